From an optimization exercise on the open Yosys and OpenROAD flow, aimed at small area, a short achievable clock period and few clock cycles per item; shortcuts taken in it are not production practice.
Where RTL was checked, it was by simulation tests only, not by an equivalence proof against the original.
Order is by start time. A run may have started before the one above it ended, and the first run may already hold edits.
Not every run is shown, and edits may drop behaviour that the tests do not exercise.
Only the layout flow was run in runs 1 and 4 to 8; the RTL was not checked for function there.
Power figures rest on the tool's default switching activity, not on a simulated workload.

`run.sh`:
```
#!/bin/bash
# synth_recipe.tcl (not shown) runs the flow's synth.tcl, then flattens the netlist and writes it again
# the make line also repeats each setting of config.mk as NAME=value (left out here)
make -C /OpenROAD-flow-scripts/flow DESIGN_CONFIG=/design/flow/config.mk WORK_HOME=/design/flow/orfs CLKGATE_MAP_FILE= SYNTH_SCRIPT=/design/flow/synth_recipe.tcl finish
```
`config.mk`:
```
export PLATFORM = sky130hd
export DESIGN_NAME = acceptance_temperature_tuner
export DESIGN_NICKNAME = acceptance_temperature_tuner
export VERILOG_FILES = /design/flow/design.v
export SDC_FILE = /design/flow/constraint.sdc
export NUM_CORES = 4
export LEC_CHECK = 0
export CAP_MARGIN = 20
export CORE_MARGIN = 2
export CORE_UTILIZATION = 40
export SLEW_MARGIN = 20
```
`constraint.sdc`:
```
create_clock -name core_clock -period 10.0 [get_ports {i_clk}]
set_input_delay 2.0000 -clock core_clock [delete_from_list [all_inputs] [get_ports {i_clk}]]
set_output_delay 2.0000 -clock core_clock [all_outputs]
set_load 0.01 [all_outputs]
```
`design.v`:
```
package att_pkg;
    typedef logic [31:0] t_temp;      
    typedef logic [16:0] t_pct;       
    typedef logic [15:0] t_factor;    
    typedef logic [23:0] t_runs;
    typedef logic [15:0] t_count;
    typedef logic [1:0]  t_status;
    typedef logic [2:0]  t_cfg_idx;
    typedef logic [31:0] t_cfg_data;
    localparam t_cfg_idx CfgStepInitial   = 3'd0;
    localparam t_cfg_idx CfgStepFactor    = 3'd1;
    localparam t_cfg_idx CfgStepMinimum   = 3'd2;
    localparam t_cfg_idx CfgPctLow        = 3'd3;
    localparam t_cfg_idx CfgPctHigh       = 3'd4;
    localparam t_cfg_idx CfgRunsBase      = 3'd5;
    localparam t_cfg_idx CfgRunsIncrement = 3'd6;
    localparam t_cfg_idx CfgRunsCeiling   = 3'd7;
    localparam t_status StatusContinue = 2'd0;
    localparam t_status StatusSettled  = 2'd1;
    localparam t_status StatusGaveUp   = 2'd2;
    localparam logic KindStart   = 1'b0;
    localparam logic KindMeasure = 1'b1;
    typedef struct packed {
        logic accept_start;     
        logic accept_measure;   
        logic over;             
        logic below;            
        logic loop;             
        logic load_out;         
    } t_cmd;
    typedef struct packed {
        logic hold;             
        logic enter_loop;       
        logic loop_done;        
        logic over_band;        
        logic below_band;       
    } t_sts;
endpackage
module att_ctrl (
    input  logic          i_clk,
    input  logic          i_rst_n,
    input  logic          i_in_valid,
    input  logic          i_in_kind,
    output logic          o_in_ready,
    output logic          o_out_valid,
    input  logic          i_out_ready,
    output att_pkg::t_cmd o_cmd,
    input  att_pkg::t_sts i_sts
);
    logic r_loop;
    logic r_pend;
    logic r_out_valid;
    logic xfer;
    logic accept;
    logic enter;
    assign xfer       = r_pend && (!r_out_valid || i_out_ready);
    assign o_in_ready = !r_loop && !i_sts.hold && (!r_pend || xfer);
    assign accept     = i_in_valid && o_in_ready;
    assign enter      = accept && (i_in_kind == att_pkg::KindMeasure) &&
                        !i_sts.over_band && i_sts.below_band && i_sts.enter_loop;
    assign o_cmd.accept_start   = accept && (i_in_kind == att_pkg::KindStart);
    assign o_cmd.accept_measure = accept && (i_in_kind == att_pkg::KindMeasure);
    assign o_cmd.over           = i_sts.over_band;
    assign o_cmd.below          = !i_sts.over_band && i_sts.below_band;
    assign o_cmd.loop           = r_loop;
    assign o_cmd.load_out       = xfer;
    always_ff @(posedge i_clk) begin
        if (!i_rst_n) begin
            r_loop      <= 1'b0;
            r_pend      <= 1'b0;
            r_out_valid <= 1'b0;
        end else begin
            if (enter) begin
                r_loop <= 1'b1;
            end else if (r_loop && i_sts.loop_done) begin
                r_loop <= 1'b0;
            end
            r_pend      <= (accept && !enter) || (r_loop && i_sts.loop_done) || (r_pend && !xfer);
            r_out_valid <= xfer || (r_out_valid && !i_out_ready);
        end
    end
    assign o_out_valid = r_out_valid;
endmodule
module att_dp (
    input  logic                i_clk,
    input  logic                i_rst_n,
    input  logic                i_cfg_valid,
    input  att_pkg::t_cfg_idx   i_cfg_index,
    input  att_pkg::t_cfg_data  i_cfg_data,
    input  att_pkg::t_temp      i_start_temp,
    input  att_pkg::t_pct       i_measured_pct,
    input  att_pkg::t_cmd       i_cmd,
    output att_pkg::t_sts       o_sts,
    output att_pkg::t_temp      o_run_temp,
    output att_pkg::t_temp      o_end_temp,
    output att_pkg::t_runs      o_run_length,
    output att_pkg::t_status    o_status
);
    att_pkg::t_temp   r_step_initial;
    att_pkg::t_factor r_step_factor;
    att_pkg::t_temp   r_step_minimum;
    att_pkg::t_pct    r_pct_low;
    att_pkg::t_pct    r_pct_high;
    att_pkg::t_runs   r_runs_base;
    att_pkg::t_runs   r_runs_inc;
    att_pkg::t_runs   r_runs_ceiling;
    att_pkg::t_temp   r_temp;
    att_pkg::t_temp   r_step;
    att_pkg::t_temp   r_shr;       
    logic             r_stale;
    logic             r_up;
    logic             r_down;
    att_pkg::t_count  r_count;
    logic [24:0]      r_prod;      
    logic             r_pstale;    
    logic [3:0]       r_pbit;      
    att_pkg::t_runs   r_runs;
    att_pkg::t_status r_status;
    logic             r_start;     
    att_pkg::t_temp   mul_a;
    att_pkg::t_temp   mul_q;
    assign mul_a = r_stale ? r_step : r_shr;
    att_mul_shrink u_mul (
        .a (mul_a),
        .f (r_step_factor),
        .p (mul_q)
    );
    logic over_band;
    logic below_band;
    assign over_band  = i_measured_pct > r_pct_high;
    assign below_band = i_measured_pct < r_pct_low;
    att_pkg::t_temp   step_up;     
    att_pkg::t_temp   step_dn;     
    logic [32:0]      temp_sum;
    att_pkg::t_temp   temp_up;
    att_pkg::t_temp   temp_dn;
    logic             dn_loop;
    logic             adj_up;
    assign adj_up   = r_down || (r_up && below_band);
    assign step_up  = adj_up ? r_shr : r_step;
    assign step_dn  = r_up   ? r_shr : r_step;
    assign temp_sum = {1'b0, r_temp} + {1'b0, step_up};
    assign temp_up  = temp_sum[32] ? '1 : temp_sum[31:0];
    assign temp_dn  = r_temp - step_dn;
    assign dn_loop  = r_temp <= step_dn;
    logic             loop_done;
    assign loop_done = r_temp >= r_shr;
    logic             count_max;
    logic [25:0]      acc_a;
    logic [23:0]      acc_b;
    logic [25:0]      acc_s;
    logic [24:0]      prod_next;
    logic [24:0]      prod_meas;
    logic [25:0]      runs_sum;
    att_pkg::t_runs   runs_next;
    assign count_max = (r_count == '1);
    assign acc_a     = r_pstale ? {r_prod, 1'b0} : {1'b0, r_prod};
    assign acc_b     = (r_pstale && !r_count[15]) ? '0 : r_runs_inc;
    assign acc_s     = acc_a + {2'b0, acc_b};
    assign prod_next = (acc_s > 26'h1000000) ? 25'h1000000 : acc_s[24:0];
    assign prod_meas = count_max ? r_prod : prod_next;
    assign runs_sum  = {2'b0, r_runs_base} + {1'b0, prod_meas};
    assign runs_next = (runs_sum > 26'hFFFFFF) ? '1 : runs_sum[23:0];
    always_ff @(posedge i_clk) begin
        if (!i_rst_n) begin
            r_step_initial <= 32'd65536;
            r_step_factor  <= 16'd32768;
            r_step_minimum <= 32'd1;
            r_pct_low      <= 17'd19661;
            r_pct_high     <= 17'd32768;
            r_runs_base    <= 24'd1000;
            r_runs_inc     <= 24'd100;
            r_runs_ceiling <= 24'd10000;
            r_temp         <= '0;
            r_step         <= '0;
            r_shr          <= '0;
            r_stale        <= 1'b0;
            r_up           <= 1'b0;
            r_down         <= 1'b0;
            r_count        <= '0;
            r_prod         <= '0;
            r_pstale       <= 1'b0;
            r_pbit         <= '0;
            r_runs         <= '0;
        end else begin
            if (i_cfg_valid) begin
                case (i_cfg_index)
                    att_pkg::CfgStepInitial:   r_step_initial <= i_cfg_data;
                    att_pkg::CfgStepFactor:    r_step_factor  <= i_cfg_data[15:0];
                    att_pkg::CfgStepMinimum:   r_step_minimum <= i_cfg_data;
                    att_pkg::CfgPctLow:        r_pct_low      <= i_cfg_data[16:0];
                    att_pkg::CfgPctHigh:       r_pct_high     <= i_cfg_data[16:0];
                    att_pkg::CfgRunsBase:      r_runs_base    <= i_cfg_data[23:0];
                    att_pkg::CfgRunsIncrement: r_runs_inc     <= i_cfg_data[23:0];
                    att_pkg::CfgRunsCeiling:   r_runs_ceiling <= i_cfg_data[23:0];
                    default: begin
                    end
                endcase
            end
            if (r_stale) begin
                r_shr   <= mul_q;
                r_stale <= 1'b0;
            end
            if (r_pstale) begin
                r_prod  <= prod_next;
                r_count <= {r_count[14:0], r_count[15]};
                r_pbit <= r_pbit - 4'd1;
                if (r_pbit == 4'd0) begin
                    r_pstale <= 1'b0;
                end
            end
            if (i_cfg_valid && (i_cfg_index == att_pkg::CfgStepFactor)) begin
                r_stale <= 1'b1;
            end
            if (i_cfg_valid && (i_cfg_index == att_pkg::CfgRunsIncrement) && (r_count != '0)) begin
                r_pstale <= 1'b1;
                r_pbit   <= 4'd15;
                r_prod   <= '0;
            end
            if (i_cmd.accept_start) begin
                r_temp  <= i_start_temp;
                r_step  <= r_step_initial;
                r_stale <= 1'b1;
                r_up    <= 1'b0;
                r_down  <= 1'b0;
                r_count <= '0;
                r_prod  <= '0;
                r_runs  <= r_runs_base;
            end
            if (i_cmd.accept_measure) begin
                if (!count_max) begin
                    r_count <= r_count + 16'd1;
                    r_prod  <= prod_next;
                end
                if (r_runs < r_runs_ceiling) begin
                    r_runs <= runs_next;
                end
                if (i_cmd.over) begin
                    r_up   <= 1'b1;
                    r_down <= 1'b0;
                    r_temp <= temp_up;
                    r_step <= step_up;
                    if (adj_up) begin
                        r_shr <= mul_q;
                    end
                end else if (i_cmd.below) begin
                    r_up   <= 1'b0;
                    r_down <= 1'b1;
                    r_step <= step_dn;
                    if (r_up) begin
                        r_shr <= mul_q;
                    end
                    if (!dn_loop) begin
                        r_temp <= temp_dn;
                    end
                end else begin
                    r_up   <= 1'b0;
                    r_down <= 1'b0;
                end
            end
            if (i_cmd.loop) begin
                r_step <= r_shr;
                r_shr  <= mul_q;
                if (loop_done) begin
                    r_temp <= r_temp - r_shr;
                end
            end
        end
    end
    always_ff @(posedge i_clk) begin
        if (i_cmd.accept_start) begin
            r_status <= att_pkg::StatusContinue;
            r_start  <= 1'b1;
        end
        if (i_cmd.accept_measure) begin
            r_start <= 1'b0;
            if (i_cmd.over) begin
                r_status <= att_pkg::StatusContinue;
            end else if (i_cmd.below) begin
                r_status <= (step_dn < r_step_minimum) ? att_pkg::StatusGaveUp : att_pkg::StatusContinue;
            end else begin
                r_status <= att_pkg::StatusSettled;
            end
        end
        if (i_cmd.loop) begin
            r_status <= (r_shr < r_step_minimum) ? att_pkg::StatusGaveUp : att_pkg::StatusContinue;
        end
    end
    att_pkg::t_temp end_meas;
    att_pkg::t_temp end_start;
    att_end999 u_end (
        .x (r_temp),
        .y (end_meas)
    );
    assign end_start = r_temp - {31'b0, (r_temp != '0)};
    att_pkg::t_temp   r_out_temp;
    att_pkg::t_temp   r_out_end;
    att_pkg::t_runs   r_out_len;
    att_pkg::t_status r_out_status;
    always_ff @(posedge i_clk) begin
        if (i_cmd.load_out) begin
            r_out_temp   <= r_temp;
            r_out_end    <= r_start ? end_start : end_meas;
            r_out_len    <= r_runs;
            r_out_status <= r_status;
        end
    end
    assign o_sts.hold       = r_pstale || (r_stale && (r_up || r_down));
    assign o_sts.enter_loop = dn_loop;
    assign o_sts.loop_done  = loop_done;
    assign o_sts.over_band  = over_band;
    assign o_sts.below_band = below_band;
    assign o_run_temp   = r_out_temp;
    assign o_end_temp   = r_out_end;
    assign o_run_length = r_out_len;
    assign o_status     = r_out_status;
endmodule
module att_mul_shrink (
    input  logic [31:0] a,
    input  logic [15:0] f,
    output logic [31:0] p
);
    wire m_1, m_2;
    assign m_1 = (a[13] & f[0]) ^ (a[12] & f[1]);
    assign m_2 = (a[13] & f[0]) & (a[12] & f[1]);
    wire m_3, m_4;
    assign m_3 = (a[14] & f[0]) ^ (a[13] & f[1]) ^ (a[12] & f[2]);
    assign m_4 = ((a[14] & f[0]) & (a[13] & f[1])) | ((a[12] & f[2]) & ((a[14] & f[0]) ^ (a[13] & f[1])));
    wire m_5, m_6;
    assign m_5 = (a[11] & f[3]) ^ (a[10] & f[4]);
    assign m_6 = (a[11] & f[3]) & (a[10] & f[4]);
    wire m_7, m_8;
    assign m_7 = (a[15] & f[0]) ^ (a[14] & f[1]) ^ (a[13] & f[2]);
    assign m_8 = ((a[15] & f[0]) & (a[14] & f[1])) | ((a[13] & f[2]) & ((a[15] & f[0]) ^ (a[14] & f[1])));
    wire m_9, m_10;
    assign m_9 = (a[12] & f[3]) ^ (a[11] & f[4]) ^ (a[10] & f[5]);
    assign m_10 = ((a[12] & f[3]) & (a[11] & f[4])) | ((a[10] & f[5]) & ((a[12] & f[3]) ^ (a[11] & f[4])));
    wire m_11, m_12;
    assign m_11 = (a[9] & f[6]) ^ (a[8] & f[7]);
    assign m_12 = (a[9] & f[6]) & (a[8] & f[7]);
    wire m_13, m_14;
    assign m_13 = (a[16] & f[0]) ^ (a[15] & f[1]) ^ (a[14] & f[2]);
    assign m_14 = ((a[16] & f[0]) & (a[15] & f[1])) | ((a[14] & f[2]) & ((a[16] & f[0]) ^ (a[15] & f[1])));
    wire m_15, m_16;
    assign m_15 = (a[13] & f[3]) ^ (a[12] & f[4]) ^ (a[11] & f[5]);
    assign m_16 = ((a[13] & f[3]) & (a[12] & f[4])) | ((a[11] & f[5]) & ((a[13] & f[3]) ^ (a[12] & f[4])));
    wire m_17, m_18;
    assign m_17 = (a[10] & f[6]) ^ (a[9] & f[7]) ^ (a[8] & f[8]);
    assign m_18 = ((a[10] & f[6]) & (a[9] & f[7])) | ((a[8] & f[8]) & ((a[10] & f[6]) ^ (a[9] & f[7])));
    wire m_19, m_20;
    assign m_19 = (a[17] & f[0]) ^ (a[16] & f[1]) ^ (a[15] & f[2]);
    assign m_20 = ((a[17] & f[0]) & (a[16] & f[1])) | ((a[15] & f[2]) & ((a[17] & f[0]) ^ (a[16] & f[1])));
    wire m_21, m_22;
    assign m_21 = (a[14] & f[3]) ^ (a[13] & f[4]) ^ (a[12] & f[5]);
    assign m_22 = ((a[14] & f[3]) & (a[13] & f[4])) | ((a[12] & f[5]) & ((a[14] & f[3]) ^ (a[13] & f[4])));
    wire m_23, m_24;
    assign m_23 = (a[11] & f[6]) ^ (a[10] & f[7]) ^ (a[9] & f[8]);
    assign m_24 = ((a[11] & f[6]) & (a[10] & f[7])) | ((a[9] & f[8]) & ((a[11] & f[6]) ^ (a[10] & f[7])));
    wire m_25, m_26;
    assign m_25 = (a[18] & f[0]) ^ (a[17] & f[1]) ^ (a[16] & f[2]);
    assign m_26 = ((a[18] & f[0]) & (a[17] & f[1])) | ((a[16] & f[2]) & ((a[18] & f[0]) ^ (a[17] & f[1])));
    wire m_27, m_28;
    assign m_27 = (a[15] & f[3]) ^ (a[14] & f[4]) ^ (a[13] & f[5]);
    assign m_28 = ((a[15] & f[3]) & (a[14] & f[4])) | ((a[13] & f[5]) & ((a[15] & f[3]) ^ (a[14] & f[4])));
    wire m_29, m_30;
    assign m_29 = (a[12] & f[6]) ^ (a[11] & f[7]) ^ (a[10] & f[8]);
    assign m_30 = ((a[12] & f[6]) & (a[11] & f[7])) | ((a[10] & f[8]) & ((a[12] & f[6]) ^ (a[11] & f[7])));
    wire m_31, m_32;
    assign m_31 = (a[19] & f[0]) ^ (a[18] & f[1]) ^ (a[17] & f[2]);
    assign m_32 = ((a[19] & f[0]) & (a[18] & f[1])) | ((a[17] & f[2]) & ((a[19] & f[0]) ^ (a[18] & f[1])));
    wire m_33, m_34;
    assign m_33 = (a[16] & f[3]) ^ (a[15] & f[4]) ^ (a[14] & f[5]);
    assign m_34 = ((a[16] & f[3]) & (a[15] & f[4])) | ((a[14] & f[5]) & ((a[16] & f[3]) ^ (a[15] & f[4])));
    wire m_35, m_36;
    assign m_35 = (a[13] & f[6]) ^ (a[12] & f[7]) ^ (a[11] & f[8]);
    assign m_36 = ((a[13] & f[6]) & (a[12] & f[7])) | ((a[11] & f[8]) & ((a[13] & f[6]) ^ (a[12] & f[7])));
    wire m_37, m_38;
    assign m_37 = (a[20] & f[0]) ^ (a[19] & f[1]) ^ (a[18] & f[2]);
    assign m_38 = ((a[20] & f[0]) & (a[19] & f[1])) | ((a[18] & f[2]) & ((a[20] & f[0]) ^ (a[19] & f[1])));
    wire m_39, m_40;
    assign m_39 = (a[17] & f[3]) ^ (a[16] & f[4]) ^ (a[15] & f[5]);
    assign m_40 = ((a[17] & f[3]) & (a[16] & f[4])) | ((a[15] & f[5]) & ((a[17] & f[3]) ^ (a[16] & f[4])));
    wire m_41, m_42;
    assign m_41 = (a[14] & f[6]) ^ (a[13] & f[7]) ^ (a[12] & f[8]);
    assign m_42 = ((a[14] & f[6]) & (a[13] & f[7])) | ((a[12] & f[8]) & ((a[14] & f[6]) ^ (a[13] & f[7])));
    wire m_43, m_44;
    assign m_43 = (a[21] & f[0]) ^ (a[20] & f[1]) ^ (a[19] & f[2]);
    assign m_44 = ((a[21] & f[0]) & (a[20] & f[1])) | ((a[19] & f[2]) & ((a[21] & f[0]) ^ (a[20] & f[1])));
    wire m_45, m_46;
    assign m_45 = (a[18] & f[3]) ^ (a[17] & f[4]) ^ (a[16] & f[5]);
    assign m_46 = ((a[18] & f[3]) & (a[17] & f[4])) | ((a[16] & f[5]) & ((a[18] & f[3]) ^ (a[17] & f[4])));
    wire m_47, m_48;
    assign m_47 = (a[15] & f[6]) ^ (a[14] & f[7]) ^ (a[13] & f[8]);
    assign m_48 = ((a[15] & f[6]) & (a[14] & f[7])) | ((a[13] & f[8]) & ((a[15] & f[6]) ^ (a[14] & f[7])));
    wire m_49, m_50;
    assign m_49 = (a[22] & f[0]) ^ (a[21] & f[1]) ^ (a[20] & f[2]);
    assign m_50 = ((a[22] & f[0]) & (a[21] & f[1])) | ((a[20] & f[2]) & ((a[22] & f[0]) ^ (a[21] & f[1])));
    wire m_51, m_52;
    assign m_51 = (a[19] & f[3]) ^ (a[18] & f[4]) ^ (a[17] & f[5]);
    assign m_52 = ((a[19] & f[3]) & (a[18] & f[4])) | ((a[17] & f[5]) & ((a[19] & f[3]) ^ (a[18] & f[4])));
    wire m_53, m_54;
    assign m_53 = (a[16] & f[6]) ^ (a[15] & f[7]) ^ (a[14] & f[8]);
    assign m_54 = ((a[16] & f[6]) & (a[15] & f[7])) | ((a[14] & f[8]) & ((a[16] & f[6]) ^ (a[15] & f[7])));
    wire m_55, m_56;
    assign m_55 = (a[23] & f[0]) ^ (a[22] & f[1]) ^ (a[21] & f[2]);
    assign m_56 = ((a[23] & f[0]) & (a[22] & f[1])) | ((a[21] & f[2]) & ((a[23] & f[0]) ^ (a[22] & f[1])));
    wire m_57, m_58;
    assign m_57 = (a[20] & f[3]) ^ (a[19] & f[4]) ^ (a[18] & f[5]);
    assign m_58 = ((a[20] & f[3]) & (a[19] & f[4])) | ((a[18] & f[5]) & ((a[20] & f[3]) ^ (a[19] & f[4])));
    wire m_59, m_60;
    assign m_59 = (a[17] & f[6]) ^ (a[16] & f[7]) ^ (a[15] & f[8]);
    assign m_60 = ((a[17] & f[6]) & (a[16] & f[7])) | ((a[15] & f[8]) & ((a[17] & f[6]) ^ (a[16] & f[7])));
    wire m_61, m_62;
    assign m_61 = (a[24] & f[0]) ^ (a[23] & f[1]) ^ (a[22] & f[2]);
    assign m_62 = ((a[24] & f[0]) & (a[23] & f[1])) | ((a[22] & f[2]) & ((a[24] & f[0]) ^ (a[23] & f[1])));
    wire m_63, m_64;
    assign m_63 = (a[21] & f[3]) ^ (a[20] & f[4]) ^ (a[19] & f[5]);
    assign m_64 = ((a[21] & f[3]) & (a[20] & f[4])) | ((a[19] & f[5]) & ((a[21] & f[3]) ^ (a[20] & f[4])));
    wire m_65, m_66;
    assign m_65 = (a[18] & f[6]) ^ (a[17] & f[7]) ^ (a[16] & f[8]);
    assign m_66 = ((a[18] & f[6]) & (a[17] & f[7])) | ((a[16] & f[8]) & ((a[18] & f[6]) ^ (a[17] & f[7])));
    wire m_67, m_68;
    assign m_67 = (a[25] & f[0]) ^ (a[24] & f[1]) ^ (a[23] & f[2]);
    assign m_68 = ((a[25] & f[0]) & (a[24] & f[1])) | ((a[23] & f[2]) & ((a[25] & f[0]) ^ (a[24] & f[1])));
    wire m_69, m_70;
    assign m_69 = (a[22] & f[3]) ^ (a[21] & f[4]) ^ (a[20] & f[5]);
    assign m_70 = ((a[22] & f[3]) & (a[21] & f[4])) | ((a[20] & f[5]) & ((a[22] & f[3]) ^ (a[21] & f[4])));
    wire m_71, m_72;
    assign m_71 = (a[19] & f[6]) ^ (a[18] & f[7]) ^ (a[17] & f[8]);
    assign m_72 = ((a[19] & f[6]) & (a[18] & f[7])) | ((a[17] & f[8]) & ((a[19] & f[6]) ^ (a[18] & f[7])));
    wire m_73, m_74;
    assign m_73 = (a[26] & f[0]) ^ (a[25] & f[1]) ^ (a[24] & f[2]);
    assign m_74 = ((a[26] & f[0]) & (a[25] & f[1])) | ((a[24] & f[2]) & ((a[26] & f[0]) ^ (a[25] & f[1])));
    wire m_75, m_76;
    assign m_75 = (a[23] & f[3]) ^ (a[22] & f[4]) ^ (a[21] & f[5]);
    assign m_76 = ((a[23] & f[3]) & (a[22] & f[4])) | ((a[21] & f[5]) & ((a[23] & f[3]) ^ (a[22] & f[4])));
    wire m_77, m_78;
    assign m_77 = (a[20] & f[6]) ^ (a[19] & f[7]) ^ (a[18] & f[8]);
    assign m_78 = ((a[20] & f[6]) & (a[19] & f[7])) | ((a[18] & f[8]) & ((a[20] & f[6]) ^ (a[19] & f[7])));
    wire m_79, m_80;
    assign m_79 = (a[27] & f[0]) ^ (a[26] & f[1]) ^ (a[25] & f[2]);
    assign m_80 = ((a[27] & f[0]) & (a[26] & f[1])) | ((a[25] & f[2]) & ((a[27] & f[0]) ^ (a[26] & f[1])));
    wire m_81, m_82;
    assign m_81 = (a[24] & f[3]) ^ (a[23] & f[4]) ^ (a[22] & f[5]);
    assign m_82 = ((a[24] & f[3]) & (a[23] & f[4])) | ((a[22] & f[5]) & ((a[24] & f[3]) ^ (a[23] & f[4])));
    wire m_83, m_84;
    assign m_83 = (a[21] & f[6]) ^ (a[20] & f[7]) ^ (a[19] & f[8]);
    assign m_84 = ((a[21] & f[6]) & (a[20] & f[7])) | ((a[19] & f[8]) & ((a[21] & f[6]) ^ (a[20] & f[7])));
    wire m_85, m_86;
    assign m_85 = (a[28] & f[0]) ^ (a[27] & f[1]) ^ (a[26] & f[2]);
    assign m_86 = ((a[28] & f[0]) & (a[27] & f[1])) | ((a[26] & f[2]) & ((a[28] & f[0]) ^ (a[27] & f[1])));
    wire m_87, m_88;
    assign m_87 = (a[25] & f[3]) ^ (a[24] & f[4]) ^ (a[23] & f[5]);
    assign m_88 = ((a[25] & f[3]) & (a[24] & f[4])) | ((a[23] & f[5]) & ((a[25] & f[3]) ^ (a[24] & f[4])));
    wire m_89, m_90;
    assign m_89 = (a[22] & f[6]) ^ (a[21] & f[7]) ^ (a[20] & f[8]);
    assign m_90 = ((a[22] & f[6]) & (a[21] & f[7])) | ((a[20] & f[8]) & ((a[22] & f[6]) ^ (a[21] & f[7])));
    wire m_91, m_92;
    assign m_91 = (a[29] & f[0]) ^ (a[28] & f[1]) ^ (a[27] & f[2]);
    assign m_92 = ((a[29] & f[0]) & (a[28] & f[1])) | ((a[27] & f[2]) & ((a[29] & f[0]) ^ (a[28] & f[1])));
    wire m_93, m_94;
    assign m_93 = (a[26] & f[3]) ^ (a[25] & f[4]) ^ (a[24] & f[5]);
    assign m_94 = ((a[26] & f[3]) & (a[25] & f[4])) | ((a[24] & f[5]) & ((a[26] & f[3]) ^ (a[25] & f[4])));
    wire m_95, m_96;
    assign m_95 = (a[23] & f[6]) ^ (a[22] & f[7]) ^ (a[21] & f[8]);
    assign m_96 = ((a[23] & f[6]) & (a[22] & f[7])) | ((a[21] & f[8]) & ((a[23] & f[6]) ^ (a[22] & f[7])));
    wire m_97, m_98;
    assign m_97 = (a[30] & f[0]) ^ (a[29] & f[1]) ^ (a[28] & f[2]);
    assign m_98 = ((a[30] & f[0]) & (a[29] & f[1])) | ((a[28] & f[2]) & ((a[30] & f[0]) ^ (a[29] & f[1])));
    wire m_99, m_100;
    assign m_99 = (a[27] & f[3]) ^ (a[26] & f[4]) ^ (a[25] & f[5]);
    assign m_100 = ((a[27] & f[3]) & (a[26] & f[4])) | ((a[25] & f[5]) & ((a[27] & f[3]) ^ (a[26] & f[4])));
    wire m_101, m_102;
    assign m_101 = (a[24] & f[6]) ^ (a[23] & f[7]) ^ (a[22] & f[8]);
    assign m_102 = ((a[24] & f[6]) & (a[23] & f[7])) | ((a[22] & f[8]) & ((a[24] & f[6]) ^ (a[23] & f[7])));
    wire m_103, m_104;
    assign m_103 = (a[31] & f[0]) ^ (a[30] & f[1]) ^ (a[29] & f[2]);
    assign m_104 = ((a[31] & f[0]) & (a[30] & f[1])) | ((a[29] & f[2]) & ((a[31] & f[0]) ^ (a[30] & f[1])));
    wire m_105, m_106;
    assign m_105 = (a[28] & f[3]) ^ (a[27] & f[4]) ^ (a[26] & f[5]);
    assign m_106 = ((a[28] & f[3]) & (a[27] & f[4])) | ((a[26] & f[5]) & ((a[28] & f[3]) ^ (a[27] & f[4])));
    wire m_107, m_108;
    assign m_107 = (a[25] & f[6]) ^ (a[24] & f[7]) ^ (a[23] & f[8]);
    assign m_108 = ((a[25] & f[6]) & (a[24] & f[7])) | ((a[23] & f[8]) & ((a[25] & f[6]) ^ (a[24] & f[7])));
    wire m_109, m_110;
    assign m_109 = (a[31] & f[1]) ^ (a[30] & f[2]) ^ (a[29] & f[3]);
    assign m_110 = ((a[31] & f[1]) & (a[30] & f[2])) | ((a[29] & f[3]) & ((a[31] & f[1]) ^ (a[30] & f[2])));
    wire m_111, m_112;
    assign m_111 = (a[28] & f[4]) ^ (a[27] & f[5]) ^ (a[26] & f[6]);
    assign m_112 = ((a[28] & f[4]) & (a[27] & f[5])) | ((a[26] & f[6]) & ((a[28] & f[4]) ^ (a[27] & f[5])));
    wire m_113, m_114;
    assign m_113 = (a[25] & f[7]) ^ (a[24] & f[8]);
    assign m_114 = (a[25] & f[7]) & (a[24] & f[8]);
    wire m_115, m_116;
    assign m_115 = (a[31] & f[2]) ^ (a[30] & f[3]) ^ (a[29] & f[4]);
    assign m_116 = ((a[31] & f[2]) & (a[30] & f[3])) | ((a[29] & f[4]) & ((a[31] & f[2]) ^ (a[30] & f[3])));
    wire m_117, m_118;
    assign m_117 = (a[28] & f[5]) ^ (a[27] & f[6]) ^ (a[26] & f[7]);
    assign m_118 = ((a[28] & f[5]) & (a[27] & f[6])) | ((a[26] & f[7]) & ((a[28] & f[5]) ^ (a[27] & f[6])));
    wire m_119, m_120;
    assign m_119 = (a[31] & f[3]) ^ (a[30] & f[4]) ^ (a[29] & f[5]);
    assign m_120 = ((a[31] & f[3]) & (a[30] & f[4])) | ((a[29] & f[5]) & ((a[31] & f[3]) ^ (a[30] & f[4])));
    wire m_121, m_122;
    assign m_121 = (a[9] & f[0]) ^ (a[8] & f[1]);
    assign m_122 = (a[9] & f[0]) & (a[8] & f[1]);
    wire m_123, m_124;
    assign m_123 = (a[10] & f[0]) ^ (a[9] & f[1]) ^ (a[8] & f[2]);
    assign m_124 = ((a[10] & f[0]) & (a[9] & f[1])) | ((a[8] & f[2]) & ((a[10] & f[0]) ^ (a[9] & f[1])));
    wire m_125, m_126;
    assign m_125 = (a[7] & f[3]) ^ (a[6] & f[4]);
    assign m_126 = (a[7] & f[3]) & (a[6] & f[4]);
    wire m_127, m_128;
    assign m_127 = (a[11] & f[0]) ^ (a[10] & f[1]) ^ (a[9] & f[2]);
    assign m_128 = ((a[11] & f[0]) & (a[10] & f[1])) | ((a[9] & f[2]) & ((a[11] & f[0]) ^ (a[10] & f[1])));
    wire m_129, m_130;
    assign m_129 = (a[8] & f[3]) ^ (a[7] & f[4]) ^ (a[6] & f[5]);
    assign m_130 = ((a[8] & f[3]) & (a[7] & f[4])) | ((a[6] & f[5]) & ((a[8] & f[3]) ^ (a[7] & f[4])));
    wire m_131, m_132;
    assign m_131 = (a[5] & f[6]) ^ (a[4] & f[7]);
    assign m_132 = (a[5] & f[6]) & (a[4] & f[7]);
    wire m_133, m_134;
    assign m_133 = (a[12] & f[0]) ^ (a[11] & f[1]) ^ (a[10] & f[2]);
    assign m_134 = ((a[12] & f[0]) & (a[11] & f[1])) | ((a[10] & f[2]) & ((a[12] & f[0]) ^ (a[11] & f[1])));
    wire m_135, m_136;
    assign m_135 = (a[9] & f[3]) ^ (a[8] & f[4]) ^ (a[7] & f[5]);
    assign m_136 = ((a[9] & f[3]) & (a[8] & f[4])) | ((a[7] & f[5]) & ((a[9] & f[3]) ^ (a[8] & f[4])));
    wire m_137, m_138;
    assign m_137 = (a[6] & f[6]) ^ (a[5] & f[7]) ^ (a[4] & f[8]);
    assign m_138 = ((a[6] & f[6]) & (a[5] & f[7])) | ((a[4] & f[8]) & ((a[6] & f[6]) ^ (a[5] & f[7])));
    wire m_139, m_140;
    assign m_139 = (a[3] & f[9]) ^ (a[2] & f[10]);
    assign m_140 = (a[3] & f[9]) & (a[2] & f[10]);
    wire m_141, m_142;
    assign m_141 = m_1 ^ (a[11] & f[2]) ^ (a[10] & f[3]);
    assign m_142 = (m_1 & (a[11] & f[2])) | ((a[10] & f[3]) & (m_1 ^ (a[11] & f[2])));
    wire m_143, m_144;
    assign m_143 = (a[9] & f[4]) ^ (a[8] & f[5]) ^ (a[7] & f[6]);
    assign m_144 = ((a[9] & f[4]) & (a[8] & f[5])) | ((a[7] & f[6]) & ((a[9] & f[4]) ^ (a[8] & f[5])));
    wire m_145, m_146;
    assign m_145 = (a[6] & f[7]) ^ (a[5] & f[8]) ^ (a[4] & f[9]);
    assign m_146 = ((a[6] & f[7]) & (a[5] & f[8])) | ((a[4] & f[9]) & ((a[6] & f[7]) ^ (a[5] & f[8])));
    wire m_147, m_148;
    assign m_147 = (a[3] & f[10]) ^ (a[2] & f[11]) ^ (a[1] & f[12]);
    assign m_148 = ((a[3] & f[10]) & (a[2] & f[11])) | ((a[1] & f[12]) & ((a[3] & f[10]) ^ (a[2] & f[11])));
    wire m_149, m_150;
    assign m_149 = m_2 ^ m_3 ^ m_5;
    assign m_150 = (m_2 & m_3) | (m_5 & (m_2 ^ m_3));
    wire m_151, m_152;
    assign m_151 = (a[9] & f[5]) ^ (a[8] & f[6]) ^ (a[7] & f[7]);
    assign m_152 = ((a[9] & f[5]) & (a[8] & f[6])) | ((a[7] & f[7]) & ((a[9] & f[5]) ^ (a[8] & f[6])));
    wire m_153, m_154;
    assign m_153 = (a[6] & f[8]) ^ (a[5] & f[9]) ^ (a[4] & f[10]);
    assign m_154 = ((a[6] & f[8]) & (a[5] & f[9])) | ((a[4] & f[10]) & ((a[6] & f[8]) ^ (a[5] & f[9])));
    wire m_155, m_156;
    assign m_155 = (a[3] & f[11]) ^ (a[2] & f[12]) ^ (a[1] & f[13]);
    assign m_156 = ((a[3] & f[11]) & (a[2] & f[12])) | ((a[1] & f[13]) & ((a[3] & f[11]) ^ (a[2] & f[12])));
    wire m_157, m_158;
    assign m_157 = m_4 ^ m_6 ^ m_7;
    assign m_158 = (m_4 & m_6) | (m_7 & (m_4 ^ m_6));
    wire m_159, m_160;
    assign m_159 = m_9 ^ m_11 ^ (a[7] & f[8]);
    assign m_160 = (m_9 & m_11) | ((a[7] & f[8]) & (m_9 ^ m_11));
    wire m_161, m_162;
    assign m_161 = (a[6] & f[9]) ^ (a[5] & f[10]) ^ (a[4] & f[11]);
    assign m_162 = ((a[6] & f[9]) & (a[5] & f[10])) | ((a[4] & f[11]) & ((a[6] & f[9]) ^ (a[5] & f[10])));
    wire m_163, m_164;
    assign m_163 = (a[3] & f[12]) ^ (a[2] & f[13]) ^ (a[1] & f[14]);
    assign m_164 = ((a[3] & f[12]) & (a[2] & f[13])) | ((a[1] & f[14]) & ((a[3] & f[12]) ^ (a[2] & f[13])));
    wire m_165, m_166;
    assign m_165 = m_8 ^ m_10 ^ m_12;
    assign m_166 = (m_8 & m_10) | (m_12 & (m_8 ^ m_10));
    wire m_167, m_168;
    assign m_167 = m_13 ^ m_15 ^ m_17;
    assign m_168 = (m_13 & m_15) | (m_17 & (m_13 ^ m_15));
    wire m_169, m_170;
    assign m_169 = (a[7] & f[9]) ^ (a[6] & f[10]) ^ (a[5] & f[11]);
    assign m_170 = ((a[7] & f[9]) & (a[6] & f[10])) | ((a[5] & f[11]) & ((a[7] & f[9]) ^ (a[6] & f[10])));
    wire m_171, m_172;
    assign m_171 = (a[4] & f[12]) ^ (a[3] & f[13]) ^ (a[2] & f[14]);
    assign m_172 = ((a[4] & f[12]) & (a[3] & f[13])) | ((a[2] & f[14]) & ((a[4] & f[12]) ^ (a[3] & f[13])));
    wire m_173, m_174;
    assign m_173 = m_14 ^ m_16 ^ m_18;
    assign m_174 = (m_14 & m_16) | (m_18 & (m_14 ^ m_16));
    wire m_175, m_176;
    assign m_175 = m_19 ^ m_21 ^ m_23;
    assign m_176 = (m_19 & m_21) | (m_23 & (m_19 ^ m_21));
    wire m_177, m_178;
    assign m_177 = (a[8] & f[9]) ^ (a[7] & f[10]) ^ (a[6] & f[11]);
    assign m_178 = ((a[8] & f[9]) & (a[7] & f[10])) | ((a[6] & f[11]) & ((a[8] & f[9]) ^ (a[7] & f[10])));
    wire m_179, m_180;
    assign m_179 = (a[5] & f[12]) ^ (a[4] & f[13]) ^ (a[3] & f[14]);
    assign m_180 = ((a[5] & f[12]) & (a[4] & f[13])) | ((a[3] & f[14]) & ((a[5] & f[12]) ^ (a[4] & f[13])));
    wire m_181, m_182;
    assign m_181 = m_20 ^ m_22 ^ m_24;
    assign m_182 = (m_20 & m_22) | (m_24 & (m_20 ^ m_22));
    wire m_183, m_184;
    assign m_183 = m_25 ^ m_27 ^ m_29;
    assign m_184 = (m_25 & m_27) | (m_29 & (m_25 ^ m_27));
    wire m_185, m_186;
    assign m_185 = (a[9] & f[9]) ^ (a[8] & f[10]) ^ (a[7] & f[11]);
    assign m_186 = ((a[9] & f[9]) & (a[8] & f[10])) | ((a[7] & f[11]) & ((a[9] & f[9]) ^ (a[8] & f[10])));
    wire m_187, m_188;
    assign m_187 = (a[6] & f[12]) ^ (a[5] & f[13]) ^ (a[4] & f[14]);
    assign m_188 = ((a[6] & f[12]) & (a[5] & f[13])) | ((a[4] & f[14]) & ((a[6] & f[12]) ^ (a[5] & f[13])));
    wire m_189, m_190;
    assign m_189 = m_26 ^ m_28 ^ m_30;
    assign m_190 = (m_26 & m_28) | (m_30 & (m_26 ^ m_28));
    wire m_191, m_192;
    assign m_191 = m_31 ^ m_33 ^ m_35;
    assign m_192 = (m_31 & m_33) | (m_35 & (m_31 ^ m_33));
    wire m_193, m_194;
    assign m_193 = (a[10] & f[9]) ^ (a[9] & f[10]) ^ (a[8] & f[11]);
    assign m_194 = ((a[10] & f[9]) & (a[9] & f[10])) | ((a[8] & f[11]) & ((a[10] & f[9]) ^ (a[9] & f[10])));
    wire m_195, m_196;
    assign m_195 = (a[7] & f[12]) ^ (a[6] & f[13]) ^ (a[5] & f[14]);
    assign m_196 = ((a[7] & f[12]) & (a[6] & f[13])) | ((a[5] & f[14]) & ((a[7] & f[12]) ^ (a[6] & f[13])));
    wire m_197, m_198;
    assign m_197 = m_32 ^ m_34 ^ m_36;
    assign m_198 = (m_32 & m_34) | (m_36 & (m_32 ^ m_34));
    wire m_199, m_200;
    assign m_199 = m_37 ^ m_39 ^ m_41;
    assign m_200 = (m_37 & m_39) | (m_41 & (m_37 ^ m_39));
    wire m_201, m_202;
    assign m_201 = (a[11] & f[9]) ^ (a[10] & f[10]) ^ (a[9] & f[11]);
    assign m_202 = ((a[11] & f[9]) & (a[10] & f[10])) | ((a[9] & f[11]) & ((a[11] & f[9]) ^ (a[10] & f[10])));
    wire m_203, m_204;
    assign m_203 = (a[8] & f[12]) ^ (a[7] & f[13]) ^ (a[6] & f[14]);
    assign m_204 = ((a[8] & f[12]) & (a[7] & f[13])) | ((a[6] & f[14]) & ((a[8] & f[12]) ^ (a[7] & f[13])));
    wire m_205, m_206;
    assign m_205 = m_38 ^ m_40 ^ m_42;
    assign m_206 = (m_38 & m_40) | (m_42 & (m_38 ^ m_40));
    wire m_207, m_208;
    assign m_207 = m_43 ^ m_45 ^ m_47;
    assign m_208 = (m_43 & m_45) | (m_47 & (m_43 ^ m_45));
    wire m_209, m_210;
    assign m_209 = (a[12] & f[9]) ^ (a[11] & f[10]) ^ (a[10] & f[11]);
    assign m_210 = ((a[12] & f[9]) & (a[11] & f[10])) | ((a[10] & f[11]) & ((a[12] & f[9]) ^ (a[11] & f[10])));
    wire m_211, m_212;
    assign m_211 = (a[9] & f[12]) ^ (a[8] & f[13]) ^ (a[7] & f[14]);
    assign m_212 = ((a[9] & f[12]) & (a[8] & f[13])) | ((a[7] & f[14]) & ((a[9] & f[12]) ^ (a[8] & f[13])));
    wire m_213, m_214;
    assign m_213 = m_44 ^ m_46 ^ m_48;
    assign m_214 = (m_44 & m_46) | (m_48 & (m_44 ^ m_46));
    wire m_215, m_216;
    assign m_215 = m_49 ^ m_51 ^ m_53;
    assign m_216 = (m_49 & m_51) | (m_53 & (m_49 ^ m_51));
    wire m_217, m_218;
    assign m_217 = (a[13] & f[9]) ^ (a[12] & f[10]) ^ (a[11] & f[11]);
    assign m_218 = ((a[13] & f[9]) & (a[12] & f[10])) | ((a[11] & f[11]) & ((a[13] & f[9]) ^ (a[12] & f[10])));
    wire m_219, m_220;
    assign m_219 = (a[10] & f[12]) ^ (a[9] & f[13]) ^ (a[8] & f[14]);
    assign m_220 = ((a[10] & f[12]) & (a[9] & f[13])) | ((a[8] & f[14]) & ((a[10] & f[12]) ^ (a[9] & f[13])));
    wire m_221, m_222;
    assign m_221 = m_50 ^ m_52 ^ m_54;
    assign m_222 = (m_50 & m_52) | (m_54 & (m_50 ^ m_52));
    wire m_223, m_224;
    assign m_223 = m_55 ^ m_57 ^ m_59;
    assign m_224 = (m_55 & m_57) | (m_59 & (m_55 ^ m_57));
    wire m_225, m_226;
    assign m_225 = (a[14] & f[9]) ^ (a[13] & f[10]) ^ (a[12] & f[11]);
    assign m_226 = ((a[14] & f[9]) & (a[13] & f[10])) | ((a[12] & f[11]) & ((a[14] & f[9]) ^ (a[13] & f[10])));
    wire m_227, m_228;
    assign m_227 = (a[11] & f[12]) ^ (a[10] & f[13]) ^ (a[9] & f[14]);
    assign m_228 = ((a[11] & f[12]) & (a[10] & f[13])) | ((a[9] & f[14]) & ((a[11] & f[12]) ^ (a[10] & f[13])));
    wire m_229, m_230;
    assign m_229 = m_56 ^ m_58 ^ m_60;
    assign m_230 = (m_56 & m_58) | (m_60 & (m_56 ^ m_58));
    wire m_231, m_232;
    assign m_231 = m_61 ^ m_63 ^ m_65;
    assign m_232 = (m_61 & m_63) | (m_65 & (m_61 ^ m_63));
    wire m_233, m_234;
    assign m_233 = (a[15] & f[9]) ^ (a[14] & f[10]) ^ (a[13] & f[11]);
    assign m_234 = ((a[15] & f[9]) & (a[14] & f[10])) | ((a[13] & f[11]) & ((a[15] & f[9]) ^ (a[14] & f[10])));
    wire m_235, m_236;
    assign m_235 = (a[12] & f[12]) ^ (a[11] & f[13]) ^ (a[10] & f[14]);
    assign m_236 = ((a[12] & f[12]) & (a[11] & f[13])) | ((a[10] & f[14]) & ((a[12] & f[12]) ^ (a[11] & f[13])));
    wire m_237, m_238;
    assign m_237 = m_62 ^ m_64 ^ m_66;
    assign m_238 = (m_62 & m_64) | (m_66 & (m_62 ^ m_64));
    wire m_239, m_240;
    assign m_239 = m_67 ^ m_69 ^ m_71;
    assign m_240 = (m_67 & m_69) | (m_71 & (m_67 ^ m_69));
    wire m_241, m_242;
    assign m_241 = (a[16] & f[9]) ^ (a[15] & f[10]) ^ (a[14] & f[11]);
    assign m_242 = ((a[16] & f[9]) & (a[15] & f[10])) | ((a[14] & f[11]) & ((a[16] & f[9]) ^ (a[15] & f[10])));
    wire m_243, m_244;
    assign m_243 = (a[13] & f[12]) ^ (a[12] & f[13]) ^ (a[11] & f[14]);
    assign m_244 = ((a[13] & f[12]) & (a[12] & f[13])) | ((a[11] & f[14]) & ((a[13] & f[12]) ^ (a[12] & f[13])));
    wire m_245, m_246;
    assign m_245 = m_68 ^ m_70 ^ m_72;
    assign m_246 = (m_68 & m_70) | (m_72 & (m_68 ^ m_70));
    wire m_247, m_248;
    assign m_247 = m_73 ^ m_75 ^ m_77;
    assign m_248 = (m_73 & m_75) | (m_77 & (m_73 ^ m_75));
    wire m_249, m_250;
    assign m_249 = (a[17] & f[9]) ^ (a[16] & f[10]) ^ (a[15] & f[11]);
    assign m_250 = ((a[17] & f[9]) & (a[16] & f[10])) | ((a[15] & f[11]) & ((a[17] & f[9]) ^ (a[16] & f[10])));
    wire m_251, m_252;
    assign m_251 = (a[14] & f[12]) ^ (a[13] & f[13]) ^ (a[12] & f[14]);
    assign m_252 = ((a[14] & f[12]) & (a[13] & f[13])) | ((a[12] & f[14]) & ((a[14] & f[12]) ^ (a[13] & f[13])));
    wire m_253, m_254;
    assign m_253 = m_74 ^ m_76 ^ m_78;
    assign m_254 = (m_74 & m_76) | (m_78 & (m_74 ^ m_76));
    wire m_255, m_256;
    assign m_255 = m_79 ^ m_81 ^ m_83;
    assign m_256 = (m_79 & m_81) | (m_83 & (m_79 ^ m_81));
    wire m_257, m_258;
    assign m_257 = (a[18] & f[9]) ^ (a[17] & f[10]) ^ (a[16] & f[11]);
    assign m_258 = ((a[18] & f[9]) & (a[17] & f[10])) | ((a[16] & f[11]) & ((a[18] & f[9]) ^ (a[17] & f[10])));
    wire m_259, m_260;
    assign m_259 = (a[15] & f[12]) ^ (a[14] & f[13]) ^ (a[13] & f[14]);
    assign m_260 = ((a[15] & f[12]) & (a[14] & f[13])) | ((a[13] & f[14]) & ((a[15] & f[12]) ^ (a[14] & f[13])));
    wire m_261, m_262;
    assign m_261 = m_80 ^ m_82 ^ m_84;
    assign m_262 = (m_80 & m_82) | (m_84 & (m_80 ^ m_82));
    wire m_263, m_264;
    assign m_263 = m_85 ^ m_87 ^ m_89;
    assign m_264 = (m_85 & m_87) | (m_89 & (m_85 ^ m_87));
    wire m_265, m_266;
    assign m_265 = (a[19] & f[9]) ^ (a[18] & f[10]) ^ (a[17] & f[11]);
    assign m_266 = ((a[19] & f[9]) & (a[18] & f[10])) | ((a[17] & f[11]) & ((a[19] & f[9]) ^ (a[18] & f[10])));
    wire m_267, m_268;
    assign m_267 = (a[16] & f[12]) ^ (a[15] & f[13]) ^ (a[14] & f[14]);
    assign m_268 = ((a[16] & f[12]) & (a[15] & f[13])) | ((a[14] & f[14]) & ((a[16] & f[12]) ^ (a[15] & f[13])));
    wire m_269, m_270;
    assign m_269 = m_86 ^ m_88 ^ m_90;
    assign m_270 = (m_86 & m_88) | (m_90 & (m_86 ^ m_88));
    wire m_271, m_272;
    assign m_271 = m_91 ^ m_93 ^ m_95;
    assign m_272 = (m_91 & m_93) | (m_95 & (m_91 ^ m_93));
    wire m_273, m_274;
    assign m_273 = (a[20] & f[9]) ^ (a[19] & f[10]) ^ (a[18] & f[11]);
    assign m_274 = ((a[20] & f[9]) & (a[19] & f[10])) | ((a[18] & f[11]) & ((a[20] & f[9]) ^ (a[19] & f[10])));
    wire m_275, m_276;
    assign m_275 = (a[17] & f[12]) ^ (a[16] & f[13]) ^ (a[15] & f[14]);
    assign m_276 = ((a[17] & f[12]) & (a[16] & f[13])) | ((a[15] & f[14]) & ((a[17] & f[12]) ^ (a[16] & f[13])));
    wire m_277, m_278;
    assign m_277 = m_92 ^ m_94 ^ m_96;
    assign m_278 = (m_92 & m_94) | (m_96 & (m_92 ^ m_94));
    wire m_279, m_280;
    assign m_279 = m_97 ^ m_99 ^ m_101;
    assign m_280 = (m_97 & m_99) | (m_101 & (m_97 ^ m_99));
    wire m_281, m_282;
    assign m_281 = (a[21] & f[9]) ^ (a[20] & f[10]) ^ (a[19] & f[11]);
    assign m_282 = ((a[21] & f[9]) & (a[20] & f[10])) | ((a[19] & f[11]) & ((a[21] & f[9]) ^ (a[20] & f[10])));
    wire m_283, m_284;
    assign m_283 = (a[18] & f[12]) ^ (a[17] & f[13]) ^ (a[16] & f[14]);
    assign m_284 = ((a[18] & f[12]) & (a[17] & f[13])) | ((a[16] & f[14]) & ((a[18] & f[12]) ^ (a[17] & f[13])));
    wire m_285, m_286;
    assign m_285 = m_98 ^ m_100 ^ m_102;
    assign m_286 = (m_98 & m_100) | (m_102 & (m_98 ^ m_100));
    wire m_287, m_288;
    assign m_287 = m_103 ^ m_105 ^ m_107;
    assign m_288 = (m_103 & m_105) | (m_107 & (m_103 ^ m_105));
    wire m_289, m_290;
    assign m_289 = (a[22] & f[9]) ^ (a[21] & f[10]) ^ (a[20] & f[11]);
    assign m_290 = ((a[22] & f[9]) & (a[21] & f[10])) | ((a[20] & f[11]) & ((a[22] & f[9]) ^ (a[21] & f[10])));
    wire m_291, m_292;
    assign m_291 = (a[19] & f[12]) ^ (a[18] & f[13]) ^ (a[17] & f[14]);
    assign m_292 = ((a[19] & f[12]) & (a[18] & f[13])) | ((a[17] & f[14]) & ((a[19] & f[12]) ^ (a[18] & f[13])));
    wire m_293, m_294;
    assign m_293 = m_104 ^ m_106 ^ m_108;
    assign m_294 = (m_104 & m_106) | (m_108 & (m_104 ^ m_106));
    wire m_295, m_296;
    assign m_295 = m_109 ^ m_111 ^ m_113;
    assign m_296 = (m_109 & m_111) | (m_113 & (m_109 ^ m_111));
    wire m_297, m_298;
    assign m_297 = (a[23] & f[9]) ^ (a[22] & f[10]) ^ (a[21] & f[11]);
    assign m_298 = ((a[23] & f[9]) & (a[22] & f[10])) | ((a[21] & f[11]) & ((a[23] & f[9]) ^ (a[22] & f[10])));
    wire m_299, m_300;
    assign m_299 = (a[20] & f[12]) ^ (a[19] & f[13]) ^ (a[18] & f[14]);
    assign m_300 = ((a[20] & f[12]) & (a[19] & f[13])) | ((a[18] & f[14]) & ((a[20] & f[12]) ^ (a[19] & f[13])));
    wire m_301, m_302;
    assign m_301 = m_110 ^ m_112 ^ m_114;
    assign m_302 = (m_110 & m_112) | (m_114 & (m_110 ^ m_112));
    wire m_303, m_304;
    assign m_303 = m_115 ^ m_117 ^ (a[25] & f[8]);
    assign m_304 = (m_115 & m_117) | ((a[25] & f[8]) & (m_115 ^ m_117));
    wire m_305, m_306;
    assign m_305 = (a[24] & f[9]) ^ (a[23] & f[10]) ^ (a[22] & f[11]);
    assign m_306 = ((a[24] & f[9]) & (a[23] & f[10])) | ((a[22] & f[11]) & ((a[24] & f[9]) ^ (a[23] & f[10])));
    wire m_307, m_308;
    assign m_307 = (a[21] & f[12]) ^ (a[20] & f[13]) ^ (a[19] & f[14]);
    assign m_308 = ((a[21] & f[12]) & (a[20] & f[13])) | ((a[19] & f[14]) & ((a[21] & f[12]) ^ (a[20] & f[13])));
    wire m_309, m_310;
    assign m_309 = m_116 ^ m_118 ^ m_119;
    assign m_310 = (m_116 & m_118) | (m_119 & (m_116 ^ m_118));
    wire m_311, m_312;
    assign m_311 = (a[28] & f[6]) ^ (a[27] & f[7]) ^ (a[26] & f[8]);
    assign m_312 = ((a[28] & f[6]) & (a[27] & f[7])) | ((a[26] & f[8]) & ((a[28] & f[6]) ^ (a[27] & f[7])));
    wire m_313, m_314;
    assign m_313 = (a[25] & f[9]) ^ (a[24] & f[10]) ^ (a[23] & f[11]);
    assign m_314 = ((a[25] & f[9]) & (a[24] & f[10])) | ((a[23] & f[11]) & ((a[25] & f[9]) ^ (a[24] & f[10])));
    wire m_315, m_316;
    assign m_315 = (a[22] & f[12]) ^ (a[21] & f[13]) ^ (a[20] & f[14]);
    assign m_316 = ((a[22] & f[12]) & (a[21] & f[13])) | ((a[20] & f[14]) & ((a[22] & f[12]) ^ (a[21] & f[13])));
    wire m_317, m_318;
    assign m_317 = m_120 ^ (a[31] & f[4]) ^ (a[30] & f[5]);
    assign m_318 = (m_120 & (a[31] & f[4])) | ((a[30] & f[5]) & (m_120 ^ (a[31] & f[4])));
    wire m_319, m_320;
    assign m_319 = (a[29] & f[6]) ^ (a[28] & f[7]) ^ (a[27] & f[8]);
    assign m_320 = ((a[29] & f[6]) & (a[28] & f[7])) | ((a[27] & f[8]) & ((a[29] & f[6]) ^ (a[28] & f[7])));
    wire m_321, m_322;
    assign m_321 = (a[26] & f[9]) ^ (a[25] & f[10]) ^ (a[24] & f[11]);
    assign m_322 = ((a[26] & f[9]) & (a[25] & f[10])) | ((a[24] & f[11]) & ((a[26] & f[9]) ^ (a[25] & f[10])));
    wire m_323, m_324;
    assign m_323 = (a[23] & f[12]) ^ (a[22] & f[13]) ^ (a[21] & f[14]);
    assign m_324 = ((a[23] & f[12]) & (a[22] & f[13])) | ((a[21] & f[14]) & ((a[23] & f[12]) ^ (a[22] & f[13])));
    wire m_325, m_326;
    assign m_325 = (a[31] & f[5]) ^ (a[30] & f[6]) ^ (a[29] & f[7]);
    assign m_326 = ((a[31] & f[5]) & (a[30] & f[6])) | ((a[29] & f[7]) & ((a[31] & f[5]) ^ (a[30] & f[6])));
    wire m_327, m_328;
    assign m_327 = (a[28] & f[8]) ^ (a[27] & f[9]) ^ (a[26] & f[10]);
    assign m_328 = ((a[28] & f[8]) & (a[27] & f[9])) | ((a[26] & f[10]) & ((a[28] & f[8]) ^ (a[27] & f[9])));
    wire m_329, m_330;
    assign m_329 = (a[25] & f[11]) ^ (a[24] & f[12]) ^ (a[23] & f[13]);
    assign m_330 = ((a[25] & f[11]) & (a[24] & f[12])) | ((a[23] & f[13]) & ((a[25] & f[11]) ^ (a[24] & f[12])));
    wire m_331, m_332;
    assign m_331 = (a[31] & f[6]) ^ (a[30] & f[7]) ^ (a[29] & f[8]);
    assign m_332 = ((a[31] & f[6]) & (a[30] & f[7])) | ((a[29] & f[8]) & ((a[31] & f[6]) ^ (a[30] & f[7])));
    wire m_333, m_334;
    assign m_333 = (a[28] & f[9]) ^ (a[27] & f[10]) ^ (a[26] & f[11]);
    assign m_334 = ((a[28] & f[9]) & (a[27] & f[10])) | ((a[26] & f[11]) & ((a[28] & f[9]) ^ (a[27] & f[10])));
    wire m_335, m_336;
    assign m_335 = (a[31] & f[7]) ^ (a[30] & f[8]) ^ (a[29] & f[9]);
    assign m_336 = ((a[31] & f[7]) & (a[30] & f[8])) | ((a[29] & f[9]) & ((a[31] & f[7]) ^ (a[30] & f[8])));
    wire m_337, m_338;
    assign m_337 = (a[6] & f[0]) ^ (a[5] & f[1]);
    assign m_338 = (a[6] & f[0]) & (a[5] & f[1]);
    wire m_339, m_340;
    assign m_339 = (a[7] & f[0]) ^ (a[6] & f[1]) ^ (a[5] & f[2]);
    assign m_340 = ((a[7] & f[0]) & (a[6] & f[1])) | ((a[5] & f[2]) & ((a[7] & f[0]) ^ (a[6] & f[1])));
    wire m_341, m_342;
    assign m_341 = (a[4] & f[3]) ^ (a[3] & f[4]);
    assign m_342 = (a[4] & f[3]) & (a[3] & f[4]);
    wire m_343, m_344;
    assign m_343 = (a[8] & f[0]) ^ (a[7] & f[1]) ^ (a[6] & f[2]);
    assign m_344 = ((a[8] & f[0]) & (a[7] & f[1])) | ((a[6] & f[2]) & ((a[8] & f[0]) ^ (a[7] & f[1])));
    wire m_345, m_346;
    assign m_345 = (a[5] & f[3]) ^ (a[4] & f[4]) ^ (a[3] & f[5]);
    assign m_346 = ((a[5] & f[3]) & (a[4] & f[4])) | ((a[3] & f[5]) & ((a[5] & f[3]) ^ (a[4] & f[4])));
    wire m_347, m_348;
    assign m_347 = (a[2] & f[6]) ^ (a[1] & f[7]);
    assign m_348 = (a[2] & f[6]) & (a[1] & f[7]);
    wire m_349, m_350;
    assign m_349 = m_121 ^ (a[7] & f[2]) ^ (a[6] & f[3]);
    assign m_350 = (m_121 & (a[7] & f[2])) | ((a[6] & f[3]) & (m_121 ^ (a[7] & f[2])));
    wire m_351, m_352;
    assign m_351 = (a[5] & f[4]) ^ (a[4] & f[5]) ^ (a[3] & f[6]);
    assign m_352 = ((a[5] & f[4]) & (a[4] & f[5])) | ((a[3] & f[6]) & ((a[5] & f[4]) ^ (a[4] & f[5])));
    wire m_353, m_354;
    assign m_353 = (a[2] & f[7]) ^ (a[1] & f[8]) ^ (a[0] & f[9]);
    assign m_354 = ((a[2] & f[7]) & (a[1] & f[8])) | ((a[0] & f[9]) & ((a[2] & f[7]) ^ (a[1] & f[8])));
    wire m_355, m_356;
    assign m_355 = m_122 ^ m_123 ^ m_125;
    assign m_356 = (m_122 & m_123) | (m_125 & (m_122 ^ m_123));
    wire m_357, m_358;
    assign m_357 = (a[5] & f[5]) ^ (a[4] & f[6]) ^ (a[3] & f[7]);
    assign m_358 = ((a[5] & f[5]) & (a[4] & f[6])) | ((a[3] & f[7]) & ((a[5] & f[5]) ^ (a[4] & f[6])));
    wire m_359, m_360;
    assign m_359 = (a[2] & f[8]) ^ (a[1] & f[9]) ^ (a[0] & f[10]);
    assign m_360 = ((a[2] & f[8]) & (a[1] & f[9])) | ((a[0] & f[10]) & ((a[2] & f[8]) ^ (a[1] & f[9])));
    wire m_361, m_362;
    assign m_361 = m_124 ^ m_126 ^ m_127;
    assign m_362 = (m_124 & m_126) | (m_127 & (m_124 ^ m_126));
    wire m_363, m_364;
    assign m_363 = m_129 ^ m_131 ^ (a[3] & f[8]);
    assign m_364 = (m_129 & m_131) | ((a[3] & f[8]) & (m_129 ^ m_131));
    wire m_365, m_366;
    assign m_365 = (a[2] & f[9]) ^ (a[1] & f[10]) ^ (a[0] & f[11]);
    assign m_366 = ((a[2] & f[9]) & (a[1] & f[10])) | ((a[0] & f[11]) & ((a[2] & f[9]) ^ (a[1] & f[10])));
    wire m_367, m_368;
    assign m_367 = m_128 ^ m_130 ^ m_132;
    assign m_368 = (m_128 & m_130) | (m_132 & (m_128 ^ m_130));
    wire m_369, m_370;
    assign m_369 = m_133 ^ m_135 ^ m_137;
    assign m_370 = (m_133 & m_135) | (m_137 & (m_133 ^ m_135));
    wire m_371, m_372;
    assign m_371 = m_139 ^ (a[1] & f[11]) ^ (a[0] & f[12]);
    assign m_372 = (m_139 & (a[1] & f[11])) | ((a[0] & f[12]) & (m_139 ^ (a[1] & f[11])));
    wire m_373, m_374;
    assign m_373 = m_134 ^ m_136 ^ m_138;
    assign m_374 = (m_134 & m_136) | (m_138 & (m_134 ^ m_136));
    wire m_375, m_376;
    assign m_375 = m_140 ^ m_141 ^ m_143;
    assign m_376 = (m_140 & m_141) | (m_143 & (m_140 ^ m_141));
    wire m_377, m_378;
    assign m_377 = m_145 ^ m_147 ^ (a[0] & f[13]);
    assign m_378 = (m_145 & m_147) | ((a[0] & f[13]) & (m_145 ^ m_147));
    wire m_379, m_380;
    assign m_379 = m_142 ^ m_144 ^ m_146;
    assign m_380 = (m_142 & m_144) | (m_146 & (m_142 ^ m_144));
    wire m_381, m_382;
    assign m_381 = m_148 ^ m_149 ^ m_151;
    assign m_382 = (m_148 & m_149) | (m_151 & (m_148 ^ m_149));
    wire m_383, m_384;
    assign m_383 = m_153 ^ m_155 ^ (a[0] & f[14]);
    assign m_384 = (m_153 & m_155) | ((a[0] & f[14]) & (m_153 ^ m_155));
    wire m_385, m_386;
    assign m_385 = m_150 ^ m_152 ^ m_154;
    assign m_386 = (m_150 & m_152) | (m_154 & (m_150 ^ m_152));
    wire m_387, m_388;
    assign m_387 = m_156 ^ m_157 ^ m_159;
    assign m_388 = (m_156 & m_157) | (m_159 & (m_156 ^ m_157));
    wire m_389, m_390;
    assign m_389 = m_161 ^ m_163 ^ (a[0] & f[15]);
    assign m_390 = (m_161 & m_163) | ((a[0] & f[15]) & (m_161 ^ m_163));
    wire m_391, m_392;
    assign m_391 = m_158 ^ m_160 ^ m_162;
    assign m_392 = (m_158 & m_160) | (m_162 & (m_158 ^ m_160));
    wire m_393, m_394;
    assign m_393 = m_164 ^ m_165 ^ m_167;
    assign m_394 = (m_164 & m_165) | (m_167 & (m_164 ^ m_165));
    wire m_395, m_396;
    assign m_395 = m_169 ^ m_171 ^ (a[1] & f[15]);
    assign m_396 = (m_169 & m_171) | ((a[1] & f[15]) & (m_169 ^ m_171));
    wire m_397, m_398;
    assign m_397 = m_166 ^ m_168 ^ m_170;
    assign m_398 = (m_166 & m_168) | (m_170 & (m_166 ^ m_168));
    wire m_399, m_400;
    assign m_399 = m_172 ^ m_173 ^ m_175;
    assign m_400 = (m_172 & m_173) | (m_175 & (m_172 ^ m_173));
    wire m_401, m_402;
    assign m_401 = m_177 ^ m_179 ^ (a[2] & f[15]);
    assign m_402 = (m_177 & m_179) | ((a[2] & f[15]) & (m_177 ^ m_179));
    wire m_403, m_404;
    assign m_403 = m_174 ^ m_176 ^ m_178;
    assign m_404 = (m_174 & m_176) | (m_178 & (m_174 ^ m_176));
    wire m_405, m_406;
    assign m_405 = m_180 ^ m_181 ^ m_183;
    assign m_406 = (m_180 & m_181) | (m_183 & (m_180 ^ m_181));
    wire m_407, m_408;
    assign m_407 = m_185 ^ m_187 ^ (a[3] & f[15]);
    assign m_408 = (m_185 & m_187) | ((a[3] & f[15]) & (m_185 ^ m_187));
    wire m_409, m_410;
    assign m_409 = m_182 ^ m_184 ^ m_186;
    assign m_410 = (m_182 & m_184) | (m_186 & (m_182 ^ m_184));
    wire m_411, m_412;
    assign m_411 = m_188 ^ m_189 ^ m_191;
    assign m_412 = (m_188 & m_189) | (m_191 & (m_188 ^ m_189));
    wire m_413, m_414;
    assign m_413 = m_193 ^ m_195 ^ (a[4] & f[15]);
    assign m_414 = (m_193 & m_195) | ((a[4] & f[15]) & (m_193 ^ m_195));
    wire m_415, m_416;
    assign m_415 = m_190 ^ m_192 ^ m_194;
    assign m_416 = (m_190 & m_192) | (m_194 & (m_190 ^ m_192));
    wire m_417, m_418;
    assign m_417 = m_196 ^ m_197 ^ m_199;
    assign m_418 = (m_196 & m_197) | (m_199 & (m_196 ^ m_197));
    wire m_419, m_420;
    assign m_419 = m_201 ^ m_203 ^ (a[5] & f[15]);
    assign m_420 = (m_201 & m_203) | ((a[5] & f[15]) & (m_201 ^ m_203));
    wire m_421, m_422;
    assign m_421 = m_198 ^ m_200 ^ m_202;
    assign m_422 = (m_198 & m_200) | (m_202 & (m_198 ^ m_200));
    wire m_423, m_424;
    assign m_423 = m_204 ^ m_205 ^ m_207;
    assign m_424 = (m_204 & m_205) | (m_207 & (m_204 ^ m_205));
    wire m_425, m_426;
    assign m_425 = m_209 ^ m_211 ^ (a[6] & f[15]);
    assign m_426 = (m_209 & m_211) | ((a[6] & f[15]) & (m_209 ^ m_211));
    wire m_427, m_428;
    assign m_427 = m_206 ^ m_208 ^ m_210;
    assign m_428 = (m_206 & m_208) | (m_210 & (m_206 ^ m_208));
    wire m_429, m_430;
    assign m_429 = m_212 ^ m_213 ^ m_215;
    assign m_430 = (m_212 & m_213) | (m_215 & (m_212 ^ m_213));
    wire m_431, m_432;
    assign m_431 = m_217 ^ m_219 ^ (a[7] & f[15]);
    assign m_432 = (m_217 & m_219) | ((a[7] & f[15]) & (m_217 ^ m_219));
    wire m_433, m_434;
    assign m_433 = m_214 ^ m_216 ^ m_218;
    assign m_434 = (m_214 & m_216) | (m_218 & (m_214 ^ m_216));
    wire m_435, m_436;
    assign m_435 = m_220 ^ m_221 ^ m_223;
    assign m_436 = (m_220 & m_221) | (m_223 & (m_220 ^ m_221));
    wire m_437, m_438;
    assign m_437 = m_225 ^ m_227 ^ (a[8] & f[15]);
    assign m_438 = (m_225 & m_227) | ((a[8] & f[15]) & (m_225 ^ m_227));
    wire m_439, m_440;
    assign m_439 = m_222 ^ m_224 ^ m_226;
    assign m_440 = (m_222 & m_224) | (m_226 & (m_222 ^ m_224));
    wire m_441, m_442;
    assign m_441 = m_228 ^ m_229 ^ m_231;
    assign m_442 = (m_228 & m_229) | (m_231 & (m_228 ^ m_229));
    wire m_443, m_444;
    assign m_443 = m_233 ^ m_235 ^ (a[9] & f[15]);
    assign m_444 = (m_233 & m_235) | ((a[9] & f[15]) & (m_233 ^ m_235));
    wire m_445, m_446;
    assign m_445 = m_230 ^ m_232 ^ m_234;
    assign m_446 = (m_230 & m_232) | (m_234 & (m_230 ^ m_232));
    wire m_447, m_448;
    assign m_447 = m_236 ^ m_237 ^ m_239;
    assign m_448 = (m_236 & m_237) | (m_239 & (m_236 ^ m_237));
    wire m_449, m_450;
    assign m_449 = m_241 ^ m_243 ^ (a[10] & f[15]);
    assign m_450 = (m_241 & m_243) | ((a[10] & f[15]) & (m_241 ^ m_243));
    wire m_451, m_452;
    assign m_451 = m_238 ^ m_240 ^ m_242;
    assign m_452 = (m_238 & m_240) | (m_242 & (m_238 ^ m_240));
    wire m_453, m_454;
    assign m_453 = m_244 ^ m_245 ^ m_247;
    assign m_454 = (m_244 & m_245) | (m_247 & (m_244 ^ m_245));
    wire m_455, m_456;
    assign m_455 = m_249 ^ m_251 ^ (a[11] & f[15]);
    assign m_456 = (m_249 & m_251) | ((a[11] & f[15]) & (m_249 ^ m_251));
    wire m_457, m_458;
    assign m_457 = m_246 ^ m_248 ^ m_250;
    assign m_458 = (m_246 & m_248) | (m_250 & (m_246 ^ m_248));
    wire m_459, m_460;
    assign m_459 = m_252 ^ m_253 ^ m_255;
    assign m_460 = (m_252 & m_253) | (m_255 & (m_252 ^ m_253));
    wire m_461, m_462;
    assign m_461 = m_257 ^ m_259 ^ (a[12] & f[15]);
    assign m_462 = (m_257 & m_259) | ((a[12] & f[15]) & (m_257 ^ m_259));
    wire m_463, m_464;
    assign m_463 = m_254 ^ m_256 ^ m_258;
    assign m_464 = (m_254 & m_256) | (m_258 & (m_254 ^ m_256));
    wire m_465, m_466;
    assign m_465 = m_260 ^ m_261 ^ m_263;
    assign m_466 = (m_260 & m_261) | (m_263 & (m_260 ^ m_261));
    wire m_467, m_468;
    assign m_467 = m_265 ^ m_267 ^ (a[13] & f[15]);
    assign m_468 = (m_265 & m_267) | ((a[13] & f[15]) & (m_265 ^ m_267));
    wire m_469, m_470;
    assign m_469 = m_262 ^ m_264 ^ m_266;
    assign m_470 = (m_262 & m_264) | (m_266 & (m_262 ^ m_264));
    wire m_471, m_472;
    assign m_471 = m_268 ^ m_269 ^ m_271;
    assign m_472 = (m_268 & m_269) | (m_271 & (m_268 ^ m_269));
    wire m_473, m_474;
    assign m_473 = m_273 ^ m_275 ^ (a[14] & f[15]);
    assign m_474 = (m_273 & m_275) | ((a[14] & f[15]) & (m_273 ^ m_275));
    wire m_475, m_476;
    assign m_475 = m_270 ^ m_272 ^ m_274;
    assign m_476 = (m_270 & m_272) | (m_274 & (m_270 ^ m_272));
    wire m_477, m_478;
    assign m_477 = m_276 ^ m_277 ^ m_279;
    assign m_478 = (m_276 & m_277) | (m_279 & (m_276 ^ m_277));
    wire m_479, m_480;
    assign m_479 = m_281 ^ m_283 ^ (a[15] & f[15]);
    assign m_480 = (m_281 & m_283) | ((a[15] & f[15]) & (m_281 ^ m_283));
    wire m_481, m_482;
    assign m_481 = m_278 ^ m_280 ^ m_282;
    assign m_482 = (m_278 & m_280) | (m_282 & (m_278 ^ m_280));
    wire m_483, m_484;
    assign m_483 = m_284 ^ m_285 ^ m_287;
    assign m_484 = (m_284 & m_285) | (m_287 & (m_284 ^ m_285));
    wire m_485, m_486;
    assign m_485 = m_289 ^ m_291 ^ (a[16] & f[15]);
    assign m_486 = (m_289 & m_291) | ((a[16] & f[15]) & (m_289 ^ m_291));
    wire m_487, m_488;
    assign m_487 = m_286 ^ m_288 ^ m_290;
    assign m_488 = (m_286 & m_288) | (m_290 & (m_286 ^ m_288));
    wire m_489, m_490;
    assign m_489 = m_292 ^ m_293 ^ m_295;
    assign m_490 = (m_292 & m_293) | (m_295 & (m_292 ^ m_293));
    wire m_491, m_492;
    assign m_491 = m_297 ^ m_299 ^ (a[17] & f[15]);
    assign m_492 = (m_297 & m_299) | ((a[17] & f[15]) & (m_297 ^ m_299));
    wire m_493, m_494;
    assign m_493 = m_294 ^ m_296 ^ m_298;
    assign m_494 = (m_294 & m_296) | (m_298 & (m_294 ^ m_296));
    wire m_495, m_496;
    assign m_495 = m_300 ^ m_301 ^ m_303;
    assign m_496 = (m_300 & m_301) | (m_303 & (m_300 ^ m_301));
    wire m_497, m_498;
    assign m_497 = m_305 ^ m_307 ^ (a[18] & f[15]);
    assign m_498 = (m_305 & m_307) | ((a[18] & f[15]) & (m_305 ^ m_307));
    wire m_499, m_500;
    assign m_499 = m_302 ^ m_304 ^ m_306;
    assign m_500 = (m_302 & m_304) | (m_306 & (m_302 ^ m_304));
    wire m_501, m_502;
    assign m_501 = m_308 ^ m_309 ^ m_311;
    assign m_502 = (m_308 & m_309) | (m_311 & (m_308 ^ m_309));
    wire m_503, m_504;
    assign m_503 = m_313 ^ m_315 ^ (a[19] & f[15]);
    assign m_504 = (m_313 & m_315) | ((a[19] & f[15]) & (m_313 ^ m_315));
    wire m_505, m_506;
    assign m_505 = m_310 ^ m_312 ^ m_314;
    assign m_506 = (m_310 & m_312) | (m_314 & (m_310 ^ m_312));
    wire m_507, m_508;
    assign m_507 = m_316 ^ m_317 ^ m_319;
    assign m_508 = (m_316 & m_317) | (m_319 & (m_316 ^ m_317));
    wire m_509, m_510;
    assign m_509 = m_321 ^ m_323 ^ (a[20] & f[15]);
    assign m_510 = (m_321 & m_323) | ((a[20] & f[15]) & (m_321 ^ m_323));
    wire m_511, m_512;
    assign m_511 = m_318 ^ m_320 ^ m_322;
    assign m_512 = (m_318 & m_320) | (m_322 & (m_318 ^ m_320));
    wire m_513, m_514;
    assign m_513 = m_324 ^ m_325 ^ m_327;
    assign m_514 = (m_324 & m_325) | (m_327 & (m_324 ^ m_325));
    wire m_515, m_516;
    assign m_515 = m_329 ^ (a[22] & f[14]) ^ (a[21] & f[15]);
    assign m_516 = (m_329 & (a[22] & f[14])) | ((a[21] & f[15]) & (m_329 ^ (a[22] & f[14])));
    wire m_517, m_518;
    assign m_517 = m_326 ^ m_328 ^ m_330;
    assign m_518 = (m_326 & m_328) | (m_330 & (m_326 ^ m_328));
    wire m_519, m_520;
    assign m_519 = m_331 ^ m_333 ^ (a[25] & f[12]);
    assign m_520 = (m_331 & m_333) | ((a[25] & f[12]) & (m_331 ^ m_333));
    wire m_521, m_522;
    assign m_521 = (a[24] & f[13]) ^ (a[23] & f[14]) ^ (a[22] & f[15]);
    assign m_522 = ((a[24] & f[13]) & (a[23] & f[14])) | ((a[22] & f[15]) & ((a[24] & f[13]) ^ (a[23] & f[14])));
    wire m_523, m_524;
    assign m_523 = m_332 ^ m_334 ^ m_335;
    assign m_524 = (m_332 & m_334) | (m_335 & (m_332 ^ m_334));
    wire m_525, m_526;
    assign m_525 = (a[28] & f[10]) ^ (a[27] & f[11]) ^ (a[26] & f[12]);
    assign m_526 = ((a[28] & f[10]) & (a[27] & f[11])) | ((a[26] & f[12]) & ((a[28] & f[10]) ^ (a[27] & f[11])));
    wire m_527, m_528;
    assign m_527 = (a[25] & f[13]) ^ (a[24] & f[14]) ^ (a[23] & f[15]);
    assign m_528 = ((a[25] & f[13]) & (a[24] & f[14])) | ((a[23] & f[15]) & ((a[25] & f[13]) ^ (a[24] & f[14])));
    wire m_529, m_530;
    assign m_529 = m_336 ^ (a[31] & f[8]) ^ (a[30] & f[9]);
    assign m_530 = (m_336 & (a[31] & f[8])) | ((a[30] & f[9]) & (m_336 ^ (a[31] & f[8])));
    wire m_531, m_532;
    assign m_531 = (a[29] & f[10]) ^ (a[28] & f[11]) ^ (a[27] & f[12]);
    assign m_532 = ((a[29] & f[10]) & (a[28] & f[11])) | ((a[27] & f[12]) & ((a[29] & f[10]) ^ (a[28] & f[11])));
    wire m_533, m_534;
    assign m_533 = (a[26] & f[13]) ^ (a[25] & f[14]) ^ (a[24] & f[15]);
    assign m_534 = ((a[26] & f[13]) & (a[25] & f[14])) | ((a[24] & f[15]) & ((a[26] & f[13]) ^ (a[25] & f[14])));
    wire m_535, m_536;
    assign m_535 = (a[31] & f[9]) ^ (a[30] & f[10]) ^ (a[29] & f[11]);
    assign m_536 = ((a[31] & f[9]) & (a[30] & f[10])) | ((a[29] & f[11]) & ((a[31] & f[9]) ^ (a[30] & f[10])));
    wire m_537, m_538;
    assign m_537 = (a[28] & f[12]) ^ (a[27] & f[13]) ^ (a[26] & f[14]);
    assign m_538 = ((a[28] & f[12]) & (a[27] & f[13])) | ((a[26] & f[14]) & ((a[28] & f[12]) ^ (a[27] & f[13])));
    wire m_539, m_540;
    assign m_539 = (a[31] & f[10]) ^ (a[30] & f[11]) ^ (a[29] & f[12]);
    assign m_540 = ((a[31] & f[10]) & (a[30] & f[11])) | ((a[29] & f[12]) & ((a[31] & f[10]) ^ (a[30] & f[11])));
    wire m_541, m_542;
    assign m_541 = (a[4] & f[0]) ^ (a[3] & f[1]);
    assign m_542 = (a[4] & f[0]) & (a[3] & f[1]);
    wire m_543, m_544;
    assign m_543 = (a[5] & f[0]) ^ (a[4] & f[1]) ^ (a[3] & f[2]);
    assign m_544 = ((a[5] & f[0]) & (a[4] & f[1])) | ((a[3] & f[2]) & ((a[5] & f[0]) ^ (a[4] & f[1])));
    wire m_545, m_546;
    assign m_545 = (a[2] & f[3]) ^ (a[1] & f[4]);
    assign m_546 = (a[2] & f[3]) & (a[1] & f[4]);
    wire m_547, m_548;
    assign m_547 = m_337 ^ (a[4] & f[2]) ^ (a[3] & f[3]);
    assign m_548 = (m_337 & (a[4] & f[2])) | ((a[3] & f[3]) & (m_337 ^ (a[4] & f[2])));
    wire m_549, m_550;
    assign m_549 = (a[2] & f[4]) ^ (a[1] & f[5]) ^ (a[0] & f[6]);
    assign m_550 = ((a[2] & f[4]) & (a[1] & f[5])) | ((a[0] & f[6]) & ((a[2] & f[4]) ^ (a[1] & f[5])));
    wire m_551, m_552;
    assign m_551 = m_338 ^ m_339 ^ m_341;
    assign m_552 = (m_338 & m_339) | (m_341 & (m_338 ^ m_339));
    wire m_553, m_554;
    assign m_553 = (a[2] & f[5]) ^ (a[1] & f[6]) ^ (a[0] & f[7]);
    assign m_554 = ((a[2] & f[5]) & (a[1] & f[6])) | ((a[0] & f[7]) & ((a[2] & f[5]) ^ (a[1] & f[6])));
    wire m_555, m_556;
    assign m_555 = m_340 ^ m_342 ^ m_343;
    assign m_556 = (m_340 & m_342) | (m_343 & (m_340 ^ m_342));
    wire m_557, m_558;
    assign m_557 = m_345 ^ m_347 ^ (a[0] & f[8]);
    assign m_558 = (m_345 & m_347) | ((a[0] & f[8]) & (m_345 ^ m_347));
    wire m_559, m_560;
    assign m_559 = m_344 ^ m_346 ^ m_348;
    assign m_560 = (m_344 & m_346) | (m_348 & (m_344 ^ m_346));
    wire m_561, m_562;
    assign m_561 = m_349 ^ m_351 ^ m_353;
    assign m_562 = (m_349 & m_351) | (m_353 & (m_349 ^ m_351));
    wire m_563, m_564;
    assign m_563 = m_350 ^ m_352 ^ m_354;
    assign m_564 = (m_350 & m_352) | (m_354 & (m_350 ^ m_352));
    wire m_565, m_566;
    assign m_565 = m_355 ^ m_357 ^ m_359;
    assign m_566 = (m_355 & m_357) | (m_359 & (m_355 ^ m_357));
    wire m_567, m_568;
    assign m_567 = m_356 ^ m_358 ^ m_360;
    assign m_568 = (m_356 & m_358) | (m_360 & (m_356 ^ m_358));
    wire m_569, m_570;
    assign m_569 = m_361 ^ m_363 ^ m_365;
    assign m_570 = (m_361 & m_363) | (m_365 & (m_361 ^ m_363));
    wire m_571, m_572;
    assign m_571 = m_362 ^ m_364 ^ m_366;
    assign m_572 = (m_362 & m_364) | (m_366 & (m_362 ^ m_364));
    wire m_573, m_574;
    assign m_573 = m_367 ^ m_369 ^ m_371;
    assign m_574 = (m_367 & m_369) | (m_371 & (m_367 ^ m_369));
    wire m_575, m_576;
    assign m_575 = m_368 ^ m_370 ^ m_372;
    assign m_576 = (m_368 & m_370) | (m_372 & (m_368 ^ m_370));
    wire m_577, m_578;
    assign m_577 = m_373 ^ m_375 ^ m_377;
    assign m_578 = (m_373 & m_375) | (m_377 & (m_373 ^ m_375));
    wire m_579, m_580;
    assign m_579 = m_374 ^ m_376 ^ m_378;
    assign m_580 = (m_374 & m_376) | (m_378 & (m_374 ^ m_376));
    wire m_581, m_582;
    assign m_581 = m_379 ^ m_381 ^ m_383;
    assign m_582 = (m_379 & m_381) | (m_383 & (m_379 ^ m_381));
    wire m_583, m_584;
    assign m_583 = m_380 ^ m_382 ^ m_384;
    assign m_584 = (m_380 & m_382) | (m_384 & (m_380 ^ m_382));
    wire m_585, m_586;
    assign m_585 = m_385 ^ m_387 ^ m_389;
    assign m_586 = (m_385 & m_387) | (m_389 & (m_385 ^ m_387));
    wire m_587, m_588;
    assign m_587 = m_386 ^ m_388 ^ m_390;
    assign m_588 = (m_386 & m_388) | (m_390 & (m_386 ^ m_388));
    wire m_589, m_590;
    assign m_589 = m_391 ^ m_393 ^ m_395;
    assign m_590 = (m_391 & m_393) | (m_395 & (m_391 ^ m_393));
    wire m_591, m_592;
    assign m_591 = m_392 ^ m_394 ^ m_396;
    assign m_592 = (m_392 & m_394) | (m_396 & (m_392 ^ m_394));
    wire m_593, m_594;
    assign m_593 = m_397 ^ m_399 ^ m_401;
    assign m_594 = (m_397 & m_399) | (m_401 & (m_397 ^ m_399));
    wire m_595, m_596;
    assign m_595 = m_398 ^ m_400 ^ m_402;
    assign m_596 = (m_398 & m_400) | (m_402 & (m_398 ^ m_400));
    wire m_597, m_598;
    assign m_597 = m_403 ^ m_405 ^ m_407;
    assign m_598 = (m_403 & m_405) | (m_407 & (m_403 ^ m_405));
    wire m_599, m_600;
    assign m_599 = m_404 ^ m_406 ^ m_408;
    assign m_600 = (m_404 & m_406) | (m_408 & (m_404 ^ m_406));
    wire m_601, m_602;
    assign m_601 = m_409 ^ m_411 ^ m_413;
    assign m_602 = (m_409 & m_411) | (m_413 & (m_409 ^ m_411));
    wire m_603, m_604;
    assign m_603 = m_410 ^ m_412 ^ m_414;
    assign m_604 = (m_410 & m_412) | (m_414 & (m_410 ^ m_412));
    wire m_605, m_606;
    assign m_605 = m_415 ^ m_417 ^ m_419;
    assign m_606 = (m_415 & m_417) | (m_419 & (m_415 ^ m_417));
    wire m_607, m_608;
    assign m_607 = m_416 ^ m_418 ^ m_420;
    assign m_608 = (m_416 & m_418) | (m_420 & (m_416 ^ m_418));
    wire m_609, m_610;
    assign m_609 = m_421 ^ m_423 ^ m_425;
    assign m_610 = (m_421 & m_423) | (m_425 & (m_421 ^ m_423));
    wire m_611, m_612;
    assign m_611 = m_422 ^ m_424 ^ m_426;
    assign m_612 = (m_422 & m_424) | (m_426 & (m_422 ^ m_424));
    wire m_613, m_614;
    assign m_613 = m_427 ^ m_429 ^ m_431;
    assign m_614 = (m_427 & m_429) | (m_431 & (m_427 ^ m_429));
    wire m_615, m_616;
    assign m_615 = m_428 ^ m_430 ^ m_432;
    assign m_616 = (m_428 & m_430) | (m_432 & (m_428 ^ m_430));
    wire m_617, m_618;
    assign m_617 = m_433 ^ m_435 ^ m_437;
    assign m_618 = (m_433 & m_435) | (m_437 & (m_433 ^ m_435));
    wire m_619, m_620;
    assign m_619 = m_434 ^ m_436 ^ m_438;
    assign m_620 = (m_434 & m_436) | (m_438 & (m_434 ^ m_436));
    wire m_621, m_622;
    assign m_621 = m_439 ^ m_441 ^ m_443;
    assign m_622 = (m_439 & m_441) | (m_443 & (m_439 ^ m_441));
    wire m_623, m_624;
    assign m_623 = m_440 ^ m_442 ^ m_444;
    assign m_624 = (m_440 & m_442) | (m_444 & (m_440 ^ m_442));
    wire m_625, m_626;
    assign m_625 = m_445 ^ m_447 ^ m_449;
    assign m_626 = (m_445 & m_447) | (m_449 & (m_445 ^ m_447));
    wire m_627, m_628;
    assign m_627 = m_446 ^ m_448 ^ m_450;
    assign m_628 = (m_446 & m_448) | (m_450 & (m_446 ^ m_448));
    wire m_629, m_630;
    assign m_629 = m_451 ^ m_453 ^ m_455;
    assign m_630 = (m_451 & m_453) | (m_455 & (m_451 ^ m_453));
    wire m_631, m_632;
    assign m_631 = m_452 ^ m_454 ^ m_456;
    assign m_632 = (m_452 & m_454) | (m_456 & (m_452 ^ m_454));
    wire m_633, m_634;
    assign m_633 = m_457 ^ m_459 ^ m_461;
    assign m_634 = (m_457 & m_459) | (m_461 & (m_457 ^ m_459));
    wire m_635, m_636;
    assign m_635 = m_458 ^ m_460 ^ m_462;
    assign m_636 = (m_458 & m_460) | (m_462 & (m_458 ^ m_460));
    wire m_637, m_638;
    assign m_637 = m_463 ^ m_465 ^ m_467;
    assign m_638 = (m_463 & m_465) | (m_467 & (m_463 ^ m_465));
    wire m_639, m_640;
    assign m_639 = m_464 ^ m_466 ^ m_468;
    assign m_640 = (m_464 & m_466) | (m_468 & (m_464 ^ m_466));
    wire m_641, m_642;
    assign m_641 = m_469 ^ m_471 ^ m_473;
    assign m_642 = (m_469 & m_471) | (m_473 & (m_469 ^ m_471));
    wire m_643, m_644;
    assign m_643 = m_470 ^ m_472 ^ m_474;
    assign m_644 = (m_470 & m_472) | (m_474 & (m_470 ^ m_472));
    wire m_645, m_646;
    assign m_645 = m_475 ^ m_477 ^ m_479;
    assign m_646 = (m_475 & m_477) | (m_479 & (m_475 ^ m_477));
    wire m_647, m_648;
    assign m_647 = m_476 ^ m_478 ^ m_480;
    assign m_648 = (m_476 & m_478) | (m_480 & (m_476 ^ m_478));
    wire m_649, m_650;
    assign m_649 = m_481 ^ m_483 ^ m_485;
    assign m_650 = (m_481 & m_483) | (m_485 & (m_481 ^ m_483));
    wire m_651, m_652;
    assign m_651 = m_482 ^ m_484 ^ m_486;
    assign m_652 = (m_482 & m_484) | (m_486 & (m_482 ^ m_484));
    wire m_653, m_654;
    assign m_653 = m_487 ^ m_489 ^ m_491;
    assign m_654 = (m_487 & m_489) | (m_491 & (m_487 ^ m_489));
    wire m_655, m_656;
    assign m_655 = m_488 ^ m_490 ^ m_492;
    assign m_656 = (m_488 & m_490) | (m_492 & (m_488 ^ m_490));
    wire m_657, m_658;
    assign m_657 = m_493 ^ m_495 ^ m_497;
    assign m_658 = (m_493 & m_495) | (m_497 & (m_493 ^ m_495));
    wire m_659, m_660;
    assign m_659 = m_494 ^ m_496 ^ m_498;
    assign m_660 = (m_494 & m_496) | (m_498 & (m_494 ^ m_496));
    wire m_661, m_662;
    assign m_661 = m_499 ^ m_501 ^ m_503;
    assign m_662 = (m_499 & m_501) | (m_503 & (m_499 ^ m_501));
    wire m_663, m_664;
    assign m_663 = m_500 ^ m_502 ^ m_504;
    assign m_664 = (m_500 & m_502) | (m_504 & (m_500 ^ m_502));
    wire m_665, m_666;
    assign m_665 = m_505 ^ m_507 ^ m_509;
    assign m_666 = (m_505 & m_507) | (m_509 & (m_505 ^ m_507));
    wire m_667, m_668;
    assign m_667 = m_506 ^ m_508 ^ m_510;
    assign m_668 = (m_506 & m_508) | (m_510 & (m_506 ^ m_508));
    wire m_669, m_670;
    assign m_669 = m_511 ^ m_513 ^ m_515;
    assign m_670 = (m_511 & m_513) | (m_515 & (m_511 ^ m_513));
    wire m_671, m_672;
    assign m_671 = m_512 ^ m_514 ^ m_516;
    assign m_672 = (m_512 & m_514) | (m_516 & (m_512 ^ m_514));
    wire m_673, m_674;
    assign m_673 = m_517 ^ m_519 ^ m_521;
    assign m_674 = (m_517 & m_519) | (m_521 & (m_517 ^ m_519));
    wire m_675, m_676;
    assign m_675 = m_518 ^ m_520 ^ m_522;
    assign m_676 = (m_518 & m_520) | (m_522 & (m_518 ^ m_520));
    wire m_677, m_678;
    assign m_677 = m_523 ^ m_525 ^ m_527;
    assign m_678 = (m_523 & m_525) | (m_527 & (m_523 ^ m_525));
    wire m_679, m_680;
    assign m_679 = m_524 ^ m_526 ^ m_528;
    assign m_680 = (m_524 & m_526) | (m_528 & (m_524 ^ m_526));
    wire m_681, m_682;
    assign m_681 = m_529 ^ m_531 ^ m_533;
    assign m_682 = (m_529 & m_531) | (m_533 & (m_529 ^ m_531));
    wire m_683, m_684;
    assign m_683 = m_530 ^ m_532 ^ m_534;
    assign m_684 = (m_530 & m_532) | (m_534 & (m_530 ^ m_532));
    wire m_685, m_686;
    assign m_685 = m_535 ^ m_537 ^ (a[25] & f[15]);
    assign m_686 = (m_535 & m_537) | ((a[25] & f[15]) & (m_535 ^ m_537));
    wire m_687, m_688;
    assign m_687 = m_536 ^ m_538 ^ m_539;
    assign m_688 = (m_536 & m_538) | (m_539 & (m_536 ^ m_538));
    wire m_689, m_690;
    assign m_689 = (a[28] & f[13]) ^ (a[27] & f[14]) ^ (a[26] & f[15]);
    assign m_690 = ((a[28] & f[13]) & (a[27] & f[14])) | ((a[26] & f[15]) & ((a[28] & f[13]) ^ (a[27] & f[14])));
    wire m_691, m_692;
    assign m_691 = m_540 ^ (a[31] & f[11]) ^ (a[30] & f[12]);
    assign m_692 = (m_540 & (a[31] & f[11])) | ((a[30] & f[12]) & (m_540 ^ (a[31] & f[11])));
    wire m_693, m_694;
    assign m_693 = (a[29] & f[13]) ^ (a[28] & f[14]) ^ (a[27] & f[15]);
    assign m_694 = ((a[29] & f[13]) & (a[28] & f[14])) | ((a[27] & f[15]) & ((a[29] & f[13]) ^ (a[28] & f[14])));
    wire m_695, m_696;
    assign m_695 = (a[31] & f[12]) ^ (a[30] & f[13]) ^ (a[29] & f[14]);
    assign m_696 = ((a[31] & f[12]) & (a[30] & f[13])) | ((a[29] & f[14]) & ((a[31] & f[12]) ^ (a[30] & f[13])));
    wire m_697, m_698;
    assign m_697 = (a[3] & f[0]) ^ (a[2] & f[1]);
    assign m_698 = (a[3] & f[0]) & (a[2] & f[1]);
    wire m_699, m_700;
    assign m_699 = m_541 ^ (a[2] & f[2]) ^ (a[1] & f[3]);
    assign m_700 = (m_541 & (a[2] & f[2])) | ((a[1] & f[3]) & (m_541 ^ (a[2] & f[2])));
    wire m_701, m_702;
    assign m_701 = m_542 ^ m_543 ^ m_545;
    assign m_702 = (m_542 & m_543) | (m_545 & (m_542 ^ m_543));
    wire m_703, m_704;
    assign m_703 = m_544 ^ m_546 ^ m_547;
    assign m_704 = (m_544 & m_546) | (m_547 & (m_544 ^ m_546));
    wire m_705, m_706;
    assign m_705 = m_548 ^ m_550 ^ m_551;
    assign m_706 = (m_548 & m_550) | (m_551 & (m_548 ^ m_550));
    wire m_707, m_708;
    assign m_707 = m_552 ^ m_554 ^ m_555;
    assign m_708 = (m_552 & m_554) | (m_555 & (m_552 ^ m_554));
    wire m_709, m_710;
    assign m_709 = m_556 ^ m_558 ^ m_559;
    assign m_710 = (m_556 & m_558) | (m_559 & (m_556 ^ m_558));
    wire m_711, m_712;
    assign m_711 = m_560 ^ m_562 ^ m_563;
    assign m_712 = (m_560 & m_562) | (m_563 & (m_560 ^ m_562));
    wire m_713, m_714;
    assign m_713 = m_564 ^ m_566 ^ m_567;
    assign m_714 = (m_564 & m_566) | (m_567 & (m_564 ^ m_566));
    wire m_715, m_716;
    assign m_715 = m_568 ^ m_570 ^ m_571;
    assign m_716 = (m_568 & m_570) | (m_571 & (m_568 ^ m_570));
    wire m_717, m_718;
    assign m_717 = m_572 ^ m_574 ^ m_575;
    assign m_718 = (m_572 & m_574) | (m_575 & (m_572 ^ m_574));
    wire m_719, m_720;
    assign m_719 = m_576 ^ m_578 ^ m_579;
    assign m_720 = (m_576 & m_578) | (m_579 & (m_576 ^ m_578));
    wire m_721, m_722;
    assign m_721 = m_580 ^ m_582 ^ m_583;
    assign m_722 = (m_580 & m_582) | (m_583 & (m_580 ^ m_582));
    wire m_723, m_724;
    assign m_723 = m_584 ^ m_586 ^ m_587;
    assign m_724 = (m_584 & m_586) | (m_587 & (m_584 ^ m_586));
    wire m_725, m_726;
    assign m_725 = m_588 ^ m_590 ^ m_591;
    assign m_726 = (m_588 & m_590) | (m_591 & (m_588 ^ m_590));
    wire m_727, m_728;
    assign m_727 = m_592 ^ m_594 ^ m_595;
    assign m_728 = (m_592 & m_594) | (m_595 & (m_592 ^ m_594));
    wire m_729, m_730;
    assign m_729 = m_596 ^ m_598 ^ m_599;
    assign m_730 = (m_596 & m_598) | (m_599 & (m_596 ^ m_598));
    wire m_731, m_732;
    assign m_731 = m_600 ^ m_602 ^ m_603;
    assign m_732 = (m_600 & m_602) | (m_603 & (m_600 ^ m_602));
    wire m_733, m_734;
    assign m_733 = m_604 ^ m_606 ^ m_607;
    assign m_734 = (m_604 & m_606) | (m_607 & (m_604 ^ m_606));
    wire m_735, m_736;
    assign m_735 = m_608 ^ m_610 ^ m_611;
    assign m_736 = (m_608 & m_610) | (m_611 & (m_608 ^ m_610));
    wire m_737, m_738;
    assign m_737 = m_612 ^ m_614 ^ m_615;
    assign m_738 = (m_612 & m_614) | (m_615 & (m_612 ^ m_614));
    wire m_739, m_740;
    assign m_739 = m_616 ^ m_618 ^ m_619;
    assign m_740 = (m_616 & m_618) | (m_619 & (m_616 ^ m_618));
    wire m_741, m_742;
    assign m_741 = m_620 ^ m_622 ^ m_623;
    assign m_742 = (m_620 & m_622) | (m_623 & (m_620 ^ m_622));
    wire m_743, m_744;
    assign m_743 = m_624 ^ m_626 ^ m_627;
    assign m_744 = (m_624 & m_626) | (m_627 & (m_624 ^ m_626));
    wire m_745, m_746;
    assign m_745 = m_628 ^ m_630 ^ m_631;
    assign m_746 = (m_628 & m_630) | (m_631 & (m_628 ^ m_630));
    wire m_747, m_748;
    assign m_747 = m_632 ^ m_634 ^ m_635;
    assign m_748 = (m_632 & m_634) | (m_635 & (m_632 ^ m_634));
    wire m_749, m_750;
    assign m_749 = m_636 ^ m_638 ^ m_639;
    assign m_750 = (m_636 & m_638) | (m_639 & (m_636 ^ m_638));
    wire m_751, m_752;
    assign m_751 = m_640 ^ m_642 ^ m_643;
    assign m_752 = (m_640 & m_642) | (m_643 & (m_640 ^ m_642));
    wire m_753, m_754;
    assign m_753 = m_644 ^ m_646 ^ m_647;
    assign m_754 = (m_644 & m_646) | (m_647 & (m_644 ^ m_646));
    wire m_755, m_756;
    assign m_755 = m_648 ^ m_650 ^ m_651;
    assign m_756 = (m_648 & m_650) | (m_651 & (m_648 ^ m_650));
    wire m_757, m_758;
    assign m_757 = m_652 ^ m_654 ^ m_655;
    assign m_758 = (m_652 & m_654) | (m_655 & (m_652 ^ m_654));
    wire m_759, m_760;
    assign m_759 = m_656 ^ m_658 ^ m_659;
    assign m_760 = (m_656 & m_658) | (m_659 & (m_656 ^ m_658));
    wire m_761, m_762;
    assign m_761 = m_660 ^ m_662 ^ m_663;
    assign m_762 = (m_660 & m_662) | (m_663 & (m_660 ^ m_662));
    wire m_763, m_764;
    assign m_763 = m_664 ^ m_666 ^ m_667;
    assign m_764 = (m_664 & m_666) | (m_667 & (m_664 ^ m_666));
    wire m_765, m_766;
    assign m_765 = m_668 ^ m_670 ^ m_671;
    assign m_766 = (m_668 & m_670) | (m_671 & (m_668 ^ m_670));
    wire m_767, m_768;
    assign m_767 = m_672 ^ m_674 ^ m_675;
    assign m_768 = (m_672 & m_674) | (m_675 & (m_672 ^ m_674));
    wire m_769, m_770;
    assign m_769 = m_676 ^ m_678 ^ m_679;
    assign m_770 = (m_676 & m_678) | (m_679 & (m_676 ^ m_678));
    wire m_771, m_772;
    assign m_771 = m_680 ^ m_682 ^ m_683;
    assign m_772 = (m_680 & m_682) | (m_683 & (m_680 ^ m_682));
    wire m_773, m_774;
    assign m_773 = m_684 ^ m_686 ^ m_687;
    assign m_774 = (m_684 & m_686) | (m_687 & (m_684 ^ m_686));
    wire m_775, m_776;
    assign m_775 = m_688 ^ m_690 ^ m_691;
    assign m_776 = (m_688 & m_690) | (m_691 & (m_688 ^ m_690));
    wire m_777, m_778;
    assign m_777 = m_692 ^ m_694 ^ m_695;
    assign m_778 = (m_692 & m_694) | (m_695 & (m_692 ^ m_694));
    wire m_779, m_780;
    assign m_779 = m_696 ^ (a[31] & f[13]) ^ (a[30] & f[14]);
    assign m_780 = (m_696 & (a[31] & f[13])) | ((a[30] & f[14]) & (m_696 ^ (a[31] & f[13])));
    wire m_781, m_782;
    assign m_781 = (a[2] & f[0]) ^ (a[1] & f[1]);
    assign m_782 = (a[2] & f[0]) & (a[1] & f[1]);
    wire m_783, m_784;
    assign m_783 = m_697 ^ (a[1] & f[2]) ^ (a[0] & f[3]);
    assign m_784 = (m_697 & (a[1] & f[2])) | ((a[0] & f[3]) & (m_697 ^ (a[1] & f[2])));
    wire m_785, m_786;
    assign m_785 = m_698 ^ m_699 ^ (a[0] & f[4]);
    assign m_786 = (m_698 & m_699) | ((a[0] & f[4]) & (m_698 ^ m_699));
    wire m_787, m_788;
    assign m_787 = m_700 ^ m_701 ^ (a[0] & f[5]);
    assign m_788 = (m_700 & m_701) | ((a[0] & f[5]) & (m_700 ^ m_701));
    wire m_789, m_790;
    assign m_789 = m_702 ^ m_703 ^ m_549;
    assign m_790 = (m_702 & m_703) | (m_549 & (m_702 ^ m_703));
    wire m_791, m_792;
    assign m_791 = m_704 ^ m_705 ^ m_553;
    assign m_792 = (m_704 & m_705) | (m_553 & (m_704 ^ m_705));
    wire m_793, m_794;
    assign m_793 = m_706 ^ m_707 ^ m_557;
    assign m_794 = (m_706 & m_707) | (m_557 & (m_706 ^ m_707));
    wire m_795, m_796;
    assign m_795 = m_708 ^ m_709 ^ m_561;
    assign m_796 = (m_708 & m_709) | (m_561 & (m_708 ^ m_709));
    wire m_797, m_798;
    assign m_797 = m_710 ^ m_711 ^ m_565;
    assign m_798 = (m_710 & m_711) | (m_565 & (m_710 ^ m_711));
    wire m_799, m_800;
    assign m_799 = m_712 ^ m_713 ^ m_569;
    assign m_800 = (m_712 & m_713) | (m_569 & (m_712 ^ m_713));
    wire m_801, m_802;
    assign m_801 = m_714 ^ m_715 ^ m_573;
    assign m_802 = (m_714 & m_715) | (m_573 & (m_714 ^ m_715));
    wire m_803, m_804;
    assign m_803 = m_716 ^ m_717 ^ m_577;
    assign m_804 = (m_716 & m_717) | (m_577 & (m_716 ^ m_717));
    wire m_805, m_806;
    assign m_805 = m_718 ^ m_719 ^ m_581;
    assign m_806 = (m_718 & m_719) | (m_581 & (m_718 ^ m_719));
    wire m_807, m_808;
    assign m_807 = m_720 ^ m_721 ^ m_585;
    assign m_808 = (m_720 & m_721) | (m_585 & (m_720 ^ m_721));
    wire m_809, m_810;
    assign m_809 = m_722 ^ m_723 ^ m_589;
    assign m_810 = (m_722 & m_723) | (m_589 & (m_722 ^ m_723));
    wire m_811, m_812;
    assign m_811 = m_724 ^ m_725 ^ m_593;
    assign m_812 = (m_724 & m_725) | (m_593 & (m_724 ^ m_725));
    wire m_813, m_814;
    assign m_813 = m_726 ^ m_727 ^ m_597;
    assign m_814 = (m_726 & m_727) | (m_597 & (m_726 ^ m_727));
    wire m_815, m_816;
    assign m_815 = m_728 ^ m_729 ^ m_601;
    assign m_816 = (m_728 & m_729) | (m_601 & (m_728 ^ m_729));
    wire m_817, m_818;
    assign m_817 = m_730 ^ m_731 ^ m_605;
    assign m_818 = (m_730 & m_731) | (m_605 & (m_730 ^ m_731));
    wire m_819, m_820;
    assign m_819 = m_732 ^ m_733 ^ m_609;
    assign m_820 = (m_732 & m_733) | (m_609 & (m_732 ^ m_733));
    wire m_821, m_822;
    assign m_821 = m_734 ^ m_735 ^ m_613;
    assign m_822 = (m_734 & m_735) | (m_613 & (m_734 ^ m_735));
    wire m_823, m_824;
    assign m_823 = m_736 ^ m_737 ^ m_617;
    assign m_824 = (m_736 & m_737) | (m_617 & (m_736 ^ m_737));
    wire m_825, m_826;
    assign m_825 = m_738 ^ m_739 ^ m_621;
    assign m_826 = (m_738 & m_739) | (m_621 & (m_738 ^ m_739));
    wire m_827, m_828;
    assign m_827 = m_740 ^ m_741 ^ m_625;
    assign m_828 = (m_740 & m_741) | (m_625 & (m_740 ^ m_741));
    wire m_829, m_830;
    assign m_829 = m_742 ^ m_743 ^ m_629;
    assign m_830 = (m_742 & m_743) | (m_629 & (m_742 ^ m_743));
    wire m_831, m_832;
    assign m_831 = m_744 ^ m_745 ^ m_633;
    assign m_832 = (m_744 & m_745) | (m_633 & (m_744 ^ m_745));
    wire m_833, m_834;
    assign m_833 = m_746 ^ m_747 ^ m_637;
    assign m_834 = (m_746 & m_747) | (m_637 & (m_746 ^ m_747));
    wire m_835, m_836;
    assign m_835 = m_748 ^ m_749 ^ m_641;
    assign m_836 = (m_748 & m_749) | (m_641 & (m_748 ^ m_749));
    wire m_837, m_838;
    assign m_837 = m_750 ^ m_751 ^ m_645;
    assign m_838 = (m_750 & m_751) | (m_645 & (m_750 ^ m_751));
    wire m_839, m_840;
    assign m_839 = m_752 ^ m_753 ^ m_649;
    assign m_840 = (m_752 & m_753) | (m_649 & (m_752 ^ m_753));
    wire m_841, m_842;
    assign m_841 = m_754 ^ m_755 ^ m_653;
    assign m_842 = (m_754 & m_755) | (m_653 & (m_754 ^ m_755));
    wire m_843, m_844;
    assign m_843 = m_756 ^ m_757 ^ m_657;
    assign m_844 = (m_756 & m_757) | (m_657 & (m_756 ^ m_757));
    wire m_845, m_846;
    assign m_845 = m_758 ^ m_759 ^ m_661;
    assign m_846 = (m_758 & m_759) | (m_661 & (m_758 ^ m_759));
    wire m_847, m_848;
    assign m_847 = m_760 ^ m_761 ^ m_665;
    assign m_848 = (m_760 & m_761) | (m_665 & (m_760 ^ m_761));
    wire m_849, m_850;
    assign m_849 = m_762 ^ m_763 ^ m_669;
    assign m_850 = (m_762 & m_763) | (m_669 & (m_762 ^ m_763));
    wire m_851, m_852;
    assign m_851 = m_764 ^ m_765 ^ m_673;
    assign m_852 = (m_764 & m_765) | (m_673 & (m_764 ^ m_765));
    wire m_853, m_854;
    assign m_853 = m_766 ^ m_767 ^ m_677;
    assign m_854 = (m_766 & m_767) | (m_677 & (m_766 ^ m_767));
    wire m_855, m_856;
    assign m_855 = m_768 ^ m_769 ^ m_681;
    assign m_856 = (m_768 & m_769) | (m_681 & (m_768 ^ m_769));
    wire m_857, m_858;
    assign m_857 = m_770 ^ m_771 ^ m_685;
    assign m_858 = (m_770 & m_771) | (m_685 & (m_770 ^ m_771));
    wire m_859, m_860;
    assign m_859 = m_772 ^ m_773 ^ m_689;
    assign m_860 = (m_772 & m_773) | (m_689 & (m_772 ^ m_773));
    wire m_861, m_862;
    assign m_861 = m_774 ^ m_775 ^ m_693;
    assign m_862 = (m_774 & m_775) | (m_693 & (m_774 ^ m_775));
    wire m_863, m_864;
    assign m_863 = m_776 ^ m_777 ^ (a[28] & f[15]);
    assign m_864 = (m_776 & m_777) | ((a[28] & f[15]) & (m_776 ^ m_777));
    wire m_865, m_866;
    assign m_865 = m_778 ^ m_779 ^ (a[29] & f[15]);
    assign m_866 = (m_778 & m_779) | ((a[29] & f[15]) & (m_778 ^ m_779));
    wire m_867, m_868;
    assign m_867 = m_780 ^ (a[31] & f[14]) ^ (a[30] & f[15]);
    assign m_868 = (m_780 & (a[31] & f[14])) | ((a[30] & f[15]) & (m_780 ^ (a[31] & f[14])));
    wire [47:0] sa = {1'b0, m_868, m_866, m_864, m_862, m_860, m_858, m_856, m_854, m_852, m_850, m_848, m_846, m_844, m_842, m_840, m_838, m_836, m_834, m_832, m_830, m_828, m_826, m_824, m_822, m_820, m_818, m_816, m_814, m_812, m_810, m_808, m_806, m_804, m_802, m_800, m_798, m_796, m_794, m_792, m_790, m_788, m_786, m_784, m_782, m_781, (a[1] & f[0]), (a[0] & f[0])};
    wire [47:0] sb = {1'b0, (a[31] & f[15]), m_867, m_865, m_863, m_861, m_859, m_857, m_855, m_853, m_851, m_849, m_847, m_845, m_843, m_841, m_839, m_837, m_835, m_833, m_831, m_829, m_827, m_825, m_823, m_821, m_819, m_817, m_815, m_813, m_811, m_809, m_807, m_805, m_803, m_801, m_799, m_797, m_795, m_793, m_791, m_789, m_787, m_785, m_783, (a[0] & f[2]), (a[0] & f[1]), 1'b0};
    wire [47:0] sum = sa + sb;
    assign p = sum[47:16];
endmodule
module att_end999 (
    input  logic [31:0] x,
    output logic [31:0] y
);
    wire [31:0] xn = ~x;
    wire e_1, e_2;
    assign e_1 = x[28] ^ x[24] ^ xn[22];
    assign e_2 = (x[28] & x[24]) | (xn[22] & (x[28] ^ x[24]));
    wire e_3, e_4;
    assign e_3 = xn[20] ^ x[18];
    assign e_4 = xn[20] & x[18];
    wire e_5, e_6;
    assign e_5 = x[29] ^ x[25] ^ xn[23];
    assign e_6 = (x[29] & x[25]) | (xn[23] & (x[29] ^ x[25]));
    wire e_7, e_8;
    assign e_7 = xn[21] ^ x[19] ^ x[16];
    assign e_8 = (xn[21] & x[19]) | (x[16] & (xn[21] ^ x[19]));
    wire e_9, e_10;
    assign e_9 = xn[13] ^ xn[11];
    assign e_10 = xn[13] & xn[11];
    wire e_11, e_12;
    assign e_11 = x[30] ^ x[26] ^ xn[24];
    assign e_12 = (x[30] & x[26]) | (xn[24] & (x[30] ^ x[26]));
    wire e_13, e_14;
    assign e_13 = xn[22] ^ x[20] ^ x[17];
    assign e_14 = (xn[22] & x[20]) | (x[17] & (xn[22] ^ x[20]));
    wire e_15, e_16;
    assign e_15 = xn[14] ^ xn[12];
    assign e_16 = xn[14] & xn[12];
    wire e_17, e_18;
    assign e_17 = x[31] ^ x[27] ^ xn[25];
    assign e_18 = (x[31] & x[27]) | (xn[25] & (x[31] ^ x[27]));
    wire e_19, e_20;
    assign e_19 = xn[23] ^ x[21] ^ x[18];
    assign e_20 = (xn[23] & x[21]) | (x[18] & (xn[23] ^ x[21]));
    wire e_21, e_22;
    assign e_21 = xn[15] ^ xn[13] ^ xn[10];
    assign e_22 = (xn[15] & xn[13]) | (xn[10] & (xn[15] ^ xn[13]));
    wire e_23, e_24;
    assign e_23 = x[28] ^ xn[26] ^ xn[24];
    assign e_24 = (x[28] & xn[26]) | (xn[24] & (x[28] ^ xn[26]));
    wire e_25, e_26;
    assign e_25 = x[22] ^ x[19] ^ xn[16];
    assign e_26 = (x[22] & x[19]) | (xn[16] & (x[22] ^ x[19]));
    wire e_27, e_28;
    assign e_27 = xn[14] ^ xn[11] ^ x[7];
    assign e_28 = (xn[14] & xn[11]) | (x[7] & (xn[14] ^ xn[11]));
    wire e_29, e_30;
    assign e_29 = x[29] ^ xn[27] ^ xn[25];
    assign e_30 = (x[29] & xn[27]) | (xn[25] & (x[29] ^ xn[27]));
    wire e_31, e_32;
    assign e_31 = x[23] ^ x[20] ^ xn[17];
    assign e_32 = (x[23] & x[20]) | (xn[17] & (x[23] ^ x[20]));
    wire e_33, e_34;
    assign e_33 = xn[15] ^ xn[12];
    assign e_34 = xn[15] & xn[12];
    wire e_35, e_36;
    assign e_35 = x[30] ^ xn[28] ^ xn[26];
    assign e_36 = (x[30] & xn[28]) | (xn[26] & (x[30] ^ xn[28]));
    wire e_37, e_38;
    assign e_37 = x[24] ^ x[21] ^ xn[18];
    assign e_38 = (x[24] & x[21]) | (xn[18] & (x[24] ^ x[21]));
    wire e_39, e_40;
    assign e_39 = xn[16] ^ xn[13];
    assign e_40 = xn[16] & xn[13];
    wire e_41, e_42;
    assign e_41 = x[31] ^ xn[29] ^ xn[27];
    assign e_42 = (x[31] & xn[29]) | (xn[27] & (x[31] ^ xn[29]));
    wire e_43, e_44;
    assign e_43 = x[25] ^ x[22] ^ xn[19];
    assign e_44 = (x[25] & x[22]) | (xn[19] & (x[25] ^ x[22]));
    wire e_45, e_46;
    assign e_45 = xn[17] ^ xn[14];
    assign e_46 = xn[17] & xn[14];
    wire e_47, e_48;
    assign e_47 = xn[30] ^ xn[28] ^ x[26];
    assign e_48 = (xn[30] & xn[28]) | (x[26] & (xn[30] ^ xn[28]));
    wire e_49, e_50;
    assign e_49 = x[23] ^ xn[20] ^ xn[18];
    assign e_50 = (x[23] & xn[20]) | (xn[18] & (x[23] ^ xn[20]));
    wire e_51, e_52;
    assign e_51 = xn[31] ^ xn[29] ^ x[27];
    assign e_52 = (xn[31] & xn[29]) | (x[27] & (xn[31] ^ xn[29]));
    wire e_53, e_54;
    assign e_53 = x[24] ^ xn[21];
    assign e_54 = x[24] & xn[21];
    wire e_55, e_56;
    assign e_55 = xn[30] ^ x[28] ^ x[25];
    assign e_56 = (xn[30] & x[28]) | (x[25] & (xn[30] ^ x[28]));
    wire e_57, e_58;
    assign e_57 = xn[22] ^ xn[20];
    assign e_58 = xn[22] & xn[20];
    wire e_59, e_60;
    assign e_59 = xn[31] ^ x[29] ^ x[26];
    assign e_60 = (xn[31] & x[29]) | (x[26] & (xn[31] ^ x[29]));
    wire e_61, e_62;
    assign e_61 = xn[23] ^ xn[21];
    assign e_62 = xn[23] & xn[21];
    wire e_63, e_64;
    assign e_63 = x[30] ^ x[27];
    assign e_64 = x[30] & x[27];
    wire e_65, e_66;
    assign e_65 = x[31] ^ x[28];
    assign e_66 = x[31] & x[28];
    wire e_67, e_68;
    assign e_67 = x[29] ^ xn[26];
    assign e_68 = x[29] & xn[26];
    wire e_69, e_70;
    assign e_69 = x[30] ^ xn[27];
    assign e_70 = x[30] & xn[27];
    wire e_71, e_72;
    assign e_71 = x[31] ^ xn[28];
    assign e_72 = x[31] & xn[28];
    wire e_73, e_74;
    assign e_73 = e_1 ^ e_3 ^ x[15];
    assign e_74 = (e_1 & e_3) | (x[15] & (e_1 ^ e_3));
    wire e_75, e_76;
    assign e_75 = xn[12] ^ xn[10];
    assign e_76 = xn[12] & xn[10];
    wire e_77, e_78;
    assign e_77 = e_2 ^ e_4 ^ e_5;
    assign e_78 = (e_2 & e_4) | (e_5 & (e_2 ^ e_4));
    wire e_79, e_80;
    assign e_79 = e_7 ^ e_9 ^ xn[8];
    assign e_80 = (e_7 & e_9) | (xn[8] & (e_7 ^ e_9));
    wire e_81, e_82;
    assign e_81 = x[4] ^ xn[2];
    assign e_82 = x[4] & xn[2];
    wire e_83, e_84;
    assign e_83 = e_6 ^ e_8 ^ e_10;
    assign e_84 = (e_6 & e_8) | (e_10 & (e_6 ^ e_8));
    wire e_85, e_86;
    assign e_85 = e_11 ^ e_13 ^ e_15;
    assign e_86 = (e_11 & e_13) | (e_15 & (e_11 ^ e_13));
    wire e_87, e_88;
    assign e_87 = xn[9] ^ x[5] ^ xn[3];
    assign e_88 = (xn[9] & x[5]) | (xn[3] & (xn[9] ^ x[5]));
    wire e_89, e_90;
    assign e_89 = e_12 ^ e_14 ^ e_16;
    assign e_90 = (e_12 & e_14) | (e_16 & (e_12 ^ e_14));
    wire e_91, e_92;
    assign e_91 = e_17 ^ e_19 ^ e_21;
    assign e_92 = (e_17 & e_19) | (e_21 & (e_17 ^ e_19));
    wire e_93, e_94;
    assign e_93 = x[6] ^ xn[4] ^ 1'b1;
    assign e_94 = (x[6] & xn[4]) | (1'b1 & (x[6] ^ xn[4]));
    wire e_95, e_96;
    assign e_95 = e_18 ^ e_20 ^ e_22;
    assign e_96 = (e_18 & e_20) | (e_22 & (e_18 ^ e_20));
    wire e_97, e_98;
    assign e_97 = e_23 ^ e_25 ^ e_27;
    assign e_98 = (e_23 & e_25) | (e_27 & (e_23 ^ e_25));
    wire e_99, e_100;
    assign e_99 = xn[5] ^ xn[0] ^ 1'b1;
    assign e_100 = (xn[5] & xn[0]) | (1'b1 & (xn[5] ^ xn[0]));
    wire e_101, e_102;
    assign e_101 = e_24 ^ e_26 ^ e_28;
    assign e_102 = (e_24 & e_26) | (e_28 & (e_24 ^ e_26));
    wire e_103, e_104;
    assign e_103 = e_29 ^ e_31 ^ e_33;
    assign e_104 = (e_29 & e_31) | (e_33 & (e_29 ^ e_31));
    wire e_105, e_106;
    assign e_105 = x[8] ^ xn[6] ^ xn[1];
    assign e_106 = (x[8] & xn[6]) | (xn[1] & (x[8] ^ xn[6]));
    wire e_107, e_108;
    assign e_107 = e_30 ^ e_32 ^ e_34;
    assign e_108 = (e_30 & e_32) | (e_34 & (e_30 ^ e_32));
    wire e_109, e_110;
    assign e_109 = e_35 ^ e_37 ^ e_39;
    assign e_110 = (e_35 & e_37) | (e_39 & (e_35 ^ e_37));
    wire e_111, e_112;
    assign e_111 = x[9] ^ xn[7] ^ xn[2];
    assign e_112 = (x[9] & xn[7]) | (xn[2] & (x[9] ^ xn[7]));
    wire e_113, e_114;
    assign e_113 = e_36 ^ e_38 ^ e_40;
    assign e_114 = (e_36 & e_38) | (e_40 & (e_36 ^ e_38));
    wire e_115, e_116;
    assign e_115 = e_41 ^ e_43 ^ e_45;
    assign e_116 = (e_41 & e_43) | (e_45 & (e_41 ^ e_43));
    wire e_117, e_118;
    assign e_117 = x[10] ^ xn[8] ^ xn[3];
    assign e_118 = (x[10] & xn[8]) | (xn[3] & (x[10] ^ xn[8]));
    wire e_119, e_120;
    assign e_119 = e_42 ^ e_44 ^ e_46;
    assign e_120 = (e_42 & e_44) | (e_46 & (e_42 ^ e_44));
    wire e_121, e_122;
    assign e_121 = e_47 ^ e_49 ^ xn[15];
    assign e_122 = (e_47 & e_49) | (xn[15] & (e_47 ^ e_49));
    wire e_123, e_124;
    assign e_123 = x[11] ^ xn[9] ^ xn[4];
    assign e_124 = (x[11] & xn[9]) | (xn[4] & (x[11] ^ xn[9]));
    wire e_125, e_126;
    assign e_125 = e_48 ^ e_50 ^ e_51;
    assign e_126 = (e_48 & e_50) | (e_51 & (e_48 ^ e_50));
    wire e_127, e_128;
    assign e_127 = e_53 ^ xn[19] ^ xn[16];
    assign e_128 = (e_53 & xn[19]) | (xn[16] & (e_53 ^ xn[19]));
    wire e_129, e_130;
    assign e_129 = x[12] ^ xn[10] ^ xn[5];
    assign e_130 = (x[12] & xn[10]) | (xn[5] & (x[12] ^ xn[10]));
    wire e_131, e_132;
    assign e_131 = e_52 ^ e_54 ^ e_55;
    assign e_132 = (e_52 & e_54) | (e_55 & (e_52 ^ e_54));
    wire e_133, e_134;
    assign e_133 = e_57 ^ xn[17] ^ x[13];
    assign e_134 = (e_57 & xn[17]) | (x[13] & (e_57 ^ xn[17]));
    wire e_135, e_136;
    assign e_135 = xn[11] ^ xn[6] ^ 1'b1;
    assign e_136 = (xn[11] & xn[6]) | (1'b1 & (xn[11] ^ xn[6]));
    wire e_137, e_138;
    assign e_137 = e_56 ^ e_58 ^ e_59;
    assign e_138 = (e_56 & e_58) | (e_59 & (e_56 ^ e_58));
    wire e_139, e_140;
    assign e_139 = e_61 ^ xn[18] ^ x[14];
    assign e_140 = (e_61 & xn[18]) | (x[14] & (e_61 ^ xn[18]));
    wire e_141, e_142;
    assign e_141 = xn[12] ^ xn[7] ^ 1'b1;
    assign e_142 = (xn[12] & xn[7]) | (1'b1 & (xn[12] ^ xn[7]));
    wire e_143, e_144;
    assign e_143 = e_60 ^ e_62 ^ e_63;
    assign e_144 = (e_60 & e_62) | (e_63 & (e_60 ^ e_62));
    wire e_145, e_146;
    assign e_145 = xn[24] ^ xn[22] ^ xn[19];
    assign e_146 = (xn[24] & xn[22]) | (xn[19] & (xn[24] ^ xn[22]));
    wire e_147, e_148;
    assign e_147 = x[15] ^ xn[13] ^ xn[8];
    assign e_148 = (x[15] & xn[13]) | (xn[8] & (x[15] ^ xn[13]));
    wire e_149, e_150;
    assign e_149 = e_64 ^ e_65 ^ xn[25];
    assign e_150 = (e_64 & e_65) | (xn[25] & (e_64 ^ e_65));
    wire e_151, e_152;
    assign e_151 = xn[23] ^ xn[20] ^ x[16];
    assign e_152 = (xn[23] & xn[20]) | (x[16] & (xn[23] ^ xn[20]));
    wire e_153, e_154;
    assign e_153 = xn[14] ^ xn[9] ^ 1'b1;
    assign e_154 = (xn[14] & xn[9]) | (1'b1 & (xn[14] ^ xn[9]));
    wire e_155, e_156;
    assign e_155 = e_66 ^ e_67 ^ xn[24];
    assign e_156 = (e_66 & e_67) | (xn[24] & (e_66 ^ e_67));
    wire e_157, e_158;
    assign e_157 = xn[21] ^ x[17] ^ xn[15];
    assign e_158 = (xn[21] & x[17]) | (xn[15] & (xn[21] ^ x[17]));
    wire e_159, e_160;
    assign e_159 = xn[10] ^ x[0] ^ 1'b1;
    assign e_160 = (xn[10] & x[0]) | (1'b1 & (xn[10] ^ x[0]));
    wire e_161, e_162;
    assign e_161 = e_68 ^ e_69 ^ xn[25];
    assign e_162 = (e_68 & e_69) | (xn[25] & (e_68 ^ e_69));
    wire e_163, e_164;
    assign e_163 = xn[22] ^ x[18] ^ xn[16];
    assign e_164 = (xn[22] & x[18]) | (xn[16] & (xn[22] ^ x[18]));
    wire e_165, e_166;
    assign e_165 = xn[11] ^ x[1] ^ 1'b1;
    assign e_166 = (xn[11] & x[1]) | (1'b1 & (xn[11] ^ x[1]));
    wire e_167, e_168;
    assign e_167 = e_70 ^ e_71 ^ xn[26];
    assign e_168 = (e_70 & e_71) | (xn[26] & (e_70 ^ e_71));
    wire e_169, e_170;
    assign e_169 = xn[23] ^ x[19] ^ xn[17];
    assign e_170 = (xn[23] & x[19]) | (xn[17] & (xn[23] ^ x[19]));
    wire e_171, e_172;
    assign e_171 = xn[12] ^ x[2] ^ 1'b1;
    assign e_172 = (xn[12] & x[2]) | (1'b1 & (xn[12] ^ x[2]));
    wire e_173, e_174;
    assign e_173 = e_72 ^ xn[29] ^ xn[27];
    assign e_174 = (e_72 & xn[29]) | (xn[27] & (e_72 ^ xn[29]));
    wire e_175, e_176;
    assign e_175 = xn[24] ^ x[20] ^ xn[18];
    assign e_176 = (xn[24] & x[20]) | (xn[18] & (xn[24] ^ x[20]));
    wire e_177, e_178;
    assign e_177 = xn[13] ^ x[3] ^ 1'b1;
    assign e_178 = (xn[13] & x[3]) | (1'b1 & (xn[13] ^ x[3]));
    wire e_179, e_180;
    assign e_179 = xn[30] ^ xn[28] ^ xn[25];
    assign e_180 = (xn[30] & xn[28]) | (xn[25] & (xn[30] ^ xn[28]));
    wire e_181, e_182;
    assign e_181 = x[21] ^ xn[19] ^ xn[14];
    assign e_182 = (x[21] & xn[19]) | (xn[14] & (x[21] ^ xn[19]));
    wire e_183, e_184;
    assign e_183 = x[4] ^ 1'b1;
    assign e_184 = x[4] & 1'b1;
    wire e_185, e_186;
    assign e_185 = xn[31] ^ xn[29] ^ xn[26];
    assign e_186 = (xn[31] & xn[29]) | (xn[26] & (xn[31] ^ xn[29]));
    wire e_187, e_188;
    assign e_187 = x[22] ^ xn[20] ^ xn[15];
    assign e_188 = (x[22] & xn[20]) | (xn[15] & (x[22] ^ xn[20]));
    wire e_189, e_190;
    assign e_189 = x[5] ^ 1'b1;
    assign e_190 = x[5] & 1'b1;
    wire e_191, e_192;
    assign e_191 = xn[30] ^ xn[27] ^ x[23];
    assign e_192 = (xn[30] & xn[27]) | (x[23] & (xn[30] ^ xn[27]));
    wire e_193, e_194;
    assign e_193 = xn[21] ^ xn[16];
    assign e_194 = xn[21] & xn[16];
    wire e_195, e_196;
    assign e_195 = xn[31] ^ xn[28] ^ x[24];
    assign e_196 = (xn[31] & xn[28]) | (x[24] & (xn[31] ^ xn[28]));
    wire e_197, e_198;
    assign e_197 = xn[22] ^ xn[17];
    assign e_198 = xn[22] & xn[17];
    wire e_199, e_200;
    assign e_199 = xn[29] ^ x[25];
    assign e_200 = xn[29] & x[25];
    wire e_201, e_202;
    assign e_201 = xn[30] ^ x[26];
    assign e_202 = xn[30] & x[26];
    wire e_203, e_204;
    assign e_203 = xn[31] ^ x[27];
    assign e_204 = xn[31] & x[27];
    wire e_205, e_206;
    assign e_205 = e_73 ^ e_75 ^ xn[7];
    assign e_206 = (e_73 & e_75) | (xn[7] & (e_73 ^ e_75));
    wire e_207, e_208;
    assign e_207 = e_74 ^ e_76 ^ e_77;
    assign e_208 = (e_74 & e_76) | (e_77 & (e_74 ^ e_76));
    wire e_209, e_210;
    assign e_209 = e_79 ^ e_81;
    assign e_210 = e_79 & e_81;
    wire e_211, e_212;
    assign e_211 = e_78 ^ e_80 ^ e_82;
    assign e_212 = (e_78 & e_80) | (e_82 & (e_78 ^ e_80));
    wire e_213, e_214;
    assign e_213 = e_83 ^ e_85 ^ e_87;
    assign e_214 = (e_83 & e_85) | (e_87 & (e_83 ^ e_85));
    wire e_215, e_216;
    assign e_215 = e_84 ^ e_86 ^ e_88;
    assign e_216 = (e_84 & e_86) | (e_88 & (e_84 ^ e_86));
    wire e_217, e_218;
    assign e_217 = e_89 ^ e_91 ^ e_93;
    assign e_218 = (e_89 & e_91) | (e_93 & (e_89 ^ e_91));
    wire e_219, e_220;
    assign e_219 = e_90 ^ e_92 ^ e_94;
    assign e_220 = (e_90 & e_92) | (e_94 & (e_90 ^ e_92));
    wire e_221, e_222;
    assign e_221 = e_95 ^ e_97 ^ e_99;
    assign e_222 = (e_95 & e_97) | (e_99 & (e_95 ^ e_97));
    wire e_223, e_224;
    assign e_223 = e_96 ^ e_98 ^ e_100;
    assign e_224 = (e_96 & e_98) | (e_100 & (e_96 ^ e_98));
    wire e_225, e_226;
    assign e_225 = e_101 ^ e_103 ^ e_105;
    assign e_226 = (e_101 & e_103) | (e_105 & (e_101 ^ e_103));
    wire e_227, e_228;
    assign e_227 = e_102 ^ e_104 ^ e_106;
    assign e_228 = (e_102 & e_104) | (e_106 & (e_102 ^ e_104));
    wire e_229, e_230;
    assign e_229 = e_107 ^ e_109 ^ e_111;
    assign e_230 = (e_107 & e_109) | (e_111 & (e_107 ^ e_109));
    wire e_231, e_232;
    assign e_231 = e_108 ^ e_110 ^ e_112;
    assign e_232 = (e_108 & e_110) | (e_112 & (e_108 ^ e_110));
    wire e_233, e_234;
    assign e_233 = e_113 ^ e_115 ^ e_117;
    assign e_234 = (e_113 & e_115) | (e_117 & (e_113 ^ e_115));
    wire e_235, e_236;
    assign e_235 = e_114 ^ e_116 ^ e_118;
    assign e_236 = (e_114 & e_116) | (e_118 & (e_114 ^ e_116));
    wire e_237, e_238;
    assign e_237 = e_119 ^ e_121 ^ e_123;
    assign e_238 = (e_119 & e_121) | (e_123 & (e_119 ^ e_121));
    wire e_239, e_240;
    assign e_239 = e_120 ^ e_122 ^ e_124;
    assign e_240 = (e_120 & e_122) | (e_124 & (e_120 ^ e_122));
    wire e_241, e_242;
    assign e_241 = e_125 ^ e_127 ^ e_129;
    assign e_242 = (e_125 & e_127) | (e_129 & (e_125 ^ e_127));
    wire e_243, e_244;
    assign e_243 = e_126 ^ e_128 ^ e_130;
    assign e_244 = (e_126 & e_128) | (e_130 & (e_126 ^ e_128));
    wire e_245, e_246;
    assign e_245 = e_131 ^ e_133 ^ e_135;
    assign e_246 = (e_131 & e_133) | (e_135 & (e_131 ^ e_133));
    wire e_247, e_248;
    assign e_247 = e_132 ^ e_134 ^ e_136;
    assign e_248 = (e_132 & e_134) | (e_136 & (e_132 ^ e_134));
    wire e_249, e_250;
    assign e_249 = e_137 ^ e_139 ^ e_141;
    assign e_250 = (e_137 & e_139) | (e_141 & (e_137 ^ e_139));
    wire e_251, e_252;
    assign e_251 = e_138 ^ e_140 ^ e_142;
    assign e_252 = (e_138 & e_140) | (e_142 & (e_138 ^ e_140));
    wire e_253, e_254;
    assign e_253 = e_143 ^ e_145 ^ e_147;
    assign e_254 = (e_143 & e_145) | (e_147 & (e_143 ^ e_145));
    wire e_255, e_256;
    assign e_255 = e_144 ^ e_146 ^ e_148;
    assign e_256 = (e_144 & e_146) | (e_148 & (e_144 ^ e_146));
    wire e_257, e_258;
    assign e_257 = e_149 ^ e_151 ^ e_153;
    assign e_258 = (e_149 & e_151) | (e_153 & (e_149 ^ e_151));
    wire e_259, e_260;
    assign e_259 = e_150 ^ e_152 ^ e_154;
    assign e_260 = (e_150 & e_152) | (e_154 & (e_150 ^ e_152));
    wire e_261, e_262;
    assign e_261 = e_155 ^ e_157 ^ e_159;
    assign e_262 = (e_155 & e_157) | (e_159 & (e_155 ^ e_157));
    wire e_263, e_264;
    assign e_263 = e_156 ^ e_158 ^ e_160;
    assign e_264 = (e_156 & e_158) | (e_160 & (e_156 ^ e_158));
    wire e_265, e_266;
    assign e_265 = e_161 ^ e_163 ^ e_165;
    assign e_266 = (e_161 & e_163) | (e_165 & (e_161 ^ e_163));
    wire e_267, e_268;
    assign e_267 = e_162 ^ e_164 ^ e_166;
    assign e_268 = (e_162 & e_164) | (e_166 & (e_162 ^ e_164));
    wire e_269, e_270;
    assign e_269 = e_167 ^ e_169 ^ e_171;
    assign e_270 = (e_167 & e_169) | (e_171 & (e_167 ^ e_169));
    wire e_271, e_272;
    assign e_271 = e_168 ^ e_170 ^ e_172;
    assign e_272 = (e_168 & e_170) | (e_172 & (e_168 ^ e_170));
    wire e_273, e_274;
    assign e_273 = e_173 ^ e_175 ^ e_177;
    assign e_274 = (e_173 & e_175) | (e_177 & (e_173 ^ e_175));
    wire e_275, e_276;
    assign e_275 = e_174 ^ e_176 ^ e_178;
    assign e_276 = (e_174 & e_176) | (e_178 & (e_174 ^ e_176));
    wire e_277, e_278;
    assign e_277 = e_179 ^ e_181 ^ e_183;
    assign e_278 = (e_179 & e_181) | (e_183 & (e_179 ^ e_181));
    wire e_279, e_280;
    assign e_279 = e_180 ^ e_182 ^ e_184;
    assign e_280 = (e_180 & e_182) | (e_184 & (e_180 ^ e_182));
    wire e_281, e_282;
    assign e_281 = e_185 ^ e_187 ^ e_189;
    assign e_282 = (e_185 & e_187) | (e_189 & (e_185 ^ e_187));
    wire e_283, e_284;
    assign e_283 = e_186 ^ e_188 ^ e_190;
    assign e_284 = (e_186 & e_188) | (e_190 & (e_186 ^ e_188));
    wire e_285, e_286;
    assign e_285 = e_191 ^ e_193 ^ x[6];
    assign e_286 = (e_191 & e_193) | (x[6] & (e_191 ^ e_193));
    wire e_287, e_288;
    assign e_287 = e_192 ^ e_194 ^ e_195;
    assign e_288 = (e_192 & e_194) | (e_195 & (e_192 ^ e_194));
    wire e_289, e_290;
    assign e_289 = e_197 ^ x[7] ^ 1'b1;
    assign e_290 = (e_197 & x[7]) | (1'b1 & (e_197 ^ x[7]));
    wire e_291, e_292;
    assign e_291 = e_196 ^ e_198 ^ e_199;
    assign e_292 = (e_196 & e_198) | (e_199 & (e_196 ^ e_198));
    wire e_293, e_294;
    assign e_293 = xn[23] ^ xn[18] ^ x[8];
    assign e_294 = (xn[23] & xn[18]) | (x[8] & (xn[23] ^ xn[18]));
    wire e_295, e_296;
    assign e_295 = e_200 ^ e_201 ^ xn[24];
    assign e_296 = (e_200 & e_201) | (xn[24] & (e_200 ^ e_201));
    wire e_297, e_298;
    assign e_297 = xn[19] ^ x[9] ^ 1'b1;
    assign e_298 = (xn[19] & x[9]) | (1'b1 & (xn[19] ^ x[9]));
    wire e_299, e_300;
    assign e_299 = e_202 ^ e_203 ^ xn[25];
    assign e_300 = (e_202 & e_203) | (xn[25] & (e_202 ^ e_203));
    wire e_301, e_302;
    assign e_301 = xn[20] ^ x[10] ^ 1'b1;
    assign e_302 = (xn[20] & x[10]) | (1'b1 & (xn[20] ^ x[10]));
    wire e_303, e_304;
    assign e_303 = e_204 ^ x[28] ^ xn[26];
    assign e_304 = (e_204 & x[28]) | (xn[26] & (e_204 ^ x[28]));
    wire e_305, e_306;
    assign e_305 = xn[21] ^ x[11];
    assign e_306 = xn[21] & x[11];
    wire e_307, e_308;
    assign e_307 = x[29] ^ xn[27] ^ xn[22];
    assign e_308 = (x[29] & xn[27]) | (xn[22] & (x[29] ^ xn[27]));
    wire e_309, e_310;
    assign e_309 = x[12] ^ 1'b1;
    assign e_310 = x[12] & 1'b1;
    wire e_311, e_312;
    assign e_311 = x[30] ^ xn[28] ^ xn[23];
    assign e_312 = (x[30] & xn[28]) | (xn[23] & (x[30] ^ xn[28]));
    wire e_313, e_314;
    assign e_313 = x[13] ^ 1'b1;
    assign e_314 = x[13] & 1'b1;
    wire e_315, e_316;
    assign e_315 = x[31] ^ xn[29] ^ xn[24];
    assign e_316 = (x[31] & xn[29]) | (xn[24] & (x[31] ^ xn[29]));
    wire e_317, e_318;
    assign e_317 = x[14] ^ 1'b1;
    assign e_318 = x[14] & 1'b1;
    wire e_319, e_320;
    assign e_319 = xn[30] ^ xn[25] ^ x[15];
    assign e_320 = (xn[30] & xn[25]) | (x[15] & (xn[30] ^ xn[25]));
    wire e_321, e_322;
    assign e_321 = xn[31] ^ xn[26];
    assign e_322 = xn[31] & xn[26];
    wire e_323, e_324;
    assign e_323 = e_205 ^ x[3];
    assign e_324 = e_205 & x[3];
    wire e_325, e_326;
    assign e_325 = e_206 ^ e_207 ^ e_209;
    assign e_326 = (e_206 & e_207) | (e_209 & (e_206 ^ e_207));
    wire e_327, e_328;
    assign e_327 = e_208 ^ e_210 ^ e_211;
    assign e_328 = (e_208 & e_210) | (e_211 & (e_208 ^ e_210));
    wire e_329, e_330;
    assign e_329 = e_212 ^ e_214 ^ e_215;
    assign e_330 = (e_212 & e_214) | (e_215 & (e_212 ^ e_214));
    wire e_331, e_332;
    assign e_331 = e_216 ^ e_218 ^ e_219;
    assign e_332 = (e_216 & e_218) | (e_219 & (e_216 ^ e_218));
    wire e_333, e_334;
    assign e_333 = e_220 ^ e_222 ^ e_223;
    assign e_334 = (e_220 & e_222) | (e_223 & (e_220 ^ e_222));
    wire e_335, e_336;
    assign e_335 = e_224 ^ e_226 ^ e_227;
    assign e_336 = (e_224 & e_226) | (e_227 & (e_224 ^ e_226));
    wire e_337, e_338;
    assign e_337 = e_228 ^ e_230 ^ e_231;
    assign e_338 = (e_228 & e_230) | (e_231 & (e_228 ^ e_230));
    wire e_339, e_340;
    assign e_339 = e_232 ^ e_234 ^ e_235;
    assign e_340 = (e_232 & e_234) | (e_235 & (e_232 ^ e_234));
    wire e_341, e_342;
    assign e_341 = e_236 ^ e_238 ^ e_239;
    assign e_342 = (e_236 & e_238) | (e_239 & (e_236 ^ e_238));
    wire e_343, e_344;
    assign e_343 = e_240 ^ e_242 ^ e_243;
    assign e_344 = (e_240 & e_242) | (e_243 & (e_240 ^ e_242));
    wire e_345, e_346;
    assign e_345 = e_244 ^ e_246 ^ e_247;
    assign e_346 = (e_244 & e_246) | (e_247 & (e_244 ^ e_246));
    wire e_347, e_348;
    assign e_347 = e_248 ^ e_250 ^ e_251;
    assign e_348 = (e_248 & e_250) | (e_251 & (e_248 ^ e_250));
    wire e_349, e_350;
    assign e_349 = e_252 ^ e_254 ^ e_255;
    assign e_350 = (e_252 & e_254) | (e_255 & (e_252 ^ e_254));
    wire e_351, e_352;
    assign e_351 = e_256 ^ e_258 ^ e_259;
    assign e_352 = (e_256 & e_258) | (e_259 & (e_256 ^ e_258));
    wire e_353, e_354;
    assign e_353 = e_260 ^ e_262 ^ e_263;
    assign e_354 = (e_260 & e_262) | (e_263 & (e_260 ^ e_262));
    wire e_355, e_356;
    assign e_355 = e_264 ^ e_266 ^ e_267;
    assign e_356 = (e_264 & e_266) | (e_267 & (e_264 ^ e_266));
    wire e_357, e_358;
    assign e_357 = e_268 ^ e_270 ^ e_271;
    assign e_358 = (e_268 & e_270) | (e_271 & (e_268 ^ e_270));
    wire e_359, e_360;
    assign e_359 = e_272 ^ e_274 ^ e_275;
    assign e_360 = (e_272 & e_274) | (e_275 & (e_272 ^ e_274));
    wire e_361, e_362;
    assign e_361 = e_276 ^ e_278 ^ e_279;
    assign e_362 = (e_276 & e_278) | (e_279 & (e_276 ^ e_278));
    wire e_363, e_364;
    assign e_363 = e_280 ^ e_282 ^ e_283;
    assign e_364 = (e_280 & e_282) | (e_283 & (e_280 ^ e_282));
    wire e_365, e_366;
    assign e_365 = e_284 ^ e_286 ^ e_287;
    assign e_366 = (e_284 & e_286) | (e_287 & (e_284 ^ e_286));
    wire e_367, e_368;
    assign e_367 = e_288 ^ e_290 ^ e_291;
    assign e_368 = (e_288 & e_290) | (e_291 & (e_288 ^ e_290));
    wire e_369, e_370;
    assign e_369 = e_292 ^ e_294 ^ e_295;
    assign e_370 = (e_292 & e_294) | (e_295 & (e_292 ^ e_294));
    wire e_371, e_372;
    assign e_371 = e_296 ^ e_298 ^ e_299;
    assign e_372 = (e_296 & e_298) | (e_299 & (e_296 ^ e_298));
    wire e_373, e_374;
    assign e_373 = e_300 ^ e_302 ^ e_303;
    assign e_374 = (e_300 & e_302) | (e_303 & (e_300 ^ e_302));
    wire e_375, e_376;
    assign e_375 = e_304 ^ e_306 ^ e_307;
    assign e_376 = (e_304 & e_306) | (e_307 & (e_304 ^ e_306));
    wire e_377, e_378;
    assign e_377 = e_308 ^ e_310 ^ e_311;
    assign e_378 = (e_308 & e_310) | (e_311 & (e_308 ^ e_310));
    wire e_379, e_380;
    assign e_379 = e_312 ^ e_314 ^ e_315;
    assign e_380 = (e_312 & e_314) | (e_315 & (e_312 ^ e_314));
    wire e_381, e_382;
    assign e_381 = e_316 ^ e_318 ^ e_319;
    assign e_382 = (e_316 & e_318) | (e_319 & (e_316 ^ e_318));
    wire e_383, e_384;
    assign e_383 = e_320 ^ e_321 ^ x[16];
    assign e_384 = (e_320 & e_321) | (x[16] & (e_320 ^ e_321));
    wire e_385, e_386;
    assign e_385 = e_322 ^ xn[27];
    assign e_386 = e_322 & xn[27];
    wire e_387, e_388;
    assign e_387 = xn[28] ^ x[18];
    assign e_388 = xn[28] & x[18];
    wire e_389, e_390;
    assign e_389 = xn[29] ^ x[19];
    assign e_390 = xn[29] & x[19];
    wire e_391, e_392;
    assign e_391 = xn[30] ^ x[20];
    assign e_392 = xn[30] & x[20];
    wire e_393, e_394;
    assign e_393 = xn[31] ^ x[21];
    assign e_394 = xn[31] & x[21];
    wire e_395, e_396;
    assign e_395 = e_323 ^ xn[1];
    assign e_396 = e_323 & xn[1];
    wire e_397, e_398;
    assign e_397 = e_324 ^ e_325 ^ 1'b1;
    assign e_398 = (e_324 & e_325) | (1'b1 & (e_324 ^ e_325));
    wire e_399, e_400;
    assign e_399 = e_326 ^ e_327 ^ e_213;
    assign e_400 = (e_326 & e_327) | (e_213 & (e_326 ^ e_327));
    wire e_401, e_402;
    assign e_401 = e_328 ^ e_329 ^ e_217;
    assign e_402 = (e_328 & e_329) | (e_217 & (e_328 ^ e_329));
    wire e_403, e_404;
    assign e_403 = e_330 ^ e_331 ^ e_221;
    assign e_404 = (e_330 & e_331) | (e_221 & (e_330 ^ e_331));
    wire e_405, e_406;
    assign e_405 = e_332 ^ e_333 ^ e_225;
    assign e_406 = (e_332 & e_333) | (e_225 & (e_332 ^ e_333));
    wire e_407, e_408;
    assign e_407 = e_334 ^ e_335 ^ e_229;
    assign e_408 = (e_334 & e_335) | (e_229 & (e_334 ^ e_335));
    wire e_409, e_410;
    assign e_409 = e_336 ^ e_337 ^ e_233;
    assign e_410 = (e_336 & e_337) | (e_233 & (e_336 ^ e_337));
    wire e_411, e_412;
    assign e_411 = e_338 ^ e_339 ^ e_237;
    assign e_412 = (e_338 & e_339) | (e_237 & (e_338 ^ e_339));
    wire e_413, e_414;
    assign e_413 = e_340 ^ e_341 ^ e_241;
    assign e_414 = (e_340 & e_341) | (e_241 & (e_340 ^ e_341));
    wire e_415, e_416;
    assign e_415 = e_342 ^ e_343 ^ e_245;
    assign e_416 = (e_342 & e_343) | (e_245 & (e_342 ^ e_343));
    wire e_417, e_418;
    assign e_417 = e_344 ^ e_345 ^ e_249;
    assign e_418 = (e_344 & e_345) | (e_249 & (e_344 ^ e_345));
    wire e_419, e_420;
    assign e_419 = e_346 ^ e_347 ^ e_253;
    assign e_420 = (e_346 & e_347) | (e_253 & (e_346 ^ e_347));
    wire e_421, e_422;
    assign e_421 = e_348 ^ e_349 ^ e_257;
    assign e_422 = (e_348 & e_349) | (e_257 & (e_348 ^ e_349));
    wire e_423, e_424;
    assign e_423 = e_350 ^ e_351 ^ e_261;
    assign e_424 = (e_350 & e_351) | (e_261 & (e_350 ^ e_351));
    wire e_425, e_426;
    assign e_425 = e_352 ^ e_353 ^ e_265;
    assign e_426 = (e_352 & e_353) | (e_265 & (e_352 ^ e_353));
    wire e_427, e_428;
    assign e_427 = e_354 ^ e_355 ^ e_269;
    assign e_428 = (e_354 & e_355) | (e_269 & (e_354 ^ e_355));
    wire e_429, e_430;
    assign e_429 = e_356 ^ e_357 ^ e_273;
    assign e_430 = (e_356 & e_357) | (e_273 & (e_356 ^ e_357));
    wire e_431, e_432;
    assign e_431 = e_358 ^ e_359 ^ e_277;
    assign e_432 = (e_358 & e_359) | (e_277 & (e_358 ^ e_359));
    wire e_433, e_434;
    assign e_433 = e_360 ^ e_361 ^ e_281;
    assign e_434 = (e_360 & e_361) | (e_281 & (e_360 ^ e_361));
    wire e_435, e_436;
    assign e_435 = e_362 ^ e_363 ^ e_285;
    assign e_436 = (e_362 & e_363) | (e_285 & (e_362 ^ e_363));
    wire e_437, e_438;
    assign e_437 = e_364 ^ e_365 ^ e_289;
    assign e_438 = (e_364 & e_365) | (e_289 & (e_364 ^ e_365));
    wire e_439, e_440;
    assign e_439 = e_366 ^ e_367 ^ e_293;
    assign e_440 = (e_366 & e_367) | (e_293 & (e_366 ^ e_367));
    wire e_441, e_442;
    assign e_441 = e_368 ^ e_369 ^ e_297;
    assign e_442 = (e_368 & e_369) | (e_297 & (e_368 ^ e_369));
    wire e_443, e_444;
    assign e_443 = e_370 ^ e_371 ^ e_301;
    assign e_444 = (e_370 & e_371) | (e_301 & (e_370 ^ e_371));
    wire e_445, e_446;
    assign e_445 = e_372 ^ e_373 ^ e_305;
    assign e_446 = (e_372 & e_373) | (e_305 & (e_372 ^ e_373));
    wire e_447, e_448;
    assign e_447 = e_374 ^ e_375 ^ e_309;
    assign e_448 = (e_374 & e_375) | (e_309 & (e_374 ^ e_375));
    wire e_449, e_450;
    assign e_449 = e_376 ^ e_377 ^ e_313;
    assign e_450 = (e_376 & e_377) | (e_313 & (e_376 ^ e_377));
    wire e_451, e_452;
    assign e_451 = e_378 ^ e_379 ^ e_317;
    assign e_452 = (e_378 & e_379) | (e_317 & (e_378 ^ e_379));
    wire e_453, e_454;
    assign e_453 = e_380 ^ e_381 ^ 1'b1;
    assign e_454 = (e_380 & e_381) | (1'b1 & (e_380 ^ e_381));
    wire e_455, e_456;
    assign e_455 = e_382 ^ e_383 ^ 1'b1;
    assign e_456 = (e_382 & e_383) | (1'b1 & (e_382 ^ e_383));
    wire e_457, e_458;
    assign e_457 = e_384 ^ e_385 ^ x[17];
    assign e_458 = (e_384 & e_385) | (x[17] & (e_384 ^ e_385));
    wire e_459, e_460;
    assign e_459 = e_386 ^ e_387 ^ 1'b1;
    assign e_460 = (e_386 & e_387) | (1'b1 & (e_386 ^ e_387));
    wire e_461, e_462;
    assign e_461 = e_388 ^ e_389 ^ 1'b1;
    assign e_462 = (e_388 & e_389) | (1'b1 & (e_388 ^ e_389));
    wire e_463, e_464;
    assign e_463 = e_390 ^ e_391 ^ 1'b1;
    assign e_464 = (e_390 & e_391) | (1'b1 & (e_390 ^ e_391));
    wire e_465, e_466;
    assign e_465 = e_392 ^ e_393 ^ 1'b1;
    assign e_466 = (e_392 & e_393) | (1'b1 & (e_392 ^ e_393));
    wire e_467, e_468;
    assign e_467 = e_394 ^ x[22];
    assign e_468 = e_394 & x[22];
    wire e_469, e_470;
    assign e_469 = x[23] ^ 1'b1;
    assign e_470 = x[23] & 1'b1;
    wire e_471, e_472;
    assign e_471 = x[24] ^ 1'b1;
    assign e_472 = x[24] & 1'b1;
    wire e_473, e_474;
    assign e_473 = x[25] ^ 1'b1;
    assign e_474 = x[25] & 1'b1;
    wire e_475, e_476;
    assign e_475 = x[26] ^ 1'b1;
    assign e_476 = x[26] & 1'b1;
    wire e_477, e_478;
    assign e_477 = x[27] ^ 1'b1;
    assign e_478 = x[27] & 1'b1;
    wire e_479, e_480;
    assign e_479 = x[28] ^ 1'b1;
    assign e_480 = x[28] & 1'b1;
    wire e_481, e_482;
    assign e_481 = x[29] ^ 1'b1;
    assign e_482 = x[29] & 1'b1;
    wire e_483, e_484;
    assign e_483 = x[30] ^ 1'b1;
    assign e_484 = x[30] & 1'b1;
    wire e_485, e_486;
    assign e_485 = x[31] ^ 1'b1;
    assign e_486 = x[31] & 1'b1;
    wire [46:0] sa = {e_486, e_484, e_482, e_480, e_478, e_476, e_474, e_472, e_470, e_468, e_466, e_464, e_462, e_460, e_458, e_456, e_454, e_452, e_450, e_448, e_446, e_444, e_442, e_440, e_438, e_436, e_434, e_432, e_430, e_428, e_426, e_424, e_422, e_420, e_418, e_416, e_414, e_412, e_410, e_408, e_406, e_404, e_402, e_400, e_398, e_396, e_395};
    wire [46:0] sb = {1'b1, e_485, e_483, e_481, e_479, e_477, e_475, e_473, e_471, e_469, e_467, e_465, e_463, e_461, e_459, e_457, e_455, e_453, e_451, e_449, e_447, e_445, e_443, e_441, e_439, e_437, e_435, e_433, e_431, e_429, e_427, e_425, e_423, e_421, e_419, e_417, e_415, e_413, e_411, e_409, e_407, e_405, e_403, e_401, e_399, e_397, 1'b1};
    wire [46:0] sum = sa + sb;
    assign y = sum[45:14];
endmodule
module acceptance_temperature_tuner (
    input  logic        i_clk,
    input  logic        i_rst_n,
    input  logic        i_in_valid,
    output logic        o_in_ready,
    input  logic        i_in_kind,
    input  logic [31:0] i_in_start_temp,
    input  logic [16:0] i_in_measured_pct,
    output logic        o_out_valid,
    input  logic        i_out_ready,
    output logic [31:0] o_out_run_temp,
    output logic [31:0] o_out_end_temp,
    output logic [23:0] o_out_run_length,
    output logic [1:0]  o_out_status,
    input  logic        i_cfg_valid,
    output logic        o_cfg_ready,
    input  logic [2:0]  i_cfg_index,
    input  logic [31:0] i_cfg_data
);
    att_pkg::t_cmd cmd;
    att_pkg::t_sts sts;
    assign o_cfg_ready = 1'b1;
    att_ctrl u_ctrl (
        .i_clk       (i_clk),
        .i_rst_n     (i_rst_n),
        .i_in_valid  (i_in_valid),
        .i_in_kind   (i_in_kind),
        .o_in_ready  (o_in_ready),
        .o_out_valid (o_out_valid),
        .i_out_ready (i_out_ready),
        .o_cmd       (cmd),
        .i_sts       (sts)
    );
    att_dp u_dp (
        .i_clk          (i_clk),
        .i_rst_n        (i_rst_n),
        .i_cfg_valid    (i_cfg_valid),
        .i_cfg_index    (i_cfg_index),
        .i_cfg_data     (i_cfg_data),
        .i_start_temp   (i_in_start_temp),
        .i_measured_pct (i_in_measured_pct),
        .i_cmd          (cmd),
        .o_sts          (sts),
        .o_run_temp     (o_out_run_temp),
        .o_end_temp     (o_out_end_temp),
        .o_run_length   (o_out_run_length),
        .o_status       (o_out_status)
    );
endmodule
```
==> results of run 1 <==
==> cell usage in the layout (no fill, tap or decap), drive strengths merged, types with 180 or more instances in the layout <==
cell type      count
o21ai            305
and2             245
fa               602
a21oi            501
nand2           1059
nor2             212
inv              752
dfxtp            359
clkdlybuf4s50    180
ha               432
==> cell usage after synthesis, types with 51 or more instances <==
cell type / instances
inv_1: 746
nor2_1: 212
xor2_1: 78
nand2_1: 1059
a21o_1: 109
a211oi_1: 67
nor3_1: 54
xnor2_1: 120
a21oi_1: 501
nand4_1: 51
and2_1: 243
fa_1: 602
o21ai_0: 300
a31oi_1: 51
ha_1: 432
nor2b_1: 68
clkbuf_1: 255
mux2_2: 62
dfxtp_1: 359
edfxtp_1: 92
nand3_1: 107
==> path summary, 6_finish.rpt <==
kind	start	endpoint	slack, ns	depth (start not counted)
setup / recovery	u_dp.r_count[15]	u_dp.r_runs[20]	1.36	28
hold / removal	u_dp.r_runs_inc[15]	u_dp.r_runs_inc[15]	0.45	2
setup reg to reg	u_dp.r_count[15]	u_dp.r_runs[20]	1.36	28
hold reg to reg	u_dp.r_runs_inc[15]	u_dp.r_runs_inc[15]	0.45	2
==> report_power, final <==
part | internal (mW) | switching, mW | leakage (nW)
Combinational | 3.21 | 4.36 | 20.7
Clock | 1.20 | 0.890 | 0.912
Sequential | 2.09 | 0.117 | 3.80
Total | 6.49 | 5.36 | 25.4
==> cells by family (layout without fill, tap and decap cells) <==
logic type,after synthesis,after routing,synth area share
AOI/OAI and AO/OA,1367,1367,0.166
xor gates and xnor gates,198,198,0.0336
adders and majority gates,1034,1034,0.338
buffers and inverters,1035,1131,0.0760
DFF,451,451,0.193
muxes,92,92,0.0193
other,1,3,0.0000726
and+or+nand+nor,1966,1966,0.175
==> metrics by stage <==
step,setup WS (ns),std cells,area [µm²],hold WS (ns),power (mW)
after global placement,1.61,7800,55300,0.440,9.55
after detailed placement,1.46,7800,55300,0.442,9.69
after CTS,1.43,7902,57200,0.451,11.8
after global routing,0.537,7902,57200,0.466,12.9
final,1.36,7904,57200,0.449,11.9
after floorplan,0.766,6144,51600,0.400,7.56
==> layout make-up <==
| class | count | area share |
|---|---|---|
| antenna | 2 | 0.0000875 |
| clock buffer | 71 | 0.0269 |
| inverter | 747 | 0.0491 |
| sequential | 451 | 0.174 |
| timing repair buffer | 282 | 0.0449 |
| multi-input combinational | 4658 | 0.662 |
| clock inverter | 31 | 0.00608 |
| tap | 1662 | 0.0363 |
==> state kept, by name (all words and copies together) (netlist names), 4 cells and up <==
signal and cells:
u_dp.r_count 16, u_dp.r_step_factor 16, u_dp.r_step_minimum 32, u_dp.r_out_len 24
u_dp.r_runs_ceiling 24, u_dp.r_runs_base 24, u_dp.r_out_end 32, u_dp.r_shr 32
u_dp.r_runs_inc 24, u_dp.r_step_initial 32, u_dp.r_step 32, u_dp.r_pbit 4
u_dp.r_pct_low 17, u_dp.r_out_temp 32, u_dp.r_runs 24, u_dp.r_prod 25
u_dp.r_pct_high 17, u_dp.r_temp 32
==> critical path, delay by kind of cell, from the launching register on <==
| family | cells | cell delay, ns |
|---|---|---|
| multiplexers | 1 | 0.19 |
| AND/OR/NAND/NOR | 10 | 3.97 |
| flip-flops | 1 | 0.40 |
| adder cells (fa/ha/maj) | 3 | 0.81 |
| buffers and inverters | 1 | 0.06 |
| AO/OA/AOI/OAI | 13 | 2.99 |
==> metal layers <==
layer,part of all wire,up-vias
met2,0.46,1558
met5,0.000076,-
met1,0.44,21852
met3,0.067,309
li1,-,20634
met4,0.039,2
==> impl_metrics.yaml, run 1 <==
layout:
  fin_util: 0.448
  nets: 7318
  multi_input_area_um2: 37900
  fill_cells: 12567
  final_layout_size_suffix_gt1_frac: 0.0537
  ff_latch_area_um2: 9970
  syn_to_final_growth_pct: 10.8
worst_setup_path:
  cp.required_ns: 10.51
  critical_path_arrival_ns: 9.15
  path_class: "reg -> reg"
  start_kind: "flop"
  slowest_stage: "and2_1"
  slowest_delay_ns: 0.75
  cp-end-kind: "flop"
  crit_fanout: 25
pwr:
  p_leak_nw: 25.4
  powerDensity_nw_per_um2: 207
  ir_drop_mv: 0.506
drt:
  drt_iter0_markers: 3732
  vias_per_cell: 5.61
  wl_per_cell_um: 21.7
  drcViolationCount: 0
  num_vias: 44355
  ant_nets: 0
  totalWireLength_um: 172000
  firstDrtPassIters: 5
sta:
  worst_pin_slew_ns: 1.21
  relSlewSlack: 0.190
  finalCriticalPeriod_ns: 8.64
  finalSetupViolCount: 0
  timing.final.crit_share: 0.864
  final.setup_skew_ns: 0.0623
  tns_ns: 0
  finalMaxSlewViolations: 0
  hold_viol_final: 0
  rsz0062_at_grt: "no"
  fmax_mhz: 116
placement:
  hpwl_um: 130000
  numPortBuffers: 181
  place_congestion: 0.951
die:
  die_area_um2: 132000
  start_util: 0.404
  chipWidth_um: 363
  num_rows: 131
  die_h_um: 363
  fp.coreArea_um2: 128000
  ios: 183
synth:
  synth.avg_cell_area_um2: 8.40
  synthArstFlopShare: 0
  netlist_instances: 6144
  synth_top_area_share: 0.233
  synth_top_area_cell: "fa_1"
  ys.flop_type: "dfxtp_1"
  synthDistinctLibCells: 88
  ys_warn_count: 2
  syn_area_um2: 51600
  synth_edf_count: 92
  ys_top_cells_by_area: "fa_1, dfxtp_1, ha_1"
  ys_seq_area_frac: 0.193
  ys_ff_latch: 451
clock_tree:
  cts.sinks: 451
  cts_hold_buf: 0
  clk_pin_slew_ns: 0.06
  htree_levels: 2
  numCtsBuffers: 54
  cts_tree: "done"
  clk_latency_ns: 0.70
  cts.repair.resized: 0
  cts-root-buf: "clkbuf_16"
  clockBufferDepth: 3
  cts_setup_buffers: 0
global_routing:
  use_met1: 0.351
  grt-busiest-layer: "met2"
  grt_pass1_vias: 44668
  grtUsageMet2: 0.425
  use_met3: 0.0385
  grt_pass1_wl_um: 266000
  grt_antenna_before_repair: 4
  grt_use_total: 0.260
  grt_max_degree: 127
  gr-total-overflow: 0
job:
  cap_violations: 0
hold_path:
  min-delay-path-class: "reg -> reg"
status:
  status: "finished clean"
==> run 2, diff against run 1 <==
--- a/design.v
+++ b/design.v
@@ -119,7 +119,7 @@
     logic             r_start;     
     att_pkg::t_temp   mul_a;
     att_pkg::t_temp   mul_q;
-    assign mul_a = r_stale ? r_step : r_shr;
+    assign mul_a = r_shr;
     att_mul_shrink u_mul (
         .a (mul_a),
         .f (r_step_factor),
@@ -133,24 +133,30 @@
     att_pkg::t_temp   step_dn;     
     logic [32:0]      temp_sum;
     att_pkg::t_temp   temp_up;
+    logic [32:0]      temp_diff;
     att_pkg::t_temp   temp_dn;
-    logic             dn_loop;
+    logic             temp_lt;     
+    logic             dn_loop;     
+    logic             gave_up;     
     logic             adj_up;
-    assign adj_up   = r_down || (r_up && below_band);
-    assign step_up  = adj_up ? r_shr : r_step;
-    assign step_dn  = r_up   ? r_shr : r_step;
-    assign temp_sum = {1'b0, r_temp} + {1'b0, step_up};
-    assign temp_up  = temp_sum[32] ? '1 : temp_sum[31:0];
-    assign temp_dn  = r_temp - step_dn;
-    assign dn_loop  = r_temp <= step_dn;
+    assign adj_up    = r_down || (r_up && below_band);
+    assign step_up   = adj_up ? r_shr : r_step;
+    assign temp_sum  = {1'b0, r_temp} + {1'b0, step_up};
+    assign temp_up   = temp_sum[32] ? '1 : temp_sum[31:0];
+    assign step_dn   = (r_up || i_cmd.loop) ? r_shr : r_step;
+    assign temp_diff = {1'b0, r_temp} - {1'b0, step_dn};
+    assign temp_dn   = temp_diff[31:0];
+    assign temp_lt   = temp_diff[32];
+    assign dn_loop   = temp_lt || (temp_dn == '0);
+    assign gave_up   = step_dn < r_step_minimum;
     logic             loop_done;
-    assign loop_done = r_temp >= r_shr;
+    assign loop_done = !temp_lt;
     logic             count_max;
     logic [25:0]      acc_a;
     logic [23:0]      acc_b;
     logic [25:0]      acc_s;
     logic [24:0]      prod_next;
-    logic [24:0]      prod_meas;
+    logic [23:0]      runs_add;
     logic [25:0]      runs_sum;
     att_pkg::t_runs   runs_next;
     assign count_max = (r_count == '1);
@@ -158,8 +164,8 @@
     assign acc_b     = (r_pstale && !r_count[15]) ? '0 : r_runs_inc;
     assign acc_s     = acc_a + {2'b0, acc_b};
     assign prod_next = (acc_s > 26'h1000000) ? 25'h1000000 : acc_s[24:0];
-    assign prod_meas = count_max ? r_prod : prod_next;
-    assign runs_sum  = {2'b0, r_runs_base} + {1'b0, prod_meas};
+    assign runs_add  = count_max ? '0 : r_runs_inc;
+    assign runs_sum  = {2'b0, r_runs_base} + {1'b0, r_prod} + {2'b0, runs_add};
     assign runs_next = (runs_sum > 26'hFFFFFF) ? '1 : runs_sum[23:0];
     always_ff @(posedge i_clk) begin
         if (!i_rst_n) begin
@@ -210,6 +216,7 @@
                 end
             end
             if (i_cfg_valid && (i_cfg_index == att_pkg::CfgStepFactor)) begin
+                r_shr   <= r_step;
                 r_stale <= 1'b1;
             end
             if (i_cfg_valid && (i_cfg_index == att_pkg::CfgRunsIncrement) && (r_count != '0)) begin
@@ -220,6 +227,7 @@
             if (i_cmd.accept_start) begin
                 r_temp  <= i_start_temp;
                 r_step  <= r_step_initial;
+                r_shr   <= r_step_initial;
                 r_stale <= 1'b1;
                 r_up    <= 1'b0;
                 r_down  <= 1'b0;
@@ -262,7 +270,7 @@
                 r_step <= r_shr;
                 r_shr  <= mul_q;
                 if (loop_done) begin
-                    r_temp <= r_temp - r_shr;
+                    r_temp <= temp_dn;
                 end
             end
         end
@@ -277,13 +285,13 @@
             if (i_cmd.over) begin
                 r_status <= att_pkg::StatusContinue;
             end else if (i_cmd.below) begin
-                r_status <= (step_dn < r_step_minimum) ? att_pkg::StatusGaveUp : att_pkg::StatusContinue;
+                r_status <= gave_up ? att_pkg::StatusGaveUp : att_pkg::StatusContinue;
             end else begin
                 r_status <= att_pkg::StatusSettled;
             end
         end
         if (i_cmd.loop) begin
-            r_status <= (r_shr < r_step_minimum) ? att_pkg::StatusGaveUp : att_pkg::StatusContinue;
+            r_status <= gave_up ? att_pkg::StatusGaveUp : att_pkg::StatusContinue;
         end
     end
     att_pkg::t_temp end_meas;
==> impl_metrics.yaml, run 2 <==
status:
  status: "finished clean"
drt:
  firstDrtPassIters: 8
  wl_per_cell_um: 22.5
  num_vias: 43477
  vias_per_cell: 5.59
  ant_nets: 0
  drcViolationCount: 0
  drt_iter0_markers: 3684
  totalWireLength_um: 175000
die:
  die_area_um2: 131000
  num_rows: 131
  start_util: 0.402
  chipWidth_um: 362
  die_h_um: 362
  ios: 183
  fp.coreArea_um2: 127000
clock_tree:
  clockBufferDepth: 3
  cts.sinks: 451
  clk_pin_slew_ns: 0.08
  htree_levels: 2
  cts-root-buf: "clkbuf_16"
  clk_latency_ns: 0.70
  numCtsBuffers: 55
  cts.repair.resized: 0
  cts_hold_buf: 0
  cts_tree: "done"
  cts_setup_buffers: 0
synth:
  synth_most_common_cell: "inv_1"
  synth_edf_count: 92
  synth.avg_cell_area_um2: 8.46
  synth_mux_area_frac: 0.0252
  synthDistinctLibCells: 95
  ys_top_cells_by_area: "fa_1, dfxtp_1, ha_1"
  yosys.area_share.adder: 0.335
  yosys.area_share.simple: 0.175
  ys.flop_type: "dfxtp_1"
  syn_area_um2: 51100
  synth_compound_area_frac: 0.153
  synth_comb_area_leader: "adder cells"
  netlist_instances: 6043
  synthArstFlopShare: 0
  ys_seq_area_frac: 0.195
  synth_xor_xnor_area_share: 0.0284
  ys_ff_latch: 451
  ys_warn_count: 2
  synth_top_area_share: 0.245
  synth_commonest_cells: "inv_1, nand2_1, fa_1, a21oi_1, ha_1"
  synth_top_area_cell: "fa_1"
worst_setup_path:
  cp_common_cell: "fa_1"
  critical_path_arrival_ns: 8.21
  cp.required_ns: 10.54
  crit_chain: "buf_4 > and2_1 > fa_1 > fa_1 > inv_1 > fa_1 > inv_1 > fa_1 > fa_1 > inv_1 > fa_1 > inv_1 > ha_1 > a21oi_1 > a21oi_1 > o41ai_1 > o21ai_0 > o21ai_0 > a21oi_1 > a211o_1 > nor4_1 > o31a_1 > xor2_1 > a21oi_1"
  slowest_delay_ns: 0.71
  start_kind: "flop"
  path_class: "reg -> reg"
  critPathTopFamily: "adder cells"
  cp-end-kind: "flop"
  crit_fanout: 17
  critPathBufInv: 5
  slowest_stage: "dfxtp_1"
sta:
  final.setup_skew_ns: 0.0611
  finalSetupViolCount: 0
  rsz0062_at_grt: "no"
  fmax_mhz: 130
  whs_ns: 0.428
  worst_pin_slew_ns: 1.15
  finalCriticalPeriod_ns: 7.67
  timing.final.crit_share: 0.767
  tns_ns: 0
  relSlewSlack: 0.233
  hold_viol_final: 0
  finalMaxSlewViolations: 0
global_routing:
  grt_pass1_wl_um: 268000
  use_met1: 0.348
  grt_pass1_vias: 44142
  grtUsageMet2: 0.441
  grt_max_degree: 103
  use_met3: 0.0426
  gr-total-overflow: 0
  grt-busiest-layer: "met2"
  grt_use_total: 0.266
  grt_antenna_before_repair: 12
layout:
  syn_to_final_growth_pct: 10.8
  layout_common_cells: "inv_1, nand2_1, fa_1"
  fin_util: 0.445
  nets: 7153
  layout_commonest_cell: "inv_1"
  final_layout_size_suffix_gt1_frac: 0.0580
job:
  cap_violations: 0
pwr:
  combPwrFrac: 0.616
  power.internal_mw: 6.23
  p_clk_frac: 0.191
  p_switching_mw: 5.16
  p_leak_nw: 24.9
  seqPwrFrac: 0.193
  powerDensity_nw_per_um2: 201
  ir_drop_mv: 0.275
  switching_share: 0.453
placement:
  place_congestion: 1.01
  numPortBuffers: 181
  hpwl_um: 131000
hold_path:
  min-delay-path-class: "reg -> reg"
## run 2: path summary, 6_finish.rpt
kind,startpoint,end,slack (ns),cells past startpoint
min,u_dp.r_status[0],u_dp.r_out_status[0],0.43,0
min reg2reg,u_dp.r_status[0],u_dp.r_out_status[0],0.43,0
max,u_dp.r_step_factor[1],u_dp.r_shr[30],2.33,24
max reg2reg,u_dp.r_step_factor[1],u_dp.r_shr[30],2.33,24
## run 2: through the flow
stage / total power, mW / setup WS (ns) / instance area, µm² / instances
finish: 11.4 / 2.33 / 56600 / 7784
global route: 12.3 / 1.97 / 56600 / 7780
floorplan: 7.21 / 2.98 / 51100 / 6043
global placement: 9.05 / 1.99 / 54700 / 7673
CTS: 11.4 / 2.48 / 56600 / 7777
detailed placement: 9.14 / 1.95 / 54700 / 7673
## run 2: final cells by class
cell class                      count  area (µm²)
Timing Repair Buffer              302        2720
Clock buffer                       72        1500
Inverter                          858        3230
Fill cell                       12601       70500
Multi-Input combinational cell   4401       36700
Sequential cell                   451        9950
Clock inverter                     32         418
Antenna cell                        6        15.0
Tap cell                         1662        2080
## run 2: power groups by stage
stage | registers (mW) | clock network [mW] | logic, mW
finish | 2.20 | 2.18 | 7.01
global route | 2.21 | 2.27 | 7.83
CTS | 2.20 | 2.21 | 6.96
detailed placement | 2.24 | 0 | 6.90
global placement | 2.24 | 0 | 6.81
floorplan | 2.26 | 0 | 4.95
## run 2: kinds of logic after synthesis
logic type / count (synthesis)
simple gates: 1890
mux: 118
buf+inv: 1191
fa+ha+maj: 994
compound gates: 1232
xor+xnor: 166
flops: 451
other cells: 1
## run 2: routing by layer
metal / part of all wire / up-vias
li1: - / 19902
met2: 0.46 / 1531
met5: 0.00035 / -
met4: 0.042 / 10
met3: 0.068 / 357
met1: 0.42 / 21677
Testbench counts for the RTL of run 2, summed over its fixed seeds: cycles 2,563, items 2,400.
==> run 3, diff against run 2 <==
--- a/config.mk
+++ b/config.mk
@@ -8,4 +8,5 @@
 export CAP_MARGIN = 20
 export CORE_MARGIN = 2
 export CORE_UTILIZATION = 40
+export SETUP_SLACK_MARGIN = 3.0
 export SLEW_MARGIN = 20
==> impl_metrics.yaml, run 3 <==
global_routing:
  grt_pass1_wl_um: 274000
  grtUsageMet2: 0.451
  grt_antenna_before_repair: 10
  grt_pass1_vias: 44232
  use_met3: 0.0439
  use_met1: 0.368
  grt_max_degree: 132
  gr-total-overflow: 0
  grt-busiest-layer: "met2"
  grt_use_total: 0.274
placement:
  place_ws_ns: 1.65
  numPortBuffers: 181
  place_congestion: 0.969
  hpwl_um: 135000
  dpl_cell_area_um2: 54700
synth:
  syn_area_um2: 51100
  yosys.area_share.adder: 0.335
  synthArstFlopShare: 0
  yosys.area_share.simple: 0.175
  ys_warn_count: 2
  synth_commonest_cells: "inv_1, nand2_1, fa_1, a21oi_1, ha_1"
  ys_top_cells_by_area: "fa_1, dfxtp_1, ha_1"
  synth_top_area_share: 0.245
  synth_comb_area_leader: "adder cells"
  ys_ff_latch: 451
  synth.avg_cell_area_um2: 8.46
  ys_seq_area_frac: 0.195
  ys.flop_type: "dfxtp_1"
  synth_mux_area_frac: 0.0252
  netlist_instances: 6043
  synth_xor_xnor_area_share: 0.0284
  synth_edf_count: 92
  synthDistinctLibCells: 95
  synth_compound_area_frac: 0.153
  synth_most_common_cell: "inv_1"
  synth_top_area_cell: "fa_1"
pwr:
  ir_drop_mv: 0.298
  p_leak_nw: 25.0
  fin_total_pwr_mw: 11.6
  powerDensity_nw_per_um2: 203
sta:
  finalCriticalPeriod_ns: 6.94
  final.setup_skew_ns: 0.0506
  finalMaxSlewViolations: 0
  finalSetupViolCount: 0
  worst_pin_slew_ns: 1.15
  hold_viol_final: 0
  setup_slack_ns: 3.06
  rsz0062_at_grt: "no"
  timing.final.crit_share: 0.694
  relSlewSlack: 0.223
  tns_ns: 0
  fmax_mhz: 144
worst_setup_path:
  crit_fanout: 28
  cp.required_ns: 10.52
  slowest_stage: "nor4bb_1"
  critPathBufInv: 2
  critical_path_arrival_ns: 7.46
  critPathTopFamily: "simple AND/OR/NAND/NOR gates"
  rr_worst_depth: 16
  path_class: "reg -> reg"
  slowest_delay_ns: 0.84
  r2r_setup_slack_ns: 3.06
  cp-end-kind: "flop"
  start_kind: "flop"
  crit_chain: "nor2_2 > buf_4 > mux2_2 > inv_1 > ha_1 > a21oi_1 > o21ai_0 > nor3_1 > a21oi_2 > or3_1 > nor4bb_1 > nand4_1 > nor4_2 > o21ai_1 > nand2_1 > o221ai_2"
  cp_num_cells: 16
hold_path:
  holdPathStages: 0
  min-delay-path-class: "reg -> reg"
die:
  start_util: 0.402
  die_h_um: 362
  num_rows: 131
  ios: 183
  chipWidth_um: 362
  die_area_um2: 131000
  fp.coreArea_um2: 127000
clock_tree:
  cts-root-buf: "clkbuf_16"
  cts.sinks: 451
  clk_pin_slew_ns: 0.07
  clockBufferDepth: 3
  numCtsBuffers: 56
  htree_levels: 2
  cts_tree: "done"
  clk_latency_ns: 0.69
drt:
  vias_per_cell: 5.64
  ant_nets: 0
  drt_iter0_markers: 3698
  num_vias: 43988
  firstDrtPassIters: 6
  totalWireLength_um: 180000
  wl_per_cell_um: 23.1
  drcViolationCount: 0
layout:
  layout_commonest_cell: "inv_1"
  finalInstanceArea_um2: 57000
  final_layout_size_suffix_gt1_frac: 0.0667
  nets: 7171
  syn_to_final_growth_pct: 11.5
  layout_common_cells: "inv_1, nand2_1, fa_1"
status:
  status: "finished clean"
job:
  cap_violations: 0
## run 3: cells by family (layout without fill, tap and decap cells)
| group | after synthesis | count (layout) |
|---|---|---|
| other | 1 | 3 |
| adders and majority gates | 994 | 994 |
| xor gates and xnor gates | 166 | 166 |
| buffers and inverters | 1191 | 1280 |
| and+or+nand+nor | 1890 | 1890 |
| AOI/OAI and AO/OA | 1232 | 1232 |
| muxes | 118 | 118 |
| DFF | 451 | 451 |
## run 3: per-layer routing
layer / part of all wire / wire length (µm)
met3: 0.073 / 13200
met5: 0.00056 / 100
met1: 0.43 / 77600
met2: 0.46 / 83100
met4: 0.034 / 6050
## run 3: repair_timing
action                                  4_1_cts  5_1_grt
resized for setup                            19       41
pin swaps                                     2        4
endpoints found under the setup margin       50       78
hold buffers                                  0        0
setup buffers                                 6       14
endpoints found under the hold margin         0        0
## run 3: where the power goes
part | internal, mW | switching (mW)
combinational | 2.96 | 4.27
clock | 1.20 | 0.926
sequential | 2.08 | 0.117
## run 3: path summary, 6_finish.rpt
check	startpoint	to
min reg2reg	u_dp.r_status[1]	u_dp.r_out_status[1]
max reg2reg	u_dp.r_up	u_dp.r_temp[21]
max	u_dp.r_up	u_dp.r_temp[21]
min	u_dp.r_status[1]	u_dp.r_out_status[1]
## run 3: area by class of cell
cell class / count / area, µm²
clock inverters: 30 / 328
diodes: 2 / 5.00
multi-input cells: 4401 / 36900
inverters: 858 / 3240
well taps: 1662 / 2080
repair buffers: 319 / 2940
clock buffers: 73 / 1550
fillers: 12548 / 70200
flip-flops and latches: 451 / 9980
## run 3: through the flow
stage / instances / hold WS [ns] / util
floorplan: 6043 / 0.400 / -
global placement: 7669 / 0.426 / 0.430
detailed placement: 7669 / 0.422 / 0.430
CTS: 7778 / 0.436 / 0.446
global route: 7795 / 0.446 / 0.448
finish: 7796 / 0.433 / 0.448
==> run 4, diff against run 3 <==
--- a/design.v
+++ b/design.v
@@ -127,46 +127,68 @@
     );
     logic over_band;
     logic below_band;
-    assign over_band  = i_measured_pct > r_pct_high;
-    assign below_band = i_measured_pct < r_pct_low;
+    logic ge_high;
+    logic ge_low;
+    logic [16:0] pct_d0;
+    logic [16:0] pct_d1;
+    att_add17 u_cmp_high (.a(r_pct_high), .b(~i_measured_pct), .cin(1'b1), .s(pct_d0), .co(ge_high));
+    att_add17 u_cmp_low  (.a(i_measured_pct), .b(~r_pct_low), .cin(1'b1), .s(pct_d1), .co(ge_low));
+    assign over_band  = !ge_high;
+    assign below_band = !ge_low;
     att_pkg::t_temp   step_up;     
     att_pkg::t_temp   step_dn;     
-    logic [32:0]      temp_sum;
+    att_pkg::t_temp   temp_sum;
+    logic             temp_ovf;
     att_pkg::t_temp   temp_up;
-    logic [32:0]      temp_diff;
     att_pkg::t_temp   temp_dn;
-    logic             temp_lt;     
+    logic             temp_ge;     
     logic             dn_loop;     
+    logic             step_ge;     
+    att_pkg::t_temp   min_d;
     logic             gave_up;     
     logic             adj_up;
     assign adj_up    = r_down || (r_up && below_band);
     assign step_up   = adj_up ? r_shr : r_step;
-    assign temp_sum  = {1'b0, r_temp} + {1'b0, step_up};
-    assign temp_up   = temp_sum[32] ? '1 : temp_sum[31:0];
+    att_add32 u_add_up (.a(r_temp), .b(step_up), .cin(1'b0), .s(temp_sum), .co(temp_ovf));
+    assign temp_up   = temp_ovf ? '1 : temp_sum;
     assign step_dn   = (r_up || i_cmd.loop) ? r_shr : r_step;
-    assign temp_diff = {1'b0, r_temp} - {1'b0, step_dn};
-    assign temp_dn   = temp_diff[31:0];
-    assign temp_lt   = temp_diff[32];
-    assign dn_loop   = temp_lt || (temp_dn == '0);
-    assign gave_up   = step_dn < r_step_minimum;
+    att_add32 u_sub_dn (.a(r_temp), .b(~step_dn), .cin(1'b1), .s(temp_dn), .co(temp_ge));
+    assign dn_loop   = !temp_ge || (temp_dn == '0);
+    att_add32 u_cmp_min (.a(step_dn), .b(~r_step_minimum), .cin(1'b1), .s(min_d), .co(step_ge));
+    assign gave_up   = !step_ge;
     logic             loop_done;
-    assign loop_done = !temp_lt;
+    assign loop_done = temp_ge;
     logic             count_max;
     logic [25:0]      acc_a;
-    logic [23:0]      acc_b;
+    logic [25:0]      acc_b;
     logic [25:0]      acc_s;
+    logic             acc_c;
     logic [24:0]      prod_next;
     logic [23:0]      runs_add;
+    logic [25:0]      csa_s;
+    logic [25:0]      csa_c;
+    logic [24:0]      csa_m;
     logic [25:0]      runs_sum;
+    logic             runs_c;
     att_pkg::t_runs   runs_next;
+    att_pkg::t_runs   ceil_d;
+    logic             runs_ge;     
+    att_pkg::t_count  count_inc;
+    logic             count_c;
     assign count_max = (r_count == '1);
     assign acc_a     = r_pstale ? {r_prod, 1'b0} : {1'b0, r_prod};
-    assign acc_b     = (r_pstale && !r_count[15]) ? '0 : r_runs_inc;
-    assign acc_s     = acc_a + {2'b0, acc_b};
-    assign prod_next = (acc_s > 26'h1000000) ? 25'h1000000 : acc_s[24:0];
+    assign acc_b     = (r_pstale && !r_count[15]) ? '0 : {2'b0, r_runs_inc};
+    att_add26 u_add_prod (.a(acc_a), .b(acc_b), .cin(1'b0), .s(acc_s), .co(acc_c));
+    assign prod_next = (acc_s[25] || (acc_s[24] && (acc_s[23:0] != '0))) ? 25'h1000000 : acc_s[24:0];
     assign runs_add  = count_max ? '0 : r_runs_inc;
-    assign runs_sum  = {2'b0, r_runs_base} + {1'b0, r_prod} + {2'b0, runs_add};
-    assign runs_next = (runs_sum > 26'hFFFFFF) ? '1 : runs_sum[23:0];
+    assign csa_s     = {2'b0, r_runs_base} ^ {1'b0, r_prod} ^ {2'b0, runs_add};
+    assign csa_m     = ({1'b0, r_runs_base} & r_prod) | ({1'b0, r_runs_base} & {1'b0, runs_add}) |
+                       (r_prod & {1'b0, runs_add});
+    assign csa_c     = {csa_m, 1'b0};
+    att_add26 u_add_runs (.a(csa_s), .b(csa_c), .cin(1'b0), .s(runs_sum), .co(runs_c));
+    assign runs_next = (runs_sum[25] || runs_sum[24]) ? '1 : runs_sum[23:0];
+    att_add24 u_cmp_ceil (.a(r_runs), .b(~r_runs_ceiling), .cin(1'b1), .s(ceil_d), .co(runs_ge));
+    att_add16 u_inc_count (.a(r_count), .b('0), .cin(1'b1), .s(count_inc), .co(count_c));
     always_ff @(posedge i_clk) begin
         if (!i_rst_n) begin
             r_step_initial <= 32'd65536;
@@ -237,10 +259,10 @@
             end
             if (i_cmd.accept_measure) begin
                 if (!count_max) begin
-                    r_count <= r_count + 16'd1;
+                    r_count <= count_inc;
                     r_prod  <= prod_next;
                 end
-                if (r_runs < r_runs_ceiling) begin
+                if (!runs_ge) begin
                     r_runs <= runs_next;
                 end
                 if (i_cmd.over) begin
@@ -300,7 +322,10 @@
         .x (r_temp),
         .y (end_meas)
     );
-    assign end_start = r_temp - {31'b0, (r_temp != '0)};
+    att_pkg::t_temp dec_s;
+    logic           dec_c;
+    att_add32 u_dec (.a(r_temp), .b('1), .cin(1'b0), .s(dec_s), .co(dec_c));
+    assign end_start = dec_c ? dec_s : '0;
     att_pkg::t_temp   r_out_temp;
     att_pkg::t_temp   r_out_end;
     att_pkg::t_runs   r_out_len;
@@ -2374,6 +2399,683 @@
     wire [46:0] sum = sa + sb;
     assign y = sum[45:14];
 endmodule
+module att_add32 (
+    input  logic [31:0] a,
+    input  logic [31:0] b,
+    input  logic        cin,
+    output logic [31:0] s,
+    output logic        co
+);
+    wire p0 = a[0] ^ b[0];
+    wire g0 = a[0] & b[0];
+    wire p1 = a[1] ^ b[1];
+    wire g1 = a[1] & b[1];
+    wire p2 = a[2] ^ b[2];
+    wire g2 = a[2] & b[2];
+    wire p3 = a[3] ^ b[3];
+    wire g3 = a[3] & b[3];
+    wire p4 = a[4] ^ b[4];
+    wire g4 = a[4] & b[4];
+    wire p5 = a[5] ^ b[5];
+    wire g5 = a[5] & b[5];
+    wire p6 = a[6] ^ b[6];
+    wire g6 = a[6] & b[6];
+    wire p7 = a[7] ^ b[7];
+    wire g7 = a[7] & b[7];
+    wire p8 = a[8] ^ b[8];
+    wire g8 = a[8] & b[8];
+    wire p9 = a[9] ^ b[9];
+    wire g9 = a[9] & b[9];
+    wire p10 = a[10] ^ b[10];
+    wire g10 = a[10] & b[10];
+    wire p11 = a[11] ^ b[11];
+    wire g11 = a[11] & b[11];
+    wire p12 = a[12] ^ b[12];
+    wire g12 = a[12] & b[12];
+    wire p13 = a[13] ^ b[13];
+    wire g13 = a[13] & b[13];
+    wire p14 = a[14] ^ b[14];
+    wire g14 = a[14] & b[14];
+    wire p15 = a[15] ^ b[15];
+    wire g15 = a[15] & b[15];
+    wire p16 = a[16] ^ b[16];
+    wire g16 = a[16] & b[16];
+    wire p17 = a[17] ^ b[17];
+    wire g17 = a[17] & b[17];
+    wire p18 = a[18] ^ b[18];
+    wire g18 = a[18] & b[18];
+    wire p19 = a[19] ^ b[19];
+    wire g19 = a[19] & b[19];
+    wire p20 = a[20] ^ b[20];
+    wire g20 = a[20] & b[20];
+    wire p21 = a[21] ^ b[21];
+    wire g21 = a[21] & b[21];
+    wire p22 = a[22] ^ b[22];
+    wire g22 = a[22] & b[22];
+    wire p23 = a[23] ^ b[23];
+    wire g23 = a[23] & b[23];
+    wire p24 = a[24] ^ b[24];
+    wire g24 = a[24] & b[24];
+    wire p25 = a[25] ^ b[25];
+    wire g25 = a[25] & b[25];
+    wire p26 = a[26] ^ b[26];
+    wire g26 = a[26] & b[26];
+    wire p27 = a[27] ^ b[27];
+    wire g27 = a[27] & b[27];
+    wire p28 = a[28] ^ b[28];
+    wire g28 = a[28] & b[28];
+    wire p29 = a[29] ^ b[29];
+    wire g29 = a[29] & b[29];
+    wire p30 = a[30] ^ b[30];
+    wire g30 = a[30] & b[30];
+    wire p31 = a[31] ^ b[31];
+    wire g31 = a[31] & b[31];
+    wire gg1 = g0 | (p0 & cin);
+    wire gg2 = g2 | (p2 & g1);
+    wire pp2 = p2 & p1;
+    wire gg3 = g4 | (p4 & g3);
+    wire pp3 = p4 & p3;
+    wire gg4 = g6 | (p6 & g5);
+    wire pp4 = p6 & p5;
+    wire gg5 = g8 | (p8 & g7);
+    wire pp5 = p8 & p7;
+    wire gg6 = g10 | (p10 & g9);
+    wire pp6 = p10 & p9;
+    wire gg7 = g12 | (p12 & g11);
+    wire pp7 = p12 & p11;
+    wire gg8 = g14 | (p14 & g13);
+    wire pp8 = p14 & p13;
+    wire gg9 = g16 | (p16 & g15);
+    wire pp9 = p16 & p15;
+    wire gg10 = g18 | (p18 & g17);
+    wire pp10 = p18 & p17;
+    wire gg11 = g20 | (p20 & g19);
+    wire pp11 = p20 & p19;
+    wire gg12 = g22 | (p22 & g21);
+    wire pp12 = p22 & p21;
+    wire gg13 = g24 | (p24 & g23);
+    wire pp13 = p24 & p23;
+    wire gg14 = g26 | (p26 & g25);
+    wire pp14 = p26 & p25;
+    wire gg15 = g28 | (p28 & g27);
+    wire pp15 = p28 & p27;
+    wire gg16 = g30 | (p30 & g29);
+    wire pp16 = p30 & p29;
+    wire gg17 = gg2 | (pp2 & gg1);
+    wire gg18 = gg4 | (pp4 & gg3);
+    wire pp18 = pp4 & pp3;
+    wire gg19 = gg6 | (pp6 & gg5);
+    wire pp19 = pp6 & pp5;
+    wire gg20 = gg8 | (pp8 & gg7);
+    wire pp20 = pp8 & pp7;
+    wire gg21 = gg10 | (pp10 & gg9);
+    wire pp21 = pp10 & pp9;
+    wire gg22 = gg12 | (pp12 & gg11);
+    wire pp22 = pp12 & pp11;
+    wire gg23 = gg14 | (pp14 & gg13);
+    wire pp23 = pp14 & pp13;
+    wire gg24 = gg16 | (pp16 & gg15);
+    wire pp24 = pp16 & pp15;
+    wire gg25 = gg18 | (pp18 & gg17);
+    wire gg26 = gg20 | (pp20 & gg19);
+    wire pp26 = pp20 & pp19;
+    wire gg27 = gg22 | (pp22 & gg21);
+    wire pp27 = pp22 & pp21;
+    wire gg28 = gg24 | (pp24 & gg23);
+    wire pp28 = pp24 & pp23;
+    wire gg29 = gg26 | (pp26 & gg25);
+    wire gg30 = gg28 | (pp28 & gg27);
+    wire pp30 = pp28 & pp27;
+    wire gg31 = gg30 | (pp30 & gg29);
+    wire gg32 = gg27 | (pp27 & gg29);
+    wire gg33 = gg19 | (pp19 & gg25);
+    wire gg34 = gg21 | (pp21 & gg29);
+    wire gg35 = gg23 | (pp23 & gg32);
+    wire gg36 = gg3 | (pp3 & gg17);
+    wire gg37 = gg5 | (pp5 & gg25);
+    wire gg38 = gg7 | (pp7 & gg33);
+    wire gg39 = gg9 | (pp9 & gg29);
+    wire gg40 = gg11 | (pp11 & gg34);
+    wire gg41 = gg13 | (pp13 & gg32);
+    wire gg42 = gg15 | (pp15 & gg35);
+    wire gg43 = g1 | (p1 & gg1);
+    wire gg44 = g3 | (p3 & gg17);
+    wire gg45 = g5 | (p5 & gg36);
+    wire gg46 = g7 | (p7 & gg25);
+    wire gg47 = g9 | (p9 & gg37);
+    wire gg48 = g11 | (p11 & gg33);
+    wire gg49 = g13 | (p13 & gg38);
+    wire gg50 = g15 | (p15 & gg29);
+    wire gg51 = g17 | (p17 & gg39);
+    wire gg52 = g19 | (p19 & gg34);
+    wire gg53 = g21 | (p21 & gg40);
+    wire gg54 = g23 | (p23 & gg32);
+    wire gg55 = g25 | (p25 & gg41);
+    wire gg56 = g27 | (p27 & gg35);
+    wire gg57 = g29 | (p29 & gg42);
+    wire gg58 = g31 | (p31 & gg31);
+    assign s[0] = p0 ^ cin;
+    assign s[1] = p1 ^ gg1;
+    assign s[2] = p2 ^ gg43;
+    assign s[3] = p3 ^ gg17;
+    assign s[4] = p4 ^ gg44;
+    assign s[5] = p5 ^ gg36;
+    assign s[6] = p6 ^ gg45;
+    assign s[7] = p7 ^ gg25;
+    assign s[8] = p8 ^ gg46;
+    assign s[9] = p9 ^ gg37;
+    assign s[10] = p10 ^ gg47;
+    assign s[11] = p11 ^ gg33;
+    assign s[12] = p12 ^ gg48;
+    assign s[13] = p13 ^ gg38;
+    assign s[14] = p14 ^ gg49;
+    assign s[15] = p15 ^ gg29;
+    assign s[16] = p16 ^ gg50;
+    assign s[17] = p17 ^ gg39;
+    assign s[18] = p18 ^ gg51;
+    assign s[19] = p19 ^ gg34;
+    assign s[20] = p20 ^ gg52;
+    assign s[21] = p21 ^ gg40;
+    assign s[22] = p22 ^ gg53;
+    assign s[23] = p23 ^ gg32;
+    assign s[24] = p24 ^ gg54;
+    assign s[25] = p25 ^ gg41;
+    assign s[26] = p26 ^ gg55;
+    assign s[27] = p27 ^ gg35;
+    assign s[28] = p28 ^ gg56;
+    assign s[29] = p29 ^ gg42;
+    assign s[30] = p30 ^ gg57;
+    assign s[31] = p31 ^ gg31;
+    assign co = gg58;
+endmodule
+module att_add26 (
+    input  logic [25:0] a,
+    input  logic [25:0] b,
+    input  logic        cin,
+    output logic [25:0] s,
+    output logic        co
+);
+    wire p0 = a[0] ^ b[0];
+    wire g0 = a[0] & b[0];
+    wire p1 = a[1] ^ b[1];
+    wire g1 = a[1] & b[1];
+    wire p2 = a[2] ^ b[2];
+    wire g2 = a[2] & b[2];
+    wire p3 = a[3] ^ b[3];
+    wire g3 = a[3] & b[3];
+    wire p4 = a[4] ^ b[4];
+    wire g4 = a[4] & b[4];
+    wire p5 = a[5] ^ b[5];
+    wire g5 = a[5] & b[5];
+    wire p6 = a[6] ^ b[6];
+    wire g6 = a[6] & b[6];
+    wire p7 = a[7] ^ b[7];
+    wire g7 = a[7] & b[7];
+    wire p8 = a[8] ^ b[8];
+    wire g8 = a[8] & b[8];
+    wire p9 = a[9] ^ b[9];
+    wire g9 = a[9] & b[9];
+    wire p10 = a[10] ^ b[10];
+    wire g10 = a[10] & b[10];
+    wire p11 = a[11] ^ b[11];
+    wire g11 = a[11] & b[11];
+    wire p12 = a[12] ^ b[12];
+    wire g12 = a[12] & b[12];
+    wire p13 = a[13] ^ b[13];
+    wire g13 = a[13] & b[13];
+    wire p14 = a[14] ^ b[14];
+    wire g14 = a[14] & b[14];
+    wire p15 = a[15] ^ b[15];
+    wire g15 = a[15] & b[15];
+    wire p16 = a[16] ^ b[16];
+    wire g16 = a[16] & b[16];
+    wire p17 = a[17] ^ b[17];
+    wire g17 = a[17] & b[17];
+    wire p18 = a[18] ^ b[18];
+    wire g18 = a[18] & b[18];
+    wire p19 = a[19] ^ b[19];
+    wire g19 = a[19] & b[19];
+    wire p20 = a[20] ^ b[20];
+    wire g20 = a[20] & b[20];
+    wire p21 = a[21] ^ b[21];
+    wire g21 = a[21] & b[21];
+    wire p22 = a[22] ^ b[22];
+    wire g22 = a[22] & b[22];
+    wire p23 = a[23] ^ b[23];
+    wire g23 = a[23] & b[23];
+    wire p24 = a[24] ^ b[24];
+    wire g24 = a[24] & b[24];
+    wire p25 = a[25] ^ b[25];
+    wire g25 = a[25] & b[25];
+    wire gg1 = g0 | (p0 & cin);
+    wire gg2 = g2 | (p2 & g1);
+    wire pp2 = p2 & p1;
+    wire gg3 = g4 | (p4 & g3);
+    wire pp3 = p4 & p3;
+    wire gg4 = g6 | (p6 & g5);
+    wire pp4 = p6 & p5;
+    wire gg5 = g8 | (p8 & g7);
+    wire pp5 = p8 & p7;
+    wire gg6 = g10 | (p10 & g9);
+    wire pp6 = p10 & p9;
+    wire gg7 = g12 | (p12 & g11);
+    wire pp7 = p12 & p11;
+    wire gg8 = g14 | (p14 & g13);
+    wire pp8 = p14 & p13;
+    wire gg9 = g16 | (p16 & g15);
+    wire pp9 = p16 & p15;
+    wire gg10 = g18 | (p18 & g17);
+    wire pp10 = p18 & p17;
+    wire gg11 = g20 | (p20 & g19);
+    wire pp11 = p20 & p19;
+    wire gg12 = g22 | (p22 & g21);
+    wire pp12 = p22 & p21;
+    wire gg13 = g24 | (p24 & g23);
+    wire pp13 = p24 & p23;
+    wire gg14 = gg2 | (pp2 & gg1);
+    wire gg15 = gg4 | (pp4 & gg3);
+    wire pp15 = pp4 & pp3;
+    wire gg16 = gg6 | (pp6 & gg5);
+    wire pp16 = pp6 & pp5;
+    wire gg17 = gg8 | (pp8 & gg7);
+    wire pp17 = pp8 & pp7;
+    wire gg18 = gg10 | (pp10 & gg9);
+    wire pp18 = pp10 & pp9;
+    wire gg19 = gg12 | (pp12 & gg11);
+    wire pp19 = pp12 & pp11;
+    wire gg20 = gg15 | (pp15 & gg14);
+    wire gg21 = gg17 | (pp17 & gg16);
+    wire pp21 = pp17 & pp16;
+    wire gg22 = gg19 | (pp19 & gg18);
+    wire pp22 = pp19 & pp18;
+    wire gg23 = gg21 | (pp21 & gg20);
+    wire gg24 = gg22 | (pp22 & gg23);
+    wire gg25 = gg16 | (pp16 & gg20);
+    wire gg26 = gg18 | (pp18 & gg23);
+    wire gg27 = gg3 | (pp3 & gg14);
+    wire gg28 = gg5 | (pp5 & gg20);
+    wire gg29 = gg7 | (pp7 & gg25);
+    wire gg30 = gg9 | (pp9 & gg23);
+    wire gg31 = gg11 | (pp11 & gg26);
+    wire gg32 = gg13 | (pp13 & gg24);
+    wire gg33 = g1 | (p1 & gg1);
+    wire gg34 = g3 | (p3 & gg14);
+    wire gg35 = g5 | (p5 & gg27);
+    wire gg36 = g7 | (p7 & gg20);
+    wire gg37 = g9 | (p9 & gg28);
+    wire gg38 = g11 | (p11 & gg25);
+    wire gg39 = g13 | (p13 & gg29);
+    wire gg40 = g15 | (p15 & gg23);
+    wire gg41 = g17 | (p17 & gg30);
+    wire gg42 = g19 | (p19 & gg26);
+    wire gg43 = g21 | (p21 & gg31);
+    wire gg44 = g23 | (p23 & gg24);
+    wire gg45 = g25 | (p25 & gg32);
+    assign s[0] = p0 ^ cin;
+    assign s[1] = p1 ^ gg1;
+    assign s[2] = p2 ^ gg33;
+    assign s[3] = p3 ^ gg14;
+    assign s[4] = p4 ^ gg34;
+    assign s[5] = p5 ^ gg27;
+    assign s[6] = p6 ^ gg35;
+    assign s[7] = p7 ^ gg20;
+    assign s[8] = p8 ^ gg36;
+    assign s[9] = p9 ^ gg28;
+    assign s[10] = p10 ^ gg37;
+    assign s[11] = p11 ^ gg25;
+    assign s[12] = p12 ^ gg38;
+    assign s[13] = p13 ^ gg29;
+    assign s[14] = p14 ^ gg39;
+    assign s[15] = p15 ^ gg23;
+    assign s[16] = p16 ^ gg40;
+    assign s[17] = p17 ^ gg30;
+    assign s[18] = p18 ^ gg41;
+    assign s[19] = p19 ^ gg26;
+    assign s[20] = p20 ^ gg42;
+    assign s[21] = p21 ^ gg31;
+    assign s[22] = p22 ^ gg43;
+    assign s[23] = p23 ^ gg24;
+    assign s[24] = p24 ^ gg44;
+    assign s[25] = p25 ^ gg32;
+    assign co = gg45;
+endmodule
+module att_add24 (
+    input  logic [23:0] a,
+    input  logic [23:0] b,
+    input  logic        cin,
+    output logic [23:0] s,
+    output logic        co
+);
+    wire p0 = a[0] ^ b[0];
+    wire g0 = a[0] & b[0];
+    wire p1 = a[1] ^ b[1];
+    wire g1 = a[1] & b[1];
+    wire p2 = a[2] ^ b[2];
+    wire g2 = a[2] & b[2];
+    wire p3 = a[3] ^ b[3];
+    wire g3 = a[3] & b[3];
+    wire p4 = a[4] ^ b[4];
+    wire g4 = a[4] & b[4];
+    wire p5 = a[5] ^ b[5];
+    wire g5 = a[5] & b[5];
+    wire p6 = a[6] ^ b[6];
+    wire g6 = a[6] & b[6];
+    wire p7 = a[7] ^ b[7];
+    wire g7 = a[7] & b[7];
+    wire p8 = a[8] ^ b[8];
+    wire g8 = a[8] & b[8];
+    wire p9 = a[9] ^ b[9];
+    wire g9 = a[9] & b[9];
+    wire p10 = a[10] ^ b[10];
+    wire g10 = a[10] & b[10];
+    wire p11 = a[11] ^ b[11];
+    wire g11 = a[11] & b[11];
+    wire p12 = a[12] ^ b[12];
+    wire g12 = a[12] & b[12];
+    wire p13 = a[13] ^ b[13];
+    wire g13 = a[13] & b[13];
+    wire p14 = a[14] ^ b[14];
+    wire g14 = a[14] & b[14];
+    wire p15 = a[15] ^ b[15];
+    wire g15 = a[15] & b[15];
+    wire p16 = a[16] ^ b[16];
+    wire g16 = a[16] & b[16];
+    wire p17 = a[17] ^ b[17];
+    wire g17 = a[17] & b[17];
+    wire p18 = a[18] ^ b[18];
+    wire g18 = a[18] & b[18];
+    wire p19 = a[19] ^ b[19];
+    wire g19 = a[19] & b[19];
+    wire p20 = a[20] ^ b[20];
+    wire g20 = a[20] & b[20];
+    wire p21 = a[21] ^ b[21];
+    wire g21 = a[21] & b[21];
+    wire p22 = a[22] ^ b[22];
+    wire g22 = a[22] & b[22];
+    wire p23 = a[23] ^ b[23];
+    wire g23 = a[23] & b[23];
+    wire gg1 = g0 | (p0 & cin);
+    wire gg2 = g2 | (p2 & g1);
+    wire pp2 = p2 & p1;
+    wire gg3 = g4 | (p4 & g3);
+    wire pp3 = p4 & p3;
+    wire gg4 = g6 | (p6 & g5);
+    wire pp4 = p6 & p5;
+    wire gg5 = g8 | (p8 & g7);
+    wire pp5 = p8 & p7;
+    wire gg6 = g10 | (p10 & g9);
+    wire pp6 = p10 & p9;
+    wire gg7 = g12 | (p12 & g11);
+    wire pp7 = p12 & p11;
+    wire gg8 = g14 | (p14 & g13);
+    wire pp8 = p14 & p13;
+    wire gg9 = g16 | (p16 & g15);
+    wire pp9 = p16 & p15;
+    wire gg10 = g18 | (p18 & g17);
+    wire pp10 = p18 & p17;
+    wire gg11 = g20 | (p20 & g19);
+    wire pp11 = p20 & p19;
+    wire gg12 = g22 | (p22 & g21);
+    wire pp12 = p22 & p21;
+    wire gg13 = gg2 | (pp2 & gg1);
+    wire gg14 = gg4 | (pp4 & gg3);
+    wire pp14 = pp4 & pp3;
+    wire gg15 = gg6 | (pp6 & gg5);
+    wire pp15 = pp6 & pp5;
+    wire gg16 = gg8 | (pp8 & gg7);
+    wire pp16 = pp8 & pp7;
+    wire gg17 = gg10 | (pp10 & gg9);
+    wire pp17 = pp10 & pp9;
+    wire gg18 = gg12 | (pp12 & gg11);
+    wire pp18 = pp12 & pp11;
+    wire gg19 = gg14 | (pp14 & gg13);
+    wire gg20 = gg16 | (pp16 & gg15);
+    wire pp20 = pp16 & pp15;
+    wire gg21 = gg18 | (pp18 & gg17);
+    wire pp21 = pp18 & pp17;
+    wire gg22 = gg20 | (pp20 & gg19);
+    wire gg23 = gg21 | (pp21 & gg22);
+    wire gg24 = gg15 | (pp15 & gg19);
+    wire gg25 = gg17 | (pp17 & gg22);
+    wire gg26 = gg3 | (pp3 & gg13);
+    wire gg27 = gg5 | (pp5 & gg19);
+    wire gg28 = gg7 | (pp7 & gg24);
+    wire gg29 = gg9 | (pp9 & gg22);
+    wire gg30 = gg11 | (pp11 & gg25);
+    wire gg31 = g1 | (p1 & gg1);
+    wire gg32 = g3 | (p3 & gg13);
+    wire gg33 = g5 | (p5 & gg26);
+    wire gg34 = g7 | (p7 & gg19);
+    wire gg35 = g9 | (p9 & gg27);
+    wire gg36 = g11 | (p11 & gg24);
+    wire gg37 = g13 | (p13 & gg28);
+    wire gg38 = g15 | (p15 & gg22);
+    wire gg39 = g17 | (p17 & gg29);
+    wire gg40 = g19 | (p19 & gg25);
+    wire gg41 = g21 | (p21 & gg30);
+    wire gg42 = g23 | (p23 & gg23);
+    assign s[0] = p0 ^ cin;
+    assign s[1] = p1 ^ gg1;
+    assign s[2] = p2 ^ gg31;
+    assign s[3] = p3 ^ gg13;
+    assign s[4] = p4 ^ gg32;
+    assign s[5] = p5 ^ gg26;
+    assign s[6] = p6 ^ gg33;
+    assign s[7] = p7 ^ gg19;
+    assign s[8] = p8 ^ gg34;
+    assign s[9] = p9 ^ gg27;
+    assign s[10] = p10 ^ gg35;
+    assign s[11] = p11 ^ gg24;
+    assign s[12] = p12 ^ gg36;
+    assign s[13] = p13 ^ gg28;
+    assign s[14] = p14 ^ gg37;
+    assign s[15] = p15 ^ gg22;
+    assign s[16] = p16 ^ gg38;
+    assign s[17] = p17 ^ gg29;
+    assign s[18] = p18 ^ gg39;
+    assign s[19] = p19 ^ gg25;
+    assign s[20] = p20 ^ gg40;
+    assign s[21] = p21 ^ gg30;
+    assign s[22] = p22 ^ gg41;
+    assign s[23] = p23 ^ gg23;
+    assign co = gg42;
+endmodule
+module att_add17 (
+    input  logic [16:0] a,
+    input  logic [16:0] b,
+    input  logic        cin,
+    output logic [16:0] s,
+    output logic        co
+);
+    wire p0 = a[0] ^ b[0];
+    wire g0 = a[0] & b[0];
+    wire p1 = a[1] ^ b[1];
+    wire g1 = a[1] & b[1];
+    wire p2 = a[2] ^ b[2];
+    wire g2 = a[2] & b[2];
+    wire p3 = a[3] ^ b[3];
+    wire g3 = a[3] & b[3];
+    wire p4 = a[4] ^ b[4];
+    wire g4 = a[4] & b[4];
+    wire p5 = a[5] ^ b[5];
+    wire g5 = a[5] & b[5];
+    wire p6 = a[6] ^ b[6];
+    wire g6 = a[6] & b[6];
+    wire p7 = a[7] ^ b[7];
+    wire g7 = a[7] & b[7];
+    wire p8 = a[8] ^ b[8];
+    wire g8 = a[8] & b[8];
+    wire p9 = a[9] ^ b[9];
+    wire g9 = a[9] & b[9];
+    wire p10 = a[10] ^ b[10];
+    wire g10 = a[10] & b[10];
+    wire p11 = a[11] ^ b[11];
+    wire g11 = a[11] & b[11];
+    wire p12 = a[12] ^ b[12];
+    wire g12 = a[12] & b[12];
+    wire p13 = a[13] ^ b[13];
+    wire g13 = a[13] & b[13];
+    wire p14 = a[14] ^ b[14];
+    wire g14 = a[14] & b[14];
+    wire p15 = a[15] ^ b[15];
+    wire g15 = a[15] & b[15];
+    wire p16 = a[16] ^ b[16];
+    wire g16 = a[16] & b[16];
+    wire gg1 = g0 | (p0 & cin);
+    wire gg2 = g2 | (p2 & g1);
+    wire pp2 = p2 & p1;
+    wire gg3 = g4 | (p4 & g3);
+    wire pp3 = p4 & p3;
+    wire gg4 = g6 | (p6 & g5);
+    wire pp4 = p6 & p5;
+    wire gg5 = g8 | (p8 & g7);
+    wire pp5 = p8 & p7;
+    wire gg6 = g10 | (p10 & g9);
+    wire pp6 = p10 & p9;
+    wire gg7 = g12 | (p12 & g11);
+    wire pp7 = p12 & p11;
+    wire gg8 = g14 | (p14 & g13);
+    wire pp8 = p14 & p13;
+    wire gg9 = g16 | (p16 & g15);
+    wire pp9 = p16 & p15;
+    wire gg10 = gg2 | (pp2 & gg1);
+    wire gg11 = gg4 | (pp4 & gg3);
+    wire pp11 = pp4 & pp3;
+    wire gg12 = gg6 | (pp6 & gg5);
+    wire pp12 = pp6 & pp5;
+    wire gg13 = gg8 | (pp8 & gg7);
+    wire pp13 = pp8 & pp7;
+    wire gg14 = gg11 | (pp11 & gg10);
+    wire gg15 = gg13 | (pp13 & gg12);
+    wire pp15 = pp13 & pp12;
+    wire gg16 = gg15 | (pp15 & gg14);
+    wire gg17 = gg12 | (pp12 & gg14);
+    wire gg18 = gg3 | (pp3 & gg10);
+    wire gg19 = gg5 | (pp5 & gg14);
+    wire gg20 = gg7 | (pp7 & gg17);
+    wire gg21 = gg9 | (pp9 & gg16);
+    wire gg22 = g1 | (p1 & gg1);
+    wire gg23 = g3 | (p3 & gg10);
+    wire gg24 = g5 | (p5 & gg18);
+    wire gg25 = g7 | (p7 & gg14);
+    wire gg26 = g9 | (p9 & gg19);
+    wire gg27 = g11 | (p11 & gg17);
+    wire gg28 = g13 | (p13 & gg20);
+    wire gg29 = g15 | (p15 & gg16);
+    assign s[0] = p0 ^ cin;
+    assign s[1] = p1 ^ gg1;
+    assign s[2] = p2 ^ gg22;
+    assign s[3] = p3 ^ gg10;
+    assign s[4] = p4 ^ gg23;
+    assign s[5] = p5 ^ gg18;
+    assign s[6] = p6 ^ gg24;
+    assign s[7] = p7 ^ gg14;
+    assign s[8] = p8 ^ gg25;
+    assign s[9] = p9 ^ gg19;
+    assign s[10] = p10 ^ gg26;
+    assign s[11] = p11 ^ gg17;
+    assign s[12] = p12 ^ gg27;
+    assign s[13] = p13 ^ gg20;
+    assign s[14] = p14 ^ gg28;
+    assign s[15] = p15 ^ gg16;
+    assign s[16] = p16 ^ gg29;
+    assign co = gg21;
+endmodule
+module att_add16 (
+    input  logic [15:0] a,
+    input  logic [15:0] b,
+    input  logic        cin,
+    output logic [15:0] s,
+    output logic        co
+);
+    wire p0 = a[0] ^ b[0];
+    wire g0 = a[0] & b[0];
+    wire p1 = a[1] ^ b[1];
+    wire g1 = a[1] & b[1];
+    wire p2 = a[2] ^ b[2];
+    wire g2 = a[2] & b[2];
+    wire p3 = a[3] ^ b[3];
+    wire g3 = a[3] & b[3];
+    wire p4 = a[4] ^ b[4];
+    wire g4 = a[4] & b[4];
+    wire p5 = a[5] ^ b[5];
+    wire g5 = a[5] & b[5];
+    wire p6 = a[6] ^ b[6];
+    wire g6 = a[6] & b[6];
+    wire p7 = a[7] ^ b[7];
+    wire g7 = a[7] & b[7];
+    wire p8 = a[8] ^ b[8];
+    wire g8 = a[8] & b[8];
+    wire p9 = a[9] ^ b[9];
+    wire g9 = a[9] & b[9];
+    wire p10 = a[10] ^ b[10];
+    wire g10 = a[10] & b[10];
+    wire p11 = a[11] ^ b[11];
+    wire g11 = a[11] & b[11];
+    wire p12 = a[12] ^ b[12];
+    wire g12 = a[12] & b[12];
+    wire p13 = a[13] ^ b[13];
+    wire g13 = a[13] & b[13];
+    wire p14 = a[14] ^ b[14];
+    wire g14 = a[14] & b[14];
+    wire p15 = a[15] ^ b[15];
+    wire g15 = a[15] & b[15];
+    wire gg1 = g0 | (p0 & cin);
+    wire gg2 = g2 | (p2 & g1);
+    wire pp2 = p2 & p1;
+    wire gg3 = g4 | (p4 & g3);
+    wire pp3 = p4 & p3;
+    wire gg4 = g6 | (p6 & g5);
+    wire pp4 = p6 & p5;
+    wire gg5 = g8 | (p8 & g7);
+    wire pp5 = p8 & p7;
+    wire gg6 = g10 | (p10 & g9);
+    wire pp6 = p10 & p9;
+    wire gg7 = g12 | (p12 & g11);
+    wire pp7 = p12 & p11;
+    wire gg8 = g14 | (p14 & g13);
+    wire pp8 = p14 & p13;
+    wire gg9 = gg2 | (pp2 & gg1);
+    wire gg10 = gg4 | (pp4 & gg3);
+    wire pp10 = pp4 & pp3;
+    wire gg11 = gg6 | (pp6 & gg5);
+    wire pp11 = pp6 & pp5;
+    wire gg12 = gg8 | (pp8 & gg7);
+    wire pp12 = pp8 & pp7;
+    wire gg13 = gg10 | (pp10 & gg9);
+    wire gg14 = gg12 | (pp12 & gg11);
+    wire pp14 = pp12 & pp11;
+    wire gg15 = gg14 | (pp14 & gg13);
+    wire gg16 = gg11 | (pp11 & gg13);
+    wire gg17 = gg3 | (pp3 & gg9);
+    wire gg18 = gg5 | (pp5 & gg13);
+    wire gg19 = gg7 | (pp7 & gg16);
+    wire gg20 = g1 | (p1 & gg1);
+    wire gg21 = g3 | (p3 & gg9);
+    wire gg22 = g5 | (p5 & gg17);
+    wire gg23 = g7 | (p7 & gg13);
+    wire gg24 = g9 | (p9 & gg18);
+    wire gg25 = g11 | (p11 & gg16);
+    wire gg26 = g13 | (p13 & gg19);
+    wire gg27 = g15 | (p15 & gg15);
+    assign s[0] = p0 ^ cin;
+    assign s[1] = p1 ^ gg1;
+    assign s[2] = p2 ^ gg20;
+    assign s[3] = p3 ^ gg9;
+    assign s[4] = p4 ^ gg21;
+    assign s[5] = p5 ^ gg17;
+    assign s[6] = p6 ^ gg22;
+    assign s[7] = p7 ^ gg13;
+    assign s[8] = p8 ^ gg23;
+    assign s[9] = p9 ^ gg18;
+    assign s[10] = p10 ^ gg24;
+    assign s[11] = p11 ^ gg16;
+    assign s[12] = p12 ^ gg25;
+    assign s[13] = p13 ^ gg19;
+    assign s[14] = p14 ^ gg26;
+    assign s[15] = p15 ^ gg15;
+    assign co = gg27;
+endmodule
 module acceptance_temperature_tuner (
     input  logic        i_clk,
     input  logic        i_rst_n,
--- a/config.mk
+++ b/config.mk
@@ -8,5 +8,5 @@
 export CAP_MARGIN = 20
 export CORE_MARGIN = 2
 export CORE_UTILIZATION = 40
-export SETUP_SLACK_MARGIN = 3.0
+export SETUP_SLACK_MARGIN = 5.0
 export SLEW_MARGIN = 20
==> impl_metrics.yaml, run 4 <==
job:
  cap_violations: 0
synth:
  syn_area_um2: 50300
  netlist_instances: 5740
  synth_commonest_cells: "inv_1, nand2_1, fa_1, ha_1, a21oi_1"
  ys_ff_latch: 451
  synthDistinctLibCells: 82
  ys_top_cells_by_area: "fa_1, dfxtp_1, ha_1"
  ys_seq_area_frac: 0.198
  ys_warn_count: 2
  ys.flop_type: "dfxtp_1"
  synth_top_area_share: 0.270
  synth_edf_count: 92
  synth_top_area_cell: "fa_1"
  synthArstFlopShare: 0
  synth_most_common_cell: "inv_1"
  synth.avg_cell_area_um2: 8.76
pwr:
  p_leak_nw: 27.6
  seqPwrFrac: 0.173
  p_clk_frac: 0.175
  ir_drop_mv: 0.395
  p_switching_mw: 5.27
  switching_share: 0.419
  combPwrFrac: 0.652
  powerDensity_nw_per_um2: 198
  power.internal_mw: 7.30
global_routing:
  grt_pass1_vias: 44890
  gr-total-overflow: 0
  grt_max_degree: 114
  grt_use_total: 0.292
  grt_pass1_wl_um: 281000
  grt_antenna_before_repair: 5
worst_setup_path:
  cp.required_ns: 10.59
  start_kind: "primary input"
  path_class: "in -> reg"
  crit_fanout: 7
  critical_path_arrival_ns: 7.29
  cp-end-kind: "flop"
sta:
  rsz0062_at_grt: "yes"
  finalMaxSlewViolations: 0
  final.setup_skew_ns: 0.0557
  finalCriticalPeriod_ns: 6.69
  worst_pin_slew_ns: 1.09
  relSlewSlack: 0.269
  hold_viol_final: 0
  timing.final.crit_share: 0.669
  fmax_mhz: 149
  tns_ns: 0
  whs_ns: 0.425
  finalSetupViolCount: 0
layout:
  syn_to_final_growth_pct: 26.7
  fin_util: 0.509
  layout_commonest_cell: "inv_1"
  ff_latch_area_um2: 10100
  nets: 7286
  multi_input_area_um2: 39000
  finalInstanceArea_um2: 63700
  fill_cells: 11304
  final_layout_size_suffix_gt1_frac: 0.223
  layout_common_cells: "inv_1, nand2_1, fa_1"
clock_tree:
  clockBufferDepth: 3
  clk_latency_ns: 0.69
  cts_tree: "done"
  htree_levels: 2
  numCtsBuffers: 54
  clk_pin_slew_ns: 0.07
  cts-root-buf: "clkbuf_16"
  cts_hold_buf: 0
  cts.sinks: 451
die:
  num_rows: 130
  die_area_um2: 129000
  start_util: 0.402
  chipWidth_um: 358
  fp.coreArea_um2: 125000
  die_h_um: 358
  ios: 183
drt:
  vias_per_cell: 5.58
  wl_per_cell_um: 24.0
  firstDrtPassIters: 6
  drcViolationCount: 0
  ant_nets: 0
  drt_iter0_markers: 3890
  totalWireLength_um: 188000
  num_vias: 43670
status:
  status: "finished clean"
placement:
  numPortBuffers: 181
  dpl_cell_area_um2: 54700
  place_congestion: 1.00
  hpwl_um: 124000
hold_path:
  min-delay-path-class: "reg -> reg"
[run 4: changes by cell type after synthesis, moves of 24 or more]
cell      change
a21oi_1      -99
mux2i_1      +76
nor2_1       -69
fa_1         +52
inv_1        +49
o21ai_0      -46
o22ai_1      +44
nand2_1      -41
mux2_2       -40
a21o_1       -34
clkbuf_1     -29
nand3_1      -29
xor2_1       -28
o221a_2      +24
[run 4: worst paths after layout]
check | startpoint | to | slack (ns) | cells past startpoint
min | u_dp.r_status[1] | u_dp.r_out_status[1] | 0.42 | 0
min reg2reg | u_dp.r_status[1] | u_dp.r_out_status[1] | 0.42 | 0
max | i_in_measured_pct[15] | u_dp.r_temp[16] | 3.31 | 28
max reg2reg | u_dp.r_step_factor[2] | u_dp.r_shr[21] | 3.82 | 25
[run 4: timing repair]
| action | 4_1_cts | 5_1_grt |
|---|---|---|
| setup buffers | 286 | 61 |
| hold endpoints to repair | 0 | 0 |
| cloned | 29 | 0 |
| resized for setup | 624 | 240 |
| pin swaps | 324 | 252 |
| setup endpoints to repair | 195 | 173 |
[run 4: critical path, cell delays in order]
cell and delay, ns:
clkdlybuf4s50_1 0.49, ha_2 0.27, o21a_1 0.19, o2bb2ai_4 0.22, a21oi_4 0.09, buf_12 0.16, buf_8 0.13, mux2_4 0.31
ha_4 0.28, a21oi_2 0.05, nor2_2 0.11, nor2_2 0.05, or4_1 0.39, o211ai_1 0.16, nor2_2 0.10, or3_4 0.36
a31oi_4 0.22, a41oi_2 0.19, a21oi_2 0.28, fa_2 0.33, buf_12 0.17, clkinv_16 0.08, buf_4 0.14, nand2_2 0.05
a311oi_2 0.09, a211oi_2 0.21, nor2_1 0.06, nor2_1 0.07
[run 4: through the flow]
stage | power, mW | std cells | setup WS (ns)
final | 12.6 | 7833 | 3.31
after global routing | 13.4 | 7832 | 3.15
after CTS | 11.3 | 7771 | 3.40
after detailed placement | 7.66 | 7354 | 1.10
after global placement | 7.61 | 7353 | 1.16
after floorplan | 6.16 | 5740 | 3.36
[run 4: layout make-up]
class / count / area share
diodes: 1 / 0.0000393
repair inverters: 3 / 0.000983
clock buffers: 70 / 0.0241
well taps: 1650 / 0.0324
repair buffers: 659 / 0.109
flip-flops and latches: 451 / 0.159
multi-input cells: 4060 / 0.613
inverters: 907 / 0.0552
clock inverters: 32 / 0.00635
[run 4: power groups by stage]
| stage | Combinational, mW | Sequential, mW | Clock [mW] |
|---|---|---|---|
| 4_1_cts | 6.91 | 2.17 | 2.22 |
| 2_1_floorplan | 3.95 | 2.21 | 0 |
| 5_1_grt | 8.90 | 2.19 | 2.30 |
| 6_report | 8.20 | 2.17 | 2.20 |
| 3_3_place_gp | 5.36 | 2.25 | 0 |
| 3_5_place_dp | 5.41 | 2.25 | 0 |
[run 4: logic make-up after synthesis]
logic type | count (synthesis) | share of synthesized area
multiplexers | 154 | 0.0318
flip-flops | 451 | 0.198
XOR/XNOR | 132 | 0.0230
AO/OA/AOI/OAI | 1043 | 0.132
other | 1 | 0.0000746
AND/OR/NAND/NOR | 1669 | 0.156
buffers and inverters | 1230 | 0.0938
adder cells (fa/ha/maj) | 1060 | 0.365
[run 4: layer usage]
metal  GRT usage  vias up  routed length (µm)
li1            -    19421                   -
met1       0.367    21861               73500
met2       0.479     1858               87400
met3      0.0687      526               17300
met4       0.127        4                9980
met5           0        -                  25
==> run 5, diff against run 4 <==
--- a/design.v
+++ b/design.v
@@ -153,7 +153,8 @@
     assign temp_up   = temp_ovf ? '1 : temp_sum;
     assign step_dn   = (r_up || i_cmd.loop) ? r_shr : r_step;
     att_add32 u_sub_dn (.a(r_temp), .b(~step_dn), .cin(1'b1), .s(temp_dn), .co(temp_ge));
-    assign dn_loop   = !temp_ge || (temp_dn == '0);
+    att_pkg::t_temp   le_d;
+    att_add32 u_cmp_le (.a(step_dn), .b(~r_temp), .cin(1'b1), .s(le_d), .co(dn_loop));
     att_add32 u_cmp_min (.a(step_dn), .b(~r_step_minimum), .cin(1'b1), .s(min_d), .co(step_ge));
     assign gave_up   = !step_ge;
     logic             loop_done;
--- a/config.mk
+++ b/config.mk
@@ -8,5 +8,5 @@
 export CAP_MARGIN = 20
 export CORE_MARGIN = 2
 export CORE_UTILIZATION = 40
-export SETUP_SLACK_MARGIN = 5.0
+export SETUP_SLACK_MARGIN = 3.0
 export SLEW_MARGIN = 20
==> impl_metrics.yaml, run 5 <==
status:
  status: "finished clean"
clock_tree:
  clockBufferDepth: 3
  cts-root-buf: "clkbuf_16"
  cts.sinks: 451
  cts_hold_buf: 0
  clk_pin_slew_ns: 0.06
  cts_tree: "done"
  numCtsBuffers: 55
  clk_latency_ns: 0.69
  htree_levels: 2
die:
  die_h_um: 363
  num_rows: 131
  die_area_um2: 132000
  chipWidth_um: 363
  ios: 183
  fp.coreArea_um2: 128000
  start_util: 0.404
pwr:
  fin_total_pwr_mw: 8.93
  powerDensity_nw_per_um2: 154
  ir_drop_mv: 0.165
  p_leak_nw: 25.6
placement:
  place_congestion: 0.923
  dp_cells: 7510
  place_ws_ns: 1.15
  hpwl_um: 128000
  dpl_cell_area_um2: 55400
  numPortBuffers: 181
synth:
  synth_commonest_cells: "inv_1, nand2_1, fa_1, ha_1, dfxtp_1"
  synth_top_area_share: 0.263
  synth.avg_cell_area_um2: 8.79
  synthDistinctLibCells: 104
  netlist_instances: 5868
  synth_most_common_cell: "inv_1"
  ys_ff_latch: 451
  ys.flop_type: "dfxtp_1"
  synth_top_area_cell: "fa_1"
  synthArstFlopShare: 0
  ys_top_cells_by_area: "fa_1, dfxtp_1, ha_1"
  ys_seq_area_frac: 0.193
  synth_edf_count: 92
  syn_area_um2: 51600
  ys_warn_count: 2
drt:
  wl_per_cell_um: 22.9
  drt_iter0_markers: 3134
  drcViolationCount: 0
  routed-wl-met3_um: 12200
  wl_met2_um: 83200
  top_layer_used: "met5"
  num_vias: 43111
  vias_per_cell: 5.64
  wl_met1_um: 72400
  firstDrtPassIters: 7
  totalWireLength_um: 175000
  ant_nets: 0
worst_setup_path:
  start_kind: "primary input"
  slowest_delay_ns: 0.55
  critical_path_arrival_ns: 7.59
  slowest_stage: "or4_4"
  path_class: "in -> reg"
  cp.required_ns: 10.54
  crit_fanout: 7
  cp-end-kind: "flop"
layout:
  layout_common_cells: "inv_1, nand2_1, fa_1"
  stdcell_count: 7648
  fill_cells: 12349
  final_layout_size_suffix_gt1_frac: 0.0829
  finalInstanceArea_um2: 58000
  nets: 7117
  layout_commonest_cell: "inv_1"
  fin_util: 0.454
  syn_to_final_growth_pct: 12.5
global_routing:
  grt_max_degree: 137
  grt_use_total: 0.266
  gr-total-overflow: 0
  grt_pass1_vias: 44456
  grt_antenna_before_repair: 11
  grt_pass1_wl_um: 270000
job:
  cap_violations: 0
sta:
  worst_pin_slew_ns: 1.06
  fmax_mhz: 142
  timing.final.crit_share: 0.705
  rsz0062_at_grt: "yes"
  finalSetupViolCount: 0
  finalCriticalPeriod_ns: 7.05
  relSlewSlack: 0.292
  finalMaxSlewViolations: 0
  final.setup_skew_ns: 0.0242
  whs_ns: 0.453
  hold_viol_final: 0
  setup_slack_ns: 2.95
  tns_ns: 0
hold_path:
  min-delay-path-class: "reg -> reg"
## run 5: changes by cell type after synthesis, sizes merged, moves of 23 or more
cell / previous run / this run
o22ai: 50 / 27
mux2i: 109 / 65
a21oi: 383 / 354
o21ai: 193 / 235
nor4: 9 / 39
mux2: 45 / 70
ha: 383 / 415
a221oi: 36 / 12
nor2: 224 / 143
xnor2: 89 / 59
nand2: 807 / 853
## run 5: cells by family after synthesis
family | share of synthesized area
compound gates | 0.145
xor+xnor | 0.0199
fa+ha+maj | 0.364
buf+inv | 0.0919
flops | 0.193
mux | 0.0281
other cells | 0.0000727
simple gates | 0.159
## run 5: layout make-up
class                           count  area [µm²]  area share
Clock buffer                       63        1450      0.0249
Inverter                          901        3400      0.0586
Clock inverter                     41         434     0.00749
Timing Repair Buffer              337        3130      0.0540
Antenna cell                        4        10.0    0.000173
Multi-Input combinational cell   4187       37500       0.646
Timing Repair inverter              2        17.5    0.000302
Tap cell                         1662        2080      0.0359
Sequential cell                   451        9990       0.172
## run 5: worst paths after layout
path	depth (start not counted)	slack (ns)	start	to
setup reg to reg	18	3.25	u_dp.r_temp[26]	u_dp.r_out_end[31]
hold / removal	2	0.45	u_dp.r_step_factor[6]	u_dp.r_step_factor[6]
hold reg to reg	2	0.45	u_dp.r_step_factor[6]	u_dp.r_step_factor[6]
setup / recovery	25	2.95	i_in_measured_pct[12]	u_dp.r_temp[28]
## run 5: what timing repair did
item	in CTS	in global routing
pin swaps	26	63
setup buffers	16	11
cloned	3	0
setup endpoints to repair	69	68
resized for setup	52	76
## run 5: metal layers
| layer | vias to the layer above | GRT usage |
|---|---|---|
| met5 | - | 0 |
| li1 | 19408 | - |
| met1 | 21704 | 0.345 |
| met4 | 2 | 0.106 |
| met3 | 380 | 0.0373 |
| met2 | 1617 | 0.448 |
## run 5: where the power goes
group	internal, mW	total [mW]	switching [mW]	leakage (nW)
clock	1.19	2.15	0.961	0.918
combinational	1.92	4.62	2.71	20.9
sequential	2.04	2.16	0.122	3.81
## run 5: worst max-delay path: cells and delay by family
kind	cells	cell delay (ns)
AND/OR/NAND/NOR	4	0.90
multiplexers	1	0.30
buffers and inverters	4	0.57
AO/OA/AOI/OAI	13	2.79
adder cells (fa/ha/maj)	3	1.03
==> run 6, diff against run 5 <==
--- a/config.mk
+++ b/config.mk
@@ -8,5 +8,5 @@
 export CAP_MARGIN = 20
 export CORE_MARGIN = 2
 export CORE_UTILIZATION = 40
-export SETUP_SLACK_MARGIN = 3.0
+export SETUP_SLACK_MARGIN = 4.0
 export SLEW_MARGIN = 20
==> impl_metrics.yaml, run 6 <==
status:
  status: "finished clean"
placement:
  dp_cells: 7502
  hpwl_um: 127000
  dpl_cell_area_um2: 55300
  place_congestion: 0.917
  numPortBuffers: 181
  place_ws_ns: 1.08
die:
  die_h_um: 363
  ios: 183
  fp.coreArea_um2: 128000
  die_area_um2: 132000
  chipWidth_um: 363
  num_rows: 131
  start_util: 0.404
layout:
  final_layout_size_suffix_gt1_frac: 0.143
  finalInstanceArea_um2: 61000
  nets: 7291
  fin_util: 0.478
  layout_common_cells: "inv_1, nand2_1, fa_1"
  stdcell_count: 7820
  syn_to_final_growth_pct: 18.3
  fill_cells: 11982
  layout_commonest_cell: "inv_1"
  diodes: 0
sta:
  whs_ns: 0.454
  setup_slack_ns: 2.84
  worst_pin_slew_ns: 1.05
  finalSetupViolCount: 0
  finalCriticalPeriod_ns: 7.16
  relSlewSlack: 0.297
  hold_viol_final: 0
  tns_ns: 0
  timing.final.crit_share: 0.716
  final.setup_skew_ns: 0.0638
  rsz0062_at_grt: "yes"
  finalMaxSlewViolations: 0
  fmax_mhz: 140
hold_path:
  min-delay-path-class: "reg -> reg"
  hold_path.startpoint: "u_dp.r_step_minimum[20]"
  min_to: "u_dp.r_step_minimum[20]"
  holdPathStages: 2
pwr:
  power.internal_mw: 5.51
  combPwrFrac: 0.533
  powerDensity_nw_per_um2: 155
  fin_total_pwr_mw: 9.46
  seqPwrFrac: 0.228
  ir_drop_mv: 0.209
  p_clk_frac: 0.239
  p_leak_nw: 26.8
  p_switching_mw: 3.95
  switching_share: 0.417
synth:
  netlist_instances: 5868
  synth_top_area_share: 0.263
  synth.avg_cell_area_um2: 8.79
  synth_edf_count: 92
  ys.flop_type: "dfxtp_1"
  ys_warn_count: 2
  ys_ff_latch: 451
  ys_top_cells_by_area: "fa_1, dfxtp_1, ha_1"
  synth_top_area_cell: "fa_1"
  synthDistinctLibCells: 104
  synth_commonest_cells: "inv_1, nand2_1, fa_1, ha_1, dfxtp_1"
  syn_area_um2: 51600
  ys_seq_area_frac: 0.193
  synthArstFlopShare: 0
  synth_most_common_cell: "inv_1"
worst_setup_path:
  start_kind: "primary input"
  critical_path_arrival_ns: 7.67
  cp.required_ns: 10.51
  rr_worst_depth: 24
  path_class: "in -> reg"
  cp-end-kind: "flop"
  crit_fanout: 7
  rr_startpoint: "u_dp.r_step_factor[6]"
  r2r-end: "u_dp.r_shr[26]"
  r2r_setup_slack_ns: 3.69
drt:
  drt_iter0_markers: 3567
  wl_per_cell_um: 23.1
  num_vias: 44077
  drcViolationCount: 0
  firstDrtPassIters: 5
  totalWireLength_um: 180000
  vias_per_cell: 5.64
  ant_nets: 0
clock_tree:
  clk_pin_slew_ns: 0.06
  htree_levels: 2
  cts.sinks: 451
  cts_tree: "done"
  cts_hold_buf: 0
  clk_latency_ns: 0.69
  numCtsBuffers: 57
  cts-root-buf: "clkbuf_16"
  clockBufferDepth: 3
global_routing:
  grt_antenna_before_repair: 4
  grt_pass1_vias: 45409
  grt_pass1_wl_um: 273000
  grt_use_total: 0.271
  gr-total-overflow: 0
  grt_max_degree: 135
job:
  cap_violations: 0
-- run 6: worst max path at each step --
stage / start / endpoint / slack [ns] / cells past startpoint
floorplan: i_in_measured_pct[11] / u_dp.r_temp[16] / 2.70 / 27
global placement: i_in_measured_pct[15] / u_dp.r_temp[14] / 1.17 / 25
detailed placement: i_in_measured_pct[15] / u_dp.r_temp[12] / 1.08 / 24
CTS: i_in_measured_pct[12] / u_dp.r_temp[12] / 2.93 / 25
global route: i_in_measured_pct[14] / u_dp.r_temp[24] / 2.71 / 23
finish: i_in_measured_pct[14] / u_dp.r_temp[26] / 2.84 / 23
-- run 6: cell type report --
class,instances,area (µm²),share of cell area
Clock buffer,67,1510,0.0247
Clock inverter,41,546,0.00894
Inverter,901,3460,0.0566
Multi-Input combinational cell,4189,38400,0.629
Sequential cell,451,10000,0.165
Tap cell,1662,2080,0.0341
Timing Repair Buffer,506,4990,0.0818
Timing Repair inverter,3,22.5,0.000369
-- run 6: critical path, cell delays in order --
cell           delay [ns]
dlygate4sd2_1        0.27
ha_4                 0.30
nand2_2              0.06
or4_4                0.55
o21ai_4              0.47
o21bai_4             0.13
buf_12               0.16
mux2_4               0.32
ha_4                 0.23
a211oi_4             0.25
o21a_1               0.23
o32ai_4              0.12
a2111oi_4            0.48
o21ai_2              0.12
a31oi_4              0.17
nor2b_1              0.07
o21a_1               0.18
o41a_1               0.35
fa_2                 0.56
clkinv_8             0.14
a211oi_1             0.07
o311ai_1             0.31
o21ai_1              0.11
-- run 6: power by group through the flow --
stage	registers [mW]	logic (mW)	clock network, mW
after floorplan	2.18	3.24	0
after global placement	2.20	4.47	0
after detailed placement	2.20	4.54	0
after CTS	2.16	4.76	2.30
after global routing	2.17	5.57	2.37
final	2.16	5.04	2.26
-- run 6: kinds of logic (layout without fill, tap and decap cells) --
family          after synthesis  after routing  synth area share
buf+inv                    1230           1518            0.0919
xor+xnor                    117            117            0.0199
mux                         135            135            0.0281
other cells                   1              1         0.0000727
simple gates               1708           1708             0.159
compound gates             1134           1136             0.145
flops                       451            451             0.193
fa+ha+maj                  1092           1092             0.364
-- run 6: what timing repair did --
item                                    4_1_cts  5_1_grt
pin swaps                                    87      135
endpoints found under the setup margin      114      122
setup buffers                               102       97
resized for setup                           288      197
cloned                                        6        5
-- run 6: layer usage --
metal / vias to the layer above / share of wire / track usage
met3: 472 / 0.074 / 0.0399
met4: 4 / 0.052 / 0.131
met1: 22026 / 0.40 / 0.348
li1: 19761 / - / -
met5: - / 0.00018 / 0
met2: 1814 / 0.47 / 0.446
==> run 7, diff against run 6 <==
--- a/design.v
+++ b/design.v
@@ -137,8 +137,6 @@
     assign below_band = !ge_low;
     att_pkg::t_temp   step_up;     
     att_pkg::t_temp   step_dn;     
-    att_pkg::t_temp   temp_sum;
-    logic             temp_ovf;
     att_pkg::t_temp   temp_up;
     att_pkg::t_temp   temp_dn;
     logic             temp_ge;     
@@ -149,8 +147,13 @@
     logic             adj_up;
     assign adj_up    = r_down || (r_up && below_band);
     assign step_up   = adj_up ? r_shr : r_step;
-    att_add32 u_add_up (.a(r_temp), .b(step_up), .cin(1'b0), .s(temp_sum), .co(temp_ovf));
-    assign temp_up   = temp_ovf ? '1 : temp_sum;
+    att_pkg::t_temp   sum_step;
+    att_pkg::t_temp   sum_shr;
+    logic             ovf_step;
+    logic             ovf_shr;
+    att_add32 u_add_step (.a(r_temp), .b(r_step), .cin(1'b0), .s(sum_step), .co(ovf_step));
+    att_add32 u_add_shr  (.a(r_temp), .b(r_shr),  .cin(1'b0), .s(sum_shr),  .co(ovf_shr));
+    assign temp_up   = adj_up ? (ovf_shr ? '1 : sum_shr) : (ovf_step ? '1 : sum_step);
     assign step_dn   = (r_up || i_cmd.loop) ? r_shr : r_step;
     att_add32 u_sub_dn (.a(r_temp), .b(~step_dn), .cin(1'b1), .s(temp_dn), .co(temp_ge));
     att_pkg::t_temp   le_d;
--- a/config.mk
+++ b/config.mk
@@ -8,5 +8,5 @@
 export CAP_MARGIN = 20
 export CORE_MARGIN = 2
 export CORE_UTILIZATION = 40
-export SETUP_SLACK_MARGIN = 4.0
+export SETUP_SLACK_MARGIN = 3.5
 export SLEW_MARGIN = 20
==> impl_metrics.yaml, run 7 <==
status:
  status: "finished clean"
die:
  die_area_um2: 133000
  fp.coreArea_um2: 129000
  die_h_um: 365
  num_rows: 132
  chipWidth_um: 365
  ios: 183
  start_util: 0.403
placement:
  numPortBuffers: 181
  dp_cells: 7663
  place_congestion: 0.948
  place_ws_ns: 2.47
  hpwl_um: 131000
clock_tree:
  cts_tree: "done"
  numCtsBuffers: 54
  clk_pin_slew_ns: 0.06
  cts-root-buf: "clkbuf_16"
  clk_latency_ns: 0.69
  cts.sinks: 451
  htree_levels: 2
  clockBufferDepth: 3
synth:
  ys.flop_type: "dfxtp_1"
  ys_warn_count: 2
  synth_top_area_share: 0.266
  synth.avg_cell_area_um2: 8.74
  ys_seq_area_frac: 0.191
  syn_area_um2: 52100
  synth_top_area_cell: "fa_1"
  synth_edf_count: 92
  synthArstFlopShare: 0
  netlist_instances: 5954
  synth_commonest_cells: "inv_1, nand2_1, fa_1, ha_1, a21oi_1"
  ys_top_cells_by_area: "fa_1, dfxtp_1, ha_1"
  synth_most_common_cell: "inv_1"
  synthDistinctLibCells: 81
  ys_ff_latch: 451
worst_setup_path:
  path_class: "reg -> reg"
  cp-endpoint: "u_dp.r_out_end[24]"
  critical_path_arrival_ns: 6.81
  rr_startpoint: "u_dp.r_temp[7]"
  cp-end-kind: "flop"
  rr_worst_depth: 19
  cp.required_ns: 10.47
  crit_path_start: "u_dp.r_temp[7]"
  crit_fanout: 11
  start_kind: "flop"
  r2r-end: "u_dp.r_out_end[24]"
  r2r_setup_slack_ns: 3.67
hold_path:
  min-delay-path-class: "reg -> reg"
drt:
  ant_nets: 0
  drcViolationCount: 0
  totalWireLength_um: 181000
  wl_per_cell_um: 23.1
  num_vias: 43847
  vias_per_cell: 5.58
  firstDrtPassIters: 6
  drt_iter0_markers: 4052
sta:
  setup_slack_ns: 3.67
  fmax_mhz: 158
  hold_viol_final: 0
  finalMaxSlewViolations: 0
  tns_ns: 0
  rsz0062_at_grt: "no"
  worst_pin_slew_ns: 1.18
  relSlewSlack: 0.211
  finalSetupViolCount: 0
  final.setup_skew_ns: 0.0684
  timing.final.crit_share: 0.633
  finalCriticalPeriod_ns: 6.33
pwr:
  ir_drop_mv: 0.370
  p_leak_nw: 26.8
  p_switching_mw: 5.33
  powerDensity_nw_per_um2: 204
  seqPwrFrac: 0.188
  switching_share: 0.443
  power.internal_mw: 6.70
  combPwrFrac: 0.634
  p_clk_frac: 0.178
global_routing:
  grt_use_total: 0.270
  gr-total-overflow: 0
  grt_max_degree: 117
  grt_antenna_before_repair: 8
  grt_pass1_vias: 43184
  grt_pass1_wl_um: 272000
layout:
  syn_to_final_growth_pct: 13.5
  nets: 7297
  layout_commonest_cell: "inv_1"
  fin_util: 0.457
  layout_common_cells: "inv_1, nand2_1, fa_1"
  final_layout_size_suffix_gt1_frac: 0.0741
  stdcell_count: 7858
job:
  cap_violations: 0
[run 7: routing by layer]
metal,routed length (µm),track usage,vias to the layer above
met5,13,0,-
met4,6710,0.0877,2
met3,14200,0.0340,338
met2,84200,0.443,1792
li1,-,-,19848
met1,76100,0.368,21867
[run 7: power by group through the flow]
stage	combinational, mW	sequential, mW	clock [mW]
global route	8.49	2.27	2.25
finish	7.63	2.26	2.14
detailed placement	7.27	2.31	0
floorplan	5.31	2.30	0
global placement	7.21	2.31	0
CTS	7.37	2.27	2.17
[run 7: area by class of cell]
| type | instances | area, µm² |
|---|---|---|
| Timing Repair Buffer | 380 | 3680 |
| Inverter | 895 | 3410 |
| Clock buffer | 76 | 1600 |
| Antenna cell | 3 | 7.51 |
| Fill cell | 12593 | 70300 |
| Sequential cell | 451 | 10100 |
| Multi-Input combinational cell | 4285 | 37800 |
| Clock inverter | 26 | 310 |
| Tap cell | 1742 | 2180 |
[run 7: worst min-delay path by stage]
stage / depth (start not counted) / slack, ns / from / end
finish: 0 / 0.43 / u_dp.r_status[0] / u_dp.r_out_status[0]
detailed placement: 0 / 0.41 / u_dp.r_status[0] / u_dp.r_out_status[0]
global placement: 0 / 0.41 / u_dp.r_status[1] / u_dp.r_out_status[1]
CTS: 0 / 0.42 / u_dp.r_status[0] / u_dp.r_out_status[0]
floorplan: 0 / 0.40 / u_dp.r_status[0] / u_dp.r_out_status[0]
global route: 0 / 0.44 / u_dp.r_status[0] / u_dp.r_out_status[0]
[run 7: kinds of logic after synthesis]
family	Yosys count	share of synthesized area
other	1	0.0000720
multiplexers	79	0.0157
adder cells (fa/ha/maj)	1140	0.374
AO/OA/AOI/OAI	1226	0.152
AND/OR/NAND/NOR	1706	0.155
buffers and inverters	1218	0.0889
XOR/XNOR	133	0.0224
flip-flops	451	0.191
[run 7: through the flow]
step	area (µm²)	hold WS (ns)	total power [mW]
after floorplan	52100	0.400	7.61
after global placement	55700	0.409	9.51
after detailed placement	55800	0.408	9.58
after CTS	58300	0.422	11.8
after global routing	59100	0.436	13.0
final	59100	0.428	12.0
[run 7: what timing repair did]
| action | CTS | global route |
|---|---|---|
| setup endpoints to repair | 56 | 38 |
| gates cloned | 1 | 1 |
| hold buffers | 0 | 0 |
| gates resized for setup | 91 | 79 |
| endpoints found under the hold margin | 0 | 0 |
| setup buffers | 32 | 55 |
| pin swaps | 1 | 18 |
[run 7: critical path: stages, from the launching register on]
cell and delay, ns:
dfxtp_1 0.31, buf_4 0.30, clkinvlp_4 0.23, fa_1 0.57, inv_1 0.05, fa_1 0.46, fa_1 0.43, fa_1 0.44
fa_1 0.43, ha_1 0.32, a21o_1 0.19, a21o_1 0.18, a221oi_2 0.25, a221oi_2 0.15, a311o_2 0.46, a21o_1 0.23
a211o_1 0.37, a31o_4 0.29, a2111o_1 0.41, o211ai_1 0.09
==> run 8, diff against run 7 <==
--- a/config.mk
+++ b/config.mk
@@ -5,8 +5,9 @@
 export SDC_FILE = /design/flow/constraint.sdc
 export NUM_CORES = 4
 export LEC_CHECK = 0
+export ABC_CLOCK_PERIOD_IN_PS = 6500
 export CAP_MARGIN = 20
 export CORE_MARGIN = 2
-export CORE_UTILIZATION = 40
+export CORE_UTILIZATION = 60
 export SETUP_SLACK_MARGIN = 3.5
 export SLEW_MARGIN = 20
==> impl_metrics.yaml, run 8 <==
drt:
  ant_nets: 0
  totalWireLength_um: 175000
  drcViolationCount: 0
  wl_per_cell_um: 24.2
  drt_iter0_markers: 3711
  vias_per_cell: 6.10
  firstDrtPassIters: 5
  num_vias: 44091
worst_setup_path:
  cp-end-kind: "flop"
  cp_common_cell: "fa_1"
  slowest_delay_ns: 0.53
  critical_path_arrival_ns: 6.84
  path_class: "reg -> reg"
  crit_chain: "buf_6 > and2_1 > fa_1 > inv_1 > fa_1 > fa_1 > inv_1 > fa_1 > fa_1 > inv_1 > fa_1 > inv_1 > ha_2 > a21o_1 > o21bai_1 > a221oi_2 > o2111ai_1 > o21ai_2 > o21ai_2 > a311oi_2 > or3_4 > mux2i_2 > a221oi_2"
  start_kind: "flop"
  crit_fanout: 16
  slowest_stage: "fa_1"
  cp.required_ns: 10.48
synth:
  synth.avg_cell_area_um2: 8.74
  synth_comb_area_leader: "adder cells"
  ys_warn_count: 2
  syn_area_um2: 52100
  yosys.area_share.simple: 0.155
  synth_top_area_share: 0.266
  synth_commonest_cells: "inv_1, nand2_1, fa_1, ha_1, a21oi_1"
  ys_seq_area_frac: 0.191
  netlist_instances: 5954
  synth_xor_xnor_area_share: 0.0224
  synth_mux_area_frac: 0.0157
  ys.flop_type: "dfxtp_1"
  synth_most_common_cell: "inv_1"
  synthDistinctLibCells: 81
  ys_top_cells_by_area: "fa_1, dfxtp_1, ha_1"
  synth_edf_count: 92
  synth_top_area_cell: "fa_1"
  yosys.area_share.adder: 0.374
  ys_ff_latch: 451
  synth_compound_area_frac: 0.152
  synthArstFlopShare: 0
sta:
  finalSetupViolCount: 0
  hold_viol_final: 0
  rsz0062_at_grt: "yes"
  timing.final.crit_share: 0.636
  worst_pin_slew_ns: 1.16
  whs_ns: 0.420
  relSlewSlack: 0.226
  fmax_mhz: 157
  finalMaxSlewViolations: 0
  tns_ns: 0
  final.setup_skew_ns: 0.0580
  finalCriticalPeriod_ns: 6.36
clock_tree:
  clk_pin_slew_ns: 0.06
  cts_tree: "done"
  cts_hold_buf: 0
  clockBufferDepth: 3
  cts-root-buf: "clkbuf_16"
  numCtsBuffers: 53
  clk_latency_ns: 0.65
  htree_levels: 2
  cts.sinks: 451
placement:
  place_congestion: 1.01
  hpwl_um: 127000
  dpl_cell_area_um2: 55000
  numPortBuffers: 181
layout:
  syn_to_final_growth_pct: 11.5
  final_layout_size_suffix_gt1_frac: 0.0680
  fill_cells: 7255
  nets: 7260
  layout_common_cells: "inv_1, nand2_1, fa_1"
  layout_commonest_cell: "inv_1"
  finalInstanceArea_um2: 58000
hold_path:
  min-delay-path-class: "reg -> reg"
pwr:
  fin_total_pwr_mw: 11.9
  powerDensity_nw_per_um2: 205
  ir_drop_mv: 0.526
  p_leak_nw: 26.6
global_routing:
  grt_max_degree: 92
  grt_antenna_before_repair: 7
  gr-total-overflow: 0
  grt_pass1_wl_um: 263000
  grt_pass1_vias: 43411
  grt_use_total: 0.387
die:
  ios: 183
  fp.coreArea_um2: 86300
  die_h_um: 299
  start_util: 0.603
  chipWidth_um: 299
  num_rows: 108
  die_area_um2: 89100
status:
  status: "finished clean"
job:
  cap_violations: 0
## run 8: cell counts after synthesis
Identical to the previous run, type by type.
## run 8: logic make-up (layout without fill, tap and decap cells)
logic type                 after synthesis  count (layout)
and+or+nand+nor                       1706            1706
AOI/OAI and AO/OA                     1226            1226
buffers and inverters                 1218            1338
adders and majority gates             1140            1140
DFF                                    451             451
xor gates and xnor gates               133             133
muxes                                   79              79
other                                    1               2
## run 8: critical path, delay by kind of cell, from the launching register on
kind                     cells  cell delay [ns]
AO/OA/AOI/OAI                8             1.67
adder cells (fa/ha/maj)      7             3.10
buffers and inverters        5             0.41
flip-flops                   1             0.41
multiplexers                 1             0.23
AND/OR/NAND/NOR              2             0.37
## run 8: path summary, 6_finish.rpt
| check | endpoint | start | slack (ns) | cells after the start |
|---|---|---|---|---|
| max | u_dp.r_shr[29] | u_dp.r_step_factor[6] | 3.64 | 23 |
| min | u_dp.r_out_status[0] | u_dp.r_status[0] | 0.42 | 0 |
| max reg2reg | u_dp.r_shr[29] | u_dp.r_step_factor[6] | 3.64 | 23 |
| min reg2reg | u_dp.r_out_status[0] | u_dp.r_status[0] | 0.42 | 0 |
## run 8: routing by layer
metal  global-route usage  routed length (µm)
met3               0.0855               17100
met4                0.162                8370
met2                0.623               80600
met5                    0                  58
met1                0.507               68600
## run 8: timing repair
| item | in CTS | in global routing |
|---|---|---|
| endpoints found under the setup margin | 65 | 70 |
| hold endpoints to repair | 0 | 0 |
| resized for setup | 69 | 113 |
| pin swaps | 1 | 12 |
| cloned | 2 | 5 |
| setup buffers | 18 | 35 |
## run 8: final cells by class
cell class	count	area (µm²)	share of cell area
clock inverter	28	338	0.00582
timing repair buffer	344	3470	0.0598
clock buffer	71	1510	0.0260
tap	1155	1450	0.0249
inverter	895	3410	0.0588
multi-input combinational	4285	37800	0.652
sequential	451	10000	0.173
antenna	1	2.50	0.0000431
## run 8: through the flow
stage          worst slack [ns]  cells   util
2_1_floorplan              3.61   5954      -
3_3_place_gp               3.00   7070  0.636
3_5_place_dp               2.87   7070  0.636
4_1_cts                    3.49   7189  0.663
5_1_grt                    3.43   7229  0.672
6_report                   3.64   7230  0.672
## run 8: power breakdown
part / leakage, nW / internal [mW] / switching, mW
clock: 0.896 / 1.20 / 0.881
sequential: 3.82 / 2.10 / 0.181
combinational: 21.9 / 3.28 / 4.26
total: 26.6 / 6.58 / 5.32
==> run 9: too many edits to list; what changed since run 8 <==
design.v: 3131 -> 1818 lines; modules unchanged: 2
  att_dp: edited, 271 -> 1676 lines, shown in part
  att_fa: new, 10 lines
  removed: att_mul_shrink, att_end999, att_add32, att_add26, att_add24, att_add17, att_add16
==> module att_dp, changes in run 9, first 30 of 1529 lines <==
@@ -37,19 +37,899 @@
     att_pkg::t_temp   mul_a;
     att_pkg::t_temp   mul_q;
     assign mul_a = r_shr;
-    att_mul_shrink u_mul (
-        .a (mul_a),
-        .f (r_step_factor),
-        .p (mul_q)
-    );
+    wire m_1, m_2;
+    assign m_1 = (mul_a[13] & r_step_factor[0]) ^ (mul_a[12] & r_step_factor[1]);
+    assign m_2 = (mul_a[13] & r_step_factor[0]) & (mul_a[12] & r_step_factor[1]);
+    wire m_3, m_4;
+    att_fa u_m_3 (.a((mul_a[14] & r_step_factor[0])), .b((mul_a[13] & r_step_factor[1])), .c((mul_a[12] & r_step_factor[2])), .s(m_3), .co(m_4));
+    wire m_5, m_6;
+    assign m_5 = (mul_a[11] & r_step_factor[3]) ^ (mul_a[10] & r_step_factor[4]);
+    assign m_6 = (mul_a[11] & r_step_factor[3]) & (mul_a[10] & r_step_factor[4]);
+    wire m_7, m_8;
+    att_fa u_m_7 (.a((mul_a[15] & r_step_factor[0])), .b((mul_a[14] & r_step_factor[1])), .c((mul_a[13] & r_step_factor[2])), .s(m_7), .co(m_8));
+    wire m_9, m_10;
+    att_fa u_m_9 (.a((mul_a[12] & r_step_factor[3])), .b((mul_a[11] & r_step_factor[4])), .c((mul_a[10] & r_step_factor[5])), .s(m_9), .co(m_10));
+    wire m_11, m_12;
+    assign m_11 = (mul_a[9] & r_step_factor[6]) ^ (mul_a[8] & r_step_factor[7]);
+    assign m_12 = (mul_a[9] & r_step_factor[6]) & (mul_a[8] & r_step_factor[7]);
+    wire m_13, m_14;
+    att_fa u_m_13 (.a((mul_a[16] & r_step_factor[0])), .b((mul_a[15] & r_step_factor[1])), .c((mul_a[14] & r_step_factor[2])), .s(m_13), .co(m_14));
+    wire m_15, m_16;
+    att_fa u_m_15 (.a((mul_a[13] & r_step_factor[3])), .b((mul_a[12] & r_step_factor[4])), .c((mul_a[11] & r_step_factor[5])), .s(m_15), .co(m_16));
+    wire m_17, m_18;
+    att_fa u_m_17 (.a((mul_a[10] & r_step_factor[6])), .b((mul_a[9] & r_step_factor[7])), .c((mul_a[8] & r_step_factor[8])), .s(m_17), .co(m_18));
==> module att_fa as of run 9 <==
module att_fa (
    input  logic a,
    input  logic b,
    input  logic c,
    output logic s,
    output logic co
);
    assign s  = a ^ b ^ c;
    assign co = (a & b) | (c & (a ^ b));
endmodule
--- a/config.mk
+++ b/config.mk
@@ -5,9 +5,10 @@
 export SDC_FILE = /design/flow/constraint.sdc
 export NUM_CORES = 4
 export LEC_CHECK = 0
-export ABC_CLOCK_PERIOD_IN_PS = 6500
 export CAP_MARGIN = 20
 export CORE_MARGIN = 2
-export CORE_UTILIZATION = 60
-export SETUP_SLACK_MARGIN = 3.5
+export CORE_UTILIZATION = 40
+export SETUP_SLACK_MARGIN = 4.5
 export SLEW_MARGIN = 20
+export SYNTH_HIERARCHICAL = 1
+export SYNTH_MINIMUM_KEEP_SIZE = 0
==> impl_metrics.yaml, run 9 <==
placement:
  place_congestion: 0.955
  hpwl_um: 128000
  place_ws_ns: 2.77
  dp_cells: 7184
  numPortBuffers: 181
synth:
  synth_top_area_share: 0.253
  synth.avg_cell_area_um2: 9.16
  synth_edf_count: 92
  synthDistinctLibCells: 102
  syn_area_um2: 51000
  ys_ff_latch: 451
  ys_seq_area_frac: 0.195
  synth_commonest_cells: "fa_1, nand2_1, and2_1, a21oi_1, ha_1"
  synth_most_common_cell: "fa_1"
  ys.flop_type: "dfxtp_1"
  ys_top_cells_by_area: "fa_1, dfxtp_1, ha_1"
  synth_top_area_cell: "fa_1"
  ys_warn_count: 8
  netlist_instances: 5565
  synthArstFlopShare: 0
die:
  ios: 183
  num_rows: 130
  chipWidth_um: 361
  fp.coreArea_um2: 126000
  die_area_um2: 130000
  die_h_um: 361
  start_util: 0.404
pwr:
  p_leak_nw: 26.2
  powerDensity_nw_per_um2: 189
  ir_drop_mv: 0.358
global_routing:
  use_met1: 0.378
  gr-total-overflow: 0
  grt_pass1_vias: 43741
  grtUsageMet2: 0.444
  grt-busiest-layer: "met2"
  grt_use_total: 0.281
  grt_pass1_wl_um: 278000
  grt_max_degree: 138
  grt_antenna_before_repair: 14
  use_met3: 0.0561
sta:
  whs_ns: 0.437
  relSlewSlack: 0.255
  finalCriticalPeriod_ns: 6.12
  finalMaxSlewViolations: 0
  fmax_mhz: 163
  timing.final.crit_share: 0.612
  worst_pin_slew_ns: 1.11
  setup_slack_ns: 3.88
  hold_viol_final: 0
  tns_ns: 0
  finalSetupViolCount: 0
  rsz0062_at_grt: "yes"
  final.setup_skew_ns: 0.0539
drt:
  totalWireLength_um: 188000
  ant_nets: 0
  drt_iter0_markers: 4070
  wl_per_cell_um: 25.1
  vias_per_cell: 5.90
  num_vias: 44136
  firstDrtPassIters: 6
  drcViolationCount: 0
layout:
  fin_util: 0.477
  stdcell_count: 7476
  nets: 6897
  multi_input_area_um2: 40200
  final_layout_size_suffix_gt1_frac: 0.142
  fill_cells: 11801
  ff_latch_area_um2: 10100
  syn_to_final_growth_pct: 17.8
  layout_common_cells: "nand2_1, and2_1, fa_1"
  layout_commonest_cell: "nand2_1"
job:
  cap_violations: 0
worst_setup_path:
  cp.required_ns: 10.57
  crit_path_start: "u_dp.r_step_factor[3]"
  path_class: "reg -> reg"
  cp-end-kind: "flop"
  critical_path_arrival_ns: 6.68
  crit_chain: "buf_12 > and2_4 > fa_1 > fa_1 > fa_2 > fa_2 > fa_1 > fa_1 > ha_4 > and4_1 > o21a_1 > o311ai_4 > a21oi_2 > buf_6 > a2111oi_4 > o31ai_4 > buf_6 > a31o_4 > a21o_4 > xor2_1 > o211a_1"
  start_kind: "flop"
  rr_startpoint: "u_dp.r_step_factor[3]"
  slowest_stage: "fa_2"
  cp_common_cell: "fa_1"
  slowest_delay_ns: 0.59
  crit_fanout: 6
clock_tree:
  clk_pin_slew_ns: 0.07
  clockBufferDepth: 3
  cts.sinks: 451
  htree_levels: 2
  numCtsBuffers: 50
  cts_hold_buf: 0
  cts-root-buf: "clkbuf_16"
  cts_tree: "done"
  clk_latency_ns: 0.67
status:
  status: "finished clean"
hold_path:
  min-delay-path-class: "reg -> reg"
  hold_path.startpoint: "u_dp.r_status[0]"
[run 9: cell types whose count changed after synthesis, moves of 28 or more]
cell | before | now
inv_1 | 893 | 303
mux2i_1 | 56 | 111
xnor2_1 | 80 | 140
a211oi_1 | 21 | 59
clkbuf_1 | 286 | 258
o21ai_0 | 149 | 202
o221a_2 | 1 | 31
fa_1 | 693 | 645
ha_1 | 447 | 382
nand3_1 | 103 | 66
and2_1 | 335 | 547
nand2_1 | 846 | 583
nor2_1 | 142 | 262
a21oi_1 | 421 | 463
[run 9: kinds of logic after synthesis]
kind of cell,Yosys count,synth area share
other,2,0.000147
XOR/XNOR,202,0.0347
AO/OA/AOI/OAI,1359,0.175
adder cells (fa/ha/maj),1027,0.347
multiplexers,117,0.0231
AND/OR/NAND/NOR,1772,0.175
flip-flops,451,0.195
buffers and inverters,635,0.0493
[run 9: worst max-delay path, delay by kind of cell, from the launching register on]
kind,cells,cell delay [ns]
buf+inv,3,0.44
flops,1,0.38
xor+xnor,1,0.14
simple gates,2,0.31
fa+ha+maj,7,3.19
compound gates,8,1.54
[run 9: Yosys stat by module (local to each module, per instance)]
module,copies in the design,flip-flops and latches,area [µm²],cells inside
att_ctrl,1,3,208,25
att_fa,616,0,20.0,1
acceptance_temperature_tuner,1,0,11.3,2
att_dp,1,448,38400,4922
[run 9: power breakdown]
group          internal, mW  switching [mW]
Combinational          3.23            3.78
Sequential             2.11           0.158
Clock                  1.21           0.876
[run 9: metrics by stage]
step	power, mW	cell area [µm²]
3_3_place_gp	8.20	54900
6_report	11.4	60100
2_1_floorplan	6.73	51900
4_1_cts	10.8	59300
5_1_grt	12.2	60100
3_5_place_dp	8.28	54900
[run 9: worst paths after layout]
| path | end | cells after the start | slack [ns] |
|---|---|---|---|
| max reg2reg | u_dp.r_shr[24] | 21 | 3.88 |
| max | u_dp.r_shr[24] | 21 | 3.88 |
| min | u_dp.r_out_status[0] | 0 | 0.44 |
| min reg2reg | u_dp.r_out_status[0] | 0 | 0.44 |
[run 9: area by class of cell]
class,instances,area share
clock inverter,21,0.00579
antenna,4,0.000167
multi-input combinational,4501,0.669
timing repair buffer,472,0.0779
clock buffer,73,0.0244
sequential,451,0.168
tap,1650,0.0344
inverter,304,0.0203
[run 9: metal layers]
metal	up-vias	wire, µm
li1	19713	-
met3	416	16400
met1	22070	78500
met4	18	8320
met2	1919	84300
met5	-	110
[run 9: timing repair]
item,4_1_cts,5_1_grt
pin swaps,98,84
gates resized for setup,272,98
setup buffers,145,36
cloned,11,1
endpoints found under the setup margin,152,101
Testbench counts for the RTL of run 9, summed over its fixed seeds: cycles 2,563, items 2,400.
==> run 10, diff against run 9 <==
--- a/config.mk
+++ b/config.mk
@@ -8,7 +8,7 @@
 export CAP_MARGIN = 20
 export CORE_MARGIN = 2
 export CORE_UTILIZATION = 40
-export SETUP_SLACK_MARGIN = 4.5
+export SETUP_SLACK_MARGIN = 3.5
 export SLEW_MARGIN = 20
 export SYNTH_HIERARCHICAL = 1
 export SYNTH_MINIMUM_KEEP_SIZE = 0
==> impl_metrics.yaml, run 10 <==
status:
  status: "finished clean"
clock_tree:
  cts_hold_buf: 0
  clk_latency_ns: 0.67
  clockBufferDepth: 3
  cts_tree: "done"
  numCtsBuffers: 53
  htree_levels: 2
  clk_pin_slew_ns: 0.07
  cts-root-buf: "clkbuf_16"
  cts.sinks: 451
sta:
  finalMaxSlewViolations: 0
  tns_ns: 0
  worst_pin_slew_ns: 1.13
  finalSetupViolCount: 0
  final.setup_skew_ns: 0.0432
  relSlewSlack: 0.243
  finalCriticalPeriod_ns: 6.38
  fmax_mhz: 157
  hold_viol_final: 0
  timing.final.crit_share: 0.638
  rsz0062_at_grt: "yes"
synth:
  ys_top_cells_by_area: "fa_1, dfxtp_1, ha_1"
  ys_ff_latch: 451
  synthArstFlopShare: 0
  ys_warn_count: 8
  netlist_instances: 5565
  synthDistinctLibCells: 102
  synth.avg_cell_area_um2: 9.16
  synth_top_area_cell: "fa_1"
  ys.flop_type: "dfxtp_1"
  synth_most_common_cell: "fa_1"
  synth_edf_count: 92
  synth_top_area_share: 0.253
  syn_area_um2: 51000
  ys_seq_area_frac: 0.195
  synth_commonest_cells: "fa_1, nand2_1, and2_1, a21oi_1, ha_1"
drt:
  firstDrtPassIters: 7
  wl_per_cell_um: 24.8
  totalWireLength_um: 182000
  drt_iter0_markers: 3912
  vias_per_cell: 5.82
  num_vias: 42754
  drcViolationCount: 0
  ant_nets: 0
layout:
  layout_commonest_cell: "fa_1"
  multi_input_area_um2: 38800
  fill_cells: 12138
  nets: 6766
  stdcell_count: 7348
  layout_common_cells: "fa_1, nand2_1, and2_1"
  final_layout_size_suffix_gt1_frac: 0.0733
  ff_latch_area_um2: 10000
  syn_to_final_growth_pct: 12.4
global_routing:
  use_met1: 0.366
  grt_pass1_wl_um: 273000
  grt_antenna_before_repair: 13
  use_met3: 0.0505
  grt_use_total: 0.275
  gr-total-overflow: 0
  grt_max_degree: 145
  grt-busiest-layer: "met2"
  grtUsageMet2: 0.445
  grt_pass1_vias: 43301
die:
  fp.coreArea_um2: 126000
  num_rows: 130
  chipWidth_um: 361
  ios: 183
  start_util: 0.404
  die_h_um: 361
  die_area_um2: 130000
pwr:
  p_leak_nw: 25.6
  ir_drop_mv: 0.353
  powerDensity_nw_per_um2: 190
worst_setup_path:
  cp-end-kind: "flop"
  r2r_setup_slack_ns: 3.62
  rr_worst_depth: 19
  rr_startpoint: "u_dp.r_shr[15]"
  crit_fanout: 16
  path_class: "reg -> reg"
  cp.required_ns: 10.60
  r2r-end: "u_dp.r_shr[21]"
  start_kind: "flop"
  critical_path_arrival_ns: 6.98
placement:
  dp_cells: 7211
  place_congestion: 0.956
  hpwl_um: 133000
  numPortBuffers: 181
hold_path:
  min_to: "u_dp.r_step_factor[11]"
  hold_path.startpoint: "u_dp.r_step_factor[11]"
  min-delay-path-class: "reg -> reg"
  holdPathStages: 2
job:
  cap_violations: 0
## run 10: cells by family after synthesis
family,synth area share
buffers and inverters,0.0493
XOR/XNOR,0.0347
AND/OR/NAND/NOR,0.175
adder cells (fa/ha/maj),0.347
other,0.000147
AO/OA/AOI/OAI,0.175
multiplexers,0.0231
flip-flops,0.195
## run 10: what timing repair did
action,CTS,global route
setup buffers,5,24
gates resized for setup,47,75
gates cloned,0,1
pin swaps,2,6
setup endpoints to repair,52,30
## run 10: how the worst max path moves through the flow
| stage | to | depth (start not counted) | start |
|---|---|---|---|
| 2_1_floorplan | u_dp.r_shr[13] | 20 | u_dp.r_shr[16] |
| 3_3_place_gp | u_dp.r_shr[31] | 21 | i_in_measured_pct[1] |
| 3_5_place_dp | u_dp.r_shr[31] | 21 | i_in_measured_pct[1] |
| 4_1_cts | u_dp.r_shr[21] | 19 | u_dp.r_shr[8] |
| 5_1_grt | u_dp.r_shr[27] | 19 | u_dp.r_shr[15] |
| 6_report | u_dp.r_shr[21] | 19 | u_dp.r_shr[15] |
## run 10: per-layer routing
layer  share of wire  wire (µm)  up-vias
met5         0.00049         90        -
met3           0.079      14400      374
li1                -          -    19429
met4           0.041       7420       12
met1            0.42      77300    21171
met2            0.46      83000     1768
## run 10: final cells by class
type | instances | share of cell area
Sequential cell | 451 | 0.175
Inverter | 304 | 0.0206
Timing Repair Buffer | 342 | 0.0576
Multi-Input combinational cell | 4497 | 0.677
Tap cell | 1650 | 0.0360
Clock inverter | 31 | 0.00849
Clock buffer | 67 | 0.0251
Antenna cell | 6 | 0.000262
## run 10: stage by stage
stage,utilization,instance area [µm²],hold slack (ns),worst slack [ns],power [mW]
after floorplan,-,51000,0.400,3.84,6.66
after global placement,0.433,54600,0.441,2.26,8.46
after detailed placement,0.433,54600,0.445,2.17,8.54
after CTS,0.450,56700,0.454,3.51,10.8
after global routing,0.455,57300,0.471,3.47,11.7
final,0.455,57300,0.452,3.62,10.9
## run 10: per-module statistics from Yosys (local to each module, per instance)
module                        cell area (µm²)  copies in the design  flops+latches
att_dp                                  38400                     1            448
att_ctrl                                  208                     1              3
acceptance_temperature_tuner             11.3                     1              0
att_fa                                   20.0                   616              0
## run 10: critical path, cell delays in order, from the launching register on
cell and delay (ns):
dfxtp_4 0.43, buf_6 0.22, and2_1 0.18, fa_1 0.46, fa_1 0.55, fa_1 0.44, fa_1 0.43, fa_1 0.55
fa_1 0.43, ha_1 0.37, and3_1 0.22, and3_1 0.24, o311ai_1 0.14, a21oi_2 0.36, a2111oi_4 0.09, o31ai_4 0.37
a31oi_2 0.17, o21ai_1 0.18, xor2_1 0.30, o211a_1 0.17
## run 10: where the power goes
part	leakage [nW]	internal [mW]	switching (mW)
Combinational	20.8	2.75	3.69
Clock	0.946	1.29	0.901
Sequential	3.81	2.11	0.135
==> run 11, diff against run 10 <==
--- a/config.mk
+++ b/config.mk
@@ -8,7 +8,8 @@
 export CAP_MARGIN = 20
 export CORE_MARGIN = 2
 export CORE_UTILIZATION = 40
-export SETUP_SLACK_MARGIN = 3.5
+export SETUP_SLACK_MARGIN = 4.0
 export SLEW_MARGIN = 20
 export SYNTH_HIERARCHICAL = 1
 export SYNTH_MINIMUM_KEEP_SIZE = 0
+export TNS_END_PERCENT = 5
==> impl_metrics.yaml, run 11 <==
worst_setup_path:
  crit_chain: "nor2_4 > buf_4 > mux2i_1 > ha_1 > a21oi_1 > o211ai_1 > a221oi_1 > o2bb2ai_1 > or4b_4 > nand2_1 > nand2_1 > a21oi_1 > a21oi_1"
  cp_common_cell: "a21oi_1"
  r2r_setup_slack_ns: 3.77
  critical_path_arrival_ns: 6.67
  slowest_stage: "mux2i_1"
  cp-end-kind: "flop"
  rr_worst_depth: 13
  r2r-end: "u_dp.r_temp[23]"
  cp.required_ns: 10.45
  path_class: "reg -> reg"
  start_kind: "flop"
  slowest_delay_ns: 0.96
  crit_fanout: 31
  rr_startpoint: "u_dp.r_up"
clock_tree:
  cts.sinks: 451
  clk_pin_slew_ns: 0.06
  htree_levels: 2
  cts_tree: "done"
  cts-root-buf: "clkbuf_16"
  clk_latency_ns: 0.69
  clockBufferDepth: 3
  numCtsBuffers: 54
layout:
  final_layout_size_suffix_gt1_frac: 0.0910
  layout_common_cells: "fa_1, nand2_1, and2_1"
  syn_to_final_growth_pct: 13.9
  nets: 6812
  layout_commonest_cell: "fa_1"
  fill_cells: 11978
  finalInstanceArea_um2: 58100
placement:
  place_ws_ns: 2.32
  place_congestion: 0.954
  numPortBuffers: 181
  dpl_cell_area_um2: 54500
  hpwl_um: 132000
synth:
  synth_comb_area_leader: "adder cells"
  synth_commonest_cells: "fa_1, nand2_1, and2_1, a21oi_1, ha_1"
  ys_ff_latch: 451
  ys_top_cells_by_area: "fa_1, dfxtp_1, ha_1"
  synth_compound_area_frac: 0.175
  synth_mux_area_frac: 0.0231
  synth.avg_cell_area_um2: 9.16
  ys_seq_area_frac: 0.195
  yosys.area_share.adder: 0.347
  synth_most_common_cell: "fa_1"
  synth_edf_count: 92
  synthArstFlopShare: 0
  netlist_instances: 5565
  syn_area_um2: 51000
  synthDistinctLibCells: 102
  ys.flop_type: "dfxtp_1"
  synth_top_area_share: 0.253
  synth_xor_xnor_area_share: 0.0347
  synth_top_area_cell: "fa_1"
  yosys.area_share.simple: 0.175
  ys_warn_count: 8
sta:
  finalCriticalPeriod_ns: 6.23
  finalSetupViolCount: 0
  whs_ns: 0.433
  fmax_mhz: 161
  finalMaxSlewViolations: 0
  timing.final.crit_share: 0.623
  final.setup_skew_ns: 0.0559
  setup_slack_ns: 3.77
  relSlewSlack: 0.218
  hold_viol_final: 0
  rsz0062_at_grt: "yes"
  worst_pin_slew_ns: 1.17
  tns_ns: 0
global_routing:
  gr-total-overflow: 0
  grt_max_degree: 162
  grt_use_total: 0.280
  grt_antenna_before_repair: 6
  grt_pass1_wl_um: 278000
  grt_pass1_vias: 43217
drt:
  drt_iter0_markers: 4395
  drcViolationCount: 0
  wl_per_cell_um: 25.3
  firstDrtPassIters: 6
  ant_nets: 0
  totalWireLength_um: 187000
  num_vias: 43779
  vias_per_cell: 5.92
die:
  chipWidth_um: 361
  fp.coreArea_um2: 126000
  ios: 183
  die_h_um: 361
  num_rows: 130
  die_area_um2: 130000
  start_util: 0.404
pwr:
  p_leak_nw: 25.8
  powerDensity_nw_per_um2: 184
  ir_drop_mv: 0.289
  fin_total_pwr_mw: 10.7
status:
  status: "finished clean"
hold_path:
  hold_path.startpoint: "u_dp.r_status[1]"
  holdPathStages: 0
  min_to: "u_dp.r_out_status[1]"
  min-delay-path-class: "reg -> reg"
job:
  cap_violations: 0
## run 11: cell counts after synthesis
Identical to the previous run, type by type.
## run 11: how the worst max path moves through the flow
stage                                     start                  to  depth (start not counted)
after global placement     i_in_measured_pct[1]      u_dp.r_shr[25]                         22
after global routing      u_dp.r_step_factor[2]      u_dp.r_shr[29]                         19
after floorplan                  u_dp.r_shr[17]      u_dp.r_shr[24]                         20
after CTS                       u_dp.r_temp[25]  u_dp.r_out_end[17]                         17
after detailed placement   i_in_measured_pct[1]      u_dp.r_shr[25]                         22
final                                 u_dp.r_up     u_dp.r_temp[23]                         13
## run 11: power breakdown
part | internal, mW | total, mW | switching [mW]
logic | 2.76 | 6.39 | 3.63
registers | 2.11 | 2.25 | 0.143
clock network | 1.14 | 2.04 | 0.908
## run 11: stage by stage
step                      instances  utilization
after CTS                      7346        0.456
final                          7389        0.461
after global placement         7199        0.433
after global routing           7389        0.461
after floorplan                5583            -
after detailed placement       7199        0.433
## run 11: kinds of logic (layout without fill, tap and decap cells)
logic type                 after synthesis  count (layout)
AOI/OAI and AO/OA                     1359            1361
buffers and inverters                  635             787
DFF                                    451             451
adders and majority gates             1027            1027
other                                    2              21
and+or+nand+nor                       1772            1773
xor gates and xnor gates               202             202
muxes                                  117             117
## run 11: worst max-delay path: cells and delay by family (launching register included)
family	cells	cell delay, ns
fa+ha+maj	1	0.51
mux	1	0.96
compound gates	6	1.29
simple gates	4	2.14
flops	1	0.60
buf+inv	1	0.47
## run 11: per-layer routing
metal,share of wire,track usage,routed length (µm),vias to the layer above
met5,0.00018,0,33,-
met4,0.043,0.107,8110,6
met3,0.081,0.0470,15100,427
met2,0.46,0.452,85500,1932
met1,0.42,0.376,78000,21884
li1,-,-,-,19530
## run 11: cell type report
class | count | area [µm²] | share of cell area
multi-input combinational | 4500 | 39100 | 0.673
timing repair buffer | 384 | 3880 | 0.0668
clock buffer | 72 | 1490 | 0.0256
clock inverter | 27 | 310 | 0.00534
sequential | 451 | 10100 | 0.173
antenna | 1 | 2.50 | 0.0000431
inverter | 304 | 1190 | 0.0204
tap | 1650 | 2060 | 0.0355
## run 11: Yosys stat by module (local to each module, per instance)
module                        cell area (µm²)  flops+latches  cells
att_dp                                  38400            448   4922
att_ctrl                                  208              3     25
att_fa                                   20.0              0      1
acceptance_temperature_tuner             11.3              0      2
## run 11: what timing repair did
action,4_1_cts,5_1_grt
resized for setup,152,50
setup buffers,42,37
setup endpoints to repair,122,132
pin swaps,23,18
gates cloned,6,4
hold buffers,0,0
==> run 12, diff against run 11 <==
--- a/config.mk
+++ b/config.mk
@@ -5,11 +5,10 @@
 export SDC_FILE = /design/flow/constraint.sdc
 export NUM_CORES = 4
 export LEC_CHECK = 0
-export CAP_MARGIN = 20
+export CAP_MARGIN = 0
 export CORE_MARGIN = 2
 export CORE_UTILIZATION = 40
 export SETUP_SLACK_MARGIN = 4.0
-export SLEW_MARGIN = 20
+export SLEW_MARGIN = 0
 export SYNTH_HIERARCHICAL = 1
 export SYNTH_MINIMUM_KEEP_SIZE = 0
-export TNS_END_PERCENT = 5
==> impl_metrics.yaml, run 12 <==
status:
  status: "finished clean"
synth:
  synth.avg_cell_area_um2: 9.16
  synth_most_common_cell: "fa_1"
  ys_top_cells_by_area: "fa_1, dfxtp_1, ha_1"
  ys.flop_type: "dfxtp_1"
  ys_seq_area_frac: 0.195
  synth_top_area_share: 0.253
  ys_warn_count: 8
  synth_edf_count: 92
  syn_area_um2: 51000
  synthArstFlopShare: 0
  synthDistinctLibCells: 102
  ys_ff_latch: 451
  synth_top_area_cell: "fa_1"
  synth_commonest_cells: "fa_1, nand2_1, and2_1, a21oi_1, ha_1"
  netlist_instances: 5565
global_routing:
  grt_max_degree: 162
  grt_antenna_before_repair: 6
  grt_use_total: 0.282
  grt_pass1_vias: 43467
  grt_pass1_wl_um: 279000
  gr-total-overflow: 0
worst_setup_path:
  start_kind: "flop"
  path_class: "reg -> reg"
  crit_path_start: "u_dp.r_step_factor[2]"
  crit_chain: "buf_12 > buf_16 > and2_4 > fa_1 > fa_2 > fa_2 > fa_2 > fa_1 > fa_1 > ha_4 > a21o_1 > a21o_1 > a21oi_2 > o21ai_4 > a2111oi_4 > o31ai_4 > a31o_2 > a21o_4 > xor2_1 > o211a_1"
  rr_startpoint: "u_dp.r_step_factor[2]"
  cp.required_ns: 10.55
  slowest_stage: "fa_2"
  slowest_delay_ns: 0.59
  cp-end-kind: "flop"
  critical_path_arrival_ns: 6.67
  crit_fanout: 6
die:
  fp.coreArea_um2: 126000
  die_area_um2: 130000
  die_h_um: 361
  ios: 183
  chipWidth_um: 361
  num_rows: 130
  start_util: 0.404
layout:
  layout_common_cells: "fa_1, nand2_1, and2_1"
  final_layout_size_suffix_gt1_frac: 0.117
  stdcell_count: 7447
  fill_cells: 11794
  layout_commonest_cell: "fa_1"
  syn_to_final_growth_pct: 16.4
  nets: 6868
clock_tree:
  clk_latency_ns: 0.67
  clk_pin_slew_ns: 0.06
  numCtsBuffers: 53
  cts-root-buf: "clkbuf_16"
  clockBufferDepth: 3
  htree_levels: 2
  cts.sinks: 451
  cts_tree: "done"
sta:
  finalSetupViolCount: 0
  finalMaxSlewViolations: 0
  hold_viol_final: 0
  finalCriticalPeriod_ns: 6.12
  timing.final.crit_share: 0.612
  worst_pin_slew_ns: 1.35
  relSlewSlack: 0.0716
  fmax_mhz: 163
  tns_ns: 0
  rsz0062_at_grt: "yes"
  final.setup_skew_ns: 0.0519
placement:
  place_congestion: 0.954
  dp_cells: 7199
  numPortBuffers: 181
  hpwl_um: 132000
drt:
  drt_iter0_markers: 4333
  firstDrtPassIters: 6
  ant_nets: 0
  drcViolationCount: 0
  totalWireLength_um: 189000
  vias_per_cell: 5.90
  num_vias: 43907
  wl_per_cell_um: 25.4
pwr:
  powerDensity_nw_per_um2: 183
  p_leak_nw: 26.0
  ir_drop_mv: 0.273
hold_path:
  hold_path.startpoint: "u_dp.r_status[1]"
  min-delay-path-class: "reg -> reg"
job:
  cap_violations: 0
[run 12: what timing repair did]
item	4_1_cts	5_1_grt
setup buffers	67	69
gates cloned	8	3
setup endpoints to repair	120	91
pin swaps	53	88
hold buffers	0	0
gates resized for setup	211	171
[run 12: through the flow]
| stage | util | area, µm² | hold WS (ns) | power, mW | setup slack, ns |
|---|---|---|---|---|---|
| floorplan | - | 51100 | 0.400 | 6.66 | 4.02 |
| global placement | 0.433 | 54500 | 0.410 | 8.39 | 2.08 |
| detailed placement | 0.433 | 54500 | 0.423 | 8.46 | 2.14 |
| CTS | 0.460 | 57900 | 0.437 | 10.7 | 3.88 |
| global route | 0.471 | 59300 | 0.440 | 11.7 | 3.74 |
| finish | 0.471 | 59300 | 0.435 | 10.9 | 3.88 |
[run 12: per-layer routing]
metal / vias to the layer above / wire length [µm] / global-route usage
met3: 409 / 14800 / 0.0464
met1: 21915 / 78700 / 0.376
met5: - / 39 / 0
li1: 19663 / - / -
met4: 6 / 7930 / 0.107
met2: 1914 / 87400 / 0.458
[run 12: area by class of cell]
type	count	area (µm²)	area share
Clock inverter	33	362	0.00609
Clock buffer	65	1430	0.0241
Antenna cell	3	7.51	0.000126
Inverter	304	1220	0.0205
Tap cell	1650	2060	0.0348
Multi-Input combinational cell	4500	39700	0.669
Timing Repair Buffer	441	4500	0.0758
Sequential cell	451	10100	0.170
[run 12: logic make-up (layout without fill, tap and decap cells)]
group | Yosys count | count (layout) | synth area share
flip-flops | 451 | 451 | 0.195
adder cells (fa/ha/maj) | 1027 | 1027 | 0.347
multiplexers | 117 | 117 | 0.0231
AO/OA/AOI/OAI | 1359 | 1361 | 0.175
XOR/XNOR | 202 | 202 | 0.0347
AND/OR/NAND/NOR | 1772 | 1773 | 0.175
other | 2 | 23 | 0.000147
buffers and inverters | 635 | 843 | 0.0493
[run 12: Yosys stat by module (local to each module, per instance)]
| module | cell area [µm²] | flops+latches | copies in the design |
|---|---|---|---|
| acceptance_temperature_tuner | 11.3 | 0 | 1 |
| att_ctrl | 208 | 3 | 1 |
| att_dp | 38400 | 448 | 1 |
| att_fa | 20.0 | 0 | 616 |
[run 12: final timing paths]
kind	slack, ns	cells after the start	end
worst max-delay path	3.88	20	u_dp.r_shr[24]
worst min-delay path	0.43	0	u_dp.r_out_status[1]
worst min register to register	0.43	0	u_dp.r_out_status[1]
worst max register to register	3.88	20	u_dp.r_shr[24]
[run 12: critical path, delay by kind of cell, from the launching register on]
kind / cells / cell delay [ns]
XOR/XNOR: 1 / 0.14
adder cells (fa/ha/maj): 7 / 3.10
AND/OR/NAND/NOR: 1 / 0.13
flip-flops: 1 / 0.39
AO/OA/AOI/OAI: 9 / 1.95
buffers and inverters: 2 / 0.27
[run 12: where the power goes]
| group | internal (mW) | total [mW] | switching [mW] |
|---|---|---|---|
| Sequential | 2.11 | 2.25 | 0.140 |
| Combinational | 2.84 | 6.57 | 3.74 |
| Clock | 1.16 | 2.05 | 0.899 |
| Total | 6.10 | 10.9 | 4.77 |

## port drivers added, routing unchanged
Ports are ideal in the flow. The routed layouts listed here were re-timed in OpenROAD. Step 1 sets driving cells, clkbuf_16 on the clock port and buf_2 on the other inputs (assumed; they add their load-dependent delay and slew). Step 2 adds t to the input delays and takes it off the output delays; t is the mean of the earliest and latest rising clock arrival at the registers after step 1. Input paths then give back, and output paths get back, about the clock's delay inside the block. a / b / c = ideal ports / drivers / drivers and shift; a / b = the first two.
run | t (ns) | setup WS [ns] | worst hold slack (ns)
run 1 | 0.744 | 1.362 / 1.362 / 1.362 | 0.449 / 0.449 / 0.449
run 2 | 0.742 | 2.335 / 2.335 / 1.864 | 0.428 / 0.428 / 0.428
run 3 | 0.743 | 3.058 / 3.058 / 2.491 | 0.433 / 0.433 / 0.433
run 4 | 0.742 | 3.307 / 3.362 / 2.621 | 0.425 / 0.425 / 0.425
run 5 | 0.753 | 2.946 / 2.985 / 2.232 | 0.453 / 0.453 / 0.453
run 6 | 0.738 | 2.839 / 2.872 / 2.134 | 0.454 / 0.454 / 0.454
run 7 | 0.730 | 3.668 / 3.668 / 3.467 | 0.428 / 0.428 / 0.428
run 8 | 0.691 | 3.639 / 3.639 / 3.252 | 0.420 / 0.420 / 0.420
run 9 | 0.715 | 3.880 / 3.880 / 3.854 | 0.437 / 0.437 / 0.437
run 10 | 0.718 | 3.623 / 3.623 / 3.022 | 0.452 / 0.452 / 0.452
run 11 | 0.732 | 3.774 / 3.774 / 3.161 | 0.433 / 0.433 / 0.433
run 12 | 0.722 | 3.879 / 3.879 / 3.432 | 0.435 / 0.435 / 0.435
After both steps setup and hold are still met in every run listed. For run 5, which loses most, drivers alone change the setup slack by +0.039 ns; drivers and shift together by -0.714 ns.
